From an optimization exercise on the open Yosys and OpenROAD flow, aimed at small area; shortcuts taken in it are not production practice. RTL that was checked went through simulation tests only; none was proved equivalent to the original. Order is by start time. A run may have started before the one above it ended, and the first run may already hold edits. Some runs may be left out. An edit can pass the tests and still lose a function that they never use. Function not checked in runs 3, 4 and 13: the RTL went through the layout flow alone.

File: config.mk
export PLATFORM = sky130hd
export DESIGN_NAME = miniCalc
export DESIGN_NICKNAME = miniCalc
export VERILOG_FILES = /design/flow/design.v
export SDC_FILE = /design/flow/constraint.sdc
export NUM_CORES = 4
export LEC_CHECK = 0
export CAP_MARGIN = 20
export CORE_MARGIN = 2
export CORE_UTILIZATION = 40
export SLEW_MARGIN = 20
File: run.sh
#!/bin/bash
# synth_recipe.tcl (not shown) runs the flow's synth.tcl, then flattens the netlist and writes it again
# the make line also repeats each setting of config.mk as NAME=value (left out here)
make -C /OpenROAD-flow-scripts/flow DESIGN_CONFIG=/design/flow/config.mk WORK_HOME=/design/flow/orfs CLKGATE_MAP_FILE= SYNTH_SCRIPT=/design/flow/synth_recipe.tcl finish
File: constraint.sdc
create_clock -name core_clock -period 24.0 [get_ports {Clk}]
set_input_delay 4.8000 -clock core_clock [delete_from_list [all_inputs] [get_ports {Clk}]]
set_output_delay 4.8000 -clock core_clock [all_outputs]
set_load 0.01 [all_outputs]
File: design.v
`default_nettype none
package calcPkg;
    typedef logic [31:0] word_t;
    typedef logic [7:0]  byte_t;
    typedef logic [15:0] half_t;
    typedef logic [3:0] bcd_t;
    typedef logic [6:0] segments_t;
    typedef logic [7:0] led_t;
    typedef enum logic [7:0]
    {
        PushLow = 8'h01,
        Pop     = 8'h02,
        Copy    = 8'h03,
        Add     = 8'h04,
        Sub     = 8'h05,
        Mul     = 8'h06,
        Swap    = 8'h09,
        PushHi  = 8'h21,
        Clear   = 8'h80
    } opcode_t;
    typedef enum logic [1:0]
    {
        Idle    = 2'd0,
        Execute = 2'd1,
        Wait    = 2'd2
    } ctrlState_t;
endpackage
`default_nettype wire
`timescale 1ns/1ps
`default_nettype none
module segmentDecoder
(
    input  wire calcPkg::bcd_t  digit,
    input  wire                 blank,
    output calcPkg::segments_t  segments
);
    always_comb
    begin
        if (blank)
            segments = '0;
        else
        begin
            case (digit)
                4'd0: segments = 7'b1111110;
                4'd1: segments = 7'b0110000;
                4'd2: segments = 7'b1101101;
                4'd3: segments = 7'b1111001;
                4'd4: segments = 7'b0110011;
                4'd5: segments = 7'b1011011;
                4'd6: segments = 7'b1011111;
                4'd7: segments = 7'b1110000;
                4'd8: segments = 7'b1111111;
                4'd9: segments = 7'b1111011;
                default: segments = '0;
            endcase
        end
    end
endmodule
`default_nettype wire
`timescale 1ns/1ps
`default_nettype none
module bcdConverter
(
    input  wire calcPkg::half_t value,
    output calcPkg::bcd_t       digit3,
    output calcPkg::bcd_t       digit2,
    output calcPkg::bcd_t       digit1,
    output calcPkg::bcd_t       digit0
);
    logic [15:0] bcd;
    always_comb
    begin
        bcd = '0;
        for (int i = 15; i >= 0; i--)
        begin
            for (int d = 0; d < 4; d++)
            begin
                if (bcd[4*d +: 4] >= 4'd5)
                    bcd[4*d +: 4] = bcd[4*d +: 4] + 4'd3;
            end
            bcd = {bcd[14:0], value[i]};
        end
    end
    assign digit3 = bcd[15:12];
    assign digit2 = bcd[11:8];
    assign digit1 = bcd[7:4];
    assign digit0 = bcd[3:0];
endmodule
`default_nettype wire
`timescale 1ns/1ps
`default_nettype none
module statusDisplay
#(
    parameter int StackAddrWidth = 3
)
(
    input  wire                      Clk,
    input  wire                      rst,
    input  wire calcPkg::word_t      stackFirst,
    input  wire [StackAddrWidth:0]   stackSize,
    input  wire                      stackEmpty,
    input  wire                      opError,
    input  wire                      btnOutputHi,
    output calcPkg::led_t            led,
    output wire calcPkg::segments_t  disp3,
    output wire calcPkg::segments_t  disp2,
    output wire calcPkg::segments_t  disp1,
    output wire calcPkg::segments_t  disp0
);
    calcPkg::half_t shownHalf;
    logic           blank;
    calcPkg::bcd_t  digit3;
    calcPkg::bcd_t  digit2;
    calcPkg::bcd_t  digit1;
    calcPkg::bcd_t  digit0;
    always_ff @(posedge Clk)
    begin
        if (rst)
        begin
            led   <= '0;
            blank <= 1'b1;
        end
        else
        begin
            led   <= {opError, 7'(stackSize)};
            blank <= stackEmpty;
        end
    end
    always_ff @(posedge Clk)
    begin
        shownHalf <= btnOutputHi ? stackFirst[31:16] : stackFirst[15:0];
    end
    bcdConverter u_bcdConverter
    (
        .value  (shownHalf),
        .digit3 (digit3),
        .digit2 (digit2),
        .digit1 (digit1),
        .digit0 (digit0)
    );
    segmentDecoder u_segDecoder3 (.digit(digit3), .blank(blank), .segments(disp3));
    segmentDecoder u_segDecoder2 (.digit(digit2), .blank(blank), .segments(disp2));
    segmentDecoder u_segDecoder1 (.digit(digit1), .blank(blank), .segments(disp1));
    segmentDecoder u_segDecoder0 (.digit(digit0), .blank(blank), .segments(disp0));
endmodule
`default_nettype wire
`timescale 1ns/1ps
`default_nettype none
module stackCore
#(
    parameter int StackAddrWidth = 3
)
(
    input  wire                        Clk,
    input  wire                        rst,
    input  wire calcPkg::opcode_t      opcode,
    input  wire calcPkg::word_t        operand,
    input  wire                        execute,
    output logic                       done,
    output calcPkg::word_t             stackFirst,
    output logic [StackAddrWidth:0]    stackSize,
    output logic                       stackEmpty,
    output logic                       opError
);
    localparam int Depth = 1 << StackAddrWidth;
    localparam logic [StackAddrWidth:0] DepthCount = (StackAddrWidth + 1)'(Depth);
    localparam logic [StackAddrWidth:0] OneCount = (StackAddrWidth + 1)'(1);
    calcPkg::word_t stackMem [Depth];
    logic [StackAddrWidth-1:0] freeIdx;
    logic [StackAddrWidth-1:0] topIdx;
    logic [StackAddrWidth-1:0] secIdx;
    calcPkg::word_t            first;
    calcPkg::word_t            second;
    logic                      stackFull;
    logic                      hasTwo;
    logic                      wrA;
    logic [StackAddrWidth-1:0] wrAddrA;
    calcPkg::word_t            wrDataA;
    logic                      wrSec;
    calcPkg::word_t            wrDataSec;
    logic [StackAddrWidth:0]   nextSize;
    logic                      fault;
    logic                      clearError;
    assign freeIdx    = stackSize[StackAddrWidth-1:0];
    assign topIdx     = freeIdx - StackAddrWidth'(1);
    assign secIdx     = freeIdx - StackAddrWidth'(2);
    assign first      = stackMem[topIdx];
    assign second     = stackMem[secIdx];
    assign stackEmpty = (stackSize == '0);
    assign stackFull  = (stackSize == DepthCount);
    assign hasTwo     = (stackSize > OneCount);
    assign stackFirst = stackEmpty ? '0 : first;
    always_comb
    begin
        wrA        = 1'b0;
        wrAddrA    = freeIdx;
        wrDataA    = operand;
        wrSec      = 1'b0;
        wrDataSec  = first;
        nextSize   = stackSize;
        fault      = 1'b0;
        clearError = 1'b0;
        if (execute)
        begin
            case (opcode)
                calcPkg::PushLow, calcPkg::Copy:
                begin
                    if (stackFull || (opcode == calcPkg::Copy && stackEmpty))
                        fault = 1'b1;
                    else
                    begin
                        wrA      = 1'b1;
                        wrDataA  = (opcode == calcPkg::Copy) ? first : operand;
                        nextSize = stackSize + OneCount;
                    end
                end
                calcPkg::PushHi:
                begin
                    fault   = stackEmpty;
                    wrA     = !stackEmpty;
                    wrAddrA = topIdx;
                    wrDataA = {first[23:0], operand[7:0]};
                end
                calcPkg::Pop:
                begin
                    if (stackEmpty)
                        fault = 1'b1;
                    else
                        nextSize = stackSize - OneCount;
                end
                calcPkg::Swap:
                begin
                    fault   = !hasTwo;
                    wrA     = hasTwo;
                    wrAddrA = topIdx;
                    wrDataA = second;
                    wrSec   = hasTwo;
                end
                calcPkg::Add, calcPkg::Sub, calcPkg::Mul:
                begin
                    if (!hasTwo)
                        fault = 1'b1;
                    else
                    begin
                        wrSec    = 1'b1;
                        nextSize = stackSize - OneCount;
                        case (opcode)
                            calcPkg::Add: wrDataSec = second + first;
                            calcPkg::Sub: wrDataSec = second - first;
                            default:      wrDataSec = second * first;
                        endcase
                    end
                end
                calcPkg::Clear:
                begin
                    nextSize   = '0;
                    clearError = 1'b1;
                end
                default: ;
            endcase
        end
    end
    always_ff @(posedge Clk)
    begin
        if (wrA)
            stackMem[wrAddrA] <= wrDataA;
        if (wrSec)
            stackMem[secIdx] <= wrDataSec;
    end
    always_ff @(posedge Clk)
    begin
        if (rst)
        begin
            stackSize <= '0;
            opError   <= 1'b0;
            done      <= 1'b0;
        end
        else
        begin
            stackSize <= nextSize;
            done      <= execute;
            if (clearError)
                opError <= 1'b0;
            else if (fault)
                opError <= 1'b1;
        end
    end
endmodule
`default_nettype wire
`timescale 1ns/1ps
`default_nettype none
module calcController
(
    input  wire                 Clk,
    input  wire                 rst,
    input  wire calcPkg::byte_t switch,
    input  wire                 btnPushLow,
    input  wire                 btnPushHi,
    input  wire                 btnExecute,
    input  wire                 btnOutputHi,
    input  wire                 done,
    output calcPkg::opcode_t    opcode,
    output calcPkg::word_t      operand,
    output logic                execute
);
    calcPkg::ctrlState_t state;
    logic             cmdValid;
    calcPkg::opcode_t cmdOpcode;
    calcPkg::word_t   cmdOperand;
    always_comb
    begin
        cmdValid   = 1'b1;
        cmdOpcode  = calcPkg::Add;
        cmdOperand = '0;
        if (btnPushLow)
        begin
            cmdOpcode  = calcPkg::PushLow;
            cmdOperand = calcPkg::word_t'(switch);
        end
        else if (btnPushHi)
        begin
            cmdOpcode  = calcPkg::PushHi;
            cmdOperand = calcPkg::word_t'(switch);
        end
        else if (btnExecute && btnOutputHi)
        begin
            cmdOpcode = calcPkg::Clear;
        end
        else if (btnExecute)
        begin
            case (switch[2:0])
                3'b000: cmdOpcode = calcPkg::Add;
                3'b001: cmdOpcode = calcPkg::Sub;
                3'b010: cmdOpcode = calcPkg::Mul;
                3'b101: cmdOpcode = calcPkg::Pop;
                3'b110: cmdOpcode = calcPkg::Copy;
                3'b111: cmdOpcode = calcPkg::Swap;
                default: cmdValid = 1'b0;
            endcase
        end
        else
        begin
            cmdValid = 1'b0;
        end
    end
    always_ff @(posedge Clk)
    begin
        if (rst)
        begin
            state   <= calcPkg::Idle;
            execute <= 1'b0;
        end
        else
        begin
            case (state)
                calcPkg::Idle:
                begin
                    if (cmdValid)
                    begin
                        state   <= calcPkg::Execute;
                        execute <= 1'b1;
                    end
                end
                calcPkg::Execute:
                begin
                    state   <= calcPkg::Wait;
                    execute <= 1'b0;
                end
                calcPkg::Wait:
                begin
                    if (done)
                        state <= calcPkg::Idle;
                end
                default:
                begin
                    state   <= calcPkg::Idle;
                    execute <= 1'b0;
                end
            endcase
        end
    end
    always_ff @(posedge Clk)
    begin
        if (state == calcPkg::Idle && cmdValid)
        begin
            opcode  <= cmdOpcode;
            operand <= cmdOperand;
        end
    end
endmodule
`default_nettype wire
`timescale 1ns/1ps
`default_nettype none
module miniCalc
#(
    parameter int StackAddrWidth = 3
)
(
    input  wire                Clk,
    input  wire                rst,
    input  wire calcPkg::byte_t switch,
    input  wire                btnPushLow,
    input  wire                btnPushHi,
    input  wire                btnExecute,
    input  wire                btnOutputHi,
    output wire calcPkg::led_t  led,
    output wire calcPkg::segments_t disp3,
    output wire calcPkg::segments_t disp2,
    output wire calcPkg::segments_t disp1,
    output wire calcPkg::segments_t disp0
);
    calcPkg::opcode_t          opcode;
    calcPkg::word_t            operand;
    logic                      execute;
    logic                      done;
    calcPkg::word_t            stackFirst;
    logic [StackAddrWidth:0]   stackSize;
    logic                      stackEmpty;
    logic                      opError;
    calcController u_calcController
    (
        .Clk         (Clk),
        .rst         (rst),
        .switch      (switch),
        .btnPushLow  (btnPushLow),
        .btnPushHi   (btnPushHi),
        .btnExecute  (btnExecute),
        .btnOutputHi (btnOutputHi),
        .done        (done),
        .opcode      (opcode),
        .operand     (operand),
        .execute     (execute)
    );
    stackCore #(.StackAddrWidth(StackAddrWidth)) u_stackCore
    (
        .Clk        (Clk),
        .rst        (rst),
        .opcode     (opcode),
        .operand    (operand),
        .execute    (execute),
        .done       (done),
        .stackFirst (stackFirst),
        .stackSize  (stackSize),
        .stackEmpty (stackEmpty),
        .opError    (opError)
    );
    statusDisplay #(.StackAddrWidth(StackAddrWidth)) u_statusDisplay
    (
        .Clk         (Clk),
        .rst         (rst),
        .stackFirst  (stackFirst),
        .stackSize   (stackSize),
        .stackEmpty  (stackEmpty),
        .opError     (opError),
        .btnOutputHi (btnOutputHi),
        .led         (led),
        .disp3       (disp3),
        .disp2       (disp2),
        .disp1       (disp1),
        .disp0       (disp0)
    );
endmodule
`default_nettype wire
==> results of run 1 <==
==> area by class of cell <==
class,instances,area [sq um]
Sequential cell,301,8740
Antenna cell,1,2.50
Timing Repair Buffer,134,1120
Clock inverter,19,210
Tap cell,1357,1700
Fill cell,9797,56500
Clock buffer,45,955
Multi-Input combinational cell,3055,28900
Inverter,614,2300
==> per-layer routing <==
metal	track usage, %	vias up	share of wire [%]
met5	0	-	0.010
met4	8.40	2	3.9
met3	3.84	317	8.2
met2	39.8	1334	47
met1	31.9	15900	41
li1	-	14100	-
==> through the flow <==
stage | TNS (ns) | utilization [%] | setup WS, ns
6_report | 0 | 43.8 | 1.55
5_1_grt | -0.0180 | 43.8 | -0.0102
4_1_cts | 0 | 43.7 | 1.01
3_5_place_dp | 0 | 42.6 | 1.68
3_3_place_gp | 0 | 42.6 | 2.18
2_1_floorplan | 0 | - | 4.38
==> sequential cells by signal, summed over array words and instances, names as in the netlist, 2 cells and up <==
| signal | count |
|---|---|
| u_stackCore.stackSize | 4 |
| u_calcController.state | 2 |
| u_statusDisplay.led | 5 |
| u_statusDisplay.shownHalf | 16 |
| u_calcController.operand | 8 |
| u_stackCore.stackMem | 256 |
| u_calcController.opcode | 6 |
==> worst max-delay path by stage <==
stage,start,to,slack (ns),cells past startpoint
CTS,u_statusDisplay.shownHalf[13],disp3[1],1.01,76
finish,u_statusDisplay.shownHalf[13],disp1[3],1.55,76
detailed placement,u_statusDisplay.shownHalf[13],disp3[1],1.68,76
global placement,u_statusDisplay.shownHalf[13],disp3[6],2.18,76
floorplan,u_statusDisplay.shownHalf[13],disp3[2],4.38,78
global route,u_statusDisplay.shownHalf[13],disp1[3],-0.01,76
==> cell families (layout without fill, tap and decap cells) <==
logic type | after synthesis | count (layout) | share of synthesized area [%]
AND/OR/NAND/NOR | 1160 | 1160 | 12.9
buffers and inverters | 837 | 812 | 7.81
adder cells (fa/ha/maj) | 653 | 653 | 27.7
AO/OA/AOI/OAI | 596 | 596 | 10.3
multiplexers | 485 | 485 | 16.3
flip-flops | 301 | 301 | 21.5
XOR/XNOR | 158 | 158 | 3.59
other | 1 | 4 | 0.00923
==> worst max-delay path, delay by kind of cell (launching register included) <==
kind,cells,cell delay (ns)
xor+xnor,5,1.27
compound gates,20,4.77
buf+inv,12,1.64
simple gates,21,4.63
flops,1,0.46
mux,3,0.80
fa+ha+maj,15,3.48
==> what timing repair did <==
item                       4_1_cts  5_1_grt
setup endpoints to repair        0       20
gates resized for setup          0        4
setup buffers                    0        2
==> synth_stat cells, types with 7 or more instances <==
cell / instances
o211ai_1: 27
dfxtp_1: 31
a211o_1: 15
inv_2: 10
a21oi_1: 114
clkbuf_1: 162
or2_1: 8
a21o_1: 20
nand3b_1: 7
ha_1: 244
mux2i_1: 268
edfxtp_1: 270
o21ai_1: 35
a211oi_1: 41
fa_1: 409
nand3_1: 35
a22oi_1: 22
xnor2_1: 115
nand4_1: 8
nor4_1: 9
and2_1: 86
or3_1: 20
nor3_1: 41
o31ai_1: 14
o21a_1: 18
inv_1: 603
xor2_1: 36
a31oi_1: 8
mux4_2: 128
a21boi_0: 18
nand2b_1: 27
nor2_1: 239
o21ai_0: 103
o311ai_0: 14
or2_2: 20
and3_1: 18
nand2_1: 577
mux2_2: 74
buf_1: 48
o22ai_1: 25
a222oi_1: 10
o21bai_1: 17
nor2b_1: 30
==> flow_summary.json, run 1 <==
{
  "vias": 31700,
  "startpoint_type": "flop",
  "crit-reg2reg-capture": "u_stackCore.stackMem[5][29]",
  "cts_tree": "built",
  "synth_area_sq_um": 40600,
  "clk_pin_slew_worst_paths_ns": 0.06,
  "timing.rr.start": "u_stackCore.stackSize[0]",
  "worstMarginPinSlew_ns": 1.02,
  "drive_above_1_share_pct": 11.3,
  "crit_type": "flop to output port",
  "routed_via_density": 5.73,
  "min-delay-start": "u_stackCore.opError",
  "status": "no timing/DRC/antenna violations",
  "yosys.area.top_type": "fa_1",
  "r2r_cells": 39,
  "grt_pass1_vias": 32200,
  "yosys_warnings": 5,
  "synthTopCellsByArea": "fa_1, edfxtp_1, ha_1, mux4_2, mux2i_1",
  "dpl.hpwl_um": 85700,
  "grt_pass1_wl_um": 192000,
  "cts_max_level": 2,
  "antenna_found_initial": 5,
  "synth.distinct_cells": 120,
  "fmax_ghz": 0.0445,
  "yosysSeqAreaShare_pct": 21.5,
  "min_path_type": "flop to flop",
  "ys.flop_type": "edfxtp_1",
  "dieWidth_um": 323,
  "layout_common_cells": "inv_1, nand2_1, fa_1",
  "core_sq_um": 100000,
  "fin_crit_ns": 22.45,
  "ant_nets": 0,
  "synthCells": 4191,
  "clk_latency_ns": 0.60,
  "portBuffers": 46,
  "start_util_pct": 40.5,
  "holdPathEnd": "u_statusDisplay.led[7]",
  "die_area_sq_um": 104000,
  "grt_usage_pct": 24.0,
  "slowest_stage": "or4_1",
  "layoutNonFillerInstCount": 5526,
  "first_pass_iters": 6,
  "async_reset_ff_share_pct": 0,
  "cts_hold_buf": 0,
  "arrival_ns": 17.65,
  "maxSlewHeadroom_pct": 31.5,
  "avgSynthCellArea_sq_um": 9.70,
  "wire_per_inst_um": 22.4,
  "cts_buffers": 36,
  "overflow": 0,
  "synth-seq-cells": 301,
  "end_kind": "output port",
  "synthToLayoutAreaGrowth_pct": 8.12,
  "fp.dieH_um": 323,
  "design_area_sq_um": 43900,
  "finalCritPeriodShare_pct": 93.5,
  "worst_hold_slack_ns": 0.503,
  "crit_path_max_incr_delay_ns": 0.66,
  "drc": 0,
  "fin_nets": 4809,
  "crit_path_max_fanout": 9,
  "dpl-instance-area_sq_um": 42700,
  "skew_ns": 0.0370,
  "finalSetupViolations": 0,
  "drt_iter0_markers": 3025,
  "finalHoldViolCount": 0,
  "drt-total-wl_um": 124000,
  "slew_viol_final": 0,
  "clock-sinks": 301,
  "fp-row-count": 116,
  "clockBufferDepth": 3,
  "dp_cells": 5459,
  "synth_edf_count": 270,
  "place_congestion": 0.879,
  "pin_count": 50,
  "cp_common_cell": "ha_1",
  "cp.required_ns": 19.20,
  "grt_max_degree": 62,
  "final_common_cell": "inv_1",
  "r2r_slack_ns": 11.98,
  "hold_depth": 1,
  "netlist.area_leader.share_pct": 20.1,
  "root_buffer": "clkbuf_16",
  "drv_cap": 0
}
Power of run 1 is left out: the tool's default activity adds up to more than one toggle a clock period on the data nets, which glitch-free logic cannot reach.
==> run 2: changes to the inputs <==
==> design.v (replaced) <==
`timescale 1ns/1ps
`default_nettype none
module segmentDecoder
(
    input  wire [3:0] digit,
    input  wire       blank,
    output logic [6:0] segments
);
    always_comb
    begin
        case (digit)
            4'd0:    segments = 7'b1111110;
            4'd1:    segments = 7'b0110000;
            4'd2:    segments = 7'b1101101;
            4'd3:    segments = 7'b1111001;
            4'd4:    segments = 7'b0110011;
            4'd5:    segments = 7'b1011011;
            4'd6:    segments = 7'b1011111;
            4'd7:    segments = 7'b1110000;
            4'd8:    segments = 7'b1111111;
            4'd9:    segments = 7'b1111011;
            default: segments = 7'b0000000;
        endcase
        if (blank)
            segments = 7'b0000000;
    end
endmodule
`default_nettype wire
`timescale 1ns/1ps
`default_nettype none
module miniCalc
(
    input  wire       Clk,
    input  wire       rst,
    input  wire [7:0] switch,
    input  wire       btnPushLow,
    input  wire       btnPushHi,
    input  wire       btnExecute,
    input  wire       btnOutputHi,
    output wire [7:0] led,
    output wire [6:0] disp3,
    output wire [6:0] disp2,
    output wire [6:0] disp1,
    output wire [6:0] disp0
);
    localparam logic [3:0] OpRefresh = 4'b0000;
    localparam logic [3:0] OpPushL   = 4'b0001;
    localparam logic [3:0] OpPushH   = 4'b0010;
    localparam logic [3:0] OpPop     = 4'b0011;
    localparam logic [3:0] OpCopy    = 4'b0100;
    localparam logic [3:0] OpSwap    = 4'b0101;
    localparam logic [3:0] OpAdd     = 4'b1000;
    localparam logic [3:0] OpSub     = 4'b1001;
    localparam logic [3:0] OpMul     = 4'b1010;
    localparam logic [2:0] StIdle = 3'd0;
    localparam logic [2:0] StPend = 3'd1;
    localparam logic [2:0] StW1   = 3'd2;
    localparam logic [2:0] StW1b  = 3'd3;
    localparam logic [2:0] StW2   = 3'd4;
    logic [4:0]       q;
    logic [2:0]       stage;
    logic [3:0]       op;
    logic [3:0]       n;
    logic             err;
    logic             prevHi;
    logic [6:0][31:0] W;
    logic [31:0]      X;
    logic [31:0]      A;
    logic [15:0]      D;
    wire [3:0] k     = q[3:0];
    wire       h     = q[4];
    wire       kLast = (k == 4'd15);
    wire inW1  = (stage == StW1);
    wire inW1b = (stage == StW1b);
    wire inW2  = (stage == StW2);
    wire isArith = op[3];
    wire isMul   = (op == OpMul);
    wire inv     = (op == OpSub);
    wire press = btnPushLow | btnPushHi | btnExecute;
    wire start = (stage == StIdle) && (press || (btnOutputHi != prevHi));
    logic [3:0] cmdOp;
    logic [3:0] cmdN;
    logic       cmdFault;
    logic       cmdClear;
    always_comb
    begin
        cmdOp    = OpRefresh;
        cmdN     = n;
        cmdFault = 1'b0;
        cmdClear = 1'b0;
        if (btnPushLow)
        begin
            if (n[3])
                cmdFault = 1'b1;
            else
            begin
                cmdOp = OpPushL;
                cmdN  = n + 4'd1;
            end
        end
        else if (btnPushHi)
        begin
            if (n == 4'd0)
                cmdFault = 1'b1;
            else
                cmdOp = OpPushH;
        end
        else if (btnExecute && btnOutputHi)
        begin
            cmdClear = 1'b1;
            cmdN     = 4'd0;
        end
        else if (btnExecute)
        begin
            case (switch[2:0])
                3'b000, 3'b001, 3'b010:
                begin
                    if (n[3:1] == 3'd0)
                        cmdFault = 1'b1;
                    else
                    begin
                        cmdOp = (switch[1:0] == 2'b00) ? OpAdd :
                                (switch[1:0] == 2'b01) ? OpSub : OpMul;
                        cmdN  = n - 4'd1;
                    end
                end
                3'b111:
                begin
                    if (n[3:1] == 3'd0)
                        cmdFault = 1'b1;
                    else
                        cmdOp = OpSwap;
                end
                3'b101:
                begin
                    if (n == 4'd0)
                        cmdFault = 1'b1;
                    else
                    begin
                        cmdOp = OpPop;
                        cmdN  = n - 4'd1;
                    end
                end
                3'b110:
                begin
                    if (n == 4'd0 || n[3])
                        cmdFault = 1'b1;
                    else
                    begin
                        cmdOp = OpCopy;
                        cmdN  = n + 4'd1;
                    end
                end
                default: ;
            endcase
        end
    end
    always_ff @(posedge Clk)
    begin
        prevHi <= btnOutputHi;
        if (start)
            op <= cmdOp;
        if (rst)
        begin
            q     <= 5'd0;
            stage <= StIdle;
            n     <= 4'd0;
            err   <= 1'b0;
        end
        else
        begin
            q <= q + 5'd1;
            case (stage)
                StIdle: if (start) stage <= kLast ? StW1 : StPend;
                StPend: if (kLast) stage <= StW1;
                StW1:   if (kLast) stage <= isArith ? StW1b : (op == OpPushH) ? StW2 : StIdle;
                StW1b:  if (kLast) stage <= StW2;
                default: if (kLast) stage <= StIdle;
            endcase
            if (start)
            begin
                n   <= cmdN;
                err <= cmdClear ? 1'b0 : (err | cmdFault);
            end
        end
    end
    wire [2:0] idx = (op == OpPop || isArith) ? 3'(n - 4'd1) : 3'(n - 4'd2);
    logic [7:0] tapA;
    logic [7:0] tapB;
    always_comb
    begin
        tapA = 8'd0;
        tapB = 8'd0;
        for (int i = 0; i < 7; i++)
        begin
            tapA[i] = W[i][31];
            tapB[i] = W[i][15];
        end
    end
    wire sA  = tapA[idx];
    wire sB  = tapB[idx];
    wire sHi = h ? sB : sA;
    wire sLo = h ? sA : sB;
    wire s   = inW1 ? sHi : sLo;
    wire wrRing = inW1 && (op == OpPushL || op == OpCopy || op == OpSwap);
    wire dA     = h ? X[15] : X[31];
    wire dB     = h ? X[31] : X[15];
    always_ff @(posedge Clk)
    begin
        for (int i = 0; i < 7; i++)
        begin
            if (wrRing && idx == 3'(i))
                W[i] <= {W[i][30:16], dB, W[i][14:0], dA};
            else
                W[i] <= {W[i][30:0], W[i][31]};
        end
    end
    logic xen;
    logic inHi;
    logic inLo;
    always_comb
    begin
        xen  = 1'b0;
        inHi = X[31];
        inLo = X[15];
        if (inW1)
        begin
            case (op)
                OpRefresh, OpCopy: xen = 1'b1;
                OpPop, OpSwap:
                begin
                    xen  = 1'b1;
                    inHi = sHi;
                    inLo = sLo;
                end
                OpPushL:
                begin
                    xen  = 1'b1;
                    inHi = 1'b0;
                    inLo = k[3] & A[7];
                end
                OpPushH:
                begin
                    xen  = !k[3];
                    inHi = X[15];
                    inLo = A[7];
                end
                default: ;
            endcase
        end
        if (inW2)
        begin
            xen = 1'b1;
            if (isArith)
            begin
                inHi = A[31] ^ inv;
                inLo = A[15] ^ inv;
            end
        end
    end
    always_ff @(posedge Clk)
    begin
        if (xen)
            X <= {X[30:16], inHi, X[14:0], inLo};
    end
    wire arW   = inW1 | inW1b;
    wire c0    = isArith & !isMul & arW & (s ^ inv);
    wire e1    = isArith & arW & (isMul ? s : (inW1b & kLast));
    wire [31:0] sum = {A[30:0], c0} + (X & {32{e1}});
    wire aLoad = start & (btnPushLow | btnPushHi);
    wire aEn   = (isArith & (arW | inW2)) | (inW1 & ((op == OpPushL & k[3]) | (op == OpPushH)));
    always_ff @(posedge Clk)
    begin
        A[31:8] <= sum[31:8];
        if (aLoad)
            A[7:0] <= switch;
        else if (aEn)
            A[7:0] <= sum[7:0];
    end
    wire dispWin = (inW1 & (op != OpPushH) & !isArith) | inW2;
    wire dBit    = btnOutputHi ? inHi : inLo;
    logic [15:0] dNext;
    always_comb
    begin
        logic [15:0] t;
        t = (k == 4'd0) ? 16'd0 : D;
        for (int d = 0; d < 4; d++)
            if (t[4*d +: 4] >= 4'd5)
                t[4*d +: 4] = t[4*d +: 4] + 4'd3;
        dNext = {t[14:0], dBit};
    end
    always_ff @(posedge Clk)
    begin
        if (dispWin)
            D <= dNext;
    end
    wire blank = (n == 4'd0);
    assign led = {err, 3'b000, n};
    segmentDecoder u_seg3 (.digit(D[15:12]), .blank(blank), .segments(disp3));
    segmentDecoder u_seg2 (.digit(D[11:8]),  .blank(blank), .segments(disp2));
    segmentDecoder u_seg1 (.digit(D[7:4]),   .blank(blank), .segments(disp1));
    segmentDecoder u_seg0 (.digit(D[3:0]),   .blank(blank), .segments(disp0));
endmodule
`default_nettype wire
==> flow_summary.json, run 2 <==
{
  "synthCells": 1091,
  "grt_usage_pct": 13.2,
  "overflow": 0,
  "grt_max_degree": 35,
  "ys.flop_type": "dfxtp_1",
  "synthTopCellsByCount": "dfxtp_1, nor2_1, nand2_1",
  "synth-seq-cells": 350,
  "final_common_cell": "dfxtp_1",
  "clk_latency_ns": 0.52,
  "slew_viol_final": 0,
  "wire_per_inst_um": 13.5,
  "cts.repair.resized": 0,
  "finalCritPeriodShare_pct": 32.6,
  "yosys.area.top_type": "dfxtp_1",
  "yosysSeqAreaShare_pct": 60.4,
  "synth_edf_count": 60,
  "start_util_pct": 40.9,
  "core_sq_um": 30700,
  "synth.distinct_cells": 69,
  "end_kind": "output port",
  "finalSetupViolations": 0,
  "vias": 7580,
  "layout_common_cells": "dfxtp_1, nor2_1, nand2_1",
  "dpl-instance-area_sq_um": 13400,
  "largest_reg_flops": 224,
  "grt_pass1_vias": 7339,
  "synthTopCellsByArea": "dfxtp_1, edfxtp_1, ha_1, nor2_1, mux2_2",
  "clockBufferDepth": 3,
  "min_path_type": "flop to flop",
  "slowest_stage": "dfxtp_1",
  "first_pass_iters": 4,
  "drt_iter0_markers": 340,
  "arrival_ns": 3.01,
  "path_cells": "clkinv_1 > ha_1 > nand2_1 > nor2_4 > nor2b_1 > clkdlybuf4s50_1",
  "top_register": "W",
  "synthToLayoutAreaGrowth_pct": 15.5,
  "dieWidth_um": 181,
  "grt_pass1_wl_um": 36100,
  "worstMarginPinSlew_ns": 1.04,
  "cp.required_ns": 19.20,
  "r2r_cells": 21,
  "clk_pin_slew_worst_paths_ns": 0.06,
  "path_buf_inv": 2,
  "design_area_sq_um": 14500,
  "diodes": 0,
  "dpl.hpwl_um": 14100,
  "antenna_found_initial": 0,
  "fin_crit_ns": 7.81,
  "drive_above_1_share_pct": 8.16,
  "cts_tree": "built",
  "fin_setup_tns_ns": 0,
  "async_reset_ff_share_pct": 0,
  "avgSynthCellArea_sq_um": 11.5,
  "fmax_ghz": 0.128,
  "pin_count": 50,
  "cts_max_level": 2,
  "routed_via_density": 4.82,
  "maxSlewHeadroom_pct": 28.9,
  "skew_ns": 0.0178,
  "crit_path_max_incr_delay_ns": 0.71,
  "hold_depth": 0,
  "dp_slack_ns": 16.52,
  "cts_setup_buffers": 0,
  "synth_area_sq_um": 12600,
  "cts_hold_buf": 0,
  "startpoint_type": "flop",
  "status": "no timing/DRC/antenna violations",
  "die_area_sq_um": 32900,
  "cts_buffers": 36,
  "portBuffers": 46,
  "drc": 0,
  "setup_ws_ns": 16.19,
  "drt-total-wl_um": 21200,
  "fp-row-count": 64,
  "yosys_warnings": 2,
  "path_depth": 6,
  "fin_nets": 1236,
  "fin_util_pct": 47.3,
  "fp.dieH_um": 181,
  "clock-sinks": 350,
  "finalHoldViolCount": 0,
  "place_congestion": 0.808,
  "crit_path_max_fanout": 30,
  "cp_top_family": "buffers and inverters",
  "top_regs": "W: 224 flops, A: 32 flops, X: 32 flops",
  "ant_nets": 0,
  "netlist.area_leader.share_pct": 46.1,
  "crit_type": "flop to output port",
  "synthMostInstantiatedCell": "dfxtp_1",
  "rsz0062_at_grt": "no",
  "drv_cap": 0,
  "root_buffer": "clkbuf_16"
}
==> run 2: changes by cell type in the layout (fill, tap and decap cells not counted), sizes merged, moves of 87 or more <==
cell | previous run | this run
buf | 88 | 1
dfxtp | 31 | 290
edfxtp | 270 | 60
fa | 409 | 1
ha | 244 | 71
inv | 614 | 35
mux2i | 272 | 27
mux4 | 128 | 0
nand2 | 577 | 77
nor2 | 241 | 81
o21ai | 138 | 48
xnor2 | 120 | 26
==> run 2: layout make-up <==
type | instances | area, sq um
Inverter | 33 | 124
Timing Repair Buffer | 47 | 468
Multi-Input combinational cell | 682 | 4730
Fill cell | 2835 | 16200
Clock inverter | 14 | 111
Clock buffer | 51 | 1010
Sequential cell | 350 | 7610
Tap cell | 396 | 495
==> run 2: through the flow <==
step           instances  hold slack [ns]
3_5_place_dp        1508            0.312
3_3_place_gp        1508            0.310
2_1_floorplan       1093            0.310
4_1_cts             1573            0.314
5_1_grt             1573            0.324
6_report            1573            0.313
==> run 2: kinds of logic after synthesis <==
group                    count (synthesis)  synth area share (%)
adder cells (fa/ha/maj)                 72                  7.22
multiplexers                            53                  4.47
XOR/XNOR                                46                  3.20
AO/OA/AOI/OAI                          206                  10.5
AND/OR/NAND/NOR                        302                  12.0
buffers and inverters                   61                  2.18
other                                    1                0.0298
flip-flops                             350                  60.4
==> run 2: final timing paths <==
check                           startpoint  endpoint  slack (ns)
worst max register to register        n[0]     A[28]       17.50
worst min register to register       W[85]     W[86]        0.31
worst min-delay path                 W[85]     W[86]        0.31
worst max-delay path                  n[0]  disp3[1]       16.19
==> run 2: per-layer routing <==
layer	GRT usage (%)	vias up	wire length [um]
li1	-	3895	-
met1	18.7	3546	11000
met2	19.8	105	8970
met3	2.93	34	773
met4	4.55	0	445
met5	0	-	0
Power of run 2 is not shown: the default activity estimate is doubtful for this run.
==> run 3: changes to the inputs <==
--- a/design.v
+++ b/design.v
@@ -6,22 +6,15 @@
     input  wire       blank,
     output logic [6:0] segments
 );
+    localparam logic [69:0] Patterns =
+    {
+        7'b1111011, 7'b1111111, 7'b1110000, 7'b1011111, 7'b1011011,
+        7'b0110011, 7'b1111001, 7'b1101101, 7'b0110000, 7'b1111110
+    };
     always_comb
     begin
-        case (digit)
-            4'd0:    segments = 7'b1111110;
-            4'd1:    segments = 7'b0110000;
-            4'd2:    segments = 7'b1101101;
-            4'd3:    segments = 7'b1111001;
-            4'd4:    segments = 7'b0110011;
-            4'd5:    segments = 7'b1011011;
-            4'd6:    segments = 7'b1011111;
-            4'd7:    segments = 7'b1110000;
-            4'd8:    segments = 7'b1111111;
-            4'd9:    segments = 7'b1111011;
-            default: segments = 7'b0000000;
-        endcase
-        if (blank)
+        segments = Patterns[7 * digit +: 7];
+        if (blank || digit > 4'd9)
             segments = 7'b0000000;
     end
 endmodule
@@ -266,7 +259,19 @@
     wire arW   = inW1 | inW1b;
     wire c0    = isArith & !isMul & arW & (s ^ inv);
     wire e1    = isArith & arW & (isMul ? s : (inW1b & kLast));
-    wire [31:0] sum = {A[30:0], c0} + (X & {32{e1}});
+    wire [31:0] addA = {A[30:0], c0};
+    wire [31:0] addB = X & {32{e1}};
+    logic [31:0] sum;
+    logic [32:0] cy;
+    always_comb
+    begin
+        cy[0] = 1'b0;
+        for (int i = 0; i < 32; i++)
+        begin
+            sum[i]   = addA[i] ^ addB[i] ^ cy[i];
+            cy[i+1]  = (addA[i] & addB[i]) | (cy[i] & (addA[i] ^ addB[i]));
+        end
+    end
     wire aLoad = start & (btnPushLow | btnPushHi);
     wire aEn   = (isArith & (arW | inW2)) | (inW1 & ((op == OpPushL & k[3]) | (op == OpPushH)));
     always_ff @(posedge Clk)
@@ -279,14 +284,19 @@
     end
     wire dispWin = (inW1 & (op != OpPushH) & !isArith) | inW2;
     wire dBit    = btnOutputHi ? inHi : inLo;
+    function automatic logic [3:0] add3(input logic [3:0] d);
+        add3[3] = d[3] | (d[2] & d[0]) | (d[2] & d[1]);
+        add3[2] = (d[3] & d[0]) | (d[2] & !d[1] & !d[0]);
+        add3[1] = (d[3] & !d[0]) | (!d[2] & d[1]) | (d[1] & d[0]);
+        add3[0] = (d[3] & !d[0]) | (!d[3] & !d[2] & d[0]) | (d[2] & d[1] & !d[0]);
+    endfunction
     logic [15:0] dNext;
     always_comb
     begin
         logic [15:0] t;
         t = (k == 4'd0) ? 16'd0 : D;
         for (int d = 0; d < 4; d++)
-            if (t[4*d +: 4] >= 4'd5)
-                t[4*d +: 4] = t[4*d +: 4] + 4'd3;
+            t[4*d +: 4] = add3(t[4*d +: 4]);
         dNext = {t[14:0], dBit};
     end
     always_ff @(posedge Clk)
--- a/config.mk
+++ b/config.mk
@@ -5,7 +5,12 @@
 export SDC_FILE = /design/flow/constraint.sdc
 export NUM_CORES = 4
 export LEC_CHECK = 0
+export ABC_AREA = 1
 export CAP_MARGIN = 20
 export CORE_MARGIN = 2
-export CORE_UTILIZATION = 40
+export CORE_UTILIZATION = 75
+export CTS_BUF_LIST = sky130_fd_sc_hd__clkbuf_16
+export CTS_CLUSTER_DIAMETER = 70
+export CTS_CLUSTER_SIZE = 28
+export PLACE_DENSITY = 0.85
 export SLEW_MARGIN = 20
==> flow_summary.json, run 3 <==
{
  "worst_hold_slack_ns": 0.323,
  "avgSynthCellArea_sq_um": 11.4,
  "cts_setup_buffers": 0,
  "dieWidth_um": 124,
  "place_congestion": 0.913,
  "drt_iter0_markers": 643,
  "antenna_found_initial": 0,
  "crit_path_max_fanout": 28,
  "clk_pin_slew_worst_paths_ns": 0.11,
  "synthToLayoutAreaGrowth_pct": 9.52,
  "dpl.hpwl_um": 14100,
  "maxSlewHeadroom_pct": 21.1,
  "portBuffers": 46,
  "grt_pass1_vias": 7131,
  "synthMostInstantiatedCell": "dfxtp_1",
  "yosysSeqAreaShare_pct": 64.9,
  "end_kind": "flop",
  "die_area_sq_um": 15400,
  "skew_ns": 0.0236,
  "drv_cap": 0,
  "grt_max_degree": 33,
  "diodes": 0,
  "cp.required_ns": 24.39,
  "top_register": "W",
  "overflow": 0,
  "drt-total-wl_um": 23000,
  "final_common_cell": "dfxtp_1",
  "root_buffer": "clkbuf_16",
  "finalSetupViolations": 0,
  "layout_common_cells": "dfxtp_1, nand2_1, inv_1",
  "clock-sinks": 322,
  "ys.flop_type": "dfxtp_1",
  "cp_common_cell": "fa_1",
  "fin_crit_ns": 15.10,
  "synth_area_sq_um": 10900,
  "synthTopCellsByArea": "dfxtp_1, edfxtp_1, fa_1, nand2_1, inv_1",
  "setup_ws_ns": 8.90,
  "status": "no timing/DRC/antenna violations",
  "largest_reg_flops": 224,
  "finalHoldViolCount": 0,
  "yosys_warnings": 2,
  "fin_util_pct": 85.0,
  "clockBufferDepth": 3,
  "yosys.area.top_type": "dfxtp_1",
  "synthTopCellsByCount": "dfxtp_1, nand2_1, inv_1",
  "ant_nets": 0,
  "wire_per_inst_um": 19.3,
  "synth_edf_count": 60,
  "pin_count": 50,
  "fillerInstances": 626,
  "dp_slack_ns": 9.52,
  "synth.distinct_cells": 42,
  "slowest_stage": "dfxtp_1",
  "synthCells": 953,
  "vias": 6954,
  "arrival_ns": 15.49,
  "worstMarginPinSlew_ns": 1.17,
  "min_path_type": "flop to flop",
  "grt_usage_pct": 30.0,
  "slew_viol_final": 0,
  "drive_above_1_share_pct": 6.42,
  "startpoint_type": "flop",
  "clk_latency_ns": 0.49,
  "r2r_slack_ns": 8.90,
  "fin_setup_tns_ns": 0,
  "core_sq_um": 14000,
  "crit_type": "flop to flop",
  "grt_pass1_wl_um": 37000,
  "cts_hold_buf": 0,
  "cts.repair.resized": 0,
  "routed_via_density": 5.83,
  "cts_tree": "built",
  "drc": 0,
  "first_pass_iters": 7,
  "synth-seq-cells": 322,
  "fmax_ghz": 0.0662,
  "fp-row-count": 43,
  "top_regs": "W: 224 flops, A: 32 flops, X: 32 flops",
  "async_reset_ff_share_pct": 0,
  "fp.dieH_um": 124,
  "crit_path_max_incr_delay_ns": 0.60,
  "rsz0062_at_grt": "no",
  "cts_buffers": 15,
  "fin_nets": 1088,
  "cts_max_level": 1,
  "start_util_pct": 77.6,
  "netlist.area_leader.share_pct": 48.3,
  "finalCritPeriodShare_pct": 62.9
}
## run 3: logic make-up after synthesis
group                      share of synthesized area (%)
AOI/OAI and AO/OA                                   6.79
xor gates and xnor gates                           0.565
DFF                                                 64.9
and+or+nand+nor                                     13.0
other                                             0.0346
buffers and inverters                               5.07
adders and majority gates                           9.57
## run 3: final timing paths
| path | start | end | depth (start not counted) |
|---|---|---|---|
| worst min register to register | W[214] | W[215] | 0 |
| worst max register to register | n[0] | A[31] | 54 |
| worst min-delay path | W[214] | W[215] | 0 |
| worst max-delay path | n[0] | A[31] | 54 |
## run 3: through the flow
stage               instance area, sq um  instances
CTS                                11900       1193
global route                       11900       1193
global placement                   11500       1172
floorplan                          10900        955
finish                             11900       1193
detailed placement                 11500       1172
## run 3: layout make-up
class	count	area [sq um]	area share (%)
clock buffers	15	375	3.16
clock inverters	6	35.0	0.295
inverters	122	465	3.92
multi-input cells	501	3270	27.5
flip-flops and latches	322	7050	59.3
well taps	180	225	1.89
repair buffers	47	468	3.94
## run 3: worst max-delay path: cells and delay by family, from the launching register on
family / cells / cell delay, ns
fa+ha+maj: 32 / 11.81
simple gates: 13 / 1.41
buf+inv: 8 / 0.93
flops: 1 / 0.60
xor+xnor: 1 / 0.22
## run 3: metal layers
layer  GRT usage [%]  up-vias  wire length (um)
met3            4.25      119              1540
met4            13.9        0              1170
met5               0        -                 0
met1            38.3     3277              9090
met2            51.1      414             11200
li1                -     3144                 -
Power of run 3 is not shown: the default activity estimate is doubtful for this run.
==> run 4: changes to the inputs <==
--- a/config.mk
+++ b/config.mk
@@ -9,8 +9,8 @@
 export CAP_MARGIN = 20
 export CORE_MARGIN = 2
 export CORE_UTILIZATION = 75
-export CTS_BUF_LIST = sky130_fd_sc_hd__clkbuf_16
-export CTS_CLUSTER_DIAMETER = 70
-export CTS_CLUSTER_SIZE = 28
+export CTS_BUF_LIST = sky130_fd_sc_hd__clkbuf_8
+export CTS_CLUSTER_DIAMETER = 60
+export CTS_CLUSTER_SIZE = 16
 export PLACE_DENSITY = 0.85
 export SLEW_MARGIN = 20
==> flow_summary.json, run 4 <==
{
  "synthCells": 953,
  "portBuffers": 46,
  "dp_cells": 1172,
  "diodes": 0,
  "cp.required_ns": 24.47,
  "arrival_ns": 15.28,
  "yosys_warnings": 2,
  "cts_hold_buf": 0,
  "clock-sinks": 322,
  "slowest_stage": "dfxtp_1",
  "cts_buffers": 24,
  "synth.distinct_cells": 42,
  "top_register": "W",
  "fp.dieH_um": 124,
  "drt_iter0_markers": 894,
  "yosys.area.top_type": "dfxtp_1",
  "drc": 0,
  "finalHoldViolCount": 0,
  "finalSetupViolations": 0,
  "synth_area_sq_um": 10900,
  "rsz0062_at_grt": "no",
  "async_reset_ff_share_pct": 0,
  "ys.flop_type": "dfxtp_1",
  "synthToLayoutAreaGrowth_pct": 9.32,
  "grt_pass1_wl_um": 35600,
  "fin_nets": 1097,
  "finalCritPeriodShare_pct": 61.7,
  "grt_usage_pct": 29.1,
  "routed_via_density": 5.67,
  "synth-seq-cells": 322,
  "ant_nets": 0,
  "crit_type": "flop to flop",
  "root_buffer": "clkbuf_8",
  "wire_per_inst_um": 18.3,
  "dieWidth_um": 124,
  "cts.repair.resized": 0,
  "min_path_type": "flop to flop",
  "largest_reg_flops": 224,
  "start_util_pct": 77.6,
  "overflow": 0,
  "layoutNonFillerInstCount": 1206,
  "core_sq_um": 14000,
  "top_regs": "W: 224 flops, A: 32 flops, X: 32 flops",
  "maxSlewHeadroom_pct": 27.8,
  "drive_above_1_share_pct": 7.41,
  "synthMostInstantiatedCell": "dfxtp_1",
  "place_congestion": 0.913,
  "yosysSeqAreaShare_pct": 64.9,
  "antenna_found_initial": 1,
  "fin_crit_ns": 14.81,
  "first_pass_iters": 8,
  "netlist.area_leader.share_pct": 48.3,
  "startpoint_type": "flop",
  "worstMarginPinSlew_ns": 1.07,
  "avgSynthCellArea_sq_um": 11.4,
  "synth_edf_count": 60,
  "cts_setup_buffers": 0,
  "cp_common_cell": "fa_1",
  "layout_common_cells": "dfxtp_1, nand2_1, inv_1",
  "clk_latency_ns": 0.58,
  "grt_pass1_vias": 6921,
  "vias": 6832,
  "fmax_ghz": 0.0675,
  "end_kind": "flop",
  "cts_tree": "built",
  "grt_max_degree": 33,
  "crit_path_max_fanout": 28,
  "pin_count": 50,
  "synthTopCellsByArea": "dfxtp_1, edfxtp_1, fa_1, nand2_1, inv_1",
  "dpl.hpwl_um": 14100,
  "crit_path_max_incr_delay_ns": 0.53,
  "slew_viol_final": 0,
  "clk_pin_slew_worst_paths_ns": 0.12,
  "drv_cap": 0,
  "cts_max_level": 1,
  "fp-row-count": 43,
  "fin_setup_tns_ns": 0,
  "status": "no timing/DRC/antenna violations",
  "die_area_sq_um": 15400,
  "skew_ns": 0.0242,
  "clockBufferDepth": 3,
  "synthTopCellsByCount": "dfxtp_1, nand2_1, inv_1",
  "final_common_cell": "dfxtp_1",
  "drt-total-wl_um": 22000
}
==> run 4: cell counts after synthesis <==
No cell type changed its count.
==> run 4: final cells by class <==
cell class              count  area [sq um]
flip-flops and latches    322          7050
multi-input cells         501          3270
fillers                   650          2120
repair buffers             47           468
inverters                 122           465
clock buffers              24           330
well taps                 180           225
clock inverters            10          57.6
==> run 4: worst paths after layout <==
path	startpoint	to	slack (ns)	cells after the start
min	W[8]	W[9]	0.32	0
min reg2reg	W[8]	W[9]	0.32	0
max	n[0]	A[31]	9.19	53
max reg2reg	n[0]	A[31]	9.19	53
==> run 4: metrics by stage <==
step	area, sq um	setup slack (ns)	hold WS (ns)	util [%]
global route	11900	8.70	0.320	84.8
finish	11900	9.19	0.315	84.8
detailed placement	11500	9.52	0.312	82.0
CTS	11900	9.30	0.320	84.8
global placement	11500	10.13	0.310	82.0
floorplan	10900	10.65	0.310	-
==> run 4: routing by layer <==
layer,global-route usage (%),share of wire (%),vias up
met5,0,0,-
met4,12.4,5.0,0
met3,4.25,6.7,108
met2,48.5,48,383
met1,38.5,40,3184
li1,-,-,3157
==> run 4: cell families after synthesis <==
kind of cell | after synthesis | share of synthesized area [%]
AOI/OAI and AO/OA | 131 | 6.79
xor gates and xnor gates | 7 | 0.565
adders and majority gates | 65 | 9.57
buffers and inverters | 132 | 5.07
DFF | 322 | 64.9
other | 1 | 0.0346
and+or+nand+nor | 295 | 13.0
==> run 4: worst max-delay path: cells and delay by family (launching register included) <==
kind	cells	cell delay, ns
buffers and inverters	8	0.96
adder cells (fa/ha/maj)	32	11.74
flip-flops	1	0.53
AO/OA/AOI/OAI	1	0.13
XOR/XNOR	2	0.43
AND/OR/NAND/NOR	10	0.88
Power of run 4 is not shown: the default activity estimate is doubtful for this run.
==> run 5: changes to the inputs <==
--- a/design.v
+++ b/design.v
@@ -6,15 +6,17 @@
     input  wire       blank,
     output logic [6:0] segments
 );
-    localparam logic [69:0] Patterns =
-    {
-        7'b1111011, 7'b1111111, 7'b1110000, 7'b1011111, 7'b1011011,
-        7'b0110011, 7'b1111001, 7'b1101101, 7'b0110000, 7'b1111110
-    };
+    wire a = digit[3], b = digit[2], c = digit[1], d = digit[0];
     always_comb
     begin
-        segments = Patterns[7 * digit +: 7];
-        if (blank || digit > 4'd9)
+        segments[6] = a | c | (b & d) | (!b & !d);
+        segments[5] = !b | (c & d) | (!c & !d);
+        segments[4] = b | !c | d;
+        segments[3] = a | (!b & !d) | (c & !d) | (!b & c) | (b & !c & d);
+        segments[2] = (!b & !d) | (c & !d);
+        segments[1] = a | (!c & !d) | (b & !c) | (b & !d);
+        segments[0] = a | (b & !c) | (!b & c) | (c & !d);
+        if (blank)
             segments = 7'b0000000;
     end
 endmodule
@@ -47,9 +49,10 @@
     localparam logic [3:0] OpMul     = 4'b1010;
     localparam logic [2:0] StIdle = 3'd0;
     localparam logic [2:0] StPend = 3'd1;
-    localparam logic [2:0] StW1   = 3'd2;
-    localparam logic [2:0] StW1b  = 3'd3;
-    localparam logic [2:0] StW2   = 3'd4;
+    localparam logic [2:0] StWX   = 3'd2;    
+    localparam logic [2:0] StWA1  = 3'd3;    
+    localparam logic [2:0] StWA2  = 3'd4;    
+    localparam logic [2:0] StWT   = 3'd5;    
     logic [4:0]       q;
     logic [2:0]       stage;
     logic [3:0]       op;
@@ -63,9 +66,12 @@
     wire [3:0] k     = q[3:0];
     wire       h     = q[4];
     wire       kLast = (k == 4'd15);
-    wire inW1  = (stage == StW1);
-    wire inW1b = (stage == StW1b);
-    wire inW2  = (stage == StW2);
+    wire qLast = (q == 5'd31);
+    wire inWX  = (stage == StWX);
+    wire inWA1 = (stage == StWA1);
+    wire inWA2 = (stage == StWA2);
+    wire inWA  = inWA1 | inWA2;
+    wire inWT  = (stage == StWT);
     wire isArith = op[3];
     wire isMul   = (op == OpMul);
     wire inv     = (op == OpSub);
@@ -164,10 +170,15 @@
         begin
             q <= q + 5'd1;
             case (stage)
-                StIdle: if (start) stage <= kLast ? StW1 : StPend;
-                StPend: if (kLast) stage <= StW1;
-                StW1:   if (kLast) stage <= isArith ? StW1b : (op == OpPushH) ? StW2 : StIdle;
-                StW1b:  if (kLast) stage <= StW2;
+                StIdle:
+                    if (start)
+                        stage <= cmdOp[3] ? (kLast ? StWA1 : StPend) : (qLast ? StWX : StPend);
+                StPend:
+                    if (isArith ? kLast : qLast)
+                        stage <= isArith ? StWA1 : StWX;
+                StWX:  if (qLast) stage <= StIdle;
+                StWA1: if (kLast) stage <= StWA2;
+                StWA2: if (kLast) stage <= StWT;
                 default: if (kLast) stage <= StIdle;
             endcase
             if (start)
@@ -190,75 +201,40 @@
             tapB[i] = W[i][15];
         end
     end
-    wire sA  = tapA[idx];
-    wire sB  = tapB[idx];
-    wire sHi = h ? sB : sA;
-    wire sLo = h ? sA : sB;
-    wire s   = inW1 ? sHi : sLo;
-    wire wrRing = inW1 && (op == OpPushL || op == OpCopy || op == OpSwap);
-    wire dA     = h ? X[15] : X[31];
-    wire dB     = h ? X[31] : X[15];
+    wire sA = tapA[idx];
+    wire sB = tapB[idx];
+    wire s  = (inWA1 ^ h) ? sA : sB;
+    wire wrRing = inWX && (op == OpPushL || op == OpCopy || op == OpSwap);
     always_ff @(posedge Clk)
     begin
         for (int i = 0; i < 7; i++)
         begin
             if (wrRing && idx == 3'(i))
-                W[i] <= {W[i][30:16], dB, W[i][14:0], dA};
+                W[i] <= {W[i][30:0], X[31]};
             else
                 W[i] <= {W[i][30:0], W[i][31]};
         end
     end
-    logic xen;
-    logic inHi;
-    logic inLo;
+    wire top8 = q[4] & q[3];
+    logic in0;
     always_comb
     begin
-        xen  = 1'b0;
-        inHi = X[31];
-        inLo = X[15];
-        if (inW1)
-        begin
-            case (op)
-                OpRefresh, OpCopy: xen = 1'b1;
-                OpPop, OpSwap:
-                begin
-                    xen  = 1'b1;
-                    inHi = sHi;
-                    inLo = sLo;
-                end
-                OpPushL:
-                begin
-                    xen  = 1'b1;
-                    inHi = 1'b0;
-                    inLo = k[3] & A[7];
-                end
-                OpPushH:
-                begin
-                    xen  = !k[3];
-                    inHi = X[15];
-                    inLo = A[7];
-                end
-                default: ;
-            endcase
-        end
-        if (inW2)
-        begin
-            xen = 1'b1;
-            if (isArith)
-            begin
-                inHi = A[31] ^ inv;
-                inLo = A[15] ^ inv;
-            end
-        end
+        case (op)
+            OpPop, OpSwap: in0 = sA;
+            OpPushL:       in0 = top8 & A[7];
+            OpPushH:       in0 = top8 ? A[7] : X[23];
+            default:       in0 = X[31];
+        endcase
     end
+    wire resHi = A[31] ^ inv;
+    wire resLo = A[15] ^ inv;
     always_ff @(posedge Clk)
     begin
-        if (xen)
-            X <= {X[30:16], inHi, X[14:0], inLo};
+        if (inWX | inWT)
+            X <= {X[30:16], inWT ? resHi : X[15], X[14:0], inWT ? resLo : in0};
     end
-    wire arW   = inW1 | inW1b;
-    wire c0    = isArith & !isMul & arW & (s ^ inv);
-    wire e1    = isArith & arW & (isMul ? s : (inW1b & kLast));
+    wire c0    = inWA & !isMul & (s ^ inv);
+    wire e1    = inWA & (isMul ? s : (inWA2 & kLast));
     wire [31:0] addA = {A[30:0], c0};
     wire [31:0] addB = X & {32{e1}};
     logic [31:0] sum;
@@ -273,7 +249,7 @@
         end
     end
     wire aLoad = start & (btnPushLow | btnPushHi);
-    wire aEn   = (isArith & (arW | inW2)) | (inW1 & ((op == OpPushL & k[3]) | (op == OpPushH)));
+    wire aEn   = inWA | inWT | (inWX & top8 & (op == OpPushL || op == OpPushH));
     always_ff @(posedge Clk)
     begin
         A[31:8] <= sum[31:8];
@@ -282,8 +258,8 @@
         else if (aEn)
             A[7:0] <= sum[7:0];
     end
-    wire dispWin = (inW1 & (op != OpPushH) & !isArith) | inW2;
-    wire dBit    = btnOutputHi ? inHi : inLo;
+    wire dispWin = (inWX & (h ^ btnOutputHi)) | inWT;
+    wire dBit    = inWT ? (btnOutputHi ? resHi : resLo) : in0;
     function automatic logic [3:0] add3(input logic [3:0] d);
         add3[3] = d[3] | (d[2] & d[0]) | (d[2] & d[1]);
         add3[2] = (d[3] & d[0]) | (d[2] & !d[1] & !d[0]);
--- a/config.mk
+++ b/config.mk
@@ -9,8 +9,8 @@
 export CAP_MARGIN = 20
 export CORE_MARGIN = 2
 export CORE_UTILIZATION = 75
-export CTS_BUF_LIST = sky130_fd_sc_hd__clkbuf_8
-export CTS_CLUSTER_DIAMETER = 60
-export CTS_CLUSTER_SIZE = 16
+export CTS_BUF_LIST = sky130_fd_sc_hd__clkbuf_16
+export CTS_CLUSTER_DIAMETER = 70
+export CTS_CLUSTER_SIZE = 28
 export PLACE_DENSITY = 0.85
 export SLEW_MARGIN = 20
==> flow_summary.json, run 5 <==
{
  "clk_latency_ns": 0.51,
  "drt_iter0_markers": 579,
  "setup_ws_ns": 8.94,
  "yosys_warnings": 2,
  "rsz0062_at_grt": "no",
  "yosys.area.top_type": "dfxtp_1",
  "wire_per_inst_um": 19.7,
  "drive_above_1_share_pct": 3.85,
  "worstMarginPinSlew_ns": 0.716,
  "dieWidth_um": 121,
  "fin_crit_ns": 15.06,
  "skew_ns": 0.0219,
  "routed_via_density": 5.71,
  "grt_max_degree": 33,
  "pin_count": 50,
  "fp.dieH_um": 121,
  "fin_nets": 1008,
  "arrival_ns": 15.46,
  "clockBufferDepth": 3,
  "yosysSeqAreaShare_pct": 69.0,
  "synth.distinct_cells": 40,
  "netlist.area_leader.share_pct": 51.3,
  "core_sq_um": 13300,
  "clk_pin_slew_worst_paths_ns": 0.12,
  "fmax_ghz": 0.0664,
  "synth_edf_count": 60,
  "synthMostInstantiatedCell": "dfxtp_1",
  "grt_usage_pct": 31.4,
  "start_util_pct": 76.9,
  "cts_setup_buffers": 0,
  "startpoint_type": "flop",
  "ant_nets": 0,
  "dpl.hpwl_um": 13800,
  "ys.flop_type": "dfxtp_1",
  "synthTopCellsByCount": "dfxtp_1, inv_1, nand2_1",
  "synthCells": 900,
  "dp_cells": 1113,
  "crit_path_max_fanout": 29,
  "avgSynthCellArea_sq_um": 11.4,
  "place_congestion": 0.899,
  "clock-sinks": 322,
  "synth-seq-cells": 322,
  "synth_area_sq_um": 10200,
  "cts_buffers": 15,
  "path_buf_inv": 7,
  "dp_slack_ns": 9.42,
  "cp.required_ns": 24.40,
  "slowest_stage": "dfxtp_1",
  "cp_top_family": "adder cells",
  "crit_path_max_incr_delay_ns": 0.52,
  "min_path_type": "flop to flop",
  "status": "no timing/DRC/antenna violations",
  "maxSlewHeadroom_pct": 52.2,
  "finalSetupViolations": 0,
  "drv_cap": 0,
  "antenna_found_initial": 0,
  "root_buffer": "clkbuf_16",
  "top_regs": "W: 224 flops, A: 32 flops, X: 32 flops",
  "largest_reg_flops": 224,
  "cts_hold_buf": 0,
  "vias": 6492,
  "synthTopCellsByArea": "dfxtp_1, edfxtp_1, fa_1, inv_1, nand2_1",
  "cp_common_cell": "fa_1",
  "fin_setup_tns_ns": 0,
  "final_common_cell": "dfxtp_1",
  "top_register": "W",
  "finalCritPeriodShare_pct": 62.7,
  "fp-row-count": 42,
  "grt_pass1_wl_um": 34900,
  "cts_max_level": 1,
  "die_area_sq_um": 14600,
  "first_pass_iters": 5,
  "slew_viol_final": 0,
  "portBuffers": 46,
  "async_reset_ff_share_pct": 0,
  "layoutNonFillerInstCount": 1137,
  "layout_common_cells": "dfxtp_1, inv_1, nand2_1",
  "overflow": 0,
  "crit_type": "flop to flop",
  "cts_tree": "built",
  "cts.repair.resized": 0,
  "drc": 0,
  "grt_pass1_vias": 6656,
  "drt-total-wl_um": 22400,
  "end_kind": "flop",
  "synthToLayoutAreaGrowth_pct": 10.2,
  "finalHoldViolCount": 0
}
## run 5: cell count changes after synthesis, sizes merged, moves of 3 or more
cell / before / now
nand4: 0 / 3
nand2: 138 / 130
clkbuf: 3 / 6
a31oi: 7 / 11
nor2: 104 / 96
a41oi: 0 / 4
xnor2: 0 / 5
a21boi: 5 / 0
o21ai: 68 / 37
mux2: 0 / 4
ha: 35 / 10
nand3: 40 / 28
inv: 121 / 132
## run 5: stage by stage
step	cell area, sq um	hold slack [ns]	utilization (%)
after floorplan	10200	0.310	-
after global placement	10800	0.311	81.5
after detailed placement	10800	0.312	81.5
after CTS	11300	0.322	84.7
after global routing	11300	0.325	84.7
final	11300	0.321	84.7
## run 5: cell families after synthesis
group           Yosys count  share of synthesized area (%)
compound gates          106                           6.01
xor+xnor                 10                          0.857
fa+ha+maj                40                           7.10
buf+inv                 145                           5.67
flops                   322                           69.0
mux                       4                          0.441
other cells               1                         0.0367
simple gates            272                           10.9
## run 5: worst paths after layout
| kind | slack, ns | startpoint | depth (start not counted) | end |
|---|---|---|---|---|
| max reg2reg | 8.94 | n[0] | 51 | A[31] |
| max | 8.94 | n[0] | 51 | A[31] |
| min | 0.32 | W[11] | 0 | W[12] |
| min reg2reg | 0.32 | W[11] | 0 | W[12] |
## run 5: area by class of cell
class | instances | area (sq um)
multi-input cells | 435 | 2600
flip-flops and latches | 322 | 7050
well taps | 176 | 220
repair buffers | 48 | 475
fillers | 589 | 2030
inverters | 132 | 495
diodes | 1 | 2.50
clock buffers | 15 | 375
clock inverters | 8 | 47.5
## run 5: per-layer routing
layer / global-route usage (%) / up-vias / part of all wire, %
met4: 11.6 / 0 / 4.0
li1: - / 2949 / -
met2: 56.5 / 386 / 52
met1: 38.5 / 3070 / 38
met3: 4.62 / 87 / 6.5
met5: 0 / - / 0
Power of run 5 is not shown: the default activity estimate is doubtful for this run.
==> run 6: changes to the inputs <==
==> flow/run.sh (new file) <==
#!/bin/bash
# Own layout flow: the standard ORFS flow with an area-oriented
# combinational mapping in synthesis (my_synth.tcl, area.abc) and the
# smallest buffer on the ports. Each tool's output goes to a log file here.
set -euo pipefail
W=$(pwd)
F=$W/flow
ORFS=(-C "$FLOW_HOME" DESIGN_CONFIG="$FLOW_CONFIG" WORK_HOME="$W/orfs" CLKGATE_MAP_FILE= SYNTH_SCRIPT="$F/my_synth.tcl")

MY_ABC_SCRIPT="$F/area.abc" make "${ORFS[@]}" synth > "$W/synth.log" 2>&1
make "${ORFS[@]}" BUFFER_PORTS_ARGS="-buffer_cell sky130_fd_sc_hd__buf_1" finish > "$W/layout.log" 2>&1

R="$W/orfs/results/$FLOW_PLATFORM/miniCalc/base"
: # left out here: write the final layout as DEF
==> flow/area.abc (new file) <==
strash
dch -f
amap
==> flow/my_synth.tcl (new file) <==
# The standard flow's synthesis script (ORFS synth.tcl, then flattened and renamed as the
# standard synthesis does), with two changes to the combinational mapping only:
# extract_fa looks for full adders alone (its half adders end up as plain AND
# gates), and abc runs area.abc, an area-oriented mapping, instead of ORFS's
# script. Registers are mapped exactly as in the standard synthesis.
proc synth {args} { yosys synth -nofsm -noshare {*}$args }
proc extract_fa {args} { yosys extract_fa -fa }
proc abc {args} {
  set i [lsearch -exact $args -script]
  if { $i >= 0 } { lset args [expr { $i + 1 }] $::env(MY_ABC_SCRIPT) }
  yosys abc {*}$args
}
source $::env(SCRIPTS_DIR)/synth.tcl
# left out here: clear keep_hierarchy, flatten, clean up, hide names made inside functions, write 1_2_yosys.v
==> standard.sh (new file) <==
#!/bin/bash
# synth_recipe.tcl (not shown) runs the flow's synth.tcl, then flattens the netlist and writes it again
# the make line also repeats each setting of config.mk as NAME=value (left out here)
make -C /OpenROAD-flow-scripts/flow DESIGN_CONFIG=/design/flow/config.mk WORK_HOME=/design/flow/orfs CLKGATE_MAP_FILE= SYNTH_SCRIPT=/design/flow/synth_recipe.tcl "${@:-finish}"
removed: run.sh
==> flow_summary.json, run 6 <==
{
  "grt_usage_pct": 29.3,
  "end_kind": "flop",
  "dieWidth_um": 118,
  "r2r_cells": 50,
  "worstMarginPinSlew_ns": 1.12,
  "maxSlewHeadroom_pct": 23.5,
  "fmax_ghz": 0.0649,
  "finalSetupViolations": 0,
  "drt_iter0_markers": 574,
  "overflow": 0,
  "routed_via_density": 6.13,
  "clock-sinks": 322,
  "clockBufferDepth": 3,
  "core_sq_um": 12600,
  "rsz0062_at_grt": "no",
  "crit_path_max_fanout": 32,
  "yosys.area.top_type": "dfxtp_1",
  "antenna_found_initial": 0,
  "synthCells": 765,
  "fp.dieH_um": 118,
  "root_buffer": "clkbuf_16",
  "skew_ns": 0.0318,
  "crit-reg2reg-capture": "A[31]",
  "ys.flop_type": "dfxtp_1",
  "synthMostInstantiatedCell": "dfxtp_1",
  "grt_max_degree": 33,
  "grt_pass1_vias": 6063,
  "drt-total-wl_um": 20000,
  "startpoint_type": "flop",
  "yosys_warnings": 2,
  "async_reset_ff_share_pct": 0,
  "synthTopCellsByArea": "dfxtp_1, edfxtp_1, fa_1, nor2_1, clkinv_1",
  "ant_nets": 0,
  "pin_count": 50,
  "min-delay-start": "W[214]",
  "cts_tree": "built",
  "cts.repair.resized": 0,
  "fin_setup_tns_ns": 0,
  "yosysSeqAreaShare_pct": 72.6,
  "layout_common_cells": "dfxtp_1, nor2_1, edfxtp_1",
  "synth-seq-cells": 322,
  "finalHoldViolCount": 0,
  "synthToLayoutAreaGrowth_pct": 8.77,
  "start_util_pct": 76.9,
  "setup_ws_ns": 8.60,
  "arrival_ns": 15.82,
  "diodes": 0,
  "cts_max_level": 1,
  "slew_viol_final": 0,
  "drc": 0,
  "hold_depth": 0,
  "crit_type": "flop to flop",
  "drv_cap": 0,
  "avgSynthCellArea_sq_um": 12.7,
  "portBuffers": 46,
  "min_path_type": "flop to flop",
  "place_congestion": 0.943,
  "clk_pin_slew_worst_paths_ns": 0.11,
  "r2r_slack_ns": 8.60,
  "finalCritPeriodShare_pct": 64.2,
  "grt_pass1_wl_um": 31900,
  "holdPathEnd": "W[215]",
  "top_register": "W",
  "dpl.hpwl_um": 12300,
  "synth_edf_count": 60,
  "cts_hold_buf": 0,
  "fin_crit_ns": 15.40,
  "synthTopCellsByCount": "dfxtp_1, nor2_1, edfxtp_1",
  "drive_above_1_share_pct": 2.99,
  "cts_setup_buffers": 0,
  "netlist.area_leader.share_pct": 54.0,
  "clk_latency_ns": 0.50,
  "fin_nets": 876,
  "cp_common_cell": "fa_1",
  "vias": 6174,
  "cp.required_ns": 24.42,
  "slowest_stage": "dfxtp_1",
  "fp-row-count": 41,
  "final_common_cell": "dfxtp_1",
  "crit_path_max_incr_delay_ns": 0.52,
  "top_regs": "W: 224 flops, A: 32 flops, X: 32 flops",
  "cts_buffers": 15,
  "dp_slack_ns": 9.12,
  "first_pass_iters": 8,
  "synth.distinct_cells": 33,
  "status": "no timing/DRC/antenna violations",
  "largest_reg_flops": 224,
  "timing.rr.start": "n[0]",
  "synth_area_sq_um": 9710,
  "wire_per_inst_um": 19.8,
  "die_area_sq_um": 13900
}
==> run 6: changes by cell type in the layout (fill, tap and decap cells not counted), moves of 27 or more <==
cell / before / now
clkinv_1: 0 / 58
nor2b_1: 0 / 27
inv_1: 136 / 2
clkdlybuf4s50_1: 46 / 0
nand2_1: 123 / 56
buf_1: 0 / 46
==> run 6: final cells by class <==
cell class / instances / area [sq um]
inverters: 58 / 218
flip-flops and latches: 322 / 7050
clock buffers: 16 / 400
clock inverters: 4 / 33.8
repair buffers: 52 / 221
multi-input cells: 383 / 2420
well taps: 172 / 215
fillers: 619 / 2060
==> run 6: kinds of logic (layout without fill, tap and decap cells) <==
kind of cell             Yosys count  in the layout  share of synthesized area [%]
flip-flops                       322            322                           72.6
AND/OR/NAND/NOR                  219            219                           9.81
AO/OA/AOI/OAI                    131            131                           8.81
buffers and inverters             62            130                           2.55
adder cells (fa/ha/maj)           30             30                           6.19
other                              1              3                         0.0386
==> run 6: worst max-delay path by stage <==
stage | to | slack (ns) | depth (start not counted) | from
finish | A[31] | 8.60 | 50 | n[0]
global route | A[31] | 7.99 | 50 | op[3]
CTS | A[31] | 8.76 | 51 | op[3]
detailed placement | A[31] | 9.12 | 52 | op[3]
global placement | A[31] | 9.69 | 50 | op[3]
floorplan | A[31] | 10.01 | 50 | op[3]
==> run 6: per-stage QoR <==
step	utilization [%]	hold WS (ns)	instances	cell area [sq um]
floorplan	-	0.310	767	9710
global placement	80.1	0.310	986	10100
detailed placement	80.2	0.312	987	10100
CTS	83.7	0.327	1007	10600
global route	83.7	0.329	1007	10600
finish	83.7	0.324	1007	10600
==> run 6: layer usage <==
metal | up-vias | GRT usage [%] | part of all wire [%]
li1 | 2727 | - | -
met1 | 2875 | 38.2 | 38
met2 | 439 | 48.8 | 48
met3 | 133 | 4.84 | 8.3
met4 | 0 | 12.7 | 5.8
met5 | - | 0 | 0
==> run 6: worst max-delay path: cells and delay by family (launching register included) <==
| family | cells | cell delay (ns) |
|---|---|---|
| AOI/OAI and AO/OA | 8 | 1.60 |
| adders and majority gates | 30 | 11.30 |
| buffers and inverters | 5 | 0.75 |
| DFF | 1 | 0.52 |
| and+or+nand+nor | 7 | 1.11 |
Power of run 6 is not shown: the default activity estimate is doubtful for this run.
==> run 7: changes to the inputs <==
--- a/flow/run.sh
+++ b/flow/run.sh
@@ -8,7 +8,7 @@
 ORFS=(-C "$FLOW_HOME" DESIGN_CONFIG="$FLOW_CONFIG" WORK_HOME="$W/orfs" CLKGATE_MAP_FILE= SYNTH_SCRIPT="$F/my_synth.tcl")
 
 MY_ABC_SCRIPT="$F/area.abc" make "${ORFS[@]}" synth > "$W/synth.log" 2>&1
-make "${ORFS[@]}" BUFFER_PORTS_ARGS="-buffer_cell sky130_fd_sc_hd__buf_1" finish > "$W/layout.log" 2>&1
+make "${ORFS[@]}" BUFFER_PORTS_ARGS="-buffer_cell sky130_fd_sc_hd__buf_1" CTS_ARGS="-sink_clustering_enable -repair_clock_nets -sink_clustering_size 18 -sink_clustering_max_diameter 60 -buf_list {sky130_fd_sc_hd__clkbuf_8 sky130_fd_sc_hd__clkbuf_16} -dont_use_dummy_load" finish > "$W/layout.log" 2>&1
 
 R="$W/orfs/results/$FLOW_PLATFORM/miniCalc/base"
 : # left out here: write the final layout as DEF
==> flow_summary.json, run 7 <==
{
  "fp.dieH_um": 118,
  "yosys_warnings": 2,
  "synth_area_sq_um": 9710,
  "clk_latency_ns": 0.50,
  "routed_via_density": 6.14,
  "fin_crit_ns": 15.36,
  "drc": 0,
  "synthTopCellsByCount": "dfxtp_1, nor2_1, edfxtp_1",
  "cp.required_ns": 24.38,
  "slew_viol_final": 0,
  "ant_nets": 0,
  "drv_cap": 0,
  "fin_nets": 882,
  "dpl.hpwl_um": 12300,
  "netlist.area_leader.share_pct": 54.0,
  "root_buffer": "clkbuf_16",
  "synth-seq-cells": 322,
  "grt_max_degree": 33,
  "finalHoldViolCount": 0,
  "synth.distinct_cells": 33,
  "crit-reg2reg-capture": "A[31]",
  "holdPathEnd": "W[201]",
  "end_kind": "flop",
  "slowest_stage": "dfxtp_1",
  "startpoint_type": "flop",
  "cts_hold_buf": 0,
  "maxSlewHeadroom_pct": 36.1,
  "layout_common_cells": "dfxtp_1, nor2_1, edfxtp_1",
  "timing.rr.start": "n[1]",
  "place_congestion": 0.943,
  "crit_type": "flop to flop",
  "crit_path_max_incr_delay_ns": 0.53,
  "cts_buffers": 21,
  "multiInputGateArea_sq_um": 2420,
  "largest_reg_flops": 224,
  "yosys.area.top_type": "dfxtp_1",
  "fillerInstances": 610,
  "cts.repair.resized": 0,
  "cts_setup_buffers": 0,
  "skew_ns": 0.0135,
  "grt_usage_pct": 30.0,
  "r2r_cells": 51,
  "die_area_sq_um": 13900,
  "min-delay-start": "W[200]",
  "async_reset_ff_share_pct": 0,
  "fp-row-count": 41,
  "cts_tree": "built",
  "top_regs": "W: 224 flops, A: 32 flops, X: 32 flops",
  "avgSynthCellArea_sq_um": 12.7,
  "top_register": "W",
  "clock-sinks": 322,
  "first_pass_iters": 7,
  "finalCritPeriodShare_pct": 64.0,
  "diodes": 0,
  "start_util_pct": 76.9,
  "r2r_slack_ns": 8.64,
  "cp_common_cell": "fa_1",
  "arrival_ns": 15.74,
  "vias": 6186,
  "hold_depth": 0,
  "antenna_found_initial": 0,
  "worst_hold_slack_ns": 0.327,
  "ff_latch_area_sq_um": 7050,
  "grt_pass1_vias": 6275,
  "crit_path_max_fanout": 32,
  "synth_edf_count": 60,
  "synthTopCellsByArea": "dfxtp_1, edfxtp_1, fa_1, nor2_1, clkinv_1",
  "dieWidth_um": 118,
  "grt_pass1_wl_um": 32600,
  "wire_per_inst_um": 20.3,
  "synthMostInstantiatedCell": "dfxtp_1",
  "clockBufferDepth": 3,
  "yosysSeqAreaShare_pct": 72.6,
  "synthToLayoutAreaGrowth_pct": 9.71,
  "core_sq_um": 12600,
  "fmax_ghz": 0.0651,
  "fin_setup_tns_ns": 0,
  "drt_iter0_markers": 650,
  "clk_pin_slew_worst_paths_ns": 0.08,
  "rsz0062_at_grt": "no",
  "ys.flop_type": "dfxtp_1",
  "final_common_cell": "dfxtp_1",
  "min_path_type": "flop to flop",
  "portBuffers": 46,
  "status": "no timing/DRC/antenna violations",
  "cts_max_level": 1,
  "overflow": 0,
  "synthCells": 765,
  "drt-total-wl_um": 20500,
  "finalSetupViolations": 0,
  "worstMarginPinSlew_ns": 0.935,
  "drive_above_1_share_pct": 3.35,
  "pin_count": 50
}
==> run 7: cell counts after synthesis <==
Identical to the previous run, type by type.
==> run 7: stage by stage <==
| step | utilization (%) | cell area (sq um) | worst slack, ns | std cells |
|---|---|---|---|---|
| after detailed placement | 80.2 | 10100 | 9.12 | 987 |
| after global placement | 80.1 | 10100 | 9.69 | 986 |
| final | 84.4 | 10600 | 8.64 | 1008 |
| after global routing | 84.4 | 10600 | 8.12 | 1008 |
| after floorplan | - | 9710 | 10.01 | 767 |
| after CTS | 84.4 | 10600 | 8.88 | 1008 |
==> run 7: logic make-up after synthesis <==
family / after synthesis / synth area share (%)
simple gates: 219 / 9.81
compound gates: 131 / 8.81
flops: 322 / 72.6
fa+ha+maj: 30 / 6.19
buf+inv: 62 / 2.55
other cells: 1 / 0.0386
==> run 7: worst max-delay path by stage <==
stage / start / end / slack, ns / cells after the start
floorplan: op[3] / A[31] / 10.01 / 50
global placement: op[3] / A[31] / 9.69 / 50
detailed placement: op[3] / A[31] / 9.12 / 52
CTS: n[1] / A[31] / 8.88 / 51
global route: op[3] / A[31] / 8.12 / 50
finish: n[1] / A[31] / 8.64 / 51
==> run 7: area by class of cell <==
cell class | instances | share of cell area (%)
inverter | 58 | 2.04
timing repair buffer | 52 | 2.08
sequential | 322 | 66.2
multi-input combinational | 383 | 22.7
tap | 172 | 2.02
clock buffer | 21 | 4.94
==> run 7: layer usage <==
metal / global-route usage (%) / share of wire, %
met5: 0 / 0
met4: 13.5 / 5.5
met2: 50.6 / 48
met1: 37.8 / 38
met3: 5.96 / 8.1
==> run 7: worst max-delay path, delay by kind of cell, from the launching register on <==
kind                       cells  cell delay (ns)
DFF                            1             0.53
AOI/OAI and AO/OA              8             1.34
adders and majority gates     30            11.31
buffers and inverters          5             0.81
and+or+nand+nor                8             1.23
Power of run 7 is not shown: the default activity estimate is doubtful for this run.
==> run 8: changes to the inputs <==
==> flow/run.sh (replaced) <==
#!/bin/bash
# Own layout flow: the standard ORFS flow with an area-oriented
# combinational mapping in synthesis (my_synth.tcl, area.abc) and the
# smallest buffer on the ports. Each tool's output goes to a log file here.
set -euo pipefail
W=$(pwd)
F=$W/flow
ORFS=(-C "$FLOW_HOME" DESIGN_CONFIG="$FLOW_CONFIG" WORK_HOME="$W/orfs" CLKGATE_MAP_FILE= SYNTH_SCRIPT="$F/my_synth.tcl")

MY_ABC_SCRIPT="$F/area.abc" make "${ORFS[@]}" synth > "$W/synth.log" 2>&1
make "${ORFS[@]}" BUFFER_PORTS_ARGS="-buffer_cell sky130_fd_sc_hd__buf_1" CTS_ARGS="-sink_clustering_enable -repair_clock_nets -sink_clustering_size 30 -sink_clustering_max_diameter 70 -buf_list sky130_fd_sc_hd__clkbuf_16 -dont_use_dummy_load" finish > "$W/layout.log" 2>&1

R="$W/orfs/results/$FLOW_PLATFORM/miniCalc/base"
: # left out here: write the final layout as DEF
==> flow_summary.json, run 8 <==
{
  "vias": 6080,
  "ant_nets": 0,
  "synth-seq-cells": 322,
  "startpoint_type": "flop",
  "path_buf_inv": 5,
  "r2r_cells": 50,
  "layout_common_cells": "dfxtp_1, nor2_1, edfxtp_1",
  "cts_hold_buf": 0,
  "synth_compound_area_share_pct": 8.80,
  "place_congestion": 0.943,
  "first_pass_iters": 17,
  "wire_per_inst_um": 19.6,
  "synth_edf_count": 60,
  "muxShareOfSynthArea_pct": 0,
  "slowest_stage": "dfxtp_1",
  "clk_pin_slew_worst_paths_ns": 0.11,
  "core_sq_um": 12600,
  "drt-total-wl_um": 19600,
  "drc": 0,
  "clk_latency_ns": 0.50,
  "skew_ns": 0.0347,
  "drv_cap": 0,
  "worstMarginPinSlew_ns": 0.980,
  "dpl.hpwl_um": 12300,
  "ys.flop_type": "dfxtp_1",
  "finalHoldViolCount": 0,
  "fin_setup_tns_ns": 0,
  "drive_above_1_share_pct": 2.53,
  "yosys.area_share.simple_pct": 9.81,
  "finalSetupViolations": 0,
  "antenna_found_initial": 0,
  "final_common_cell": "dfxtp_1",
  "arrival_ns": 15.90,
  "layoutNonFillerInstCount": 1001,
  "dieWidth_um": 118,
  "fp.dieH_um": 118,
  "routed_via_density": 6.07,
  "cts.repair.resized": 0,
  "synthCells": 765,
  "crit_path_max_incr_delay_ns": 0.53,
  "synthXorXnorAreaFrac_pct": 0,
  "cp_top_family": "adder cells",
  "fin_crit_ns": 15.48,
  "die_area_sq_um": 13900,
  "fin_nets": 875,
  "grt_pass1_wl_um": 31200,
  "cp.required_ns": 24.42,
  "netlist.area_leader.share_pct": 54.0,
  "avgSynthCellArea_sq_um": 12.7,
  "cts_tree": "built",
  "synthMostInstantiatedCell": "dfxtp_1",
  "yosys.area.top_type": "dfxtp_1",
  "top_regs": "W: 224 flops, A: 32 flops, X: 32 flops",
  "root_buffer": "clkbuf_16",
  "maxSlewHeadroom_pct": 33.0,
  "synth_area_sq_um": 9710,
  "largest_reg_flops": 224,
  "cp_common_cell": "fa_1",
  "synth.distinct_cells": 33,
  "clockBufferDepth": 3,
  "crit_path_max_fanout": 32,
  "hold_depth": 0,
  "min_path_type": "flop to flop",
  "diodes": 0,
  "async_reset_ff_share_pct": 0,
  "fmax_ghz": 0.0646,
  "synth_comb_area_leader": "simple AND/OR/NAND/NOR gates",
  "status": "no timing/DRC/antenna violations",
  "clock-sinks": 322,
  "cts_buffers": 14,
  "synthTopCellsByArea": "dfxtp_1, edfxtp_1, fa_1, nor2_1, clkinv_1",
  "grt_usage_pct": 28.6,
  "drt_iter0_markers": 756,
  "path_depth": 50,
  "slew_viol_final": 0,
  "cts_setup_buffers": 0,
  "worst_hold_slack_ns": 0.323,
  "pin_count": 50,
  "fillerInstances": 646,
  "cts_max_level": 1,
  "rsz0062_at_grt": "no",
  "finalCritPeriodShare_pct": 64.5,
  "yosysSeqAreaShare_pct": 72.6,
  "dp_cells": 987,
  "grt_max_degree": 33,
  "top_register": "W",
  "crit_type": "flop to flop",
  "portBuffers": 46,
  "synthAdderAreaFrac_pct": 6.19,
  "grt_pass1_vias": 5944,
  "fp-row-count": 41,
  "synthToLayoutAreaGrowth_pct": 7.90,
  "synthTopCellsByCount": "dfxtp_1, nor2_1, edfxtp_1",
  "start_util_pct": 76.9,
  "end_kind": "flop",
  "overflow": 0,
  "yosys_warnings": 2
}
[run 8: cell type report]
| type | instances | area (sq um) | share of cell area [%] |
|---|---|---|---|
| Sequential cell | 322 | 7050 | 67.3 |
| Multi-Input combinational cell | 383 | 2420 | 23.1 |
| Clock buffer | 14 | 350 | 3.35 |
| Timing Repair Buffer | 52 | 221 | 2.11 |
| Inverter | 58 | 218 | 2.08 |
| Tap cell | 172 | 215 | 2.05 |
[run 8: per-layer routing]
layer,GRT usage (%),vias to the layer above,routed length (um)
li1,-,2714,-
met1,38.5,2900,7810
met2,49.3,380,9610
met3,3.73,86,1420
met4,8.51,0,739
met5,0,-,0
[run 8: logic make-up (layout without fill, tap and decap cells)]
kind of cell | count (synthesis) | count (layout)
AOI/OAI and AO/OA | 131 | 131
adders and majority gates | 30 | 30
buffers and inverters | 62 | 124
DFF | 322 | 322
other | 1 | 3
and+or+nand+nor | 219 | 219
[run 8: final timing paths]
path         startpoint      to  slack (ns)
max                n[1]   A[31]        8.52
min              W[214]  W[215]        0.32
max reg2reg        n[1]   A[31]        8.52
min reg2reg      W[214]  W[215]        0.32
[run 8: stage by stage]
stage / util, % / worst slack (ns) / cell area, sq um
floorplan: - / 10.01 / 9710
global placement: 80.1 / 9.69 / 10100
detailed placement: 80.2 / 9.12 / 10100
CTS: 83.0 / 8.82 / 10500
global route: 83.0 / 8.05 / 10500
finish: 83.0 / 8.52 / 10500
Power of run 8 is not shown: the default activity estimate is doubtful for this run.
==> run 9: changes to the inputs <==
==> flow/run.sh (replaced) <==
#!/bin/bash
# Own layout flow: the standard ORFS flow with an area-oriented
# combinational mapping in synthesis (my_synth.tcl, area.abc) and the
# smallest buffer on the ports. Each tool's output goes to a log file here.
set -euo pipefail
W=$(pwd)
F=$W/flow
ORFS=(-C "$FLOW_HOME" DESIGN_CONFIG="$FLOW_CONFIG" WORK_HOME="$W/orfs" CLKGATE_MAP_FILE= SYNTH_SCRIPT="$F/my_synth.tcl")

MY_ABC_SCRIPT="$F/area.abc" make "${ORFS[@]}" synth > "$W/synth.log" 2>&1
make "${ORFS[@]}" BUFFER_PORTS_ARGS="-buffer_cell sky130_fd_sc_hd__buf_1" CTS_ARGS="-sink_clustering_enable -repair_clock_nets -sink_clustering_size 10 -sink_clustering_max_diameter 40 -buf_list sky130_fd_sc_hd__clkbuf_4 -dont_use_dummy_load" finish > "$W/layout.log" 2>&1

R="$W/orfs/results/$FLOW_PLATFORM/miniCalc/base"
: # left out here: write the final layout as DEF
==> flow_summary.json, run 9 <==
{
  "pin_count": 50,
  "crit_path_max_incr_delay_ns": 0.53,
  "fin_setup_tns_ns": 0,
  "clk_pin_slew_worst_paths_ns": 0.10,
  "overflow": 0,
  "cts_hold_buf": 0,
  "maxSlewHeadroom_pct": 43.8,
  "grt_max_degree": 33,
  "drc": 0,
  "clockBufferDepth": 3,
  "top_register": "W",
  "yosysSeqAreaShare_pct": 72.6,
  "layout_common_cells": "dfxtp_1, nor2_1, edfxtp_1",
  "ys.flop_type": "dfxtp_1",
  "status": "no timing/DRC/antenna violations",
  "startpoint_type": "flop",
  "grt_usage_pct": 26.5,
  "grt_pass1_wl_um": 29000,
  "first_pass_iters": 5,
  "synthTopCellsByCount": "dfxtp_1, nor2_1, edfxtp_1",
  "diodes": 0,
  "top_regs": "W: 224 flops, A: 32 flops, X: 32 flops",
  "synthCells": 765,
  "slowest_stage": "dfxtp_1",
  "cp_common_cell": "fa_1",
  "synth.distinct_cells": 33,
  "crit_path_max_fanout": 32,
  "synthMostInstantiatedCell": "dfxtp_1",
  "avgSynthCellArea_sq_um": 12.7,
  "ant_nets": 0,
  "end_kind": "flop",
  "synth_area_sq_um": 9710,
  "cts.repair.resized": 0,
  "place_congestion": 0.943,
  "finalCritPeriodShare_pct": 63.1,
  "fin_crit_ns": 15.15,
  "grt_pass1_vias": 5908,
  "fin_nets": 900,
  "cts_max_level": 2,
  "dpl.hpwl_um": 12300,
  "design_area_sq_um": 10400,
  "skew_ns": 0.0578,
  "routed_via_density": 5.80,
  "yosys.area.top_type": "dfxtp_1",
  "fmax_ghz": 0.0660,
  "drive_above_1_share_pct": 5.39,
  "finalSetupViolations": 0,
  "rsz0062_at_grt": "no",
  "synth_edf_count": 60,
  "yosys_warnings": 2,
  "fp.dieH_um": 118,
  "fin_util_pct": 82.5,
  "async_reset_ff_share_pct": 0,
  "netlist.area_leader.share_pct": 54.0,
  "drt_iter0_markers": 519,
  "arrival_ns": 15.67,
  "synthToLayoutAreaGrowth_pct": 7.31,
  "worstMarginPinSlew_ns": 0.821,
  "antenna_found_initial": 0,
  "cts_buffers": 39,
  "final_common_cell": "dfxtp_1",
  "start_util_pct": 76.9,
  "dieWidth_um": 118,
  "fp-row-count": 41,
  "vias": 5954,
  "synthTopCellsByArea": "dfxtp_1, edfxtp_1, fa_1, nor2_1, clkinv_1",
  "cts_setup_buffers": 0,
  "die_area_sq_um": 13900,
  "dpl-instance-area_sq_um": 10100,
  "cp.required_ns": 24.52,
  "crit_type": "flop to flop",
  "drv_cap": 0,
  "synth-seq-cells": 322,
  "drt-total-wl_um": 17700,
  "wire_per_inst_um": 17.2,
  "core_sq_um": 12600,
  "portBuffers": 46,
  "min_path_type": "flop to flop",
  "clock-sinks": 322,
  "largest_reg_flops": 224,
  "root_buffer": "clkbuf_4",
  "slew_viol_final": 0,
  "cts_tree": "built",
  "finalHoldViolCount": 0,
  "clk_latency_ns": 0.60
}
==> run 9: cell counts after synthesis <==
Identical to the previous run, type by type.
==> run 9: cell type report <==
| cell class | instances | area [sq um] |
|---|---|---|
| inverter | 58 | 218 |
| sequential | 322 | 7050 |
| timing repair buffer | 52 | 221 |
| fill | 692 | 2200 |
| tap | 172 | 215 |
| clock buffer | 39 | 293 |
| multi-input combinational | 383 | 2420 |
==> run 9: worst paths after layout <==
kind                            startpoint  endpoint  slack (ns)  depth (start not counted)
worst min-delay path                W[170]    W[171]        0.30                          0
worst max-delay path                  n[1]     A[31]        8.85                         50
worst max register to register        n[1]     A[31]        8.85                         50
worst min register to register      W[170]    W[171]        0.30                          0
==> run 9: critical path: cells and delay by family, from the launching register on <==
| family | cells | cell delay [ns] |
|---|---|---|
| fa+ha+maj | 30 | 11.24 |
| compound gates | 8 | 1.56 |
| simple gates | 7 | 0.99 |
| buf+inv | 5 | 0.72 |
| flops | 1 | 0.53 |
==> run 9: stage by stage <==
| stage | instances | worst slack, ns | hold slack, ns |
|---|---|---|---|
| 6_report | 1026 | 8.85 | 0.304 |
| 5_1_grt | 1026 | 8.27 | 0.296 |
| 3_3_place_gp | 986 | 9.69 | 0.310 |
| 3_5_place_dp | 987 | 9.12 | 0.312 |
| 2_1_floorplan | 767 | 10.01 | 0.310 |
| 4_1_cts | 1026 | 9.07 | 0.292 |
==> run 9: logic make-up after synthesis <==
family	after synthesis	synth area share [%]
flops	322	72.6
simple gates	219	9.81
compound gates	131	8.81
buf+inv	62	2.55
fa+ha+maj	30	6.19
other cells	1	0.0386
==> run 9: routing by layer <==
metal	up-vias	global-route usage [%]	part of all wire, %
met5	-	0	0
met3	59	5.67	7.1
met1	2804	35.8	42
met2	313	42.1	48
met4	0	11.8	3.1
li1	2778	-	-
Power of run 9 is not shown: the default activity estimate is doubtful for this run.
==> run 10: changes to the inputs <==
==> flow/run.sh (replaced) <==
#!/bin/bash
# Own layout flow: the standard ORFS flow with an area-oriented
# combinational mapping in synthesis (my_synth.tcl, area.abc) and the
# smallest buffer on the ports. Each tool's output goes to a log file here.
set -euo pipefail
W=$(pwd)
F=$W/flow
ORFS=(-C "$FLOW_HOME" DESIGN_CONFIG="$FLOW_CONFIG" WORK_HOME="$W/orfs" CLKGATE_MAP_FILE= SYNTH_SCRIPT="$F/my_synth.tcl")

MY_ABC_SCRIPT="$F/area.abc" make "${ORFS[@]}" synth > "$W/synth.log" 2>&1
make "${ORFS[@]}" BUFFER_PORTS_ARGS="-buffer_cell sky130_fd_sc_hd__buf_1" CTS_ARGS="-sink_clustering_enable -repair_clock_nets -sink_clustering_size 30 -sink_clustering_max_diameter 70 -buf_list sky130_fd_sc_hd__clkbuf_16 -root_buf sky130_fd_sc_hd__clkbuf_4 -tree_buf sky130_fd_sc_hd__clkbuf_4 -dont_use_dummy_load" finish > "$W/layout.log" 2>&1

R="$W/orfs/results/$FLOW_PLATFORM/miniCalc/base"
: # left out here: write the final layout as DEF
==> flow_summary.json, run 10 <==
{
  "cts.repair.resized": 0,
  "finalSetupViolations": 0,
  "clk_pin_slew_worst_paths_ns": 0.11,
  "start_util_pct": 76.9,
  "ys.flop_type": "dfxtp_1",
  "dp_cells": 987,
  "skew_ns": 0.0575,
  "place_congestion": 0.943,
  "top_register": "W",
  "netlist.area_leader.share_pct": 54.0,
  "drt-total-wl_um": 19600,
  "core_sq_um": 12600,
  "portBuffers": 46,
  "diodes": 0,
  "fin_setup_tns_ns": 0,
  "slowest_stage": "dfxtp_1",
  "cp.required_ns": 24.54,
  "drv_cap": 0,
  "top_regs": "W: 224 flops, A: 32 flops, X: 32 flops",
  "clk_latency_ns": 0.65,
  "layout_common_cells": "dfxtp_1, nor2_1, edfxtp_1",
  "fin_nets": 875,
  "worstMarginPinSlew_ns": 0.919,
  "synthCells": 765,
  "fin_crit_ns": 15.38,
  "cts_setup_buffers": 0,
  "dieWidth_um": 118,
  "clockBufferDepth": 3,
  "grt_usage_pct": 28.5,
  "arrival_ns": 15.92,
  "cts_buffers": 14,
  "rsz0062_at_grt": "no",
  "async_reset_ff_share_pct": 0,
  "die_area_sq_um": 13900,
  "grt_pass1_vias": 5964,
  "drt_iter0_markers": 803,
  "grt_pass1_wl_um": 31100,
  "startpoint_type": "flop",
  "layoutNonFillerInstCount": 1001,
  "first_pass_iters": 5,
  "drc": 0,
  "antenna_found_initial": 0,
  "dpl-instance-area_sq_um": 10100,
  "yosys.area.top_type": "dfxtp_1",
  "synth-seq-cells": 322,
  "overflow": 0,
  "cts_hold_buf": 0,
  "wire_per_inst_um": 19.6,
  "vias": 6031,
  "synth_edf_count": 60,
  "pin_count": 50,
  "fp.dieH_um": 118,
  "slew_viol_final": 0,
  "routed_via_density": 6.02,
  "end_kind": "flop",
  "final_common_cell": "dfxtp_1",
  "avgSynthCellArea_sq_um": 12.7,
  "clock-sinks": 322,
  "crit_path_max_fanout": 32,
  "design_area_sq_um": 10400,
  "synthMostInstantiatedCell": "dfxtp_1",
  "cts_max_level": 1,
  "fp-row-count": 41,
  "cp_common_cell": "fa_1",
  "synth_area_sq_um": 9710,
  "cts_tree": "built",
  "largest_reg_flops": 224,
  "grt_max_degree": 33,
  "crit_path_max_incr_delay_ns": 0.52,
  "maxSlewHeadroom_pct": 37.1,
  "drive_above_1_share_pct": 2.53,
  "dpl.hpwl_um": 12300,
  "ant_nets": 0,
  "synth.distinct_cells": 33,
  "yosysSeqAreaShare_pct": 72.6,
  "synthTopCellsByArea": "dfxtp_1, edfxtp_1, fa_1, nor2_1, clkinv_1",
  "root_buffer": "clkbuf_4",
  "synthTopCellsByCount": "dfxtp_1, nor2_1, edfxtp_1",
  "status": "no timing/DRC/antenna violations",
  "finalHoldViolCount": 0,
  "crit_type": "flop to flop",
  "min_path_type": "flop to flop",
  "yosys_warnings": 2,
  "finalCritPeriodShare_pct": 64.1,
  "synthToLayoutAreaGrowth_pct": 7.36,
  "fmax_ghz": 0.0650
}
-- run 10: changes by cell type in the layout (fill, tap and decap cells not counted), sizes merged --
cell and delta:
clkbuf -25
-- run 10: layout make-up --
cell class / count / area, sq um
clock buffer: 14 / 298
tap: 172 / 215
fill: 652 / 2200
multi-input combinational: 383 / 2420
sequential: 322 / 7050
inverter: 58 / 218
timing repair buffer: 52 / 221
-- run 10: critical path: cells and delay by family, from the launching register on --
| family | cells | cell delay, ns |
|---|---|---|
| AOI/OAI and AO/OA | 8 | 1.32 |
| adders and majority gates | 30 | 11.39 |
| DFF | 1 | 0.52 |
| buffers and inverters | 5 | 0.79 |
| and+or+nand+nor | 8 | 1.20 |
-- run 10: worst paths after layout --
| path | end | startpoint | cells past startpoint | slack, ns |
|---|---|---|---|---|
| max | A[31] | n[1] | 51 | 8.62 |
| min | W[126] | W[125] | 0 | 0.30 |
| max reg2reg | A[31] | n[1] | 51 | 8.62 |
| min reg2reg | W[126] | W[125] | 0 | 0.30 |
-- run 10: per-layer routing --
metal | up-vias | part of all wire, % | global-route usage, %
met3 | 99 | 8.9 | 5.04
met1 | 2810 | 38 | 37.3
met5 | - | 0 | 0
met4 | 0 | 5.0 | 12.0
li1 | 2713 | - | -
met2 | 409 | 48 | 47.6
-- run 10: cells by family (layout without fill, tap and decap cells) --
logic type,Yosys count,in the layout,synth area share [%]
buffers and inverters,62,124,2.55
other,1,3,0.0386
adders and majority gates,30,30,6.19
DFF,322,322,72.6
and+or+nand+nor,219,219,9.81
AOI/OAI and AO/OA,131,131,8.81
-- run 10: through the flow --
| step | worst slack [ns] | utilization [%] | hold slack [ns] |
|---|---|---|---|
| floorplan | 10.01 | - | 0.310 |
| global placement | 9.69 | 80.1 | 0.310 |
| detailed placement | 9.12 | 80.2 | 0.312 |
| CTS | 8.86 | 82.6 | 0.321 |
| global route | 8.02 | 82.6 | 0.325 |
| finish | 8.62 | 82.6 | 0.298 |
Power of run 10 is not shown: the default activity estimate is doubtful for this run.
==> run 11: changes to the inputs <==
--- a/design.v
+++ b/design.v
@@ -120,7 +120,6 @@
                     begin
                         cmdOp = (switch[1:0] == 2'b00) ? OpAdd :
                                 (switch[1:0] == 2'b01) ? OpSub : OpMul;
-                        cmdN  = n - 4'd1;
                     end
                 end
                 3'b111:
@@ -137,7 +136,6 @@
                     else
                     begin
                         cmdOp = OpPop;
-                        cmdN  = n - 4'd1;
                     end
                 end
                 3'b110:
@@ -182,13 +180,16 @@
                 default: if (kLast) stage <= StIdle;
             endcase
             if (start)
+                n <= cmdN;
+            else if ((inWX & qLast & (op == OpPop)) | (inWA2 & kLast))
+                n <= n - 4'd1;
+            if (start)
             begin
-                n   <= cmdN;
                 err <= cmdClear ? 1'b0 : (err | cmdFault);
             end
         end
     end
-    wire [2:0] idx = (op == OpPop || isArith) ? 3'(n - 4'd1) : 3'(n - 4'd2);
+    wire [2:0] idx = 3'(n - 4'd2);
     logic [7:0] tapA;
     logic [7:0] tapB;
     always_comb
==> flow/run.sh (replaced) <==
#!/bin/bash
# Own layout flow: the standard ORFS flow with an area-oriented
# combinational mapping in synthesis (my_synth.tcl, area.abc) and the
# smallest buffer on the ports. Each tool's output goes to a log file here.
set -euo pipefail
W=$(pwd)
F=$W/flow
ORFS=(-C "$FLOW_HOME" DESIGN_CONFIG="$FLOW_CONFIG" WORK_HOME="$W/orfs" CLKGATE_MAP_FILE= SYNTH_SCRIPT="$F/my_synth.tcl")

MY_ABC_SCRIPT="$F/area.abc" make "${ORFS[@]}" synth > "$W/synth.log" 2>&1
make "${ORFS[@]}" BUFFER_PORTS_ARGS="-buffer_cell sky130_fd_sc_hd__buf_1" CTS_ARGS="-sink_clustering_enable -repair_clock_nets -sink_clustering_size 10 -sink_clustering_max_diameter 40 -buf_list sky130_fd_sc_hd__clkbuf_4 -dont_use_dummy_load" finish > "$W/layout.log" 2>&1

R="$W/orfs/results/$FLOW_PLATFORM/miniCalc/base"
: # left out here: write the final layout as DEF
==> config.mk (replaced) <==
export PLATFORM = sky130hd
export DESIGN_NAME = miniCalc
export DESIGN_NICKNAME = miniCalc
export VERILOG_FILES = /design/flow/design.v
export SDC_FILE = /design/flow/constraint.sdc
export NUM_CORES = 4
export LEC_CHECK = 0
export CAP_MARGIN = 20
export CORE_MARGIN = 2
export CORE_UTILIZATION = 75
export PLACE_DENSITY = 0.85
export SLEW_MARGIN = 20
==> flow_summary.json, run 11 <==
{
  "crit_path_max_incr_delay_ns": 0.57,
  "routed_via_density": 5.83,
  "drt-total-wl_um": 18300,
  "fmax_ghz": 0.0693,
  "finalSetupViolations": 0,
  "root_buffer": "clkbuf_4",
  "timing.rr.start": "n[0]",
  "wire_per_inst_um": 17.9,
  "pin_count": 50,
  "grt_pass1_vias": 6057,
  "dpl.hpwl_um": 12300,
  "core_sq_um": 12600,
  "synthCells": 758,
  "netlist.area_leader.share_pct": 54.2,
  "fin_crit_ns": 14.44,
  "vias": 5955,
  "yosys.area.top_type": "dfxtp_1",
  "synthTopCellsByArea": "dfxtp_1, edfxtp_1, fa_1, nor2_1, clkinv_1",
  "layout_common_cells": "dfxtp_1, nor2_1, clkinv_1",
  "slowest_stage": "dfxtp_1",
  "fin_setup_tns_ns": 0,
  "async_reset_ff_share_pct": 0,
  "synthTopCellsByCount": "dfxtp_1, nor2_1, clkinv_1",
  "rsz0062_at_grt": "no",
  "synthMostInstantiatedCell": "dfxtp_1",
  "finalHoldViolCount": 0,
  "crit-reg2reg-capture": "A[31]",
  "portBuffers": 46,
  "crit_path_max_fanout": 32,
  "fp.dieH_um": 118,
  "ant_nets": 0,
  "crit_end": "A[31]",
  "top_register": "W",
  "crit_type": "flop to flop",
  "top_regs": "W: 224 flops, A: 32 flops, X: 32 flops",
  "finalCritPeriodShare_pct": 60.2,
  "min_path_type": "flop to flop",
  "worstMarginPinSlew_ns": 1.01,
  "cts_tree": "built",
  "drv_cap": 0,
  "grt_usage_pct": 27.7,
  "avgSynthCellArea_sq_um": 12.8,
  "clock-sinks": 322,
  "overflow": 0,
  "cp.required_ns": 24.54,
  "final_common_cell": "dfxtp_1",
  "synth_edf_count": 60,
  "end_kind": "flop",
  "cp_common_cell": "fa_1",
  "yosysSeqAreaShare_pct": 72.8,
  "die_area_sq_um": 13800,
  "place_congestion": 0.911,
  "diodes": 0,
  "skew_ns": 0.0595,
  "startpoint_type": "flop",
  "fp-row-count": 41,
  "clk_latency_ns": 0.62,
  "clk_pin_slew_worst_paths_ns": 0.10,
  "cts_setup_buffers": 0,
  "status": "no timing/DRC/antenna violations",
  "cts_max_level": 2,
  "synthToLayoutAreaGrowth_pct": 7.51,
  "cts_buffers": 41,
  "synth-seq-cells": 322,
  "largest_reg_flops": 224,
  "start_util_pct": 76.7,
  "synth.distinct_cells": 39,
  "drc": 0,
  "cp-startpoint": "n[0]",
  "cts_hold_buf": 0,
  "arrival_ns": 14.98,
  "antenna_found_initial": 0,
  "drt_iter0_markers": 786,
  "first_pass_iters": 6,
  "layoutNonFillerInstCount": 1021,
  "fin_nets": 895,
  "dp_cells": 980,
  "r2r_slack_ns": 9.56,
  "clockBufferDepth": 3,
  "ys.flop_type": "dfxtp_1",
  "slew_viol_final": 0,
  "dieWidth_um": 118,
  "cts.repair.resized": 0,
  "maxSlewHeadroom_pct": 31.8,
  "r2r_cells": 45,
  "yosys_warnings": 2,
  "grt_pass1_wl_um": 30200,
  "grt_max_degree": 33,
  "drive_above_1_share_pct": 5.77,
  "fillerInstances": 681,
  "synth_area_sq_um": 9680
}
[run 11: layout make-up]
| class | count | area, sq um | area share (%) |
|---|---|---|---|
| multi-input cells | 371 | 2380 | 22.9 |
| clock buffers | 41 | 308 | 2.96 |
| flip-flops and latches | 322 | 7050 | 67.7 |
| repair buffers | 52 | 218 | 2.09 |
| inverters | 63 | 236 | 2.27 |
| well taps | 172 | 215 | 2.07 |
[run 11: worst min-delay path by stage]
| stage | slack [ns] | endpoint | startpoint | depth (start not counted) |
|---|---|---|---|---|
| after floorplan | 0.31 | W[100] | W[99] | 0 |
| after global placement | 0.31 | W[148] | W[147] | 0 |
| after detailed placement | 0.31 | W[179] | W[178] | 0 |
| after CTS | 0.28 | W[170] | W[169] | 0 |
| after global routing | 0.28 | W[170] | W[169] | 0 |
| final | 0.27 | W[170] | W[169] | 0 |
[run 11: kinds of logic after synthesis]
group / after synthesis / share of synthesized area [%]
flip-flops: 322 / 72.8
AND/OR/NAND/NOR: 212 / 9.72
AO/OA/AOI/OAI: 126 / 8.46
buffers and inverters: 67 / 2.75
adder cells (fa/ha/maj): 30 / 6.21
other: 1 / 0.0388
[run 11: per-layer routing]
layer	track usage, %	vias to the layer above	share of wire [%]
met5	0	-	0
met4	13.3	0	4.3
met3	5.96	85	6.1
met2	46.1	329	49
li1	-	2754	-
met1	35.0	2787	40
[run 11: worst max-delay path: cells and delay by family (launching register included)]
kind	cells	cell delay [ns]
buffers and inverters	4	0.54
adder cells (fa/ha/maj)	30	11.20
flip-flops	1	0.57
AND/OR/NAND/NOR	4	0.49
AO/OA/AOI/OAI	7	1.55
[run 11: metrics by stage]
stage	hold WS [ns]	cell area (sq um)	setup slack [ns]	utilization, %
6_report	0.273	10400	9.56	82.4
5_1_grt	0.275	10400	8.85	82.4
4_1_cts	0.279	10400	9.66	82.4
3_5_place_dp	0.312	10100	9.71	80.0
3_3_place_gp	0.310	10100	10.12	80.0
2_1_floorplan	0.310	9680	9.70	-
Power of run 11 is not shown: the default activity estimate is doubtful for this run.
==> run 12: changes to the inputs <==
--- a/config.mk
+++ b/config.mk
@@ -7,6 +7,6 @@
 export LEC_CHECK = 0
 export CAP_MARGIN = 20
 export CORE_MARGIN = 2
-export CORE_UTILIZATION = 75
-export PLACE_DENSITY = 0.85
+export CORE_UTILIZATION = 85
+export PLACE_DENSITY = 0.92
 export SLEW_MARGIN = 20
==> flow_summary.json, run 12 <==
{
  "pin_count": 50,
  "synth-seq-cells": 322,
  "yosys_warnings": 2,
  "netlist.area_leader.share_pct": 54.2,
  "dpl.hpwl_um": 17700,
  "status": "aborted with a tool error",
  "fp.dieH_um": 111,
  "synthTopCellsByCount": "dfxtp_1, nor2_1, clkinv_1",
  "place_congestion": 0.956,
  "synthCells": 758,
  "synth.distinct_cells": 39,
  "dieWidth_um": 111,
  "start_util_pct": 88.1,
  "tool.error": "[ERROR DPL-0033] detailed placement checks failed during check placement.",
  "synth_edf_count": 60,
  "async_reset_ff_share_pct": 0,
  "yosysSeqAreaShare_pct": 72.8,
  "yosys.area.top_type": "dfxtp_1",
  "stop_stage": "detailed placement (3_5_place_dp)",
  "synthMostInstantiatedCell": "dfxtp_1",
  "synth_area_sq_um": 9680,
  "synthTopCellsByArea": "dfxtp_1, edfxtp_1, fa_1, nor2_1, clkinv_1",
  "avgSynthCellArea_sq_um": 12.8,
  "portBuffers": 46,
  "ys.flop_type": "dfxtp_1",
  "fp-row-count": 38
}
-- run 12: worst min path at each step --
stage          start     end  slack, ns
2_1_floorplan  W[99]  W[100]       0.31
3_3_place_gp   W[30]   W[31]       0.31
-- run 12: cells by family after synthesis --
group	count (synthesis)	synth area share, %
DFF	322	72.8
and+or+nand+nor	212	9.72
other	1	0.0388
buffers and inverters	67	2.75
adders and majority gates	30	6.21
AOI/OAI and AO/OA	126	8.46
-- run 12: per-stage QoR --
step	hold WS [ns]	setup slack [ns]	instance area, sq um
2_1_floorplan	0.310	9.70	9680
3_3_place_gp	0.311	10.16	10000
==> run 13: changes to the inputs <==
--- a/design.v
+++ b/design.v
@@ -189,28 +189,26 @@
             end
         end
     end
-    wire [2:0] idx = 3'(n - 4'd2);
-    logic [7:0] tapA;
-    logic [7:0] tapB;
-    always_comb
-    begin
-        tapA = 8'd0;
-        tapB = 8'd0;
+    logic sA;
+    logic sB;
+    always_comb
+    begin
+        sA = 1'b0;
+        sB = 1'b0;
         for (int i = 0; i < 7; i++)
-        begin
-            tapA[i] = W[i][31];
-            tapB[i] = W[i][15];
-        end
-    end
-    wire sA = tapA[idx];
-    wire sB = tapB[idx];
+            if (n == 4'(i + 2))
+            begin
+                sA = W[i][31];
+                sB = W[i][15];
+            end
+    end
     wire s  = (inWA1 ^ h) ? sA : sB;
     wire wrRing = inWX && (op == OpPushL || op == OpCopy || op == OpSwap);
     always_ff @(posedge Clk)
     begin
         for (int i = 0; i < 7; i++)
         begin
-            if (wrRing && idx == 3'(i))
+            if (wrRing && n == 4'(i + 2))
                 W[i] <= {W[i][30:0], X[31]};
             else
                 W[i] <= {W[i][30:0], W[i][31]};
--- a/config.mk
+++ b/config.mk
@@ -7,6 +7,6 @@
 export LEC_CHECK = 0
 export CAP_MARGIN = 20
 export CORE_MARGIN = 2
-export CORE_UTILIZATION = 85
-export PLACE_DENSITY = 0.92
+export CORE_UTILIZATION = 80
+export PLACE_DENSITY = 0.9
 export SLEW_MARGIN = 20
==> flow_summary.json, run 13 <==
{
  "cts_hold_buf": 0,
  "worstMarginPinSlew_ns": 0.952,
  "crit_path_max_fanout": 32,
  "multiInputGateArea_sq_um": 2370,
  "place_congestion": 0.879,
  "maxSlewHeadroom_pct": 35.9,
  "clockBufferDepth": 3,
  "first_pass_iters": 6,
  "arrival_ns": 15.67,
  "layout_common_cells": "dfxtp_1, nor2_1, clkinv_1",
  "cts_tree": "built",
  "yosys.area.top_type": "dfxtp_1",
  "startpoint_type": "flop",
  "drive_above_1_share_pct": 5.55,
  "grt_pass1_wl_um": 31200,
  "ant_nets": 0,
  "fin_util_pct": 87.0,
  "avgSynthCellArea_sq_um": 12.8,
  "crit_type": "flop to flop",
  "yosys_warnings": 2,
  "dpl.hpwl_um": 13100,
  "synth_edf_count": 60,
  "fin_nets": 893,
  "grt_max_degree": 33,
  "synthTopCellsByArea": "dfxtp_1, edfxtp_1, fa_1, nor2_1, clkinv_1",
  "vias": 5982,
  "core_sq_um": 11900,
  "drc": 0,
  "fin_setup_tns_ns": 0,
  "fp-row-count": 40,
  "worst_hold_slack_ns": 0.274,
  "dpl-instance-area_sq_um": 10100,
  "yosysSeqAreaShare_pct": 72.8,
  "crit_path_max_incr_delay_ns": 0.59,
  "cp_common_cell": "fa_1",
  "pin_count": 50,
  "final_common_cell": "dfxtp_1",
  "top_register": "W",
  "dieWidth_um": 114,
  "fmax_ghz": 0.0659,
  "synth_area_sq_um": 9680,
  "top_regs": "W: 224 flops, A: 32 flops, X: 32 flops",
  "netlist.area_leader.share_pct": 54.2,
  "cts_setup_buffers": 0,
  "synthCells": 758,
  "cts.repair.resized": 0,
  "drv_cap": 0,
  "min_path_type": "flop to flop",
  "antenna_found_initial": 1,
  "cts_buffers": 39,
  "largest_reg_flops": 224,
  "clock-sinks": 322,
  "synthTopCellsByCount": "dfxtp_1, nor2_1, clkinv_1",
  "portBuffers": 46,
  "clk_pin_slew_worst_paths_ns": 0.12,
  "fin_crit_ns": 15.17,
  "overflow": 0,
  "cts_max_level": 2,
  "root_buffer": "clkbuf_4",
  "die_area_sq_um": 13000,
  "grt_usage_pct": 31.4,
  "async_reset_ff_share_pct": 0,
  "finalHoldViolCount": 0,
  "drt-total-wl_um": 19100,
  "design_area_sq_um": 10400,
  "end_kind": "flop",
  "ff_latch_area_sq_um": 7050,
  "synthToLayoutAreaGrowth_pct": 7.11,
  "synthMostInstantiatedCell": "dfxtp_1",
  "status": "no timing/DRC/antenna violations",
  "start_util_pct": 81.2,
  "synth.distinct_cells": 38,
  "cp.required_ns": 24.51,
  "slowest_stage": "dfxtp_1",
  "synth-seq-cells": 322,
  "grt_pass1_vias": 6208,
  "skew_ns": 0.0740,
  "slew_viol_final": 0,
  "finalCritPeriodShare_pct": 63.2,
  "finalSetupViolations": 0,
  "clk_latency_ns": 0.66,
  "routed_via_density": 6.01,
  "rsz0062_at_grt": "no",
  "wire_per_inst_um": 19.1,
  "fillerInstances": 526,
  "ys.flop_type": "dfxtp_1",
  "fp.dieH_um": 114,
  "drt_iter0_markers": 656
}
-- run 13: cell type report --
cell class	instances	share of cell area [%]
Inverter	66	2.39
Antenna cell	2	0.0483
Timing Repair Buffer	52	2.10
Tap cell	147	1.77
Sequential cell	322	68.0
Clock buffer	39	2.83
Multi-Input combinational cell	368	22.9
-- run 13: critical path: cells and delay by family, from the launching register on --
kind            cells  cell delay, ns
buf+inv             6            1.02
compound gates      9            1.39
fa+ha+maj          30           11.30
simple gates        6            0.73
flops               1            0.59
-- run 13: final timing paths --
path                            start  endpoint  slack (ns)  cells past startpoint
worst min register to register  W[41]     W[42]        0.27                      0
worst min-delay path            W[41]     W[42]        0.27                      0
worst max register to register   n[3]     A[31]        8.83                     51
worst max-delay path             n[3]     A[31]        8.83                     51
-- run 13: per-stage QoR --
| step | std cells | worst slack (ns) |
|---|---|---|
| 2_1_floorplan | 760 | 9.43 |
| 3_3_place_gp | 955 | 9.67 |
| 3_5_place_dp | 955 | 9.11 |
| 4_1_cts | 994 | 8.96 |
| 5_1_grt | 996 | 8.14 |
| 6_report | 996 | 8.83 |
-- run 13: cell families after synthesis --
| logic type | after synthesis | synth area share [%] |
|---|---|---|
| flip-flops | 322 | 72.8 |
| AO/OA/AOI/OAI | 131 | 8.70 |
| adder cells (fa/ha/maj) | 30 | 6.21 |
| AND/OR/NAND/NOR | 204 | 9.35 |
| buffers and inverters | 70 | 2.87 |
| other | 1 | 0.0388 |
-- run 13: layer usage --
metal	vias up	share of wire, %	global-route usage, %
li1	2750	-	-
met1	2828	39	38.6
met3	77	7.0	6.27
met5	-	0	0
met2	327	51	54.4
met4	0	3.6	13.7
Power of run 13 is not shown: the default activity estimate is doubtful for this run.
==> run 14: changes to the inputs <==
--- a/design.v
+++ b/design.v
@@ -59,7 +59,7 @@
     logic [3:0]       n;
     logic             err;
     logic             prevHi;
-    logic [6:0][31:0] W;
+    logic [31:0]      W [7];
     logic [31:0]      X;
     logic [31:0]      A;
     logic [15:0]      D;
@@ -189,31 +189,21 @@
             end
         end
     end
-    logic sA;
-    logic sB;
-    always_comb
-    begin
-        sA = 1'b0;
-        sB = 1'b0;
-        for (int i = 0; i < 7; i++)
-            if (n == 4'(i + 2))
-            begin
-                sA = W[i][31];
-                sB = W[i][15];
-            end
-    end
+    wire wrRing = inWX && (op == OpPushL || op == OpCopy || op == OpSwap);
+    logic [6:0] sel;
+    logic [6:0] tapA;
+    logic [6:0] tapB;
+    for (genvar i = 0; i < 7; i++)
+    begin : g_ring
+        assign sel[i]  = (n == 4'(i + 2));
+        assign tapA[i] = W[i][31];
+        assign tapB[i] = W[i][15];
+        always_ff @(posedge Clk)
+            W[i] <= {W[i][30:0], (wrRing && sel[i]) ? X[31] : W[i][31]};
+    end
+    wire sA = |(sel & tapA);
+    wire sB = |(sel & tapB);
     wire s  = (inWA1 ^ h) ? sA : sB;
-    wire wrRing = inWX && (op == OpPushL || op == OpCopy || op == OpSwap);
-    always_ff @(posedge Clk)
-    begin
-        for (int i = 0; i < 7; i++)
-        begin
-            if (wrRing && n == 4'(i + 2))
-                W[i] <= {W[i][30:0], X[31]};
-            else
-                W[i] <= {W[i][30:0], W[i][31]};
-        end
-    end
     wire top8 = q[4] & q[3];
     logic in0;
     always_comb
==> flow/run.sh (replaced) <==
#!/bin/bash
# Own layout flow: the standard ORFS flow with an area-oriented
# combinational mapping in synthesis (my_synth.tcl, area.abc) and the
# smallest buffer on the ports. Each tool's output goes to a log file here.
set -euo pipefail
W=$(pwd)
F=$W/flow
ORFS=(-C "$FLOW_HOME" DESIGN_CONFIG="$FLOW_CONFIG" WORK_HOME="$W/orfs" CLKGATE_MAP_FILE= SYNTH_SCRIPT="$F/my_synth.tcl")

MY_ABC_SCRIPT="$F/area.abc" make "${ORFS[@]}" synth > "$W/synth.log" 2>&1
make "${ORFS[@]}" BUFFER_PORTS_ARGS="-buffer_cell sky130_fd_sc_hd__buf_1" CTS_ARGS="-sink_clustering_enable -repair_clock_nets -sink_clustering_size 14 -sink_clustering_max_diameter 50 -buf_list {sky130_fd_sc_hd__clkbuf_4 sky130_fd_sc_hd__clkbuf_8} -dont_use_dummy_load" finish > "$W/layout.log" 2>&1

R="$W/orfs/results/$FLOW_PLATFORM/miniCalc/base"
: # left out here: write the final layout as DEF
--- a/config.mk
+++ b/config.mk
@@ -7,6 +7,6 @@
 export LEC_CHECK = 0
 export CAP_MARGIN = 20
 export CORE_MARGIN = 2
-export CORE_UTILIZATION = 80
-export PLACE_DENSITY = 0.9
+export CORE_UTILIZATION = 75
+export PLACE_DENSITY = 0.85
 export SLEW_MARGIN = 20
==> flow_summary.json, run 14 <==
{
  "dieWidth_um": 118,
  "root_buffer": "clkbuf_8",
  "yosys.area.top_type": "dfxtp_1",
  "synthMostInstantiatedCell": "dfxtp_1",
  "top_regs": "W: 224 flops, A: 32 flops, X: 32 flops",
  "drv_cap": 0,
  "drc": 0,
  "die_area_sq_um": 13800,
  "ys.flop_type": "dfxtp_1",
  "netlist.area_leader.share_pct": 54.2,
  "clockBufferDepth": 3,
  "arrival_ns": 15.55,
  "worstMarginPinSlew_ns": 0.858,
  "dpl.hpwl_um": 12400,
  "ant_nets": 0,
  "grt_pass1_wl_um": 28900,
  "end_kind": "flop",
  "layout_common_cells": "dfxtp_1, nor2_1, clkinv_1",
  "drive_above_1_share_pct": 4.30,
  "synthToLayoutAreaGrowth_pct": 8.27,
  "fin_setup_tns_ns": 0,
  "grt_usage_pct": 26.4,
  "grt_max_degree": 33,
  "cts_tree": "built",
  "portBuffers": 46,
  "min-delay-start": "W[0][7]",
  "cts.repair.resized": 0,
  "synth-seq-cells": 322,
  "diodes": 0,
  "start_util_pct": 76.7,
  "min_path_type": "flop to flop",
  "finalHoldViolCount": 0,
  "synthCells": 760,
  "overflow": 0,
  "crit_path_max_fanout": 32,
  "finalCritPeriodShare_pct": 62.8,
  "synth_edf_count": 60,
  "async_reset_ff_share_pct": 0,
  "status": "no timing/DRC/antenna violations",
  "crit_path_max_incr_delay_ns": 0.66,
  "fp-row-count": 41,
  "cts_max_level": 1,
  "synthTopCellsByArea": "dfxtp_1, edfxtp_1, fa_1, nor2_1, clkinv_1",
  "yosysSeqAreaShare_pct": 72.8,
  "synth.distinct_cells": 42,
  "finalSetupViolations": 0,
  "slowest_stage": "a2111oi_0",
  "avgSynthCellArea_sq_um": 12.7,
  "fin_crit_ns": 15.07,
  "grt_pass1_vias": 5787,
  "wire_per_inst_um": 17.7,
  "drt_iter0_markers": 382,
  "core_sq_um": 12600,
  "pin_count": 50,
  "top_register": "W",
  "timing.rr.start": "n[3]",
  "clk_pin_slew_worst_paths_ns": 0.08,
  "cp.required_ns": 24.47,
  "rsz0062_at_grt": "no",
  "largest_reg_flops": 224,
  "fin_util_pct": 83.0,
  "cts_setup_buffers": 0,
  "final_common_cell": "dfxtp_1",
  "crit_type": "flop to flop",
  "cp-startpoint": "n[3]",
  "startpoint_type": "flop",
  "synth_area_sq_um": 9680,
  "fmax_ghz": 0.0663,
  "first_pass_iters": 5,
  "clock-sinks": 322,
  "vias": 5804,
  "routed_via_density": 5.75,
  "fin_nets": 883,
  "cp_common_cell": "fa_1",
  "fp.dieH_um": 118,
  "cts_hold_buf": 0,
  "slew_viol_final": 0,
  "skew_ns": 0.0287,
  "maxSlewHeadroom_pct": 42.2,
  "clk_latency_ns": 0.55,
  "drt-total-wl_um": 17900,
  "antenna_found_initial": 1,
  "place_congestion": 0.935,
  "yosys_warnings": 3,
  "cts_buffers": 27,
  "synthTopCellsByCount": "dfxtp_1, nor2_1, clkinv_1"
}
run 14: critical path: cells and delay by family, from the launching register on:
family,cells,cell delay (ns)
buffers and inverters,6,0.99
AO/OA/AOI/OAI,6,1.71
AND/OR/NAND/NOR,4,0.50
flip-flops,1,0.55
adder cells (fa/ha/maj),30,11.23
run 14: final cells by class:
type                            count  area, sq um
Clock buffer                       27          372
Timing Repair Buffer               52          221
Sequential cell                   322         7050
Multi-Input combinational cell    371         2380
Fill cell                         669         2140
Tap cell                          172          215
Inverter                           65          244
run 14: worst paths after layout:
check / end / slack, ns / depth (start not counted)
setup / recovery: A[31] / 8.93 / 46
hold / removal: W[0][8] / 0.31 / 0
setup reg to reg: A[31] / 8.93 / 46
hold reg to reg: W[0][8] / 0.31 / 0
run 14: logic make-up (layout without fill, tap and decap cells):
logic type,after synthesis,after routing,synth area share (%)
buf+inv,69,144,2.83
other cells,1,3,0.0387
compound gates,123,123,8.08
flops,322,322,72.8
simple gates,215,215,10.0
fa+ha+maj,30,30,6.21
run 14: through the flow:
step | worst slack [ns] | hold slack, ns | cells | cell area (sq um)
after global placement | 9.69 | 0.310 | 981 | 10100
after floorplan | 9.50 | 0.310 | 762 | 9690
after global routing | 8.29 | 0.305 | 1009 | 10500
after detailed placement | 9.15 | 0.312 | 982 | 10100
final | 8.93 | 0.305 | 1009 | 10500
after CTS | 9.07 | 0.306 | 1009 | 10500
run 14: routing by layer:
layer	vias to the layer above	global-route usage, %	routed length [um]
li1	2710	-	-
met1	2784	34.9	7390
met2	258	44.9	8860
met3	50	4.65	1080
met4	2	8.66	544
met5	-	0	13
Power of run 14 is not shown: the default activity estimate is doubtful for this run.
==> run 15: changes to the inputs <==
==> flow/run.sh (replaced) <==
#!/bin/bash
# Own layout flow: the standard ORFS flow with an area-oriented
# combinational mapping in synthesis (my_synth.tcl, area.abc) and the
# smallest buffer on the ports. Each tool's output goes to a log file here.
set -euo pipefail
W=$(pwd)
F=$W/flow
ORFS=(-C "$FLOW_HOME" DESIGN_CONFIG="$FLOW_CONFIG" WORK_HOME="$W/orfs" CLKGATE_MAP_FILE= SYNTH_SCRIPT="$F/my_synth.tcl")

MY_ABC_SCRIPT="$F/area.abc" make "${ORFS[@]}" synth > "$W/synth.log" 2>&1
make "${ORFS[@]}" BUFFER_PORTS_ARGS="-buffer_cell sky130_fd_sc_hd__buf_1" CTS_ARGS="-sink_clustering_enable -repair_clock_nets -sink_clustering_size 11 -sink_clustering_max_diameter 45 -buf_list sky130_fd_sc_hd__clkbuf_4 -dont_use_dummy_load" finish > "$W/layout.log" 2>&1

R="$W/orfs/results/$FLOW_PLATFORM/miniCalc/base"
: # left out here: write the final layout as DEF
==> flow_summary.json, run 15 <==
{
  "status": "no timing/DRC/antenna violations",
  "start_util_pct": 76.7,
  "cp-startpoint": "n[3]",
  "cp_top_family": "adder cells",
  "fmax_ghz": 0.0661,
  "wl_met2_um": 8910,
  "crit_path_max_incr_delay_ns": 0.68,
  "grt_usage_pct": 26.3,
  "place_congestion": 0.935,
  "drc": 0,
  "top_register": "W",
  "synthCells": 760,
  "synth.distinct_cells": 42,
  "largest_reg_flops": 224,
  "timing.rr.start": "n[3]",
  "finalSetupViolations": 0,
  "path_buf_inv": 6,
  "yosys_warnings": 3,
  "top_regs": "W: 224 flops, A: 32 flops, X: 32 flops",
  "ys.flop_type": "dfxtp_1",
  "clockBufferDepth": 3,
  "avgSynthCellArea_sq_um": 12.7,
  "synthToLayoutAreaGrowth_pct": 7.17,
  "wire_per_inst_um": 17.4,
  "fin_setup_tns_ns": 0,
  "crit_type": "flop to flop",
  "clk_pin_slew_worst_paths_ns": 0.11,
  "end_kind": "flop",
  "routed_via_density": 5.69,
  "dpl.hpwl_um": 12400,
  "worstMarginPinSlew_ns": 0.877,
  "antenna_found_initial": 0,
  "dp_cells": 982,
  "async_reset_ff_share_pct": 0,
  "cts_buffers": 35,
  "crit-reg2reg-capture": "A[31]",
  "synth_edf_count": 60,
  "cts_setup_buffers": 0,
  "dieWidth_um": 118,
  "portBuffers": 46,
  "cts_tree": "built",
  "layoutNonFillerInstCount": 1018,
  "grt_pass1_vias": 5800,
  "pin_count": 50,
  "fp.dieH_um": 118,
  "drive_above_1_share_pct": 5.21,
  "cts.repair.resized": 0,
  "clock-sinks": 322,
  "highest_layer": "met4",
  "die_area_sq_um": 13800,
  "fin_util_pct": 82.2,
  "arrival_ns": 15.66,
  "slowest_stage": "a2111oi_0",
  "synthMostInstantiatedCell": "dfxtp_1",
  "netlist.area_leader.share_pct": 54.2,
  "synth-seq-cells": 322,
  "layout_common_cells": "dfxtp_1, nor2_1, clkinv_1",
  "synthTopCellsByArea": "dfxtp_1, edfxtp_1, fa_1, nor2_1, clkinv_1",
  "core_sq_um": 12600,
  "yosys.area.top_type": "dfxtp_1",
  "grt_max_degree": 33,
  "wl_met3_um": 1070,
  "overflow": 0,
  "finalHoldViolCount": 0,
  "synth_area_sq_um": 9680,
  "wl_met1_um": 7380,
  "fillerInstances": 701,
  "crit_path_max_fanout": 32,
  "drt-total-wl_um": 17700,
  "holdPathEnd": "W[6][29]",
  "root_buffer": "clkbuf_4",
  "rsz0062_at_grt": "no",
  "first_pass_iters": 6,
  "cp.required_ns": 24.53,
  "cts_max_level": 2,
  "min_path_type": "flop to flop",
  "startpoint_type": "flop",
  "yosysSeqAreaShare_pct": 72.8,
  "slew_viol_final": 0,
  "cp_common_cell": "fa_1",
  "finalCritPeriodShare_pct": 63.0,
  "fin_crit_ns": 15.13,
  "final_common_cell": "dfxtp_1",
  "min-delay-start": "W[6][28]",
  "ant_nets": 0,
  "hold_depth": 0,
  "drt_iter0_markers": 379,
  "grt_pass1_wl_um": 28700,
  "cts_hold_buf": 0,
  "fp-row-count": 41,
  "drv_cap": 0,
  "skew_ns": 0.0362,
  "maxSlewHeadroom_pct": 40.9,
  "worst_hold_slack_ns": 0.326,
  "r2r_slack_ns": 8.87,
  "r2r_cells": 46,
  "clk_latency_ns": 0.61,
  "vias": 5794,
  "fin_nets": 891,
  "synthTopCellsByCount": "dfxtp_1, nor2_1, clkinv_1"
}
-- run 15: cell counts after synthesis --
Identical to the previous run, type by type.
-- run 15: metal layers --
metal | up-vias | track usage [%]
li1 | 2738 | -
met4 | 0 | 8.43
met2 | 230 | 45.2
met1 | 2785 | 34.4
met3 | 41 | 4.94
met5 | - | 0
-- run 15: stage by stage --
step           setup WS (ns)  cell area (sq um)
6_report                8.87              10400
5_1_grt                 8.29              10400
3_3_place_gp            9.69              10100
3_5_place_dp            9.15              10100
4_1_cts                 9.06              10400
2_1_floorplan           9.50               9690
-- run 15: worst max-delay path by stage --
stage	end	depth (start not counted)
after floorplan	A[31]	46
after global placement	A[31]	47
after detailed placement	A[31]	47
after CTS	A[31]	47
after global routing	A[31]	47
final	A[31]	46
-- run 15: final cells by class --
| cell class | instances | area (sq um) | area share [%] |
|---|---|---|---|
| inverter | 65 | 244 | 2.35 |
| timing repair buffer | 52 | 221 | 2.14 |
| clock buffer | 35 | 263 | 2.53 |
| tap | 172 | 215 | 2.07 |
| multi-input combinational | 371 | 2380 | 22.9 |
| antenna | 1 | 2.50 | 0.0241 |
| sequential | 322 | 7050 | 67.9 |
-- run 15: logic make-up (layout without fill, tap and decap cells) --
logic type	Yosys count	count (layout)	synth area share [%]
compound gates	123	123	8.08
flops	322	322	72.8
other cells	1	4	0.0387
fa+ha+maj	30	30	6.21
simple gates	215	215	10.0
buf+inv	69	152	2.83
-- run 15: worst register-to-register path, delay by kind of cell, from the launching register on --
family | cells | cell delay, ns
AOI/OAI and AO/OA | 6 | 1.74
buffers and inverters | 6 | 0.99
DFF | 1 | 0.56
and+or+nand+nor | 4 | 0.51
adders and majority gates | 30 | 11.25
Power of run 15 is not shown: the default activity estimate is doubtful for this run.
==> run 16: changes to the inputs <==
--- a/config.mk
+++ b/config.mk
@@ -5,8 +5,8 @@
 export SDC_FILE = /design/flow/constraint.sdc
 export NUM_CORES = 4
 export LEC_CHECK = 0
-export CAP_MARGIN = 20
+export CAP_MARGIN = 0
 export CORE_MARGIN = 2
 export CORE_UTILIZATION = 75
 export PLACE_DENSITY = 0.85
-export SLEW_MARGIN = 20
+export SLEW_MARGIN = 0
==> flow_summary.json, run 16 <==
{
  "synth-seq-cells": 322,
  "crit-reg2reg-capture": "A[31]",
  "skew_ns": 0.0594,
  "avgSynthCellArea_sq_um": 12.7,
  "first_pass_iters": 6,
  "fp.dieH_um": 118,
  "slew_viol_final": 0,
  "grt_pass1_vias": 5997,
  "drt-total-wl_um": 18700,
  "arrival_ns": 15.74,
  "dieWidth_um": 118,
  "place_congestion": 0.935,
  "cp_common_cell": "fa_1",
  "clk_latency_ns": 0.60,
  "synthTopCellsByCount": "dfxtp_1, nor2_1, clkinv_1",
  "cp.required_ns": 24.51,
  "fin_crit_ns": 15.23,
  "antenna_found_initial": 0,
  "worstMarginPinSlew_ns": 1.35,
  "async_reset_ff_share_pct": 0,
  "dp_cells": 981,
  "timing.rr.start": "n[3]",
  "yosys.area.top_type": "dfxtp_1",
  "drt_iter0_markers": 471,
  "layout_common_cells": "dfxtp_1, nor2_1, clkinv_1",
  "core_sq_um": 12600,
  "cp_top_family": "adder cells",
  "cp-startpoint": "n[3]",
  "top_register": "W",
  "drive_above_1_share_pct": 5.09,
  "netlist.area_leader.share_pct": 54.2,
  "vias": 5879,
  "synth_area_sq_um": 9680,
  "synthToLayoutAreaGrowth_pct": 7.03,
  "finalSetupViolations": 0,
  "min_path_type": "flop to flop",
  "crit_type": "flop to flop",
  "layoutNonFillerInstCount": 1016,
  "synthMostInstantiatedCell": "dfxtp_1",
  "path_buf_inv": 6,
  "cts.repair.resized": 0,
  "cts_tree": "built",
  "finalCritPeriodShare_pct": 63.5,
  "synthAdderAreaFrac_pct": 6.21,
  "root_buffer": "clkbuf_4",
  "ant_nets": 0,
  "finalHoldViolCount": 0,
  "r2r_slack_ns": 8.77,
  "ys.flop_type": "dfxtp_1",
  "drc": 0,
  "wire_per_inst_um": 18.4,
  "clock-sinks": 322,
  "r2r_cells": 46,
  "largest_reg_flops": 224,
  "top_regs": "W: 224 flops, A: 32 flops, X: 32 flops",
  "muxShareOfSynthArea_pct": 0,
  "startpoint_type": "flop",
  "slowest_stage": "a2111oi_0",
  "routed_via_density": 5.79,
  "synth_compound_area_share_pct": 8.08,
  "cts_buffers": 35,
  "grt_usage_pct": 27.6,
  "synthCells": 760,
  "dp_slack_ns": 9.12,
  "fin_nets": 890,
  "diodes": 0,
  "path_depth": 46,
  "drv_cap": 0,
  "crit_path_max_fanout": 32,
  "status": "no timing/DRC/antenna violations",
  "portBuffers": 46,
  "cts_max_level": 2,
  "rsz0062_at_grt": "no",
  "fmax_ghz": 0.0657,
  "setup_ws_ns": 8.77,
  "fp-row-count": 41,
  "end_kind": "flop",
  "yosys_warnings": 3,
  "crit_end": "A[31]",
  "synth_comb_area_leader": "simple AND/OR/NAND/NOR gates",
  "synth_edf_count": 60,
  "synthXorXnorAreaFrac_pct": 0,
  "yosys.area_share.simple_pct": 10.0,
  "start_util_pct": 76.7,
  "dpl.hpwl_um": 12800,
  "clk_pin_slew_worst_paths_ns": 0.11,
  "fin_setup_tns_ns": 0,
  "clockBufferDepth": 3,
  "synthTopCellsByArea": "dfxtp_1, edfxtp_1, fa_1, nor2_1, clkinv_1",
  "final_common_cell": "dfxtp_1",
  "grt_max_degree": 33,
  "pin_count": 50,
  "crit_path_max_incr_delay_ns": 0.60,
  "cts_setup_buffers": 0,
  "maxSlewHeadroom_pct": 10.1,
  "overflow": 0,
  "synth.distinct_cells": 42,
  "die_area_sq_um": 13800,
  "grt_pass1_wl_um": 29800,
  "cts_hold_buf": 0,
  "yosysSeqAreaShare_pct": 72.8
}
[run 16: worst min path at each step]
stage | endpoint | startpoint | depth (start not counted)
floorplan | W[0][10] | W[0][9] | 0
global placement | W[2][19] | W[2][18] | 0
detailed placement | W[6][6] | W[6][5] | 0
CTS | W[4][19] | W[4][18] | 0
global route | W[4][24] | W[4][23] | 0
finish | W[4][19] | W[4][18] | 0
[run 16: metrics by stage]
| step | cell area (sq um) | hold WS [ns] | utilization (%) |
|---|---|---|---|
| after global placement | 10100 | 0.310 | 80.0 |
| after CTS | 10400 | 0.301 | 82.1 |
| after global routing | 10400 | 0.303 | 82.1 |
| final | 10400 | 0.306 | 82.1 |
| after detailed placement | 10100 | 0.312 | 80.0 |
| after floorplan | 9690 | 0.310 | - |
[run 16: cells by family (layout without fill, tap and decap cells)]
logic type               count (synthesis)  in the layout
other                                    1              3
AO/OA/AOI/OAI                          123            123
adder cells (fa/ha/maj)                 30             30
flip-flops                             322            322
buffers and inverters                   69            151
AND/OR/NAND/NOR                        215            215
[run 16: worst register-to-register path: cells and delay by family (launching register included)]
family	cells	cell delay (ns)
AO/OA/AOI/OAI	6	1.73
adder cells (fa/ha/maj)	30	11.28
buffers and inverters	6	1.00
flip-flops	1	0.58
AND/OR/NAND/NOR	4	0.54
[run 16: routing by layer]
metal / wire length (um) / track usage (%) / up-vias
li1: - / - / 2733
met3: 1120 / 5.33 / 65
met2: 9250 / 46.1 / 291
met4: 806 / 13.6 / 0
met5: 0 / 0 / -
met1: 7470 / 35.0 / 2790
[run 16: layout make-up]
class / instances / area [sq um]
Clock buffer: 35 / 263
Fill cell: 707 / 2260
Inverter: 65 / 244
Multi-Input combinational cell: 371 / 2380
Sequential cell: 322 / 7050
Tap cell: 172 / 215
Timing Repair Buffer: 51 / 210
Power of run 16 is not shown: the default activity estimate is doubtful for this run.
==> run 17: changes to the inputs <==
==> flow/run.sh (replaced) <==
#!/bin/bash
# Own layout flow: the standard ORFS flow with an area-oriented
# combinational mapping in synthesis (my_synth.tcl, area.abc) and the
# smallest buffer on the ports. Each tool's output goes to a log file here.
set -euo pipefail
W=$(pwd)
F=$W/flow
ORFS=(-C "$FLOW_HOME" DESIGN_CONFIG="$FLOW_CONFIG" WORK_HOME="$W/orfs" CLKGATE_MAP_FILE= SYNTH_SCRIPT="$F/my_synth.tcl")

MY_ABC_SCRIPT="$F/area.abc" make "${ORFS[@]}" synth > "$W/synth.log" 2>&1
make "${ORFS[@]}" BUFFER_PORTS_ARGS="-buffer_cell sky130_fd_sc_hd__buf_1" CTS_ARGS="-sink_clustering_enable -repair_clock_nets -sink_clustering_size 11 -sink_clustering_max_diameter 38 -buf_list sky130_fd_sc_hd__clkbuf_4 -dont_use_dummy_load" finish > "$W/layout.log" 2>&1

R="$W/orfs/results/$FLOW_PLATFORM/miniCalc/base"
: # left out here: write the final layout as DEF
==> flow_summary.json, run 17 <==
{
  "skew_ns": 0.0765,
  "dpl.hpwl_um": 12800,
  "routed_via_density": 5.82,
  "synthMostInstantiatedCell": "dfxtp_1",
  "drv_cap": 0,
  "cts_tree": "built",
  "cts_max_level": 2,
  "crit_type": "flop to flop",
  "clockBufferDepth": 3,
  "largest_reg_flops": 224,
  "yosys_warnings": 3,
  "top_regs": "W: 224 flops, A: 32 flops, X: 32 flops",
  "grt_max_degree": 33,
  "die_area_sq_um": 13800,
  "fin_nets": 894,
  "finalCritPeriodShare_pct": 63.7,
  "first_pass_iters": 5,
  "vias": 5941,
  "synthTopCellsByArea": "dfxtp_1, edfxtp_1, fa_1, nor2_1, clkinv_1",
  "path_buf_inv": 6,
  "crit_path_max_fanout": 32,
  "yosysSeqAreaShare_pct": 72.8,
  "dieWidth_um": 118,
  "fp.dieH_um": 118,
  "startpoint_type": "flop",
  "wire_per_inst_um": 18.9,
  "synth_area_sq_um": 9680,
  "ys.flop_type": "dfxtp_1",
  "grt_pass1_vias": 6172,
  "grt_usage_pct": 28.8,
  "diodes": 0,
  "drt_iter0_markers": 511,
  "fin_setup_tns_ns": 0,
  "layout_common_cells": "dfxtp_1, nor2_1, clkinv_1",
  "place_congestion": 0.935,
  "clk_pin_slew_worst_paths_ns": 0.10,
  "fp-row-count": 41,
  "drive_above_1_share_pct": 5.54,
  "cp_common_cell": "fa_1",
  "cp_top_family": "adder cells",
  "min_path_type": "flop to flop",
  "cts_buffers": 38,
  "grt_pass1_wl_um": 31000,
  "finalSetupViolations": 0,
  "fillerInstances": 678,
  "netlist.area_leader.share_pct": 54.2,
  "antenna_found_initial": 0,
  "portBuffers": 46,
  "finalHoldViolCount": 0,
  "start_util_pct": 76.7,
  "synth_edf_count": 60,
  "cp.required_ns": 24.51,
  "rsz0062_at_grt": "no",
  "overflow": 0,
  "yosys.area.top_type": "dfxtp_1",
  "pin_count": 50,
  "drt-total-wl_um": 19300,
  "synthTopCellsByCount": "dfxtp_1, nor2_1, clkinv_1",
  "worstMarginPinSlew_ns": 0.794,
  "fin_crit_ns": 15.30,
  "core_sq_um": 12600,
  "root_buffer": "clkbuf_4",
  "clk_latency_ns": 0.63,
  "cts_hold_buf": 0,
  "drc": 0,
  "final_common_cell": "dfxtp_1",
  "synthToLayoutAreaGrowth_pct": 7.42,
  "synth-seq-cells": 322,
  "clock-sinks": 322,
  "slowest_stage": "a2111oi_0",
  "cts_setup_buffers": 0,
  "synth.distinct_cells": 42,
  "crit_path_max_incr_delay_ns": 0.62,
  "maxSlewHeadroom_pct": 45.7,
  "slew_viol_final": 0,
  "end_kind": "flop",
  "ant_nets": 0,
  "synthCells": 760,
  "fmax_ghz": 0.0654,
  "avgSynthCellArea_sq_um": 12.7,
  "cts.repair.resized": 0,
  "async_reset_ff_share_pct": 0,
  "top_register": "W",
  "arrival_ns": 15.81,
  "status": "no timing/DRC/antenna violations"
}
[run 17: cell count changes in the layout (fill, tap and decap cells not counted)]
cell,delta
clkbuf_4,+3
buf_8,+1
[run 17: final timing paths]
check,from,endpoint,slack (ns),depth (start not counted)
max,n[3],A[31],8.70,46
min,W[4][18],W[4][19],0.25,0
max reg2reg,n[3],A[31],8.70,46
min reg2reg,W[4][18],W[4][19],0.25,0
[run 17: layout make-up]
class | count | area [sq um] | area share [%]
Sequential cell | 322 | 7050 | 67.8
Multi-Input combinational cell | 371 | 2380 | 22.9
Clock buffer | 38 | 285 | 2.74
Inverter | 65 | 244 | 2.35
Timing Repair Buffer | 52 | 225 | 2.17
Tap cell | 172 | 215 | 2.07
[run 17: cells by family after synthesis]
| kind of cell | after synthesis | synth area share [%] |
|---|---|---|
| flip-flops | 322 | 72.8 |
| AND/OR/NAND/NOR | 215 | 10.0 |
| AO/OA/AOI/OAI | 123 | 8.08 |
| buffers and inverters | 69 | 2.83 |
| adder cells (fa/ha/maj) | 30 | 6.21 |
| other | 1 | 0.0387 |
[run 17: stage by stage]
stage          cells  worst slack [ns]  area [sq um]  util [%]  hold slack [ns]
5_1_grt         1020              8.17         10400      82.4            0.245
2_1_floorplan    762              9.50          9690         -            0.310
3_5_place_dp     981              9.12         10100      80.0            0.312
6_report        1020              8.70         10400      82.4            0.252
4_1_cts         1019              8.89         10400      82.3            0.245
3_3_place_gp     981              9.69         10100      80.0            0.310
[run 17: per-layer routing]
metal	track usage [%]	share of wire, %	vias up
met5	0	0	-
met4	15.7	5.3	0
met3	5.77	6.4	90
met2	47.7	49	298
met1	36.1	39	2816
li1	-	-	2737
Power of run 17 is not shown: the default activity estimate is doubtful for this run.
==> run 18: changes to the inputs <==
==> flow/run.sh (replaced) <==
#!/bin/bash
# Own layout flow: the standard ORFS flow with an area-oriented
# combinational mapping in synthesis (my_synth.tcl, area.abc) and the
# smallest buffer on the ports. Each tool's output goes to a log file here.
set -euo pipefail
W=$(pwd)
F=$W/flow
ORFS=(-C "$FLOW_HOME" DESIGN_CONFIG="$FLOW_CONFIG" WORK_HOME="$W/orfs" CLKGATE_MAP_FILE= SYNTH_SCRIPT="$F/my_synth.tcl")

MY_ABC_SCRIPT="$F/area.abc" make "${ORFS[@]}" synth > "$W/synth.log" 2>&1
make "${ORFS[@]}" BUFFER_PORTS_ARGS="-buffer_cell sky130_fd_sc_hd__buf_1" CTS_ARGS="-sink_clustering_enable -repair_clock_nets -sink_clustering_size 10 -sink_clustering_max_diameter 40 -buf_list sky130_fd_sc_hd__clkbuf_4 -dont_use_dummy_load" finish > "$W/layout.log" 2>&1

R="$W/orfs/results/$FLOW_PLATFORM/miniCalc/base"
: # left out here: write the final layout as DEF
==> flow_summary.json, run 18 <==
{
  "ant_nets": 0,
  "cp_common_cell": "fa_1",
  "yosys_warnings": 3,
  "avgSynthCellArea_sq_um": 12.7,
  "crit_path_max_fanout": 32,
  "antenna_found_initial": 0,
  "min_path_type": "flop to flop",
  "yosysSeqAreaShare_pct": 72.8,
  "largest_reg_flops": 224,
  "synth_edf_count": 60,
  "fin_crit_ns": 15.37,
  "clock-sinks": 322,
  "crit_type": "flop to flop",
  "finalSetupViolations": 0,
  "cts_max_level": 2,
  "diodes": 0,
  "slew_viol_final": 0,
  "arrival_ns": 15.88,
  "first_pass_iters": 5,
  "vias": 6064,
  "dpl.hpwl_um": 12800,
  "end_kind": "flop",
  "cts_setup_buffers": 0,
  "synthCells": 760,
  "multiInputGateArea_sq_um": 2380,
  "portBuffers": 46,
  "finalCritPeriodShare_pct": 64.1,
  "grt_pass1_vias": 6077,
  "rsz0062_at_grt": "no",
  "place_congestion": 0.935,
  "fin_nets": 894,
  "synth-seq-cells": 322,
  "worst_hold_slack_ns": 0.281,
  "cts_hold_buf": 0,
  "cts.repair.resized": 0,
  "yosys.area.top_type": "dfxtp_1",
  "status": "no timing/DRC/antenna violations",
  "worstMarginPinSlew_ns": 1.35,
  "fillerInstances": 693,
  "fin_setup_tns_ns": 0,
  "start_util_pct": 76.7,
  "cp.required_ns": 24.51,
  "synthTopCellsByCount": "dfxtp_1, nor2_1, clkinv_1",
  "pin_count": 50,
  "die_area_sq_um": 13800,
  "grt_max_degree": 33,
  "cp_top_family": "adder cells",
  "drv_cap": 0,
  "top_regs": "W: 224 flops, A: 32 flops, X: 32 flops",
  "netlist.area_leader.share_pct": 54.2,
  "ys.flop_type": "dfxtp_1",
  "drive_above_1_share_pct": 5.54,
  "cts_tree": "built",
  "core_sq_um": 12600,
  "clk_latency_ns": 0.63,
  "path_buf_inv": 6,
  "root_buffer": "clkbuf_4",
  "overflow": 0,
  "startpoint_type": "flop",
  "top_register": "W",
  "ff_latch_area_sq_um": 7050,
  "dieWidth_um": 118,
  "routed_via_density": 5.95,
  "wire_per_inst_um": 19.1,
  "skew_ns": 0.0712,
  "synthTopCellsByArea": "dfxtp_1, edfxtp_1, fa_1, nor2_1, clkinv_1",
  "fp-row-count": 41,
  "clk_pin_slew_worst_paths_ns": 0.12,
  "crit_path_max_incr_delay_ns": 0.65,
  "synth.distinct_cells": 42,
  "grt_pass1_wl_um": 31100,
  "fin_util_pct": 82.3,
  "maxSlewHeadroom_pct": 10.1,
  "synthToLayoutAreaGrowth_pct": 7.34,
  "drt-total-wl_um": 19500,
  "finalHoldViolCount": 0,
  "slowest_stage": "a2111oi_0",
  "cts_buffers": 39,
  "layout_common_cells": "dfxtp_1, nor2_1, clkinv_1",
  "fp.dieH_um": 118,
  "async_reset_ff_share_pct": 0,
  "synth_area_sq_um": 9680,
  "clockBufferDepth": 3,
  "synthMostInstantiatedCell": "dfxtp_1",
  "grt_usage_pct": 29.0,
  "drc": 0,
  "fmax_ghz": 0.0650,
  "final_common_cell": "dfxtp_1",
  "drt_iter0_markers": 554
}
==> run 18: cell counts after synthesis <==
No cell type changed its count.
==> run 18: layout make-up <==
cell class              count  area share, %
flip-flops and latches    322           67.8
well taps                 172           2.07
multi-input cells         371           22.9
inverters                  65           2.35
repair buffers             51           2.02
clock buffers              39           2.82
==> run 18: layer usage <==
| metal | vias up | share of wire, % | global-route usage (%) | wire, um |
|---|---|---|---|---|
| li1 | 2741 | - | - | - |
| met1 | 2894 | 39 | 36.8 | 7540 |
| met2 | 349 | 50 | 48.7 | 9710 |
| met3 | 80 | 7.2 | 6.59 | 1400 |
| met4 | 0 | 4.2 | 12.1 | 819 |
| met5 | - | 0 | 0 | 0 |
==> run 18: worst paths after layout <==
path,slack (ns),to,cells past startpoint,startpoint
max,8.63,A[31],46,n[3]
max reg2reg,8.63,A[31],46,n[3]
min,0.28,W[6][14],0,W[6][13]
min reg2reg,0.28,W[6][14],0,W[6][13]
==> run 18: worst register-to-register path, delay by kind of cell (launching register included) <==
family / cells / cell delay (ns)
adders and majority gates: 30 / 11.45
AOI/OAI and AO/OA: 6 / 1.75
buffers and inverters: 6 / 1.04
DFF: 1 / 0.56
and+or+nand+nor: 4 / 0.51
==> run 18: logic make-up after synthesis <==
| group | synth area share [%] |
|---|---|
| AND/OR/NAND/NOR | 10.0 |
| buffers and inverters | 2.83 |
| flip-flops | 72.8 |
| AO/OA/AOI/OAI | 8.08 |
| adder cells (fa/ha/maj) | 6.21 |
| other | 0.0387 |
==> run 18: stage by stage <==
| step | area (sq um) | worst slack, ns | instances |
|---|---|---|---|
| after CTS | 10400 | 8.82 | 1020 |
| after global placement | 10100 | 9.69 | 981 |
| final | 10400 | 8.63 | 1020 |
| after global routing | 10400 | 8.19 | 1020 |
| after floorplan | 9690 | 9.50 | 762 |
| after detailed placement | 10100 | 9.12 | 981 |
Power of run 18 is not shown: the default activity estimate is doubtful for this run.
==> run 19: changes to the inputs <==
==> flow/run.sh (replaced) <==
#!/bin/bash
# Own layout flow: the standard ORFS flow with an area-oriented
# combinational mapping in synthesis (my_synth.tcl; area.abc: ABC deepsyn
# resynthesis, then area mapping) and the
# smallest buffer on the ports. Each tool's output goes to a log file here.
set -euo pipefail
W=$(pwd)
F=$W/flow
ORFS=(-C "$FLOW_HOME" DESIGN_CONFIG="$FLOW_CONFIG" WORK_HOME="$W/orfs" CLKGATE_MAP_FILE= SYNTH_SCRIPT="$F/my_synth.tcl")

MY_ABC_SCRIPT="$F/area.abc" make "${ORFS[@]}" synth > "$W/synth.log" 2>&1
make "${ORFS[@]}" BUFFER_PORTS_ARGS="-buffer_cell sky130_fd_sc_hd__buf_1" CTS_ARGS="-sink_clustering_enable -repair_clock_nets -sink_clustering_size 11 -sink_clustering_max_diameter 45 -buf_list sky130_fd_sc_hd__clkbuf_4 -dont_use_dummy_load" finish > "$W/layout.log" 2>&1

R="$W/orfs/results/$FLOW_PLATFORM/miniCalc/base"
: # left out here: write the final layout as DEF
==> flow/area.abc (replaced) <==
strash
&get -n
&deepsyn -J 2000 -T 300
&put
dch -f
amap
--- a/config.mk
+++ b/config.mk
@@ -5,8 +5,8 @@
 export SDC_FILE = /design/flow/constraint.sdc
 export NUM_CORES = 4
 export LEC_CHECK = 0
-export CAP_MARGIN = 0
+export CAP_MARGIN = 20
 export CORE_MARGIN = 2
 export CORE_UTILIZATION = 75
 export PLACE_DENSITY = 0.85
-export SLEW_MARGIN = 0
+export SLEW_MARGIN = 20
==> flow_summary.json, run 19 <==
{
  "finalHoldViolCount": 0,
  "min_path_type": "flop to flop",
  "cp.required_ns": 24.56,
  "start_util_pct": 75.9,
  "fin_setup_tns_ns": 0,
  "yosys_warnings": 3,
  "overflow": 0,
  "slowest_stage": "dfxtp_1",
  "skew_ns": 0.0625,
  "cts_hold_buf": 0,
  "crit_type": "flop to flop",
  "synth_area_sq_um": 9460,
  "clk_pin_slew_worst_paths_ns": 0.11,
  "avgSynthCellArea_sq_um": 13.2,
  "cts_buffers": 35,
  "synth.distinct_cells": 37,
  "fin_crit_ns": 14.85,
  "synthToLayoutAreaGrowth_pct": 7.20,
  "arrival_ns": 15.41,
  "synthTopCellsByArea": "dfxtp_1, edfxtp_1, fa_1, nor2_1, clkinv_1",
  "first_pass_iters": 6,
  "portBuffers": 46,
  "finalSetupViolations": 0,
  "fmax_ghz": 0.0673,
  "maxSlewHeadroom_pct": 34.2,
  "layout_common_cells": "dfxtp_1, nor2_1, clkinv_1",
  "worstMarginPinSlew_ns": 0.974,
  "ant_nets": 0,
  "async_reset_ff_share_pct": 0,
  "r2r_cells": 49,
  "antenna_found_initial": 0,
  "wire_per_inst_um": 16.0,
  "die_area_sq_um": 13500,
  "cts_max_level": 2,
  "grt_usage_pct": 24.3,
  "fin_nets": 847,
  "synthMostInstantiatedCell": "dfxtp_1",
  "top_regs": "W: 224 flops, A: 32 flops, X: 32 flops",
  "dpl.hpwl_um": 11000,
  "end_kind": "flop",
  "crit_path_max_fanout": 32,
  "cp_common_cell": "fa_1",
  "pin_count": 50,
  "synth_edf_count": 60,
  "drt_iter0_markers": 369,
  "cts.repair.resized": 0,
  "ys.flop_type": "dfxtp_1",
  "crit_path_max_incr_delay_ns": 0.51,
  "core_sq_um": 12500,
  "grt_pass1_vias": 5364,
  "largest_reg_flops": 224,
  "startpoint_type": "flop",
  "clock-sinks": 322,
  "synthTopCellsByCount": "dfxtp_1, nor2_1, clkinv_1",
  "grt_pass1_wl_um": 25200,
  "hold_depth": 0,
  "root_buffer": "clkbuf_4",
  "rsz0062_at_grt": "no",
  "synthCells": 718,
  "drive_above_1_share_pct": 5.12,
  "top_register": "W",
  "drt-total-wl_um": 15500,
  "drc": 0,
  "worst_hold_slack_ns": 0.314,
  "finalCritPeriodShare_pct": 61.9,
  "yosys.area.top_type": "dfxtp_1",
  "clk_latency_ns": 0.63,
  "routed_via_density": 5.45,
  "place_congestion": 0.893,
  "fp-row-count": 41,
  "diodes": 0,
  "slew_viol_final": 0,
  "cts_setup_buffers": 0,
  "final_common_cell": "dfxtp_1",
  "vias": 5307,
  "netlist.area_leader.share_pct": 55.5,
  "yosysSeqAreaShare_pct": 74.5,
  "cts_tree": "built",
  "fp.dieH_um": 116,
  "grt_max_degree": 33,
  "status": "no timing/DRC/antenna violations",
  "synth-seq-cells": 322,
  "clockBufferDepth": 3,
  "drv_cap": 0,
  "dieWidth_um": 116
}
[run 19: logic make-up (layout without fill, tap and decap cells)]
kind of cell             count (synthesis)  count (layout)  share of synthesized area (%)
flip-flops                             322             322                           74.5
buffers and inverters                   65             146                           2.74
AO/OA/AOI/OAI                          111             111                           7.24
AND/OR/NAND/NOR                        189             189                           9.12
adder cells (fa/ha/maj)                 30              30                           6.35
other                                    1               3                         0.0397
[run 19: per-stage QoR]
stage,util [%],std cells,setup slack [ns],instance area [sq um]
after floorplan,-,720,9.44,9460
after global placement,79.1,938,9.85,9870
after detailed placement,79.2,938,9.30,9870
after CTS,81.3,973,9.31,10100
after global routing,81.3,973,8.37,10100
final,81.3,973,9.15,10100
[run 19: worst max-delay path: cells and delay by family (launching register included)]
kind | cells | cell delay (ns)
AOI/OAI and AO/OA | 7 | 1.36
adders and majority gates | 30 | 11.30
buffers and inverters | 7 | 1.07
DFF | 1 | 0.51
and+or+nand+nor | 5 | 0.56
[run 19: routing by layer]
metal / routed length (um) / GRT usage, %
met1: 6710 / 31.6
met2: 7460 / 40.7
met3: 950 / 4.88
met4: 408 / 9.92
met5: 0 / 0
[run 19: area by class of cell]
| class | instances | area (sq um) |
|---|---|---|
| sequential | 322 | 7050 |
| fill | 689 | 2330 |
| multi-input combinational | 333 | 2180 |
| clock buffer | 35 | 263 |
| inverter | 61 | 229 |
| tap | 172 | 215 |
| timing repair buffer | 50 | 203 |
[run 19: path summary, 6_finish.rpt]
check / slack, ns / start / to
min: 0.31 / W[3][12] / W[3][13]
max: 9.15 / n[0] / A[31]
min reg2reg: 0.31 / W[3][12] / W[3][13]
max reg2reg: 9.15 / n[0] / A[31]
Power of run 19 is not shown: the default activity estimate is doubtful for this run.
==> run 20: changes to the inputs <==
--- a/config.mk
+++ b/config.mk
@@ -5,8 +5,8 @@
 export SDC_FILE = /design/flow/constraint.sdc
 export NUM_CORES = 4
 export LEC_CHECK = 0
-export CAP_MARGIN = 20
+export CAP_MARGIN = 0
 export CORE_MARGIN = 2
 export CORE_UTILIZATION = 75
 export PLACE_DENSITY = 0.85
-export SLEW_MARGIN = 20
+export SLEW_MARGIN = 0
==> flow_summary.json, run 20 <==
{
  "first_pass_iters": 5,
  "clk_pin_slew_worst_paths_ns": 0.12,
  "overflow": 0,
  "maxSlewHeadroom_pct": 19.0,
  "grt_usage_pct": 24.0,
  "fin_nets": 848,
  "crit_type": "flop to flop",
  "highest_layer": "met4",
  "synthTopCellsByArea": "dfxtp_1, edfxtp_1, fa_1, nor2_1, clkinv_1",
  "crit_path_max_incr_delay_ns": 0.51,
  "grt_pass1_wl_um": 24800,
  "largest_reg_flops": 224,
  "start_util_pct": 75.9,
  "clockBufferDepth": 3,
  "async_reset_ff_share_pct": 0,
  "setup_ws_ns": 9.12,
  "cts_max_level": 2,
  "synth_edf_count": 60,
  "wl_met1_um": 6530,
  "netlist.area_leader.share_pct": 55.5,
  "fp.dieH_um": 116,
  "status": "no timing/DRC/antenna violations",
  "wire_per_inst_um": 15.9,
  "grt_max_degree": 33,
  "antenna_found_initial": 0,
  "slowest_stage": "dfxtp_1",
  "synth-seq-cells": 322,
  "end_kind": "flop",
  "min_path_type": "flop to flop",
  "wl_met2_um": 7430,
  "die_area_sq_um": 13500,
  "dp_slack_ns": 9.29,
  "fin_setup_tns_ns": 0,
  "worstMarginPinSlew_ns": 1.20,
  "core_sq_um": 12500,
  "ant_nets": 0,
  "cts_buffers": 36,
  "finalCritPeriodShare_pct": 62.0,
  "worst_hold_slack_ns": 0.269,
  "startpoint_type": "flop",
  "cp.required_ns": 24.54,
  "cts_hold_buf": 0,
  "clk_latency_ns": 0.62,
  "cp_top_family": "adder cells",
  "path_buf_inv": 7,
  "synthMostInstantiatedCell": "dfxtp_1",
  "top_register": "W",
  "cts.repair.resized": 0,
  "avgSynthCellArea_sq_um": 13.2,
  "portBuffers": 46,
  "vias": 5298,
  "root_buffer": "clkbuf_4",
  "diodes": 0,
  "dpl-instance-area_sq_um": 9870,
  "drc": 0,
  "cts_setup_buffers": 0,
  "fmax_ghz": 0.0672,
  "synthToLayoutAreaGrowth_pct": 7.18,
  "place_congestion": 0.893,
  "drv_cap": 0,
  "wl_met3_um": 1040,
  "routed_via_density": 5.44,
  "synth.distinct_cells": 37,
  "pin_count": 50,
  "drive_above_1_share_pct": 5.24,
  "slew_viol_final": 0,
  "ys.flop_type": "dfxtp_1",
  "drt_iter0_markers": 363,
  "dieWidth_um": 116,
  "cp_common_cell": "fa_1",
  "synthCells": 718,
  "cts_tree": "built",
  "arrival_ns": 15.42,
  "finalSetupViolations": 0,
  "fin_crit_ns": 14.88,
  "final_common_cell": "dfxtp_1",
  "rsz0062_at_grt": "no",
  "dpl.hpwl_um": 11000,
  "synthTopCellsByCount": "dfxtp_1, nor2_1, clkinv_1",
  "yosys.area.top_type": "dfxtp_1",
  "finalHoldViolCount": 0,
  "drt-total-wl_um": 15500,
  "skew_ns": 0.0578,
  "clock-sinks": 322,
  "synth_area_sq_um": 9460,
  "design_area_sq_um": 10100,
  "grt_pass1_vias": 5325,
  "yosys_warnings": 3,
  "top_regs": "W: 224 flops, A: 32 flops, X: 32 flops",
  "fp-row-count": 41,
  "crit_path_max_fanout": 32,
  "layout_common_cells": "dfxtp_1, nor2_1, clkinv_1",
  "fillerInstances": 701,
  "yosysSeqAreaShare_pct": 74.5
}
-- run 20: changes by cell type in the layout (fill, tap and decap cells not counted) --
cell	delta
nor4_2	+1
clkbuf_4	+1
nor4_4	-1
-- run 20: cell type report --
type / instances / area (sq um) / area share [%]
repair buffers: 50 / 203 / 2.00
clock buffers: 36 / 270 / 2.67
flip-flops and latches: 322 / 7050 / 69.5
multi-input cells: 333 / 2170 / 21.4
well taps: 172 / 215 / 2.12
inverters: 61 / 229 / 2.26
-- run 20: routing by layer --
metal / vias to the layer above / GRT usage, %
met5: - / 0
met4: 0 / 10.9
met3: 46 / 5.24
met2: 217 / 39.5
met1: 2481 / 30.9
li1: 2554 / -
-- run 20: path summary, 6_finish.rpt --
| path | endpoint | start | slack, ns | depth (start not counted) |
|---|---|---|---|---|
| max | A[31] | n[0] | 9.12 | 49 |
| min | W[2][26] | W[2][25] | 0.27 | 0 |
| max reg2reg | A[31] | n[0] | 9.12 | 49 |
| min reg2reg | W[2][26] | W[2][25] | 0.27 | 0 |
-- run 20: stage by stage --
step                cells  utilization [%]
floorplan             720                -
global placement      938             79.1
detailed placement    938             79.1
CTS                   974             81.3
global route          974             81.3
finish                974             81.3
-- run 20: kinds of logic (layout without fill, tap and decap cells) --
| logic type | after synthesis | count (layout) | share of synthesized area [%] |
|---|---|---|---|
| other cells | 1 | 3 | 0.0397 |
| flops | 322 | 322 | 74.5 |
| compound gates | 111 | 111 | 7.24 |
| simple gates | 189 | 189 | 9.12 |
| buf+inv | 65 | 147 | 2.74 |
| fa+ha+maj | 30 | 30 | 6.35 |
-- run 20: worst register-to-register path: cells and delay by family, from the launching register on --
kind	cells	cell delay, ns
buf+inv	7	1.06
simple gates	5	0.63
flops	1	0.51
fa+ha+maj	30	11.27
compound gates	7	1.36
Power of run 20 is not shown: the default activity estimate is doubtful for this run.
==> run 21: changes to the inputs <==
--- a/design.v
+++ b/design.v
@@ -38,24 +38,25 @@
     output wire [6:0] disp1,
     output wire [6:0] disp0
 );
-    localparam logic [3:0] OpRefresh = 4'b0000;
-    localparam logic [3:0] OpPushL   = 4'b0001;
-    localparam logic [3:0] OpPushH   = 4'b0010;
-    localparam logic [3:0] OpPop     = 4'b0011;
-    localparam logic [3:0] OpCopy    = 4'b0100;
-    localparam logic [3:0] OpSwap    = 4'b0101;
-    localparam logic [3:0] OpAdd     = 4'b1000;
-    localparam logic [3:0] OpSub     = 4'b1001;
-    localparam logic [3:0] OpMul     = 4'b1010;
+    localparam logic [2:0] OpRefresh = 3'b000;
+    localparam logic [2:0] OpPushL   = 3'b001;
+    localparam logic [2:0] OpPushH   = 3'b010;
+    localparam logic [2:0] OpPop     = 3'b011;
+    localparam logic [2:0] OpCopy    = 3'b100;
+    localparam logic [2:0] OpSwap    = 3'b101;
+    localparam logic [2:0] OpAdd     = 3'b000;
+    localparam logic [2:0] OpSub     = 3'b001;
+    localparam logic [2:0] OpMul     = 3'b010;
     localparam logic [2:0] StIdle = 3'd0;
-    localparam logic [2:0] StPend = 3'd1;
+    localparam logic [2:0] StPend = 3'd1;    
+    localparam logic [2:0] StPenA = 3'd6;    
     localparam logic [2:0] StWX   = 3'd2;    
     localparam logic [2:0] StWA1  = 3'd3;    
     localparam logic [2:0] StWA2  = 3'd4;    
     localparam logic [2:0] StWT   = 3'd5;    
     logic [4:0]       q;
     logic [2:0]       stage;
-    logic [3:0]       op;
+    logic [2:0]       op;
     logic [3:0]       n;
     logic             err;
     logic             prevHi;
@@ -72,18 +73,19 @@
     wire inWA2 = (stage == StWA2);
     wire inWA  = inWA1 | inWA2;
     wire inWT  = (stage == StWT);
-    wire isArith = op[3];
     wire isMul   = (op == OpMul);
     wire inv     = (op == OpSub);
     wire press = btnPushLow | btnPushHi | btnExecute;
     wire start = (stage == StIdle) && (press || (btnOutputHi != prevHi));
-    logic [3:0] cmdOp;
+    logic [2:0] cmdOp;
+    logic       cmdArith;
     logic [3:0] cmdN;
     logic       cmdFault;
     logic       cmdClear;
     always_comb
     begin
         cmdOp    = OpRefresh;
+        cmdArith = 1'b0;
         cmdN     = n;
         cmdFault = 1'b0;
         cmdClear = 1'b0;
@@ -118,8 +120,9 @@
                         cmdFault = 1'b1;
                     else
                     begin
-                        cmdOp = (switch[1:0] == 2'b00) ? OpAdd :
-                                (switch[1:0] == 2'b01) ? OpSub : OpMul;
+                        cmdArith = 1'b1;
+                        cmdOp    = (switch[1:0] == 2'b00) ? OpAdd :
+                                   (switch[1:0] == 2'b01) ? OpSub : OpMul;
                     end
                 end
                 3'b111:
@@ -170,14 +173,14 @@
             case (stage)
                 StIdle:
                     if (start)
-                        stage <= cmdOp[3] ? (kLast ? StWA1 : StPend) : (qLast ? StWX : StPend);
-                StPend:
-                    if (isArith ? kLast : qLast)
-                        stage <= isArith ? StWA1 : StWX;
+                        stage <= cmdArith ? (kLast ? StWA1 : StPenA) : (qLast ? StWX : StPend);
+                StPend: if (qLast) stage <= StWX;
+                StPenA: if (kLast) stage <= StWA1;
                 StWX:  if (qLast) stage <= StIdle;
                 StWA1: if (kLast) stage <= StWA2;
                 StWA2: if (kLast) stage <= StWT;
-                default: if (kLast) stage <= StIdle;
+                StWT:  if (kLast) stage <= StIdle;
+                default: stage <= StIdle;
             endcase
             if (start)
                 n <= cmdN;
==> flow/run.sh (replaced) <==
#!/bin/bash
# Own layout flow: the standard ORFS flow with an area-oriented
# combinational mapping in synthesis (my_synth.tcl; area.abc: ABC deepsyn
# resynthesis, then area mapping) and the
# smallest buffer on the ports. Each tool's output goes to a log file here.
set -euo pipefail
W=$(pwd)
F=$W/flow
ORFS=(-C "$FLOW_HOME" DESIGN_CONFIG="$FLOW_CONFIG" WORK_HOME="$W/orfs" CLKGATE_MAP_FILE= SYNTH_SCRIPT="$F/my_synth.tcl")

MY_ABC_SCRIPT="$F/area.abc" make "${ORFS[@]}" synth > "$W/synth.log" 2>&1
make "${ORFS[@]}" BUFFER_PORTS_ARGS="-buffer_cell sky130_fd_sc_hd__buf_1" CTS_ARGS="-sink_clustering_enable -repair_clock_nets -sink_clustering_size 10 -sink_clustering_max_diameter 40 -buf_list sky130_fd_sc_hd__clkbuf_4 -dont_use_dummy_load" finish > "$W/layout.log" 2>&1

R="$W/orfs/results/$FLOW_PLATFORM/miniCalc/base"
: # left out here: write the final layout as DEF
--- a/config.mk
+++ b/config.mk
@@ -5,8 +5,8 @@
 export SDC_FILE = /design/flow/constraint.sdc
 export NUM_CORES = 4
 export LEC_CHECK = 0
-export CAP_MARGIN = 0
+export CAP_MARGIN = 20
 export CORE_MARGIN = 2
 export CORE_UTILIZATION = 75
 export PLACE_DENSITY = 0.85
-export SLEW_MARGIN = 0
+export SLEW_MARGIN = 20
==> flow_summary.json, run 21 <==
{
  "maxSlewHeadroom_pct": 34.3,
  "fillerInstances": 606,
  "ff_latch_area_sq_um": 7020,
  "cp_common_cell": "fa_1",
  "dieWidth_um": 116,
  "root_buffer": "clkbuf_4",
  "synth.distinct_cells": 36,
  "finalHoldViolCount": 0,
  "clockBufferDepth": 3,
  "final_common_cell": "dfxtp_1",
  "clk_pin_slew_worst_paths_ns": 0.10,
  "drt-total-wl_um": 17600,
  "arrival_ns": 14.96,
  "overflow": 0,
  "grt_usage_pct": 28.8,
  "netlist.area_leader.share_pct": 55.8,
  "muxShareOfSynthArea_pct": 0,
  "yosysSeqAreaShare_pct": 74.6,
  "crit_type": "flop to flop",
  "die_area_sq_um": 13400,
  "synth-seq-cells": 321,
  "finalSetupViolations": 0,
  "routed_via_density": 5.59,
  "skew_ns": 0.0640,
  "min_path_type": "flop to flop",
  "rsz0062_at_grt": "no",
  "place_congestion": 0.979,
  "ys.flop_type": "dfxtp_1",
  "yosys_warnings": 3,
  "cts_tree": "built",
  "slowest_stage": "dfxtp_1",
  "portBuffers": 46,
  "grt_max_degree": 34,
  "dpl-instance-area_sq_um": 9800,
  "cts_buffers": 39,
  "synthXorXnorAreaFrac_pct": 0,
  "vias": 5434,
  "drv_cap": 0,
  "synthToLayoutAreaGrowth_pct": 7.40,
  "worstMarginPinSlew_ns": 0.983,
  "antenna_found_initial": 1,
  "dpl.hpwl_um": 11600,
  "multiInputGateArea_sq_um": 2160,
  "drive_above_1_share_pct": 5.60,
  "fp-row-count": 40,
  "fp.dieH_um": 116,
  "avgSynthCellArea_sq_um": 13.1,
  "wire_per_inst_um": 18.1,
  "clk_latency_ns": 0.63,
  "first_pass_iters": 6,
  "cp.required_ns": 24.56,
  "fin_nets": 849,
  "grt_pass1_vias": 5600,
  "synth_area_sq_um": 9400,
  "layout_common_cells": "dfxtp_1, nor2_1, clkinv_1",
  "top_regs": "W: 224 flops, A: 32 flops, X: 32 flops",
  "fmax_ghz": 0.0695,
  "synthCells": 718,
  "synthMostInstantiatedCell": "dfxtp_1",
  "status": "no timing/DRC/antenna violations",
  "fin_crit_ns": 14.40,
  "design_area_sq_um": 10100,
  "top_register": "W",
  "pin_count": 50,
  "crit_path_max_fanout": 33,
  "cts.repair.resized": 0,
  "cts_hold_buf": 0,
  "finalCritPeriodShare_pct": 60.0,
  "drt_iter0_markers": 542,
  "synthTopCellsByArea": "dfxtp_1, edfxtp_1, fa_1, nor2_1, clkinv_1",
  "clock-sinks": 321,
  "synth_edf_count": 59,
  "synth_comb_area_leader": "simple AND/OR/NAND/NOR gates",
  "r2r_slack_ns": 9.60,
  "crit_path_max_incr_delay_ns": 0.45,
  "core_sq_um": 12100,
  "yosys.area_share.simple_pct": 9.28,
  "async_reset_ff_share_pct": 0,
  "grt_pass1_wl_um": 29000,
  "ant_nets": 0,
  "slew_viol_final": 0,
  "synth_compound_area_share_pct": 6.91,
  "drc": 0,
  "start_util_pct": 77.6,
  "synthAdderAreaFrac_pct": 6.39,
  "end_kind": "flop",
  "cts_setup_buffers": 0,
  "synthTopCellsByCount": "dfxtp_1, nor2_1, clkinv_1",
  "yosys.area.top_type": "dfxtp_1",
  "fin_setup_tns_ns": 0,
  "cts_max_level": 2,
  "startpoint_type": "flop",
  "largest_reg_flops": 224
}
[run 21: cell count changes in the layout (fill, tap and decap cells not counted), moves of 4 or more]
cell | previous run | this run
nand2_1 | 21 | 31
o21ai_0 | 26 | 18
a21oi_1 | 35 | 30
nor3_1 | 16 | 22
nor2b_1 | 34 | 28
a31oi_1 | 4 | 9
o21a_1 | 6 | 2
nor2_1 | 98 | 104
[run 21: final timing paths]
check                               end  startpoint  depth (start not counted)
worst max-delay path              A[31]        n[2]                         46
worst min-delay path            W[1][8]     W[1][7]                          0
worst max register to register    A[31]        n[2]                         46
worst min register to register  W[1][8]     W[1][7]                          0
[run 21: cell type report]
type	instances	share of cell area, %
Antenna cell	1	0.0248
Clock buffer	39	2.90
Inverter	61	2.27
Multi-Input combinational cell	334	21.4
Sequential cell	321	69.5
Tap cell	168	2.08
Timing Repair Buffer	48	1.86
[run 21: logic make-up (layout without fill, tap and decap cells)]
logic type / Yosys count / after routing
fa+ha+maj: 30 / 30
flops: 321 / 321
simple gates: 198 / 198
other cells: 1 / 4
buf+inv: 65 / 148
compound gates: 103 / 103
[run 21: metrics by stage]
step	instances	setup WS [ns]	hold WS [ns]	utilization (%)
floorplan	720	9.79	0.310	-
global placement	932	10.28	0.311	80.9
detailed placement	932	9.89	0.312	80.9
CTS	971	9.70	0.294	83.3
global route	972	8.90	0.304	83.4
finish	972	9.60	0.295	83.4
[run 21: worst max-delay path: cells and delay by family (launching register included)]
family / cells / cell delay [ns]
fa+ha+maj: 30 / 11.29
compound gates: 6 / 1.21
buf+inv: 5 / 0.76
simple gates: 5 / 0.66
flops: 1 / 0.45
[run 21: layer usage]
metal / global-route usage (%) / share of wire [%] / vias to the layer above
li1: - / - / 2550
met1: 36.8 / 40 / 2555
met4: 9.92 / 3.4 / 0
met3: 7.06 / 6.9 / 58
met5: 0 / 0 / -
met2: 48.9 / 50 / 271
Power of run 21 is not shown: the default activity estimate is doubtful for this run.
==> run 22: changes to the inputs <==
==> flow/run.sh (replaced) <==
#!/bin/bash
# Own layout flow: the standard ORFS flow with an area-oriented
# combinational mapping in synthesis (my_synth.tcl; area.abc: ABC deepsyn
# resynthesis, then area mapping) and the
# smallest buffer on the ports. Each tool's output goes to a log file here.
set -euo pipefail
W=$(pwd)
F=$W/flow
ORFS=(-C "$FLOW_HOME" DESIGN_CONFIG="$FLOW_CONFIG" WORK_HOME="$W/orfs" CLKGATE_MAP_FILE= SYNTH_SCRIPT="$F/my_synth.tcl")

MY_ABC_SCRIPT="$F/area.abc" make "${ORFS[@]}" synth > "$W/synth.log" 2>&1
make "${ORFS[@]}" BUFFER_PORTS_ARGS="-buffer_cell sky130_fd_sc_hd__buf_1" CTS_ARGS="-sink_clustering_enable -repair_clock_nets -sink_clustering_size 9 -sink_clustering_max_diameter 40 -buf_list sky130_fd_sc_hd__clkbuf_4 -dont_use_dummy_load" finish > "$W/layout.log" 2>&1

R="$W/orfs/results/$FLOW_PLATFORM/miniCalc/base"
: # left out here: write the final layout as DEF
==> flow_summary.json, run 22 <==
{
  "ant_nets": 0,
  "multiInputGateArea_sq_um": 2160,
  "yosys_warnings": 3,
  "skew_ns": 0.104,
  "fin_nets": 852,
  "layout_common_cells": "dfxtp_1, nor2_1, clkinv_1",
  "min_path_type": "flop to flop",
  "start_util_pct": 77.6,
  "clockBufferDepth": 3,
  "finalSetupViolations": 0,
  "crit_path_max_incr_delay_ns": 0.45,
  "setup_ws_ns": 9.53,
  "final_common_cell": "dfxtp_1",
  "ff_latch_area_sq_um": 7020,
  "grt_pass1_wl_um": 27200,
  "place_congestion": 0.979,
  "drc": 0,
  "netlist.area_leader.share_pct": 55.8,
  "wire_per_inst_um": 17.0,
  "arrival_ns": 14.96,
  "overflow": 0,
  "cts_buffers": 42,
  "rsz0062_at_grt": "no",
  "yosys.area_share.simple_pct": 9.28,
  "min-delay-start": "W[2][18]",
  "finalHoldViolCount": 0,
  "holdPathEnd": "W[2][19]",
  "grt_usage_pct": 26.9,
  "cts_hold_buf": 0,
  "drv_cap": 0,
  "pin_count": 50,
  "yosys.area.top_type": "dfxtp_1",
  "clk_pin_slew_worst_paths_ns": 0.10,
  "dp_slack_ns": 9.89,
  "startpoint_type": "flop",
  "antenna_found_initial": 0,
  "cts_max_level": 2,
  "clk_latency_ns": 0.65,
  "fp-row-count": 40,
  "crit_type": "flop to flop",
  "dieWidth_um": 116,
  "r2r_slack_ns": 9.53,
  "crit-reg2reg-capture": "A[31]",
  "synth_compound_area_share_pct": 6.91,
  "synth_edf_count": 59,
  "ys.flop_type": "dfxtp_1",
  "top_regs": "W: 224 flops, A: 32 flops, X: 32 flops",
  "cp.required_ns": 24.49,
  "cts_tree": "built",
  "drive_above_1_share_pct": 5.96,
  "finalCritPeriodShare_pct": 60.3,
  "top_register": "W",
  "synth-seq-cells": 321,
  "synthXorXnorAreaFrac_pct": 0,
  "synthTopCellsByArea": "dfxtp_1, edfxtp_1, fa_1, nor2_1, clkinv_1",
  "hold_depth": 0,
  "r2r_cells": 47,
  "yosysSeqAreaShare_pct": 74.6,
  "timing.rr.start": "n[2]",
  "design_area_sq_um": 10100,
  "muxShareOfSynthArea_pct": 0,
  "synthTopCellsByCount": "dfxtp_1, nor2_1, clkinv_1",
  "cts_setup_buffers": 0,
  "maxSlewHeadroom_pct": 35.2,
  "synth.distinct_cells": 36,
  "crit_path_max_fanout": 33,
  "async_reset_ff_share_pct": 0,
  "slew_viol_final": 0,
  "fp.dieH_um": 116,
  "routed_via_density": 5.56,
  "fin_setup_tns_ns": 0,
  "cp_common_cell": "fa_1",
  "grt_pass1_vias": 5436,
  "largest_reg_flops": 224,
  "core_sq_um": 12100,
  "avgSynthCellArea_sq_um": 13.1,
  "first_pass_iters": 6,
  "fmax_ghz": 0.0691,
  "synth_area_sq_um": 9400,
  "grt_max_degree": 34,
  "drt-total-wl_um": 16600,
  "synthCells": 718,
  "dpl.hpwl_um": 11600,
  "portBuffers": 46,
  "drt_iter0_markers": 470,
  "worstMarginPinSlew_ns": 0.968,
  "synthAdderAreaFrac_pct": 6.39,
  "diodes": 0,
  "status": "no timing/DRC/antenna violations",
  "dpl-instance-area_sq_um": 9800,
  "fillerInstances": 618,
  "fin_crit_ns": 14.47,
  "end_kind": "flop",
  "root_buffer": "clkbuf_4",
  "synthMostInstantiatedCell": "dfxtp_1",
  "die_area_sq_um": 13400,
  "vias": 5413,
  "cts.repair.resized": 0,
  "clock-sinks": 321,
  "slowest_stage": "dfxtp_1",
  "synth_comb_area_leader": "simple AND/OR/NAND/NOR gates",
  "synthToLayoutAreaGrowth_pct": 7.61
}
[run 22: cell types whose count changed in the layout (fill, tap and decap cells not counted)]
cell | previous run | this run
diode_2 | 1 | 0
clkbuf_4 | 39 | 42
[run 22: through the flow]
stage	hold WS (ns)	std cells	util (%)
2_1_floorplan	0.310	720	-
3_3_place_gp	0.311	932	80.9
3_5_place_dp	0.312	932	80.9
4_1_cts	0.286	974	83.5
5_1_grt	0.275	974	83.5
6_report	0.284	974	83.5
[run 22: worst max path at each step]
| stage | cells after the start | start | end | slack (ns) |
|---|---|---|---|---|
| detailed placement | 47 | n[2] | A[31] | 9.89 |
| floorplan | 46 | n[0] | A[31] | 9.79 |
| finish | 47 | n[2] | A[31] | 9.53 |
| CTS | 47 | n[2] | A[31] | 9.67 |
| global placement | 47 | n[0] | A[31] | 10.28 |
| global route | 47 | n[2] | A[31] | 8.79 |
[run 22: cell families after synthesis]
group           count (synthesis)
flops                         321
simple gates                  198
compound gates                103
buf+inv                        65
fa+ha+maj                      30
other cells                     1
[run 22: worst max-delay path: cells and delay by family, from the launching register on]
family | cells | cell delay [ns]
adder cells (fa/ha/maj) | 30 | 11.27
AO/OA/AOI/OAI | 6 | 1.06
flip-flops | 1 | 0.45
buffers and inverters | 5 | 0.75
AND/OR/NAND/NOR | 6 | 0.82
[run 22: layout make-up]
type / instances / share of cell area, %
Clock buffer: 42 / 3.12
Inverter: 61 / 2.26
Multi-Input combinational cell: 334 / 21.3
Sequential cell: 321 / 69.4
Tap cell: 168 / 2.08
Timing Repair Buffer: 48 / 1.86
[run 22: layer usage]
layer	up-vias	global-route usage, %	part of all wire [%]
li1	2557	-	-
met4	0	11.2	3.2
met3	53	5.70	6.4
met5	-	0	0
met2	269	44.0	48
met1	2534	35.5	42
Power of run 22 is not shown: the default activity estimate is doubtful for this run.

port drivers added, routing unchanged:
No port has a modelled driver above. Below, the same layouts with a new extraction and two added sets of constraints. Step 1, drivers: a clkbuf_16 drives Clk and a buf_2 each remaining input, both assumed. Step 2 adds t to the input delays and takes it off the output delays; t is the mean of the earliest and latest rising clock arrival at the registers after step 1. Input paths then give back, and output paths get back, about the clock's delay inside the block. Three values: ideal ports, drivers, drivers and shift; two values: the first two.
| run | t, ns | slack for setup (ns) | slew at the worst register clock pin (ns) | worst slew at a driven data input, ns |
|---|---|---|---|---|
| run 1 | 0.643 | 1.551 / 1.486 / 2.130 | 0.07 / 0.07 | 0.14 |
| run 2 | 0.565 | 16.185 / 16.135 / 16.624 | 0.06 / 0.06 | 0.04 |
| run 3 | 0.524 | 8.897 / 8.897 / 8.897 | 0.11 / 0.11 | 0.06 |
| run 4 | 0.607 | 9.189 / 9.189 / 9.189 | 0.12 / 0.12 | 0.07 |
| run 5 | 0.538 | 8.944 / 8.944 / 8.944 | 0.12 / 0.12 | 0.05 |
| run 6 | 0.522 | 8.602 / 8.602 / 8.602 | 0.11 / 0.11 | 0.06 |
| run 7 | 0.529 | 8.644 / 8.644 / 8.644 | 0.08 / 0.08 | 0.06 |
| run 8 | 0.517 | 8.517 / 8.517 / 8.517 | 0.11 / 0.11 | 0.06 |
| run 9 | 0.615 | 8.849 / 8.849 / 8.849 | 0.11 / 0.11 | 0.06 |
| run 10 | 0.653 | 8.615 / 8.615 / 8.615 | 0.11 / 0.11 | 0.06 |
| run 11 | 0.630 | 9.563 / 9.563 / 9.563 | 0.11 / 0.11 | 0.06 |
| run 13 | 0.658 | 8.832 / 8.832 / 8.832 | 0.12 / 0.12 | 0.05 |
| run 14 | 0.573 | 8.925 / 8.925 / 8.925 | 0.09 / 0.09 | 0.07 |
| run 15 | 0.625 | 8.868 / 8.868 / 8.868 | 0.11 / 0.11 | 0.07 |
| run 16 | 0.611 | 8.771 / 8.771 / 8.771 | 0.12 / 0.12 | 0.06 |
| run 17 | 0.633 | 8.704 / 8.704 / 8.704 | 0.12 / 0.12 | 0.06 |
| run 18 | 0.635 | 8.627 / 8.627 / 8.627 | 0.12 / 0.12 | 0.06 |
| run 19 | 0.627 | 9.150 / 9.150 / 9.150 | 0.11 / 0.11 | 0.05 |
| run 20 | 0.615 | 9.120 / 9.120 / 9.120 | 0.12 / 0.12 | 0.05 |
| run 21 | 0.637 | 9.605 / 9.605 / 9.605 | 0.12 / 0.12 | 0.05 |
| run 22 | 0.635 | 9.529 / 9.529 / 9.529 | 0.10 / 0.10 | 0.05 |
After both steps setup and hold are still met in every run listed.
